This design comes from an exercise in tuning for small area, a short achievable clock period and few clock cycles per item on the open sky130 flow, not from production work.
At most, simulation tests tie the RTL to the original design; equivalence was not proved.
Runs are listed by start time; runs that overlapped did not see each other's results, and the first one shown may already differ from the original design.
Not every run is shown, and edits may drop behaviour that the tests do not exercise.
Function not checked in runs 3 to 5, 7, 11 and 14: the RTL went through the layout flow alone.

--- design/flow/constraint.sdc ---
create_clock -name core_clock -period 5.0 [get_ports {clk}]
set_input_delay 1.0000 -clock core_clock [delete_from_list [all_inputs] [get_ports {clk}]]
set_output_delay 1.0000 -clock core_clock [all_outputs]
set_load 0.01 [all_outputs]
--- design/flow/run.sh ---
#!/bin/bash
# synth_recipe.tcl (not shown) runs the flow's synth.tcl, then flattens the netlist and writes it again
# the make line also repeats each setting of config.mk as NAME=value (left out here)
make -C /OpenROAD-flow-scripts/flow DESIGN_CONFIG=/design/flow/config.mk WORK_HOME=/design/flow/orfs CLKGATE_MAP_FILE= SYNTH_SCRIPT=/design/flow/synth_recipe.tcl finish
--- design/flow/design.v ---
module tophat_subtract #(
    parameter int DATA_WIDTH = 16,
    parameter int LAG        = 35,
    parameter int DEPTH      = 128,
    localparam int PTR_W     = (DEPTH > 1) ? $clog2(DEPTH) : 1,
    localparam int CNT_W     = $clog2(DEPTH + 1),
    localparam int DROP_W    = $clog2(LAG + 2)
) (
    input  logic                  clk,
    input  logic                  areset,
    input  logic [DATA_WIDTH-1:0] axis_raw_tdata,
    input  logic                  axis_raw_tvalid,
    output logic                  axis_raw_tready,
    input  logic [DATA_WIDTH-1:0] axis_base_tdata,
    input  logic                  axis_base_tvalid,
    output logic                  axis_base_tready,
    output logic [DATA_WIDTH-1:0] axis_out_tdata,
    output logic                  axis_out_tvalid,
    input  logic                  axis_out_tready,
    output logic                  sat_flag
);
    typedef enum logic [1:0] {
        S_IDLE  = 2'd0,
        S_FETCH = 2'd1,
        S_CALC  = 2'd2,
        S_OUT   = 2'd3
    } state_t;
    localparam logic [CNT_W-1:0]  DEPTH_C = CNT_W'(DEPTH);
    localparam logic [PTR_W-1:0]  PTR_MAX = PTR_W'(DEPTH - 1);
    localparam logic [DROP_W-1:0] LAG_C   = DROP_W'(LAG);
    state_t                  state;
    logic [PTR_W-1:0]        wr_ptr;
    logic [PTR_W-1:0]        rd_ptr;
    logic [CNT_W-1:0]        count;
    logic [DROP_W-1:0]       drop_cnt;
    logic [DATA_WIDTH-1:0]   base_reg;
    logic [DATA_WIDTH-1:0]   rd_data;
    logic [DATA_WIDTH-1:0]   mem [DEPTH];
    logic                    raw_push;
    logic                    base_hs;
    logic                    pop;
    logic                    warm;
    logic [DATA_WIDTH:0]     diff;
    logic                    sat_hi;
    logic                    sat_lo;
    logic [DATA_WIDTH-1:0]   sat_val;
    function automatic logic [PTR_W-1:0] ptr_next(input logic [PTR_W-1:0] p);
        ptr_next = (p == PTR_MAX) ? '0 : p + 1'b1;
    endfunction
    assign warm     = drop_cnt < LAG_C;
    assign pop      = state == S_FETCH;
    assign raw_push = axis_raw_tvalid && axis_raw_tready;
    assign base_hs  = axis_base_tvalid && axis_base_tready;
    assign axis_raw_tready  = !areset && (count < DEPTH_C);
    assign axis_base_tready = !areset && (state == S_IDLE) && (warm || count != '0);
    assign diff   = {rd_data[DATA_WIDTH-1], rd_data} - {base_reg[DATA_WIDTH-1], base_reg};
    assign sat_hi = !diff[DATA_WIDTH] && diff[DATA_WIDTH-1];
    assign sat_lo = diff[DATA_WIDTH] && !diff[DATA_WIDTH-1];
    always_comb begin
        sat_val = diff[DATA_WIDTH-1:0];
        if (sat_hi) begin
            sat_val = {1'b0, {(DATA_WIDTH-1){1'b1}}};
        end else if (sat_lo) begin
            sat_val = {1'b1, {(DATA_WIDTH-1){1'b0}}};
        end
    end
    always_ff @(posedge clk) begin
        if (raw_push) begin
            mem[wr_ptr] <= axis_raw_tdata;
        end
        if (pop) begin
            rd_data <= mem[rd_ptr];
        end
    end
    always_ff @(posedge clk or posedge areset) begin
        if (areset) begin
            wr_ptr <= '0;
            rd_ptr <= '0;
            count  <= '0;
        end else begin
            if (raw_push) begin
                wr_ptr <= ptr_next(wr_ptr);
            end
            if (pop) begin
                rd_ptr <= ptr_next(rd_ptr);
            end
            case ({raw_push, pop})
                2'b10:   count <= count + 1'b1;
                2'b01:   count <= count - 1'b1;
                default: count <= count;
            endcase
        end
    end
    always_ff @(posedge clk or posedge areset) begin
        if (areset) begin
            state           <= S_IDLE;
            drop_cnt        <= '0;
            base_reg        <= '0;
            axis_out_tdata  <= '0;
            axis_out_tvalid <= 1'b0;
            sat_flag        <= 1'b0;
        end else begin
            case (state)
                S_IDLE: begin
                    if (base_hs) begin
                        if (warm) begin
                            drop_cnt <= drop_cnt + 1'b1;
                        end else begin
                            base_reg <= axis_base_tdata;
                            state    <= S_FETCH;
                        end
                    end
                end
                S_FETCH: begin
                    state <= S_CALC;
                end
                S_CALC: begin
                    axis_out_tdata  <= sat_val;
                    axis_out_tvalid <= 1'b1;
                    if (sat_hi || sat_lo) begin
                        sat_flag <= 1'b1;
                    end
                    state <= S_OUT;
                end
                S_OUT: begin
                    if (axis_out_tready) begin
                        axis_out_tvalid <= 1'b0;
                        state           <= S_IDLE;
                    end
                end
                default: begin
                    state <= S_IDLE;
                end
            endcase
        end
    end
endmodule
--- design/flow/config.mk ---
export PLATFORM = sky130hd
export DESIGN_NAME = tophat_subtract
export DESIGN_NICKNAME = tophat_subtract
export VERILOG_FILES = /design/flow/design.v
export SDC_FILE = /design/flow/constraint.sdc
export NUM_CORES = 4
export LEC_CHECK = 0
export CAP_MARGIN = 20
export CORE_MARGIN = 2
export CORE_UTILIZATION = 40
export SLEW_MARGIN = 20
==> results.py, run 1 <==
metrics = {
    "placement": {
        "dp_hpwl_um": 139000,
        "finalWeightedCongestion": 0.881,
        "io_buffers": 56,
    },
    "timing": {
        "fmax_ghz": 0.214,
        "rsz0062_at_grt": "false",
        "slew_headroom": 0.298,
        "setup-tns-final_ns": 0,
        "finalSetupViolations": 0,
        "drv_slew": 0,
        "period_minus_slack_ns": 4.68,
        "clock_skew_ns": 0.0627,
        "hold_viol_final": 0,
        "fin_crit_sh": 0.936,
        "worst_pin_slew_ns": 1.05,
    },
    "grt": {
        "overflow": 0,
        "grt_pass1_wl_um": 316000,
        "grt_max_degree": 129,
        "grtUsageTotal": 0.209,
        "first_global_vias": 42300,
        "antenna_found_initial": 15,
    },
    "floorplanning": {
        "fp.dieH_um": 460,
        "rows": 167,
        "coreArea_um2": 207000,
        "ioPinCount": 57,
        "die_width_um": 460,
        "start_util": 0.402,
        "die_area_um2": 212000,
    },
    "critical_path": {
        "path_delay_family": "compound AO/OA/AOI/OAI gates",
        "r2r_end": "rd_data[0]$_DFFE_PP_",
        "crit_type": "reg -> reg",
        "critPathSlowestCell": "dfrtp_4",
        "path_max_fanout": 35,
        "cp-end-kind": "flop",
        "reg2reg_from": "rd_ptr[0]$_DFFE_PP0P_",
        "crit_top_cell": "a2111oi_2",
        "crit_path_start_kind": "flop",
        "ff2ff_path_depth": 8,
        "rrSetupSlack_ns": 0.32,
        "cp.depth": 8,
        "arrival_ns": 5.23,
        "crit_start": "rd_ptr[0]$_DFFE_PP0P_",
        "cpPeakStageDelay_ns": 1.08,
        "cp.required_ns": 5.55,
        "path_cells": "buf_12 -> mux4_2 -> a22o_1 -> a2111oi_2 -> a211oi_1 -> buf_4 -> a2111oi_2 -> a31oi_1",
        "timing.critical_path.buf_inv": 2,
    },
    "cells_and_area": {
        "fillers": 17300,
        "final_cell_mix": "2064 x edfxtp_1, 370 x mux4_2, 297 x buf_4, 275 x mux2i_1, 214 x nor2_1",
        "drive_above_1_share": 0.226,
        "fin_nets": 4610,
        "top_register": "mem",
        "largest_reg_flops": 2048,
        "area_growth_pct": 14.8,
        "mostFrequentLayoutCell": "edfxtp_1",
    },
    "logic_synthesis": {
        "synth_cells": 4188,
        "synth_seq_cells": 2128,
        "synth_xor_area_frac": 0.00231,
        "ys_warn_count": 1,
        "synth_area_per_cell_um2": 19.9,
        "yosysSeqAreaShare": 0.763,
        "ys_async_sr_fraction": 0.0301,
        "synth_mux_area_frac": 0.140,
        "synth.distinct_cells": 72,
        "synth-adder-area-share": 0.00544,
        "syn_area_um2": 83300,
        "synth_comb_area_leader": "multiplexers",
        "ys.flop_type": "edfxtp_1",
        "yosys.area_share.simple": 0.0262,
        "synth-edff-count": 2064,
        "syn_nets": 4260,
        "synth_compound_area_frac": 0.0457,
    },
    "flow_run": {
        "cap_viol_max_count": 0,
    },
    "cts": {
        "clock_insertion_delay_worst_skew_ns": 0.87,
        "holdBufCountCts": 0,
        "clk_path_buf_depth": 3,
        "post-cts-setup-buffers": 0,
        "root_buffer": "clkbuf_16",
        "htree_levels": 4,
        "cts_tree": "built",
        "post_cts_resized": 0,
        "cts_made_buffers": 212,
        "clk_pin_slew_ns": 0.06,
        "cts.sinks": 2128,
    },
    "routing": {
        "dr_total_vias": 43400,
        "drt_iter0_drc": 5519,
        "wl_per_cell_um": 29.5,
        "drc_errors": 0,
        "ant_nets": 0,
        "detail_route.vias_per_cell": 5.78,
        "firstDrtPassIters": 6,
        "routed_wl_um": 222000,
    },
    "min_path": {
        "hold_path_end": "sat_flag$_DFFE_PP0P_",
        "hp-start": "sat_flag$_DFFE_PP0P_",
        "hold-path-cell-count": 1,
        "hold_class": "reg -> reg",
    },
    "status": {
        "status": "complete, no violations",
    },
}
-- layer usage --
layer	part of all wire	global-route usage	up-vias
met1	0.42	0.298	23100
met5	0.00051	0	-
li1	-	-	18000
met3	0.084	0.0406	357
met2	0.47	0.323	1921
met4	0.032	0.0682	10
-- worst max path at each step --
| stage | end | slack, ns |
|---|---|---|
| after global placement | count[7]$_DFFE_PP0P_ | 0.65 |
| final | rd_data[0]$_DFFE_PP_ | 0.32 |
| after detailed placement | rd_data[0]$_DFFE_PP_ | 0.58 |
| after global routing | rd_data[0]$_DFFE_PP_ | 0.39 |
| after CTS | rd_data[0]$_DFFE_PP_ | 0.58 |
| after floorplan | axis_base_tready | 1.27 |
-- synth_stat cells (31+ instances only) --
| library cell | number | area share |
|---|---|---|
| ha_1 | 33 | 0.0050 |
| a221oi_1 | 47 | 0.0049 |
| dfrtp_1 | 64 | 0.019 |
| mux4_2 | 370 | 0.10 |
| nor2_1 | 217 | 0.0098 |
| o21ai_0 | 68 | 0.0041 |
| a22oi_1 | 98 | 0.0088 |
| nand3_1 | 50 | 0.0030 |
| buf_2 | 82 | 0.0049 |
| mux2_2 | 33 | 0.0045 |
| mux2i_1 | 275 | 0.033 |
| nand2_1 | 138 | 0.0062 |
| edfxtp_1 | 2064 | 0.74 |
| buf_4 | 31 | 0.0028 |
| a21oi_1 | 142 | 0.0085 |
| clkbuf_1 | 71 | 0.0032 |
| inv_1 | 38 | 0.0017 |
-- cell type report --
type	instances	area, um2	area share
sequential	2128	63600	0.665
multi-input combinational	1795	18300	0.192
clock buffer	244	5450	0.0570
tap	2788	3490	0.0365
timing repair buffer	363	3150	0.0329
clock inverter	150	1480	0.0154
inverter	38	145	0.00152
antenna	1	2.50	0.0000262
-- kinds of logic after synthesis --
group | count (synthesis)
flip-flops | 2128
AND/OR/NAND/NOR | 499
multiplexers | 685
adder cells (fa/ha/maj) | 35
AO/OA/AOI/OAI | 554
buffers and inverters | 265
XOR/XNOR | 22
-- through the flow --
| step | cells | cell area, um2 | utilization | worst slack (ns) | hold slack [ns] |
|---|---|---|---|---|---|
| 3_3_place_gp | 7112 | 88700 | 0.428 | 0.650 | 0.476 |
| 6_report | 7507 | 95600 | 0.462 | 0.319 | 0.503 |
| 3_5_place_dp | 7112 | 88700 | 0.428 | 0.576 | 0.480 |
| 2_1_floorplan | 4188 | 83300 | - | 1.27 | 0.465 |
| 5_1_grt | 7507 | 95600 | 0.462 | 0.391 | 0.533 |
| 4_1_cts | 7506 | 95600 | 0.462 | 0.575 | 0.498 |
Testbench counts, summed over its fixed seeds: cycles 9,880, items 2,400.
Power of run 1 is not shown: the default activity estimate is doubtful for this run.
==> run 2: changes to the inputs <==
==> design/flow/design.v (replaced) <==
module tophat_subtract #(
    parameter int DATA_WIDTH = 16,
    parameter int LAG        = 35,
    parameter int DEPTH      = 128,
    localparam int PTR_W     = (DEPTH > 1) ? $clog2(DEPTH) : 1,
    localparam int CNT_W     = $clog2(DEPTH + 1),
    localparam int DROP_W    = $clog2(LAG + 2)
) (
    input  logic                  clk,
    input  logic                  areset,
    input  logic [DATA_WIDTH-1:0] axis_raw_tdata,
    input  logic                  axis_raw_tvalid,
    output logic                  axis_raw_tready,
    input  logic [DATA_WIDTH-1:0] axis_base_tdata,
    input  logic                  axis_base_tvalid,
    output logic                  axis_base_tready,
    output logic [DATA_WIDTH-1:0] axis_out_tdata,
    output logic                  axis_out_tvalid,
    input  logic                  axis_out_tready,
    output logic                  sat_flag
);
    localparam int                NENT    = DEPTH - 1;
    localparam logic [PTR_W-1:0]  PTR_MAX = PTR_W'(NENT - 1);
    localparam logic [PTR_W-1:0]  HOLD_MAX = PTR_W'(NENT);
    localparam logic [DROP_W-1:0] LAG_C   = DROP_W'(LAG);
    logic [DATA_WIDTH-1:0] mem [NENT];
    logic [PTR_W-1:0]      wr_ptr, rd_ptr;
    logic [PTR_W-1:0]      held;           
    logic [DROP_W-1:0]     drop_cnt;
    logic                  warm;           
    logic                  raw_rdy, base_rdy;
    logic                  p1_v;
    logic [DATA_WIDTH-1:0] p1_raw, p1_base;
    logic                  s_v, s_sat;
    logic [DATA_WIDTH-1:0] s_data;
    logic                  o_v, o_sat;
    logic [DATA_WIDTH-1:0] o_data;
    logic                  sticky;
    function automatic logic [PTR_W-1:0] ptr_next(input logic [PTR_W-1:0] p);
        ptr_next = (p == PTR_MAX) ? '0 : p + 1'b1;
    endfunction
    assign axis_raw_tready  = raw_rdy;
    assign axis_base_tready = base_rdy;
    assign axis_out_tdata   = o_data;
    assign axis_out_tvalid  = o_v;
    assign sat_flag         = o_sat;
    logic raw_hs, base_hs, pair, drop;
    assign raw_hs  = axis_raw_tvalid && raw_rdy;
    assign base_hs = axis_base_tvalid && base_rdy;
    assign pair    = base_hs && !warm;
    assign drop    = base_hs && warm;
    logic [DATA_WIDTH:0]   diff;
    logic                  sat_hi, sat_lo, sat;
    logic [DATA_WIDTH-1:0] res;
    assign diff   = {p1_raw[DATA_WIDTH-1], p1_raw} - {p1_base[DATA_WIDTH-1], p1_base};
    assign sat_hi = !diff[DATA_WIDTH] && diff[DATA_WIDTH-1];
    assign sat_lo = diff[DATA_WIDTH] && !diff[DATA_WIDTH-1];
    assign sat    = sat_hi || sat_lo;
    always_comb begin
        res = diff[DATA_WIDTH-1:0];
        if (sat_hi)      res = {1'b0, {(DATA_WIDTH-1){1'b1}}};
        else if (sat_lo) res = {1'b1, {(DATA_WIDTH-1){1'b0}}};
    end
    logic p1_go, o_free;
    assign p1_go  = p1_v && !s_v;
    assign o_free = !o_v || axis_out_tready;
    logic [PTR_W-1:0] held_n;
    logic             warm_n, p1_v_n, s_v_n;
    always_comb begin
        held_n = held + PTR_W'(raw_hs) - PTR_W'(pair);
        warm_n = warm && !(drop && drop_cnt == LAG_C - 1'b1);
        p1_v_n = pair || (p1_v && !p1_go);
        s_v_n  = !o_free && (s_v || p1_go);
    end
    always_ff @(posedge clk) begin
        if (raw_hs) mem[wr_ptr] <= axis_raw_tdata;
        if (pair) begin
            p1_raw  <= mem[rd_ptr];
            p1_base <= axis_base_tdata;
        end
        if (!o_free && p1_go) begin
            s_data <= res;
            s_sat  <= sticky || sat;
        end
        if (o_free) begin
            if (s_v) begin
                o_data <= s_data;
                o_sat  <= s_sat;
            end else if (p1_go) begin
                o_data <= res;
                o_sat  <= sticky || sat;
            end
        end
    end
    always_ff @(posedge clk or posedge areset) begin
        if (areset) begin
            wr_ptr   <= '0;
            rd_ptr   <= '0;
            held     <= '0;
            drop_cnt <= '0;
            warm     <= 1'b1;
            raw_rdy  <= 1'b1;
            base_rdy <= 1'b1;
            p1_v     <= 1'b0;
            s_v      <= 1'b0;
            o_v      <= 1'b0;
            sticky   <= 1'b0;
        end else begin
            if (raw_hs) wr_ptr <= ptr_next(wr_ptr);
            if (pair)   rd_ptr <= ptr_next(rd_ptr);
            if (drop)   drop_cnt <= drop_cnt + 1'b1;
            held     <= held_n;
            warm     <= warm_n;
            raw_rdy  <= held_n != HOLD_MAX;
            base_rdy <= warm_n || (held_n != '0 && (!p1_v_n || !s_v_n));
            p1_v     <= p1_v_n;
            s_v      <= s_v_n;
            if (o_free) o_v <= s_v || p1_go;
            if (p1_go && sat) sticky <= 1'b1;
        end
    end
endmodule
==> run 2 against run 1 <==
  * Register-to-register slack gained 0.58 ns
  * Fmax grew 14%
  * Clock skew shrank 0.017 ns
  * Highest routed layer unchanged
  * Critical path depth grew 1
  * Via count shrank 5.0%
  * Utilization shrank 0.10 points
  * Sequential share of layout area grew 0.44 points
  * Area after synthesis is essentially flat
==> results.py, run 2 <==
metrics = {
    "status": {
        "status": "complete, no violations",
    },
    "grt": {
        "first_global_vias": 40800,
        "grtUsageMet1": 0.293,
        "busiest_layer": "met2",
        "antenna_found_initial": 11,
        "grtUsageTotal": 0.205,
        "gr-usage-met3": 0.0354,
        "overflow": 0,
        "grt_max_degree": 98,
        "grt_use_met2": 0.321,
        "grt_pass1_wl_um": 309000,
    },
    "flow_run": {
        "cap_viol_max_count": 0,
    },
    "routing": {
        "dr_total_vias": 41200,
        "ant_nets": 0,
        "firstDrtPassIters": 5,
        "drt_iter0_drc": 5025,
        "routed_wl_um": 216000,
        "wl_per_cell_um": 30.2,
        "detail_route.vias_per_cell": 5.75,
        "drc_errors": 0,
    },
    "cts": {
        "post_cts_resized": 0,
        "cts_tree": "built",
        "clk_pin_slew_ns": 0.07,
        "htree_levels": 4,
        "holdBufCountCts": 0,
        "root_buffer": "clkbuf_16",
        "cts.sinks": 2132,
        "clock_insertion_delay_worst_skew_ns": 0.87,
        "cts_made_buffers": 210,
        "clk_path_buf_depth": 3,
        "post-cts-setup-buffers": 0,
    },
    "logic_synthesis": {
        "synth-edff-count": 2098,
        "synth_common_cells": "2098 x edfxtp_1, 536 x mux4_2, 189 x nor2_1, 133 x nand2_1, 125 x mux2i_1",
        "synthTopCellsByArea": "edfxtp_1 76%, mux4_2 14%, mux2i_1 1.5%",
        "yosysSeqAreaShare": 0.766,
        "yosys.area.top_type": "edfxtp_1",
        "ys_warn_count": 1,
        "ys_async_sr_fraction": 0.0159,
        "synth_top_area_share": 0.756,
        "ys.flop_type": "edfxtp_1",
        "yosysMostFrequentCell": "edfxtp_1",
        "syn_nets": 3927,
        "synth_seq_cells": 2132,
        "syn_area_um2": 83300,
        "synth_cells": 3857,
        "synth_area_per_cell_um2": 21.6,
        "synth.distinct_cells": 71,
    },
    "cells_and_area": {
        "final_cell_mix": "2098 x edfxtp_1, 536 x mux4_2, 266 x buf_4, 211 x clkbuf_16, 139 x nor2_1",
        "drive_above_1_share": 0.277,
        "area_growth_pct": 14.5,
        "top_register": "mem",
        "mostFrequentLayoutCell": "edfxtp_1",
        "fin_nets": 4268,
        "largest_reg_flops": 2032,
    },
    "timing": {
        "clock_skew_ns": 0.0458,
        "drv_slew": 0,
        "fmax_ghz": 0.244,
        "whs_ns": 0.469,
        "period_minus_slack_ns": 4.10,
        "fin_crit_sh": 0.820,
        "slew_headroom": 0.282,
        "finalSetupViolations": 0,
        "worst_pin_slew_ns": 1.08,
        "rsz0062_at_grt": "false",
        "hold_viol_final": 0,
        "setup-tns-final_ns": 0,
    },
    "floorplanning": {
        "rows": 167,
        "ioPinCount": 57,
        "start_util": 0.402,
        "coreArea_um2": 207000,
        "die_area_um2": 212000,
        "die_width_um": 460,
        "fp.dieH_um": 460,
    },
    "min_path": {
        "hold_class": "reg -> reg",
    },
    "critical_path": {
        "crit_path_start_kind": "flop",
        "crit_type": "reg -> reg",
        "cp.required_ns": 5.58,
        "cp-end-kind": "flop",
        "arrival_ns": 4.67,
        "path_max_fanout": 27,
    },
    "placement": {
        "finalWeightedCongestion": 0.841,
        "io_buffers": 56,
        "dp_hpwl_um": 129000,
    },
}
==> run 2: changes by cell type after synthesis, moves of 26 or more <==
cell,delta
mux4_2,+166
nor2_1,-28
mux2i_1,-150
a22oi_1,-90
edfxtp_1,+34
a221oi_1,-34
buf_2,-26
a21oi_1,-81
dfrtp_1,-33
==> run 2: worst paths after layout <==
kind	to	startpoint	slack, ns	depth (start not counted)
worst min register to register	sticky$_DFFE_PP0P_	sticky$_DFFE_PP0P_	0.47	1
max in group asynchronous	rd_ptr[2]$_DFFE_PP0P_	areset	4.02	3
min in group asynchronous	drop_cnt[3]$_DFFE_PP0P_	areset	0.57	3
worst max-delay path	p1_raw[12]$_DFFE_PP_	rd_ptr[0]$_DFFE_PP0P_	0.90	9
worst max register to register	p1_raw[12]$_DFFE_PP_	rd_ptr[0]$_DFFE_PP0P_	0.90	9
worst min-delay path	sticky$_DFFE_PP0P_	sticky$_DFFE_PP0P_	0.47	1
==> run 2: kinds of logic (layout without fill, tap and decap cells) <==
kind of cell | count (synthesis) | in the layout | synth area share
multiplexers | 687 | 687 | 0.163
XOR/XNOR | 19 | 19 | 0.00200
flip-flops | 2132 | 2132 | 0.766
adder cells (fa/ha/maj) | 33 | 33 | 0.00514
buffers and inverters | 247 | 761 | 0.0165
other | 0 | 3 | 0
AO/OA/AOI/OAI | 289 | 289 | 0.0230
AND/OR/NAND/NOR | 450 | 450 | 0.0235
==> run 2: worst max-delay path: stages, from the launching register on <==
cell and delay (ns):
dfrtp_4 0.81, buf_12 0.32, buf_4 0.21, mux4_2 0.53, mux4_2 0.47, nor2_1 0.33
a2111oi_0 0.18, buf_4 0.21, a311oi_1 0.54, o21ai_1 0.16
==> run 2: area by class of cell <==
cell class                 count  area [um2]
antenna                        3        7.51
clock buffer                 257        5450
clock inverter               128        1320
fill                       17100      112000
inverter                      47         183
multi-input combinational   1478       18200
sequential                  2132       63900
tap                         2788        3490
timing repair buffer         329        2870
==> run 2: routing by layer <==
layer | vias up | share of wire
met5 | - | 0.00029
met4 | 10 | 0.029
met3 | 354 | 0.080
met2 | 1811 | 0.47
met1 | 22200 | 0.42
li1 | 16800 | -
==> run 2: stage by stage <==
stage	std cells	utilization	area [um2]	setup WS, ns
finish	7162	0.461	95400	0.901
global route	7159	0.461	95400	0.605
CTS	7157	0.461	95400	0.982
detailed placement	6772	0.428	88600	0.601
global placement	6772	0.428	88600	0.542
floorplan	3857	-	83300	0.555
Testbench counts for the RTL of run 2, summed over its fixed seeds: cycles 2,696, items 2,400.
Power of run 2 is not shown: the default activity estimate is doubtful for this run.
==> run 3: changes to the inputs <==
==> design/flow/design.v (replaced) <==
module tophat_subtract #(
    parameter int DATA_WIDTH = 16,
    parameter int LAG        = 35,
    parameter int DEPTH      = 128,
    localparam int PTR_W     = (DEPTH > 1) ? $clog2(DEPTH) : 1,
    localparam int CNT_W     = $clog2(DEPTH + 1),
    localparam int DROP_W    = $clog2(LAG + 2)
) (
    input  logic                  clk,
    input  logic                  areset,
    input  logic [DATA_WIDTH-1:0] axis_raw_tdata,
    input  logic                  axis_raw_tvalid,
    output logic                  axis_raw_tready,
    input  logic [DATA_WIDTH-1:0] axis_base_tdata,
    input  logic                  axis_base_tvalid,
    output logic                  axis_base_tready,
    output logic [DATA_WIDTH-1:0] axis_out_tdata,
    output logic                  axis_out_tvalid,
    input  logic                  axis_out_tready,
    output logic                  sat_flag
);
    localparam int                NENT     = DEPTH - 1;
    localparam int                NLO      = 8;                         
    localparam int                NHI      = (NENT + NLO - 1) / NLO;    
    localparam int                LAST_LO  = NENT - 1 - (NHI - 1) * NLO;
    localparam logic [PTR_W-1:0]  HOLD_MAX = PTR_W'(NENT);
    localparam logic [DROP_W-1:0] LAG_C    = DROP_W'(LAG);
    logic [DATA_WIDTH-1:0] mem [NENT];
    logic [NLO-1:0]        wr_lo;
    logic [NHI-1:0]        wr_hi;
    logic [NENT-1:0]       rd_oh;
    logic [PTR_W-1:0]      held;           
    logic [DROP_W-1:0]     drop_cnt;
    logic                  warm;           
    logic                  raw_rdy, base_rdy;
    logic                  p1_v;
    logic [DATA_WIDTH-1:0] p1_raw, p1_base;
    logic                  d_v, d_ovf;
    logic [DATA_WIDTH-1:0] d_diff;
    logic                  s_v, s_sat;
    logic [DATA_WIDTH-1:0] s_data;
    logic                  o_v, o_sat;
    logic [DATA_WIDTH-1:0] o_data;
    logic                  sticky;
    assign axis_raw_tready  = raw_rdy;
    assign axis_base_tready = base_rdy;
    assign axis_out_tdata   = o_data;
    assign axis_out_tvalid  = o_v;
    assign sat_flag         = o_sat;
    logic raw_ok, base_ok;
    assign raw_ok  = held != HOLD_MAX;
    assign base_ok = warm || (held != '0 && (!s_v || !p1_v));
    logic raw_hs, base_hs, pair, drop;
    assign raw_hs  = axis_raw_tvalid && raw_ok;
    assign base_hs = axis_base_tvalid && base_ok;
    assign pair    = base_hs && !warm;
    assign drop    = base_hs && warm;
    function automatic logic lo_wrap(input logic [NLO-1:0] lo, input logic [NHI-1:0] hi);
        lo_wrap = lo[NLO-1] || (lo[LAST_LO] && hi[NHI-1]);
    endfunction
    logic [DATA_WIDTH-1:0] rd_data;
    always_comb begin
        rd_data = '0;
        for (int i = 0; i < NENT; i++) begin
            rd_data = rd_data | ({DATA_WIDTH{rd_oh[i]}} & mem[i]);
        end
    end
    logic [DATA_WIDTH-1:0] diff;
    logic                  ovf;
    assign diff = p1_raw - p1_base;
    assign ovf  = (p1_raw[DATA_WIDTH-1] ^ p1_base[DATA_WIDTH-1]) &&
                  (p1_raw[DATA_WIDTH-1] ^ diff[DATA_WIDTH-1]);
    logic [DATA_WIDTH-1:0] res;
    assign res = d_ovf ? {d_diff[DATA_WIDTH-1] ? 1'b0 : 1'b1,
                          {(DATA_WIDTH-1){d_diff[DATA_WIDTH-1]}}} : d_diff;
    logic o_free;
    assign o_free = !o_v || axis_out_tready;
    logic [PTR_W-1:0] held_n;
    logic             warm_n, p1_v_n, s_v_n;
    always_comb begin
        case ({raw_hs, pair})
            2'b10:   held_n = held + 1'b1;
            2'b01:   held_n = held - 1'b1;
            default: held_n = held;
        endcase
        warm_n = warm && !(drop && drop_cnt == LAG_C - 1'b1);
        p1_v_n = pair || (p1_v && s_v);
        s_v_n  = !o_free && (s_v || d_v);
    end
    always_ff @(posedge clk) begin
        for (int j = 0; j < NHI; j++) begin
            for (int i = 0; i < NLO; i++) begin
                if (j * NLO + i < NENT) begin
                    if (raw_hs && wr_hi[j] && wr_lo[i]) mem[j * NLO + i] <= axis_raw_tdata;
                end
            end
        end
        if (pair) begin
            p1_raw  <= rd_data;
            p1_base <= axis_base_tdata;
        end
        if (!s_v) begin
            d_diff <= diff;
            d_ovf  <= ovf;
        end
        if (!o_free && !s_v && d_v) begin
            s_data <= res;
            s_sat  <= sticky || d_ovf;
        end
        if (o_free) begin
            if (s_v) begin
                o_data <= s_data;
                o_sat  <= s_sat;
            end else if (d_v) begin
                o_data <= res;
                o_sat  <= sticky || d_ovf;
            end
        end
    end
    always_ff @(posedge clk or posedge areset) begin
        if (areset) begin
            wr_lo    <= NLO'(1);
            wr_hi    <= NHI'(1);
            rd_oh    <= NENT'(1);
            held     <= '0;
            drop_cnt <= '0;
            warm     <= 1'b1;
            raw_rdy  <= 1'b1;
            base_rdy <= 1'b1;
            p1_v     <= 1'b0;
            d_v      <= 1'b0;
            s_v      <= 1'b0;
            o_v      <= 1'b0;
            sticky   <= 1'b0;
        end else begin
            if (raw_hs) begin
                wr_lo <= lo_wrap(wr_lo, wr_hi) ? NLO'(1) : {wr_lo[NLO-2:0], 1'b0};
                if (lo_wrap(wr_lo, wr_hi)) wr_hi <= {wr_hi[NHI-2:0], wr_hi[NHI-1]};
            end
            if (pair)   rd_oh <= {rd_oh[NENT-2:0], rd_oh[NENT-1]};
            if (drop)   drop_cnt <= drop_cnt + 1'b1;
            held     <= held_n;
            warm     <= warm_n;
            raw_rdy  <= held_n != HOLD_MAX;
            base_rdy <= warm_n || (held_n != '0 && (!s_v_n || !p1_v_n));
            p1_v     <= p1_v_n;
            if (!s_v) d_v <= p1_v;
            s_v      <= s_v_n;
            o_v      <= !o_free || s_v || d_v;
            if (!s_v && d_v && d_ovf) sticky <= 1'b1;
        end
    end
endmodule
--- a/design/flow/config.mk
+++ b/design/flow/config.mk
@@ -9,3 +9,6 @@
 export CORE_MARGIN = 2
-export CORE_UTILIZATION = 40
+export CORE_UTILIZATION = 50
+export CTS_CLUSTER_DIAMETER = 80
+export CTS_CLUSTER_SIZE = 24
+export SETUP_SLACK_MARGIN = 2.6
 export SLEW_MARGIN = 20
==> run 3 against run 2 <==
  * Non-clock buffer count grew 291
  * Global-route usage grew 34 points
  * Count of clock-buffer cells in the layout shrank 88
  * Hold slack gained 0.019 ns
  * Fmax grew 22%
  * Critical endpoint is now p1_raw[10]$_DFFE_PP_
  * Utilization grew 13 points
  * Final cell count grew 0.64%
  * Still clean
==> results.py, run 3 <==
metrics = {
    "critical_path": {
        "path_max_fanout": 3,
        "arrival_ns": 3.68,
        "crit_path_start_kind": "flop",
        "crit_type": "reg -> reg",
        "cp-end-kind": "flop",
        "cp.required_ns": 5.34,
    },
    "routing": {
        "wl_per_cell_um": 64.2,
        "firstDrtPassIters": 8,
        "ant_nets": 0,
        "drc_errors": 0,
        "detail_route.vias_per_cell": 8.11,
        "routed_wl_um": 463000,
        "drt_iter0_drc": 14900,
        "dr_total_vias": 58500,
    },
    "cells_and_area": {
        "mostFrequentLayoutCell": "edfxtp_1",
        "final_cell_mix": "2115 x edfxtp_1, 502 x a22oi_1, 364 x buf_4, 198 x a22o_1, 182 x nand4_1",
        "top_register": "mem",
        "fin_nets": 4929,
        "fillers": 12300,
        "drive_above_1_share": 0.276,
        "largest_reg_flops": 2032,
        "area_growth_pct": 17.8,
        "top_regs": "mem x2032, rd_oh x127",
    },
    "status": {
        "status": "complete, no violations",
    },
    "timing": {
        "fin_crit_sh": 0.670,
        "drv_slew": 0,
        "finalSetupViolations": 0,
        "hold_viol_final": 0,
        "period_minus_slack_ns": 3.35,
        "rsz0062_at_grt": "true",
        "whs_ns": 0.488,
        "clock_skew_ns": 0.0478,
        "setup-tns-final_ns": 0,
        "fmax_ghz": 0.299,
        "slew_headroom": 0.193,
        "worst_slack_ns": 1.65,
        "worst_pin_slew_ns": 1.21,
    },
    "logic_synthesis": {
        "synthTopCellsByArea": "edfxtp_1 77%, a22oi_1 5.3%, dfrtp_1 5.0%",
        "synth_common_cells": "2115 x edfxtp_1, 582 x a22oi_1, 243 x clkbuf_1, 206 x a221oi_1, 205 x a22o_1",
        "synth_seq_cells": 2287,
        "yosysSeqAreaShare": 0.817,
        "ys_async_sr_fraction": 0.0752,
        "synth_area_per_cell_um2": 18.8,
        "syn_area_um2": 83000,
        "yosysMostFrequentCell": "edfxtp_1",
        "synth.distinct_cells": 57,
        "yosys.area.top_type": "edfxtp_1",
        "synth_cells": 4424,
        "synth_top_area_share": 0.765,
        "synth-edff-count": 2115,
        "ys.flop_type": "edfxtp_1",
        "ys_warn_count": 2,
        "syn_nets": 4486,
    },
    "grt": {
        "antenna_found_initial": 70,
        "grt_max_degree": 128,
        "overflow": 0,
        "grt_pass1_wl_um": 568000,
        "first_global_vias": 50400,
        "grtUsageTotal": 0.540,
    },
    "floorplanning": {
        "rows": 149,
        "fp.dieH_um": 411,
        "die_area_um2": 169000,
        "ioPinCount": 57,
        "die_width_um": 411,
        "start_util": 0.503,
        "coreArea_um2": 165000,
    },
    "cts": {
        "cts.sinks": 2287,
        "clk_path_buf_depth": 3,
        "root_buffer": "clkbuf_16",
        "cts_made_buffers": 120,
        "clock_insertion_delay_worst_skew_ns": 0.83,
        "clk_pin_slew_ns": 0.10,
        "htree_levels": 3,
        "cts_tree": "built",
    },
    "placement": {
        "io_buffers": 56,
        "dp_slack_ns": 0.877,
        "finalWeightedCongestion": 1.08,
        "dp_hpwl_um": 299000,
    },
    "flow_run": {
        "cap_viol_max_count": 0,
    },
    "min_path": {
        "hold_class": "reg -> reg",
    },
}
run 3: cells by family (layout without fill, tap and decap cells):
kind of cell,Yosys count,count (layout),share of synthesized area
AO/OA/AOI/OAI,1078,1078,0.103
XOR/XNOR,23,23,0.00243
adder cells (fa/ha/maj),25,25,0.00395
buffers and inverters,345,895,0.0158
flip-flops,2287,2287,0.817
multiplexers,162,162,0.0220
other,0,45,0
AND/OR/NAND/NOR,504,504,0.0352
run 3: worst paths after layout:
check / endpoint / from / slack (ns) / cells past startpoint
worst max-delay path: p1_raw[10]$_DFFE_PP_ / rd_oh[115]$_DFFE_PP0P_ / 1.65 / 7
worst min-delay path: sticky$_DFFE_PP0P_ / sticky$_DFFE_PP0P_ / 0.49 / 1
worst max register to register: p1_raw[10]$_DFFE_PP_ / rd_oh[115]$_DFFE_PP0P_ / 1.65 / 7
worst min register to register: sticky$_DFFE_PP0P_ / sticky$_DFFE_PP0P_ / 0.49 / 1
max in group asynchronous: rd_oh[111]$_DFFE_PP0P_ / areset / 3.46 / 4
min in group asynchronous: rd_oh[71]$_DFFE_PP0P_ / areset / 0.91 / 3
run 3: repair_timing:
item | in CTS | in global routing
endpoints found under the setup margin | 2147 | 810
pin swaps | 100 | 90
setup buffers | 114 | 57
gates cloned | 4 | 4
hold endpoints to repair | 0 | 0
gates resized for setup | 554 | 220
hold buffers | 0 | 0
run 3: stage by stage:
step           utilization  instance area (um2)  cells
2_1_floorplan            -                83100   4424
3_3_place_gp         0.538                88700   6750
3_5_place_dp         0.538                88700   6752
4_1_cts              0.582                95900   7099
5_1_grt              0.592                97600   7168
6_report             0.593                97700   7208
run 3: metal layers:
| layer | GRT usage | vias up | share of wire |
|---|---|---|---|
| met5 | 0.0105 | - | 0.0012 |
| li1 | - | 19400 | - |
| met2 | 0.727 | 7201 | 0.40 |
| met3 | 0.268 | 1761 | 0.18 |
| met4 | 0.428 | 30 | 0.11 |
| met1 | 0.656 | 30000 | 0.31 |
run 3: area by class of cell:
cell class                 count  area (um2)  area share
multi-input combinational   1792       16100       0.165
antenna                       45         113     0.00115
sequential                  2287       68000       0.696
tap                         2189        2740      0.0280
timing repair buffer         620        6550      0.0670
inverter                      46         191     0.00196
clock inverter                60         661     0.00676
clock buffer                 169        3360      0.0344
run 3: critical path: stages, from the launching register on:
cell     delay (ns)
dfrtp_4        0.53
buf_12         0.17
buf_8          0.12
a22oi_2        0.48
nand4_1        0.49
nor4_1         0.32
buf_4          0.21
nand4_1        0.55
Power of run 3 is not shown: the default activity estimate is doubtful for this run.
==> run 4: changes to the inputs <==
--- a/design/flow/design.v
+++ b/design/flow/design.v
@@ -49,8 +49,5 @@
     assign sat_flag         = o_sat;
-    logic raw_ok, base_ok;
-    assign raw_ok  = held != HOLD_MAX;
-    assign base_ok = warm || (held != '0 && (!s_v || !p1_v));
     logic raw_hs, base_hs, pair, drop;
-    assign raw_hs  = axis_raw_tvalid && raw_ok;
-    assign base_hs = axis_base_tvalid && base_ok;
+    assign raw_hs  = axis_raw_tvalid && raw_rdy;
+    assign base_hs = axis_base_tvalid && base_rdy;
     assign pair    = base_hs && !warm;
@@ -60,8 +57,25 @@
     endfunction
+    localparam int NGRP  = 32;
+    localparam int NPART = (NENT + NGRP - 1) / NGRP;
+    logic [NENT-1:0]       rd_oh_n;
+    logic [DATA_WIDTH-1:0] rd_part [NPART];
+    logic [DATA_WIDTH-1:0] byp_data;
+    logic                  byp_sel, byp_sel_n;
     logic [DATA_WIDTH-1:0] rd_data;
+    assign rd_oh_n = pair ? {rd_oh[NENT-2:0], rd_oh[NENT-1]} : rd_oh;
+    logic [DATA_WIDTH-1:0] rd_part_n [NPART];
+    always_comb begin
+        for (int k = 0; k < NPART; k++) rd_part_n[k] = '0;
+        for (int i = 0; i < NENT; i++) begin
+            rd_part_n[i / NGRP] = rd_part_n[i / NGRP] | ({DATA_WIDTH{rd_oh_n[i]}} & mem[i]);
+        end
+    end
+    always_ff @(posedge clk) begin
+        for (int k = 0; k < NPART; k++) rd_part[k] <= rd_part_n[k];
+        byp_data <= axis_raw_tdata;
+    end
     always_comb begin
         rd_data = '0;
-        for (int i = 0; i < NENT; i++) begin
-            rd_data = rd_data | ({DATA_WIDTH{rd_oh[i]}} & mem[i]);
-        end
+        for (int k = 0; k < NPART; k++) rd_data = rd_data | rd_part[k];
+        if (byp_sel) rd_data = byp_data;
     end
@@ -77,9 +91,33 @@
     assign o_free = !o_v || axis_out_tready;
-    logic [PTR_W-1:0] held_n;
+    logic [PTR_W-1:0] held_inc, held_dec, held_n;
+    logic             raw_rdy_n, nz_n;
     logic             warm_n, p1_v_n, s_v_n;
+    assign held_inc = held + 1'b1;
+    assign held_dec = held - 1'b1;
     always_comb begin
         case ({raw_hs, pair})
-            2'b10:   held_n = held + 1'b1;
-            2'b01:   held_n = held - 1'b1;
-            default: held_n = held;
+            2'b10: begin
+                held_n    = held_inc;
+                byp_sel_n = held == '0;
+                raw_rdy_n = held != HOLD_MAX - 1'b1;
+                nz_n      = 1'b1;
+            end
+            2'b01: begin
+                held_n    = held_dec;
+                byp_sel_n = 1'b0;
+                raw_rdy_n = 1'b1;
+                nz_n      = held != PTR_W'(1);
+            end
+            2'b11: begin
+                held_n    = held;
+                raw_rdy_n = held != HOLD_MAX;
+                nz_n      = held != '0;
+                byp_sel_n = held == PTR_W'(1);
+            end
+            default: begin
+                held_n    = held;
+                byp_sel_n = 1'b0;
+                raw_rdy_n = held != HOLD_MAX;
+                nz_n      = held != '0;
+            end
         endcase
@@ -134,3 +172,5 @@
             sticky   <= 1'b0;
+            byp_sel  <= 1'b0;
         end else begin
+            byp_sel  <= byp_sel_n;
             if (raw_hs) begin
@@ -143,4 +183,4 @@
             warm     <= warm_n;
-            raw_rdy  <= held_n != HOLD_MAX;
-            base_rdy <= warm_n || (held_n != '0 && (!s_v_n || !p1_v_n));
+            raw_rdy  <= raw_rdy_n;
+            base_rdy <= warm_n || (nz_n && (!s_v_n || !p1_v_n));
             p1_v     <= p1_v_n;
--- a/design/flow/config.mk
+++ b/design/flow/config.mk
@@ -12,3 +12,2 @@
 export CTS_CLUSTER_SIZE = 24
-export SETUP_SLACK_MARGIN = 2.6
 export SLEW_MARGIN = 20
==> run 4 against run 3 <==
  * Global-route usage fell by 23 points
  * Clock skew rose by 0.0021 ns
  * Hold slack got worse by 0.013 ns
  * Area after synthesis rose by 2.5%
  * Register-to-register slack got worse by 0.34 ns
  * Utilization fell by 4.4 points
  * First-iteration DRC count fell by 44%
  * Design area fell by 4.9%
  * Die area rose by 2.4%
  * Critical path depth rose by 4
  * Count of clock-buffer cells in the layout rose by 21
  * Largest cell class unchanged
==> results.py, run 4 <==
metrics = {
    "cts": {
        "clk_path_buf_depth": 3,
        "cts_made_buffers": 117,
        "root_buffer": "clkbuf_16",
        "htree_levels": 3,
        "clk_pin_slew_ns": 0.10,
        "post_cts_resized": 0,
        "holdBufCountCts": 0,
        "clock_insertion_delay_worst_skew_ns": 0.80,
        "cts.sinks": 2368,
        "cts_tree": "built",
        "post-cts-setup-buffers": 0,
    },
    "critical_path": {
        "cpPeakStageDelay_ns": 0.53,
        "cp.required_ns": 5.65,
        "cp-end-kind": "flop",
        "path_cells": "clkdlybuf4s50_1 -> nand2_1 -> nor2_4 -> inv_8 -> buf_4 -> mux2_2 -> buf_4 -> a22o_1 -> a221oi_1 -> nand3_1 -> or4_1",
        "crit_top_cell": "buf_4",
        "crit_path_start_kind": "input pin",
        "r2r_end": "rd_part[3][12]$_DFF_P_",
        "critPathSlowestCell": "mux2_2",
        "ff2ff_path_depth": 9,
        "crit_type": "in -> reg",
        "crit_start": "axis_base_tvalid",
        "rrSetupSlack_ns": 1.31,
        "arrival_ns": 4.61,
        "reg2reg_from": "warm$_DFF_PP1_",
        "path_max_fanout": 49,
    },
    "timing": {
        "period_minus_slack_ns": 3.96,
        "worst_pin_slew_ns": 1.17,
        "clock_skew_ns": 0.0499,
        "setup-tns-final_ns": 0,
        "finalSetupViolations": 0,
        "fmax_ghz": 0.252,
        "hold_viol_final": 0,
        "slew_headroom": 0.219,
        "drv_slew": 0,
        "fin_crit_sh": 0.793,
        "rsz0062_at_grt": "false",
    },
    "min_path": {
        "hp-start": "sticky$_DFFE_PP0P_",
        "hold_path_end": "sticky$_DFFE_PP0P_",
        "hold-path-cell-count": 1,
        "hold_class": "reg -> reg",
    },
    "logic_synthesis": {
        "yosysSeqAreaShare": 0.817,
        "yosys.area_share.simple": 0.0378,
        "synth-adder-area-share": 0.00377,
        "ys.flop_type": "edfxtp_1",
        "syn_nets": 4518,
        "synth_compound_area_frac": 0.102,
        "synthTopCellsByArea": "edfxtp_1 75%, a22oi_1 5.6%, dfrtp_1 4.9%",
        "synth_area_per_cell_um2": 19.1,
        "syn_area_um2": 85000,
        "synth_xor_area_frac": 0.00237,
        "synth_seq_cells": 2368,
        "synth-edff-count": 2115,
        "synth_mux_area_frac": 0.0254,
        "ys_warn_count": 4,
        "synth_top_area_share": 0.747,
        "ys_async_sr_fraction": 0.0731,
        "synth_common_cells": "2115 x edfxtp_1, 636 x a22oi_1, 196 x nand3_1, 185 x a22o_1, 167 x dfrtp_1",
        "yosysMostFrequentCell": "edfxtp_1",
        "synth.distinct_cells": 60,
        "synth_comb_area_leader": "compound AO/OA/AOI/OAI gates",
        "yosys.area.top_type": "edfxtp_1",
        "synth_cells": 4456,
    },
    "grt": {
        "antenna_found_initial": 13,
        "grtUsageTotal": 0.307,
        "grt_max_degree": 104,
        "first_global_vias": 44300,
        "grt_pass1_wl_um": 368000,
        "overflow": 0,
    },
    "floorplanning": {
        "fp.dieH_um": 416,
        "ioPinCount": 57,
        "die_area_um2": 173000,
        "start_util": 0.503,
        "rows": 151,
        "coreArea_um2": 169000,
        "die_width_um": 416,
    },
    "routing": {
        "drt_iter0_drc": 8356,
        "dr.max_layer_used": "met5",
        "routed_wl_um": 270000,
        "met2_length_um": 125000,
        "dr_total_vias": 47700,
        "wl_met1_um": 104000,
        "drc_errors": 0,
        "met3WireLength_um": 32500,
        "detail_route.vias_per_cell": 6.84,
        "ant_nets": 0,
        "firstDrtPassIters": 8,
        "wl_per_cell_um": 38.7,
    },
    "cells_and_area": {
        "largest_reg_flops": 2032,
        "top_regs": "mem x2032, rd_oh x127, rd_part x64",
        "area_growth_pct": 9.26,
        "fin_nets": 4710,
        "final_cell_mix": "2115 x edfxtp_1, 636 x a22oi_1, 200 x buf_4, 196 x nand3_1, 185 x a22o_1",
        "mostFrequentLayoutCell": "edfxtp_1",
        "fin_util": 0.549,
        "drive_above_1_share": 0.120,
        "top_register": "mem",
    },
    "flow_run": {
        "cap_viol_max_count": 0,
    },
    "placement": {
        "io_buffers": 56,
        "finalWeightedCongestion": 0.869,
        "dp_hpwl_um": 159000,
    },
    "status": {
        "status": "complete, no violations",
    },
}
==> run 4: cell types whose count changed in the layout (fill, tap and decap cells not counted), moves of 81 or more <==
cell,before,now
mux2_4,0,81
a22oi_1,502,636
buf_6,83,1
nand4_1,182,68
buf_4,364,200
nand3_1,49,196
buf_12,95,11
dfrtp_1,83,167
==> run 4: worst max-delay path by stage <==
stage,end,slack [ns],depth (start not counted)
2_1_floorplan,rd_part[1][14]$_DFF_P_,1.08,10
3_3_place_gp,rd_part[0][2]$_DFF_P_,0.33,10
3_5_place_dp,rd_part[3][13]$_DFF_P_,0.35,10
4_1_cts,rd_part[3][13]$_DFF_P_,1.14,10
5_1_grt,rd_part[3][13]$_DFF_P_,1.0,10
6_report,rd_part[3][12]$_DFF_P_,1.04,11
==> run 4: final cells by class <==
| class | instances | area [um2] |
|---|---|---|
| fillers | 12900 | 76200 |
| flip-flops and latches | 2368 | 69400 |
| multi-input cells | 1868 | 14600 |
| clock buffers | 190 | 3340 |
| well taps | 2218 | 2780 |
| repair buffers | 252 | 2130 |
| clock inverters | 32 | 409 |
| inverters | 41 | 166 |
| diodes | 7 | 17.5 |
==> run 4: cell families (layout without fill, tap and decap cells) <==
logic type | Yosys count | after routing
flops | 2368 | 2368
compound gates | 1097 | 1097
simple gates | 558 | 558
buf+inv | 220 | 515
mux | 165 | 165
fa+ha+maj | 25 | 25
xor+xnor | 23 | 23
other cells | 0 | 7
==> run 4: routing by layer <==
metal / vias up / track usage
met5: - / 0
met4: 4 / 0.0857
met3: 372 / 0.0618
met2: 3365 / 0.477
met1: 24900 / 0.444
li1: 19100 / -
==> run 4: through the flow <==
stage | setup WS, ns | hold slack (ns) | std cells | area [um2]
floorplan | 1.08 | 0.433 | 4456 | 85000
global placement | 0.328 | 0.443 | 6747 | 89100
detailed placement | 0.353 | 0.452 | 6747 | 89100
CTS | 1.14 | 0.474 | 6969 | 92900
global route | 0.999 | 0.484 | 6969 | 92900
finish | 1.04 | 0.474 | 6976 | 92900
==> run 4: critical path, delay by kind of cell <==
kind / cells / cell delay [ns]
AO/OA/AOI/OAI: 2 / 0.48
multiplexers: 1 / 0.53
buffers and inverters: 4 / 1.39
AND/OR/NAND/NOR: 4 / 1.06
Power of run 4 is not shown: the default activity estimate is doubtful for this run.
==> run 5: changes to the inputs <==
--- a/design/flow/config.mk
+++ b/design/flow/config.mk
@@ -12,2 +12,4 @@
 export CTS_CLUSTER_SIZE = 24
+export SETUP_SLACK_MARGIN = 2.4
 export SLEW_MARGIN = 20
+export TNS_END_PERCENT = 10
==> run 5 against run 4 <==
  * Still clean on timing, DRC and antenna
  * Synthesized cell count stayed put
  * Global-route usage is 1.7 points higher
  * Via count up 5.7%
  * Fmax up 26%
  * Non-clock buffer count increased by 392
  * Routed wire length grew 6.2%
  * Area after synthesis unchanged
  * Register-to-register slack better by 0.56 ns
  * Flip-flop and latch count did not move
  * Setup slack gained 0.82 ns
  * Sequential share of layout area fell by 4.3 points
  * First-iteration DRC count is 2.1% higher
  * Critical endpoint is now rd_part[3][3]$_DFF_P_
  * Highest routed layer unchanged
==> results.py, run 5 <==
metrics = {
    "status": {
        "status": "complete, no violations",
    },
    "cts": {
        "holdBufCountCts": 0,
        "root_buffer": "clkbuf_16",
        "clk_pin_slew_ns": 0.09,
        "cts_made_buffers": 117,
        "clk_path_buf_depth": 3,
        "htree_levels": 3,
        "clock_insertion_delay_worst_skew_ns": 0.81,
        "cts.sinks": 2368,
        "cts_tree": "built",
    },
    "logic_synthesis": {
        "synth_top_area_share": 0.747,
        "synth_seq_cells": 2368,
        "syn_area_um2": 85000,
        "synth.distinct_cells": 60,
        "synthTopCellsByArea": "edfxtp_1 75%, a22oi_1 5.6%, dfrtp_1 4.9%",
        "yosys.area.top_type": "edfxtp_1",
        "syn_nets": 4518,
        "ys.flop_type": "edfxtp_1",
        "ys_async_sr_fraction": 0.0731,
        "synth_cells": 4456,
        "yosysMostFrequentCell": "edfxtp_1",
        "ys_warn_count": 4,
        "synth_common_cells": "2115 x edfxtp_1, 636 x a22oi_1, 196 x nand3_1, 185 x a22o_1, 167 x dfrtp_1",
        "synth_area_per_cell_um2": 19.1,
        "synth-edff-count": 2115,
        "yosysSeqAreaShare": 0.817,
    },
    "floorplanning": {
        "die_width_um": 416,
        "die_area_um2": 173000,
        "rows": 151,
        "start_util": 0.503,
        "ioPinCount": 57,
        "coreArea_um2": 169000,
        "fp.dieH_um": 416,
    },
    "cells_and_area": {
        "mostFrequentLayoutCell": "edfxtp_1",
        "final_cell_mix": "2115 x edfxtp_1, 597 x a22oi_1, 501 x buf_4, 183 x a22o_1, 167 x dfrtp_1",
        "largest_reg_flops": 2032,
        "fin_nets": 5121,
        "top_regs": "mem x2032, rd_oh x127, rd_part x64",
        "multi_input_area_um2": 16400,
        "fillers": 12400,
        "seqCellArea_um2": 69400,
        "top_register": "mem",
        "area_growth_pct": 16.0,
        "drive_above_1_share": 0.232,
    },
    "placement": {
        "dp_hpwl_um": 160000,
        "finalWeightedCongestion": 0.871,
        "io_buffers": 56,
    },
    "routing": {
        "firstDrtPassIters": 8,
        "drt_iter0_drc": 8534,
        "dr_total_vias": 50400,
        "drc_errors": 0,
        "ant_nets": 0,
        "detail_route.vias_per_cell": 6.82,
        "wl_per_cell_um": 38.8,
        "routed_wl_um": 287000,
    },
    "critical_path": {
        "path_max_fanout": 15,
        "crit_path_start_kind": "input pin",
        "cp.required_ns": 5.67,
        "crit_type": "in -> reg",
        "cp-end-kind": "flop",
        "arrival_ns": 3.82,
    },
    "grt": {
        "grt_max_degree": 129,
        "antenna_found_initial": 28,
        "overflow": 0,
        "grt_pass1_wl_um": 388000,
        "first_global_vias": 47200,
        "grtUsageTotal": 0.324,
    },
    "timing": {
        "finalSetupViolations": 0,
        "hold_viol_final": 0,
        "fmax_ghz": 0.318,
        "slew_headroom": 0.152,
        "period_minus_slack_ns": 3.14,
        "rsz0062_at_grt": "true",
        "clock_skew_ns": 0.0516,
        "setup-tns-final_ns": 0,
        "drv_slew": 0,
        "worst_pin_slew_ns": 1.26,
        "fin_crit_sh": 0.629,
    },
    "flow_run": {
        "cap_viol_max_count": 0,
    },
    "min_path": {
        "hold_class": "reg -> reg",
    },
}
## run 5: cell counts after synthesis
No cell type changed its count.
## run 5: path summary, 6_finish.rpt
path / startpoint / to / slack [ns] / depth (start not counted)
min in group asynchronous: areset / rd_oh[15]$_DFF_PP0_ / 0.75 / 2
worst max register to register: base_rdy$_DFF_PP1_ / rd_part[3][15]$_DFF_P_ / 1.87 / 9
worst max-delay path: axis_base_tvalid / rd_part[3][3]$_DFF_P_ / 1.86 / 11
worst min-delay path: sticky$_DFFE_PP0P_ / sticky$_DFFE_PP0P_ / 0.48 / 1
worst min register to register: sticky$_DFFE_PP0P_ / sticky$_DFFE_PP0P_ / 0.48 / 1
max in group asynchronous: areset / rd_oh[54]$_DFF_PP0_ / 3.15 / 3
## run 5: what timing repair did
item                       4_1_cts  5_1_grt
pin swaps                      113       70
cloned                          14       11
setup buffers                  320       62
setup endpoints to repair      572     1866
resized for setup              241       92
## run 5: stage by stage
| step | utilization | instance area (um2) | worst slack [ns] | hold WS, ns | instances |
|---|---|---|---|---|---|
| CTS | 0.576 | 97400 | 1.89 | 0.486 | 7308 |
| detailed placement | 0.528 | 89300 | 0.285 | 0.467 | 6751 |
| global placement | 0.528 | 89300 | 0.225 | 0.442 | 6751 |
| floorplan | - | 85300 | 1.48 | 0.433 | 4456 |
| finish | 0.583 | 98600 | 1.86 | 0.482 | 7389 |
| global route | 0.583 | 98600 | 1.83 | 0.517 | 7382 |
## run 5: area by class of cell
| class | count | area share |
|---|---|---|
| timing repair buffer | 644 | 0.0619 |
| multi-input combinational | 1884 | 0.166 |
| tap | 2218 | 0.0281 |
| timing repair inverter | 3 | 0.000292 |
| clock inverter | 32 | 0.00332 |
| sequential | 2368 | 0.704 |
| antenna | 8 | 0.000203 |
| inverter | 41 | 0.00178 |
| clock buffer | 191 | 0.0343 |
## run 5: logic make-up (layout without fill, tap and decap cells)
family	Yosys count	in the layout	share of synthesized area
flops	2368	2368	0.817
buf+inv	220	911	0.0116
fa+ha+maj	25	25	0.00377
mux	165	181	0.0254
xor+xnor	23	23	0.00237
other cells	0	8	0
simple gates	558	558	0.0378
compound gates	1097	1097	0.102
## run 5: worst max-delay path, stage by stage
cell and delay (ns):
dlygate4sd2_1 0.29, nand2_4 0.10, nor2_4 0.04, buf_12 0.15
inv_16 0.14, bufbuf_16 0.29, mux2_2 0.36, buf_4 0.24
a22oi_1 0.19, nand4_1 0.39, or4_4 0.58
## run 5: metal layers
metal / wire, um / part of all wire / GRT usage / vias to the layer above
li1: - / - / - / 19900
met1: 106000 / 0.37 / 0.448 / 26300
met2: 132000 / 0.46 / 0.508 / 3536
met3: 35100 / 0.12 / 0.0716 / 614
met4: 13000 / 0.046 / 0.119 / 32
met5: 225 / 0.00078 / 0 / -
Power of run 5 is not shown: the default activity estimate is doubtful for this run.
==> run 6: changes to the inputs <==
--- a/design/flow/design.v
+++ b/design/flow/design.v
@@ -21,12 +21,15 @@
 );
-    localparam int                NENT     = DEPTH - 1;
-    localparam int                NLO      = 8;                         
-    localparam int                NHI      = (NENT + NLO - 1) / NLO;    
-    localparam int                LAST_LO  = NENT - 1 - (NHI - 1) * NLO;
-    localparam logic [PTR_W-1:0]  HOLD_MAX = PTR_W'(NENT);
+    localparam int                NB       = DEPTH / 2;       
+    localparam int                NGRP     = NB / 2;          
+    localparam int                NLO      = 8;               
+    localparam int                NHI      = DEPTH / NLO;
+    localparam logic [PTR_W-1:0]  HOLD_MAX = PTR_W'(DEPTH - 1);
     localparam logic [DROP_W-1:0] LAG_C    = DROP_W'(LAG);
-    logic [DATA_WIDTH-1:0] mem [NENT];
+    logic [DATA_WIDTH-1:0] mem [DEPTH];
     logic [NLO-1:0]        wr_lo;
     logic [NHI-1:0]        wr_hi;
-    logic [NENT-1:0]       rd_oh;
+    logic [NGRP-1:0]       rd_lo [2];
+    logic                  rd_hi [2];
+    logic                  rd_bank;        
+    logic [DATA_WIDTH-1:0] rd_part [2][2];
     logic [PTR_W-1:0]      held;           
@@ -54,29 +57,4 @@
     assign drop    = base_hs && warm;
-    function automatic logic lo_wrap(input logic [NLO-1:0] lo, input logic [NHI-1:0] hi);
-        lo_wrap = lo[NLO-1] || (lo[LAST_LO] && hi[NHI-1]);
-    endfunction
-    localparam int NGRP  = 32;
-    localparam int NPART = (NENT + NGRP - 1) / NGRP;
-    logic [NENT-1:0]       rd_oh_n;
-    logic [DATA_WIDTH-1:0] rd_part [NPART];
-    logic [DATA_WIDTH-1:0] byp_data;
-    logic                  byp_sel, byp_sel_n;
     logic [DATA_WIDTH-1:0] rd_data;
-    assign rd_oh_n = pair ? {rd_oh[NENT-2:0], rd_oh[NENT-1]} : rd_oh;
-    logic [DATA_WIDTH-1:0] rd_part_n [NPART];
-    always_comb begin
-        for (int k = 0; k < NPART; k++) rd_part_n[k] = '0;
-        for (int i = 0; i < NENT; i++) begin
-            rd_part_n[i / NGRP] = rd_part_n[i / NGRP] | ({DATA_WIDTH{rd_oh_n[i]}} & mem[i]);
-        end
-    end
-    always_ff @(posedge clk) begin
-        for (int k = 0; k < NPART; k++) rd_part[k] <= rd_part_n[k];
-        byp_data <= axis_raw_tdata;
-    end
-    always_comb begin
-        rd_data = '0;
-        for (int k = 0; k < NPART; k++) rd_data = rd_data | rd_part[k];
-        if (byp_sel) rd_data = byp_data;
-    end
+    assign rd_data = rd_hi[rd_bank] ? rd_part[rd_bank][1] : rd_part[rd_bank][0];
     logic [DATA_WIDTH-1:0] diff;
@@ -92,3 +70,3 @@
     logic [PTR_W-1:0] held_inc, held_dec, held_n;
-    logic             raw_rdy_n, nz_n;
+    logic             raw_rdy_n, old_n;
     logic             warm_n, p1_v_n, s_v_n;
@@ -98,27 +76,12 @@
         case ({raw_hs, pair})
-            2'b10: begin
-                held_n    = held_inc;
-                byp_sel_n = held == '0;
-                raw_rdy_n = held != HOLD_MAX - 1'b1;
-                nz_n      = 1'b1;
-            end
-            2'b01: begin
-                held_n    = held_dec;
-                byp_sel_n = 1'b0;
-                raw_rdy_n = 1'b1;
-                nz_n      = held != PTR_W'(1);
-            end
-            2'b11: begin
-                held_n    = held;
-                raw_rdy_n = held != HOLD_MAX;
-                nz_n      = held != '0;
-                byp_sel_n = held == PTR_W'(1);
-            end
-            default: begin
-                held_n    = held;
-                byp_sel_n = 1'b0;
-                raw_rdy_n = held != HOLD_MAX;
-                nz_n      = held != '0;
-            end
+            2'b10:   held_n = held_inc;
+            2'b01:   held_n = held_dec;
+            default: held_n = held;
         endcase
+        case ({raw_hs, pair})
+            2'b10:   raw_rdy_n = held != HOLD_MAX - 1'b1;
+            2'b01:   raw_rdy_n = 1'b1;
+            default: raw_rdy_n = held != HOLD_MAX;
+        endcase
+        old_n  = pair ? (held > PTR_W'(1)) : (held != '0);
         warm_n = warm && !(drop && drop_cnt == LAG_C - 1'b1);
@@ -130,5 +93,13 @@
             for (int i = 0; i < NLO; i++) begin
-                if (j * NLO + i < NENT) begin
-                    if (raw_hs && wr_hi[j] && wr_lo[i]) mem[j * NLO + i] <= axis_raw_tdata;
+                if (raw_hs && wr_hi[j] && wr_lo[i]) mem[j * NLO + i] <= axis_raw_tdata;
+            end
+        end
+        for (int b = 0; b < 2; b++) begin
+            for (int h = 0; h < 2; h++) begin
+                logic [DATA_WIDTH-1:0] acc;
+                acc = '0;
+                for (int i = 0; i < NGRP; i++) begin
+                    acc = acc | ({DATA_WIDTH{rd_lo[b][i]}} & mem[2 * (h * NGRP + i) + b]);
                 end
+                rd_part[b][h] <= acc;
             end
@@ -161,3 +132,7 @@
             wr_hi    <= NHI'(1);
-            rd_oh    <= NENT'(1);
+            rd_lo[0] <= NGRP'(1);
+            rd_lo[1] <= NGRP'(1);
+            rd_hi[0] <= 1'b0;
+            rd_hi[1] <= 1'b0;
+            rd_bank  <= 1'b0;
             held     <= '0;
@@ -172,10 +147,16 @@
             sticky   <= 1'b0;
-            byp_sel  <= 1'b0;
         end else begin
-            byp_sel  <= byp_sel_n;
             if (raw_hs) begin
-                wr_lo <= lo_wrap(wr_lo, wr_hi) ? NLO'(1) : {wr_lo[NLO-2:0], 1'b0};
-                if (lo_wrap(wr_lo, wr_hi)) wr_hi <= {wr_hi[NHI-2:0], wr_hi[NHI-1]};
+                wr_lo <= {wr_lo[NLO-2:0], wr_lo[NLO-1]};
+                if (wr_lo[NLO-1]) wr_hi <= {wr_hi[NHI-2:0], wr_hi[NHI-1]};
             end
-            if (pair)   rd_oh <= {rd_oh[NENT-2:0], rd_oh[NENT-1]};
+            if (pair) begin
+                rd_bank <= !rd_bank;
+                for (int b = 0; b < 2; b++) begin
+                    if (rd_bank == 1'(b)) begin
+                        rd_lo[b] <= {rd_lo[b][NGRP-2:0], rd_lo[b][NGRP-1]};
+                        if (rd_lo[b][NGRP-1]) rd_hi[b] <= !rd_hi[b];
+                    end
+                end
+            end
             if (drop)   drop_cnt <= drop_cnt + 1'b1;
@@ -184,3 +165,3 @@
             raw_rdy  <= raw_rdy_n;
-            base_rdy <= warm_n || (nz_n && (!s_v_n || !p1_v_n));
+            base_rdy <= warm_n || (old_n && (!s_v_n || !p1_v_n));
             p1_v     <= p1_v_n;
--- a/design/flow/config.mk
+++ b/design/flow/config.mk
@@ -12,4 +12,4 @@
 export CTS_CLUSTER_SIZE = 24
-export SETUP_SLACK_MARGIN = 2.4
+export SETUP_SLACK_MARGIN = 1.5
 export SLEW_MARGIN = 20
-export TNS_END_PERCENT = 10
+export TNS_END_PERCENT = 5
==> run 6 against run 5 <==
  * Critical endpoint is now axis_raw_tready
  * Via count fell by 3.6%
  * Sequential share of layout area rose by 5.0 points
  * Setup slack got worse by 0.020 ns
  * Count of clock-buffer cells in the layout fell by 1
  * Register-to-register slack improved by 0.24 ns
  * Global-route usage rose by 1.3 points
  * Still clean on timing, DRC and antenna
  * Fmax fell by 0.64%
==> results.py, run 6 <==
metrics = {
    "status": {
        "status": "complete, no violations",
    },
    "timing": {
        "drv_slew": 0,
        "hold_viol_final": 0,
        "setup-tns-final_ns": 0,
        "slew_headroom": 0.139,
        "fmax_ghz": 0.316,
        "period_minus_slack_ns": 3.16,
        "fin_crit_sh": 0.633,
        "clock_skew_ns": 0.0371,
        "finalSetupViolations": 0,
        "worst_pin_slew_ns": 1.29,
        "rsz0062_at_grt": "false",
    },
    "critical_path": {
        "cp-end-kind": "output port",
        "cp.depth": 1,
        "cpPeakStageDelay_ns": 0.73,
        "path_max_fanout": 10,
        "critPathSlowestCell": "clkdlybuf4s50_1",
        "path_cells": "clkdlybuf4s50_1",
        "timing.critical_path.buf_inv": 1,
        "path_delay_family": "buffers and inverters",
        "rrSetupSlack_ns": 2.11,
        "cp.required_ns": 4.00,
        "crit_type": "reg -> out",
        "r2r_end": "rd_part[0][6]$_DFF_P_",
        "crit_path_start_kind": "flop",
        "ff2ff_path_depth": 5,
        "crit_start": "raw_rdy$_DFF_PP1_",
        "arrival_ns": 2.16,
        "reg2reg_from": "rd_lo[0][18]$_DFFE_PP0P_",
        "critPathCapture": "axis_raw_tready",
    },
    "cells_and_area": {
        "drive_above_1_share": 0.0959,
        "fillers": 12900,
        "fin_nets": 4551,
        "mostFrequentLayoutCell": "edfxtp_1",
        "top_regs": "mem x2048, rd_lo x64, rd_part x64",
        "top_register": "mem",
        "area_growth_pct": 8.09,
        "final_cell_mix": "2131 x edfxtp_1, 756 x a22oi_1, 134 x nand4_1, 134 x a22o_1, 131 x nand3_1",
        "largest_reg_flops": 2048,
    },
    "placement": {
        "dp_hpwl_um": 185000,
        "finalWeightedCongestion": 1.02,
        "io_buffers": 56,
    },
    "floorplanning": {
        "rows": 150,
        "ioPinCount": 57,
        "die_width_um": 413,
        "start_util": 0.501,
        "coreArea_um2": 167000,
        "die_area_um2": 170000,
        "fp.dieH_um": 413,
    },
    "logic_synthesis": {
        "synth_xor_area_frac": 0.00273,
        "synth-edff-count": 2131,
        "synth_seq_cells": 2307,
        "yosysMostFrequentCell": "edfxtp_1",
        "synth_cells": 4500,
        "synth_comb_area_leader": "compound AO/OA/AOI/OAI gates",
        "ys_async_sr_fraction": 0.0485,
        "syn_nets": 4561,
        "ys_warn_count": 5,
        "synthTopCellsByArea": "edfxtp_1 77%, a22oi_1 6.8%, dfrtp_1 3.1%",
        "synth_top_area_share": 0.766,
        "synth_area_per_cell_um2": 18.6,
        "syn_area_um2": 83600,
        "synth-adder-area-share": 0.00368,
        "yosys.area.top_type": "edfxtp_1",
        "synth.distinct_cells": 60,
        "yosysSeqAreaShare": 0.815,
        "synth_common_cells": "2131 x edfxtp_1, 756 x a22oi_1, 208 x clkbuf_1, 134 x a22o_1, 134 x nand4_1",
        "synth_compound_area_frac": 0.106,
        "synth_mux_area_frac": 0.0153,
        "yosys.area_share.simple": 0.0399,
        "ys.flop_type": "edfxtp_1",
    },
    "min_path": {
        "hold_class": "in -> reg",
    },
    "cts": {
        "holdBufCountCts": 0,
        "cts_made_buffers": 114,
        "htree_levels": 3,
        "post-cts-setup-buffers": 0,
        "cts_tree": "built",
        "clk_path_buf_depth": 3,
        "post_cts_resized": 0,
        "clk_pin_slew_ns": 0.09,
        "clock_insertion_delay_worst_skew_ns": 0.81,
        "root_buffer": "clkbuf_16",
        "cts.sinks": 2307,
    },
    "grt": {
        "grtUsageMet1": 0.473,
        "antenna_found_initial": 31,
        "busiest_layer": "met2",
        "first_global_vias": 44500,
        "overflow": 0,
        "gr-usage-met3": 0.0946,
        "grtUsageTotal": 0.337,
        "grt_max_degree": 129,
        "grt_pass1_wl_um": 388000,
        "grt_use_met2": 0.502,
    },
    "routing": {
        "firstDrtPassIters": 19,
        "detail_route.vias_per_cell": 7.14,
        "wl_per_cell_um": 42.5,
        "routed_wl_um": 289000,
        "drc_errors": 0,
        "ant_nets": 0,
        "dr_total_vias": 48600,
        "drt_iter0_drc": 10200,
    },
    "flow_run": {
        "cap_viol_max_count": 0,
    },
}
[run 6: cell count changes in the layout (fill, tap and decap cells not counted), moves of 56 or more]
| cell | before | now |
|---|---|---|
| buf_4 | 501 | 108 |
| a22oi_1 | 597 | 756 |
| mux2_4 | 122 | 0 |
| and2_1 | 3 | 123 |
| dfrtp_1 | 167 | 54 |
| and3_1 | 126 | 15 |
| a221oi_2 | 101 | 26 |
| nand4_1 | 68 | 134 |
| nand3_2 | 56 | 0 |
[run 6: worst min path at each step]
| stage | from | to | slack, ns | cells after the start |
|---|---|---|---|---|
| final | axis_raw_tdata[12] | mem[14][12]$_DFFE_PP_ | 0.43 | 1 |
| after global routing | axis_raw_tdata[12] | mem[14][12]$_DFFE_PP_ | 0.40 | 1 |
| after CTS | axis_raw_tdata[12] | mem[14][12]$_DFFE_PP_ | 0.40 | 1 |
| after detailed placement | sticky$_DFFE_PP0P_ | sticky$_DFFE_PP0P_ | 0.45 | 1 |
| after global placement | sticky$_DFFE_PP0P_ | sticky$_DFFE_PP0P_ | 0.45 | 1 |
| after floorplan | sticky$_DFFE_PP0P_ | sticky$_DFFE_PP0P_ | 0.43 | 1 |
[run 6: cell type report]
| class | instances | area [um2] | area share |
|---|---|---|---|
| Multi-Input combinational cell | 1856 | 14000 | 0.155 |
| Tap cell | 2204 | 2760 | 0.0305 |
| Clock buffer | 190 | 3320 | 0.0367 |
| Sequential cell | 2307 | 68100 | 0.755 |
| Inverter | 43 | 165 | 0.00183 |
| Timing Repair Buffer | 168 | 1590 | 0.0176 |
| Clock inverter | 26 | 285 | 0.00316 |
| Antenna cell | 13 | 32.5 | 0.000360 |
[run 6: layer usage]
layer  vias up  wire (um)
li1      18600          -
met1     24800     105000
met2      4517     128000
met3       716      41500
met4        28      14200
met5         -        195
[run 6: through the flow]
stage          hold slack, ns  utilization  instance area [um2]  cells  setup WS, ns
6_report                0.433        0.542                90300   6807          1.84
4_1_cts                 0.397        0.542                90300   6794          1.79
2_1_floorplan           0.433            -                83600   4500          2.03
3_3_place_gp            0.447        0.520                86700   6578          1.15
5_1_grt                 0.403        0.542                90300   6795          1.80
3_5_place_dp            0.449        0.520                86700   6578          1.13
[run 6: cells by family after synthesis]
group                    Yosys count
AO/OA/AOI/OAI                   1129
buffers and inverters            337
multiplexers                     116
adder cells (fa/ha/maj)           24
flip-flops                      2307
XOR/XNOR                          26
AND/OR/NAND/NOR                  561
Testbench counts for the RTL of run 6, summed over its fixed seeds: cycles 2,704, items 2,400.
Power of run 6 is not shown: the default activity estimate is doubtful for this run.
==> run 7: changes to the inputs <==
--- a/design/flow/design.v
+++ b/design/flow/design.v
@@ -38,4 +38,2 @@
     logic                  raw_rdy, base_rdy;
-    logic                  p1_v;
-    logic [DATA_WIDTH-1:0] p1_raw, p1_base;
     logic                  d_v, d_ovf;
@@ -61,5 +59,5 @@
     logic                  ovf;
-    assign diff = p1_raw - p1_base;
-    assign ovf  = (p1_raw[DATA_WIDTH-1] ^ p1_base[DATA_WIDTH-1]) &&
-                  (p1_raw[DATA_WIDTH-1] ^ diff[DATA_WIDTH-1]);
+    assign diff = rd_data - axis_base_tdata;
+    assign ovf  = (rd_data[DATA_WIDTH-1] ^ axis_base_tdata[DATA_WIDTH-1]) &&
+                  (rd_data[DATA_WIDTH-1] ^ diff[DATA_WIDTH-1]);
     logic [DATA_WIDTH-1:0] res;
@@ -71,3 +69,3 @@
     logic             raw_rdy_n, old_n;
-    logic             warm_n, p1_v_n, s_v_n;
+    logic             warm_n, d_v_n, s_v_n;
     assign held_inc = held + 1'b1;
@@ -87,3 +85,3 @@
         warm_n = warm && !(drop && drop_cnt == LAG_C - 1'b1);
-        p1_v_n = pair || (p1_v && s_v);
+        d_v_n  = pair || (d_v && s_v);
         s_v_n  = !o_free && (s_v || d_v);
@@ -107,6 +105,2 @@
         if (pair) begin
-            p1_raw  <= rd_data;
-            p1_base <= axis_base_tdata;
-        end
-        if (!s_v) begin
             d_diff <= diff;
@@ -142,3 +136,2 @@
             base_rdy <= 1'b1;
-            p1_v     <= 1'b0;
             d_v      <= 1'b0;
@@ -165,5 +158,4 @@
             raw_rdy  <= raw_rdy_n;
-            base_rdy <= warm_n || (old_n && (!s_v_n || !p1_v_n));
-            p1_v     <= p1_v_n;
-            if (!s_v) d_v <= p1_v;
+            base_rdy <= warm_n || (old_n && (!s_v_n || !d_v_n));
+            d_v      <= d_v_n;
             s_v      <= s_v_n;
--- a/design/flow/config.mk
+++ b/design/flow/config.mk
@@ -12,3 +12,3 @@
 export CTS_CLUSTER_SIZE = 24
-export SETUP_SLACK_MARGIN = 1.5
+export SETUP_SLACK_MARGIN = 2.5
 export SLEW_MARGIN = 20
==> run 7 against run 6 <==
  * Still clean
  * First-iteration DRC count fell by 22%
  * Setup slack better by 0.25 ns
  * Routed wire length is 7.9% lower
  * Register-to-register slack barely moved
  * Utilization rose by 0.59 points
  * Design area shrank 1.3%
  * Count of clock-buffer cells in the layout is 9 lower
  * Fmax grew 8.5%
  * Critical path depth grew 2
  * Flip-flop and latch count is 33 lower
  * Die area decreased by 2.0%
  * Global-route usage decreased by 2.2 points
  * Critical path type is now in -> reg
  * Highest routed layer unchanged
==> results.py, run 7 <==
metrics = {
    "logic_synthesis": {
        "ys.flop_type": "edfxtp_1",
        "syn_area_um2": 81900,
        "ys_async_sr_fraction": 0.0488,
        "synth_cells": 4432,
        "synthTopCellsByArea": "edfxtp_1 77%, a22oi_1 9.4%, dfrtp_1 3.2%",
        "syn_nets": 4493,
        "synth_top_area_share": 0.770,
        "yosysSeqAreaShare": 0.819,
        "yosys.area.top_type": "edfxtp_1",
        "synth_seq_cells": 2274,
        "synth_area_per_cell_um2": 18.5,
        "synth-edff-count": 2099,
        "synth.distinct_cells": 56,
        "synth_common_cells": "2099 x edfxtp_1, 1024 x a22oi_1, 278 x clkbuf_1, 260 x nand4_1, 123 x and2_1",
        "yosysMostFrequentCell": "edfxtp_1",
        "ys_warn_count": 5,
    },
    "routing": {
        "drt_iter0_drc": 7999,
        "wl_per_cell_um": 39.5,
        "routed_wl_um": 266000,
        "detail_route.vias_per_cell": 6.91,
        "drc_errors": 0,
        "firstDrtPassIters": 6,
        "dr_total_vias": 46700,
        "ant_nets": 0,
    },
    "grt": {
        "overflow": 0,
        "grtUsageMet1": 0.442,
        "grt_use_met2": 0.499,
        "first_global_vias": 43300,
        "busiest_layer": "met2",
        "gr-usage-met3": 0.0638,
        "grt_pass1_wl_um": 363000,
        "antenna_found_initial": 20,
        "grtUsageTotal": 0.315,
        "grt_max_degree": 129,
    },
    "critical_path": {
        "crit_path_start_kind": "input pin",
        "path_max_fanout": 16,
        "crit_type": "in -> reg",
        "cp.required_ns": 5.39,
        "arrival_ns": 3.30,
        "crit_start": "axis_raw_tvalid",
        "reg2reg_from": "rd_lo[0][28]$_DFFE_PP0P_",
        "cp-end-kind": "flop",
    },
    "floorplanning": {
        "fp.dieH_um": 409,
        "coreArea_um2": 163000,
        "start_util": 0.503,
        "die_width_um": 409,
        "die_area_um2": 167000,
        "ioPinCount": 57,
        "rows": 148,
    },
    "placement": {
        "placed_cell_area_um2": 85400,
        "dp_hpwl_um": 160000,
        "finalWeightedCongestion": 0.908,
        "io_buffers": 56,
    },
    "cells_and_area": {
        "largest_reg_flops": 2048,
        "top_regs": "mem x2048, rd_lo x64, rd_part x64",
        "mostFrequentLayoutCell": "edfxtp_1",
        "drive_above_1_share": 0.123,
        "fin_util": 0.548,
        "top_register": "mem",
        "area_growth_pct": 8.87,
        "final_area_um2": 89200,
        "fillers": 12500,
        "final_cell_mix": "2099 x edfxtp_1, 1024 x a22oi_1, 260 x nand4_1, 162 x buf_4, 108 x clkbuf_16",
        "fin_nets": 4535,
    },
    "cts": {
        "clk_path_buf_depth": 3,
        "cts_made_buffers": 107,
        "cts_tree": "built",
        "clock_insertion_delay_worst_skew_ns": 0.79,
        "root_buffer": "clkbuf_16",
        "clk_pin_slew_ns": 0.10,
        "htree_levels": 3,
        "holdBufCountCts": 0,
        "cts.sinks": 2274,
    },
    "timing": {
        "setup-tns-final_ns": 0,
        "fin_crit_sh": 0.583,
        "drv_slew": 0,
        "hold_viol_final": 0,
        "period_minus_slack_ns": 2.92,
        "fmax_ghz": 0.343,
        "finalSetupViolations": 0,
        "slew_headroom": 0.183,
        "clock_skew_ns": 0.0419,
        "worst_pin_slew_ns": 1.23,
        "rsz0062_at_grt": "true",
    },
    "min_path": {
        "hp-start": "drop_cnt[5]$_DFFE_PP0P_",
        "hold_class": "reg -> reg",
    },
    "status": {
        "status": "complete, no violations",
    },
    "flow_run": {
        "cap_viol_max_count": 0,
    },
}
## run 7: cell types whose count changed after synthesis, sizes merged, moves of 70 or more
cell    previous run  this run
buf               86        13
nand3            131         7
nand4            134       260
a221oi           136         1
clkbuf           208       278
a22o             134         0
a22oi            756      1024
## run 7: through the flow
step | hold slack (ns) | setup WS (ns) | cells
after floorplan | 0.433 | 2.07 | 4432
after global placement | 0.463 | 1.09 | 6512
after detailed placement | 0.479 | 1.06 | 6512
after CTS | 0.497 | 2.15 | 6738
after global routing | 0.518 | 2.10 | 6743
final | 0.491 | 2.08 | 6751
## run 7: critical path, cell delays in order
cell and delay [ns]:
clkdlybuf4s50_1 0.69, and3_1 0.65, and2_1 0.95
## run 7: cell type report
cell class / instances / area (um2) / share of cell area
clock inverter: 22 / 260 / 0.00292
antenna: 8 / 20.0 / 0.000225
sequential: 2274 / 67200 / 0.753
clock buffer: 181 / 2990 / 0.0335
timing repair buffer: 224 / 2040 / 0.0229
tap: 2175 / 2720 / 0.0305
multi-input combinational: 1828 / 13800 / 0.155
inverter: 39 / 153 / 0.00171
## run 7: cell families after synthesis
| kind of cell | Yosys count | synth area share |
|---|---|---|
| AO/OA/AOI/OAI | 1119 | 0.102 |
| XOR/XNOR | 30 | 0.00321 |
| adder cells (fa/ha/maj) | 24 | 0.00376 |
| buffers and inverters | 330 | 0.0153 |
| flip-flops | 2274 | 0.819 |
| multiplexers | 115 | 0.0155 |
| AND/OR/NAND/NOR | 540 | 0.0413 |
## run 7: what timing repair did
item | CTS | global route
endpoints found under the setup margin | 1678 | 1399
resized for setup | 86 | 23
pin swaps | 8 | 7
cloned | 2 | 0
setup buffers | 21 | 5
## run 7: final timing paths
check	to	slack, ns	depth (start not counted)
max in group asynchronous	rd_lo[0][6]$_DFFE_PP0P_	3.50	3
setup / recovery	mem[58][15]$_DFFE_PP_	2.08	3
hold reg to reg	drop_cnt[5]$_DFFE_PP0P_	0.49	1
hold / removal	drop_cnt[5]$_DFFE_PP0P_	0.49	1
min in group asynchronous	d_v$_DFF_PP0_	0.59	2
setup reg to reg	rd_part[1][1]$_DFF_P_	2.12	4
## run 7: routing by layer
layer	vias up	part of all wire
met5	-	0.00034
met4	14	0.037
met3	497	0.11
met2	3396	0.47
met1	24400	0.38
li1	18400	-
Power of run 7 is not shown: the default activity estimate is doubtful for this run.
==> run 8: changes to the inputs <==
--- a/design/flow/design.v
+++ b/design/flow/design.v
@@ -38,2 +38,4 @@
     logic                  raw_rdy, base_rdy;
+    logic                  p1_v;
+    logic [DATA_WIDTH-1:0] p1_raw, p1_base;
     logic                  d_v, d_ovf;
@@ -59,5 +61,5 @@
     logic                  ovf;
-    assign diff = rd_data - axis_base_tdata;
-    assign ovf  = (rd_data[DATA_WIDTH-1] ^ axis_base_tdata[DATA_WIDTH-1]) &&
-                  (rd_data[DATA_WIDTH-1] ^ diff[DATA_WIDTH-1]);
+    assign diff = p1_raw - p1_base;
+    assign ovf  = (p1_raw[DATA_WIDTH-1] ^ p1_base[DATA_WIDTH-1]) &&
+                  (p1_raw[DATA_WIDTH-1] ^ diff[DATA_WIDTH-1]);
     logic [DATA_WIDTH-1:0] res;
@@ -69,3 +71,3 @@
     logic             raw_rdy_n, old_n;
-    logic             warm_n, d_v_n, s_v_n;
+    logic             warm_n, p1_v_n, s_v_n;
     assign held_inc = held + 1'b1;
@@ -85,3 +87,3 @@
         warm_n = warm && !(drop && drop_cnt == LAG_C - 1'b1);
-        d_v_n  = pair || (d_v && s_v);
+        p1_v_n = pair || (p1_v && s_v);
         s_v_n  = !o_free && (s_v || d_v);
@@ -105,2 +107,6 @@
         if (pair) begin
+            p1_raw  <= rd_data;
+            p1_base <= axis_base_tdata;
+        end
+        if (!s_v) begin
             d_diff <= diff;
@@ -136,2 +142,3 @@
             base_rdy <= 1'b1;
+            p1_v     <= 1'b0;
             d_v      <= 1'b0;
@@ -158,4 +165,5 @@
             raw_rdy  <= raw_rdy_n;
-            base_rdy <= warm_n || (old_n && (!s_v_n || !d_v_n));
-            d_v      <= d_v_n;
+            base_rdy <= warm_n || (old_n && (!s_v_n || !p1_v_n));
+            p1_v     <= p1_v_n;
+            if (!s_v) d_v <= p1_v;
             s_v      <= s_v_n;
==> run 8 against run 7 <==
  * Setup slack gained 0.11 ns
  * Final cell count grew 0.93%
  * Critical path depth grew 1
  * Via count grew 3.8%
  * Area after synthesis grew 2.0%
  * Die area grew 2.0%
  * Fmax grew 3.9%
  * Flip-flop and latch count grew 33
  * Count of clock-buffer cells in the layout grew 9
  * Critical endpoint is now mem[106][13]$_DFFE_PP_
  * First-iteration DRC count grew 27%
==> results.py, run 8 <==
metrics = {
    "logic_synthesis": {
        "synth_area_per_cell_um2": 18.6,
        "syn_nets": 4561,
        "syn_area_um2": 83600,
        "synth_top_area_share": 0.766,
        "yosysSeqAreaShare": 0.815,
        "synth_seq_cells": 2307,
        "synthTopCellsByArea": "edfxtp_1 77%, a22oi_1 6.8%, dfrtp_1 3.1%",
        "yosys.area.top_type": "edfxtp_1",
        "synth_common_cells": "2131 x edfxtp_1, 756 x a22oi_1, 208 x clkbuf_1, 134 x a22o_1, 134 x nand4_1",
        "ys_warn_count": 5,
        "synth.distinct_cells": 60,
        "ys_async_sr_fraction": 0.0485,
        "synth-edff-count": 2131,
        "ys.flop_type": "edfxtp_1",
        "synth_cells": 4500,
        "yosysMostFrequentCell": "edfxtp_1",
    },
    "critical_path": {
        "arrival_ns": 3.23,
        "crit_path_start_kind": "input pin",
        "ff2ff_path_depth": 4,
        "path_delay_family": "buffers and inverters",
        "path_max_fanout": 16,
        "critPathSlowestCell": "and2_1",
        "cpPeakStageDelay_ns": 0.87,
        "crit_type": "in -> reg",
        "cp.depth": 4,
        "timing.critical_path.buf_inv": 2,
        "path_cells": "clkdlybuf4s50_1 -> and3_1 -> buf_4 -> and2_1",
        "cp-end-kind": "flop",
        "cp.required_ns": 5.42,
    },
    "placement": {
        "placed_cell_area_um2": 86700,
        "dp_hpwl_um": 185000,
        "io_buffers": 56,
        "finalWeightedCongestion": 1.02,
    },
    "cts": {
        "clk_path_buf_depth": 3,
        "htree_levels": 3,
        "holdBufCountCts": 0,
        "root_buffer": "clkbuf_16",
        "clk_pin_slew_ns": 0.09,
        "cts.sinks": 2307,
        "cts_tree": "built",
        "cts_made_buffers": 114,
        "clock_insertion_delay_worst_skew_ns": 0.81,
    },
    "min_path": {
        "hold-path-cell-count": 1,
        "hold_class": "in -> reg",
    },
    "routing": {
        "ant_nets": 0,
        "firstDrtPassIters": 9,
        "wl_per_cell_um": 42.5,
        "drc_errors": 0,
        "dr_total_vias": 48400,
        "routed_wl_um": 289000,
        "detail_route.vias_per_cell": 7.11,
        "drt_iter0_drc": 10200,
    },
    "grt": {
        "grtUsageTotal": 0.337,
        "overflow": 0,
        "antenna_found_initial": 30,
        "grt_pass1_wl_um": 388000,
        "grt_max_degree": 129,
        "first_global_vias": 44500,
    },
    "timing": {
        "drv_slew": 0,
        "hold_viol_final": 0,
        "worst_pin_slew_ns": 1.28,
        "fin_crit_sh": 0.562,
        "finalSetupViolations": 0,
        "period_minus_slack_ns": 2.81,
        "fmax_ghz": 0.356,
        "rsz0062_at_grt": "true",
        "setup-tns-final_ns": 0,
        "clock_skew_ns": 0.0307,
        "slew_headroom": 0.145,
    },
    "floorplanning": {
        "fp.dieH_um": 413,
        "coreArea_um2": 167000,
        "ioPinCount": 57,
        "rows": 150,
        "die_width_um": 413,
        "die_area_um2": 170000,
        "start_util": 0.501,
    },
    "cells_and_area": {
        "largest_reg_flops": 2048,
        "final_cell_mix": "2131 x edfxtp_1, 756 x a22oi_1, 134 x nand4_1, 134 x a22o_1, 131 x nand3_1",
        "drive_above_1_share": 0.106,
        "mostFrequentLayoutCell": "edfxtp_1",
        "top_regs": "mem x2048, rd_lo x64, rd_part x64",
        "fin_nets": 4552,
        "area_growth_pct": 8.19,
        "top_register": "mem",
        "fillers": 12900,
        "final_area_um2": 90400,
    },
    "status": {
        "status": "complete, no violations",
    },
    "flow_run": {
        "cap_viol_max_count": 0,
    },
}
-- run 8: cell count changes after synthesis, moves of 25 or more --
cell / before / now
a221oi_1: 0 / 110
a221oi_2: 1 / 26
a22o_1: 0 / 134
a22oi_1: 1024 / 756
buf_2: 10 / 65
clkbuf_1: 278 / 208
edfxtp_1: 2099 / 2131
nand3_1: 7 / 131
nand4_1: 260 / 134
-- run 8: logic make-up after synthesis --
kind of cell / count (synthesis) / synth area share
AO/OA/AOI/OAI: 1129 / 0.106
AND/OR/NAND/NOR: 561 / 0.0399
multiplexers: 116 / 0.0153
flip-flops: 2307 / 0.815
adder cells (fa/ha/maj): 24 / 0.00368
XOR/XNOR: 26 / 0.00273
buffers and inverters: 337 / 0.0175
-- run 8: cell type report --
class	count	area, um2	area share
repair buffers	169	1580	0.0175
flip-flops and latches	2307	68200	0.754
clock inverters	26	285	0.00316
diodes	19	47.5	0.000526
inverters	43	165	0.00183
clock buffers	190	3320	0.0367
multi-input cells	1856	14100	0.156
well taps	2204	2760	0.0305
-- run 8: path summary, 6_finish.rpt --
| path | start | to | slack, ns |
|---|---|---|---|
| max | axis_raw_tvalid | mem[106][13]$_DFFE_PP_ | 2.19 |
| min reg2reg | sticky$_DFFE_PP0P_ | sticky$_DFFE_PP0P_ | 0.47 |
| max reg2reg | rd_lo[0][3]$_DFFE_PP0P_ | rd_part[0][9]$_DFF_P_ | 2.27 |
| min in group asynchronous | areset | rd_lo[0][13]$_DFFE_PP0P_ | 0.96 |
| max in group asynchronous | areset | rd_lo[1][9]$_DFFE_PP0P_ | 3.13 |
| min | axis_raw_tdata[12] | mem[14][12]$_DFFE_PP_ | 0.43 |
-- run 8: metrics by stage --
stage	setup WS, ns	utilization	cells	hold slack (ns)
detailed placement	1.13	0.520	6578	0.449
finish	2.19	0.542	6814	0.431
global placement	1.15	0.520	6578	0.447
CTS	2.23	0.542	6795	0.397
global route	2.21	0.542	6799	0.403
floorplan	2.03	-	4500	0.433
-- run 8: what timing repair did --
| item | CTS | global route |
|---|---|---|
| setup endpoints to repair | 1900 | 1856 |
| gates resized for setup | 34 | 22 |
| setup buffers | 1 | 0 |
-- run 8: routing by layer --
layer  global-route usage  vias to the layer above  share of wire
met3               0.0941                      696           0.14
li1                     -                    18600              -
met5                    0                        -        0.00068
met4                0.131                       26          0.050
met2                0.503                     4280           0.44
met1                0.473                    24900           0.37
Testbench counts for the RTL of run 8, summed over its fixed seeds: cycles 2,704, items 2,400.
Power of run 8 is not shown: the default activity estimate is doubtful for this run.
==> run 9: changes to the inputs <==
--- a/design/flow/design.v
+++ b/design/flow/design.v
@@ -28,2 +28,4 @@
     logic [DATA_WIDTH-1:0] mem [DEPTH];
+    logic [DATA_WIDTH-1:0] w_data;
+    logic                  w_v;
     logic [NLO-1:0]        wr_lo;
@@ -85,3 +87,8 @@
         endcase
-        old_n  = pair ? (held > PTR_W'(1)) : (held != '0);
+        case ({pair, w_v})
+            2'b11:   old_n = held > PTR_W'(2);
+            2'b10,
+            2'b01:   old_n = held > PTR_W'(1);
+            default: old_n = held != '0;
+        endcase
         warm_n = warm && !(drop && drop_cnt == LAG_C - 1'b1);
@@ -93,5 +100,6 @@
             for (int i = 0; i < NLO; i++) begin
-                if (raw_hs && wr_hi[j] && wr_lo[i]) mem[j * NLO + i] <= axis_raw_tdata;
+                if (w_v && wr_hi[j] && wr_lo[i]) mem[j * NLO + i] <= w_data;
             end
         end
+        w_data <= axis_raw_tdata;
         for (int b = 0; b < 2; b++) begin
@@ -130,2 +138,3 @@
         if (areset) begin
+            w_v      <= 1'b0;
             wr_lo    <= NLO'(1);
@@ -148,3 +157,4 @@
         end else begin
-            if (raw_hs) begin
+            w_v <= raw_hs;
+            if (w_v) begin
                 wr_lo <= {wr_lo[NLO-2:0], wr_lo[NLO-1]};
==> design/flow/flow/run.sh (new file) <==
#!/bin/bash
set -euo pipefail
export MAKEFLAGS="MATCH_CELL_FOOTPRINT=0"
export BUFFER_PORTS_ARGS="-buffer_cell sky130_fd_sc_hd__buf_4"
bash standard.sh > make_finish.log 2>&1
==> design/flow/standard.sh (new file) <==
#!/bin/bash
# synth_recipe.tcl (not shown) runs the flow's synth.tcl, then flattens the netlist and writes it again
# the make line also repeats each setting of config.mk as NAME=value (left out here)
make -C /OpenROAD-flow-scripts/flow DESIGN_CONFIG=/design/flow/config.mk WORK_HOME=/design/flow/orfs CLKGATE_MAP_FILE= SYNTH_SCRIPT=/design/flow/synth_recipe.tcl "${@:-finish}"
removed: design/flow/run.sh
==> run 9 against run 8 <==
  * Still clean on timing, DRC and antenna
  * Synthesized cell count increased by 0.53%
  * Die area decreased by 0.14%
  * Design area increased by 0.18%
  * Sequential share of layout area increased by 0.30 points
  * Fmax increased by 6.2%
  * Non-clock buffer count increased by 70
  * Via count decreased by 2.4%
  * Area after synthesis decreased by 0.14%
  * Critical path type is now reg -> reg
  * Highest routed layer unchanged
==> results.py, run 9 <==
metrics = {
    "placement": {
        "finalWeightedCongestion": 0.868,
        "io_buffers": 56,
        "dp_slack_ns": 1.78,
        "dp_hpwl_um": 150000,
    },
    "min_path": {
        "hold_class": "in -> reg",
    },
    "cts": {
        "holdBufCountCts": 0,
        "cts.sinks": 2324,
        "clock_insertion_delay_worst_skew_ns": 0.78,
        "root_buffer": "clkbuf_16",
        "cts_tree": "built",
        "cts_made_buffers": 114,
        "clk_pin_slew_ns": 0.09,
        "clk_path_buf_depth": 3,
        "htree_levels": 3,
    },
    "routing": {
        "wl_per_cell_um": 38.5,
        "ant_nets": 0,
        "dr_total_vias": 47300,
        "routed_wl_um": 265000,
        "firstDrtPassIters": 6,
        "drc_errors": 0,
        "detail_route.vias_per_cell": 6.89,
        "drt_iter0_drc": 7870,
    },
    "critical_path": {
        "cp.required_ns": 5.46,
        "crit_type": "reg -> reg",
        "arrival_ns": 3.11,
        "path_max_fanout": 68,
        "crit_path_start_kind": "flop",
        "cp-end-kind": "flop",
    },
    "cells_and_area": {
        "area_growth_pct": 8.53,
        "fin_nets": 4638,
        "mostFrequentLayoutCell": "edfxtp_1",
        "final_cell_mix": "2131 x edfxtp_1, 1024 x a22oi_1, 259 x nand4_1, 237 x buf_4, 115 x clkbuf_16",
        "top_register": "mem",
        "drive_above_1_share": 0.128,
        "fillers": 12800,
        "top_regs": "mem x2048, rd_lo x64, rd_part x64",
        "largest_reg_flops": 2048,
    },
    "timing": {
        "clock_skew_ns": 0.0371,
        "drv_slew": 0,
        "hold_viol_final": 0,
        "fmax_ghz": 0.378,
        "rsz0062_at_grt": "true",
        "slew_headroom": 0.190,
        "period_minus_slack_ns": 2.64,
        "whs_ns": 0.318,
        "worst_pin_slew_ns": 1.21,
        "fin_crit_sh": 0.529,
        "finalSetupViolations": 0,
        "worst_slack_ns": 2.36,
        "setup-tns-final_ns": 0,
    },
    "floorplanning": {
        "coreArea_um2": 165000,
        "rows": 149,
        "die_width_um": 413,
        "die_area_um2": 170000,
        "start_util": 0.505,
        "fp.dieH_um": 413,
        "ioPinCount": 57,
    },
    "logic_synthesis": {
        "syn_nets": 4588,
        "syn_area_um2": 83400,
        "synth.distinct_cells": 64,
        "synth_seq_cells": 2324,
        "synthTopCellsByArea": "edfxtp_1 77%, a22oi_1 9.2%, dfrtp_1 3.2%",
        "yosys.area.top_type": "edfxtp_1",
        "synth_common_cells": "2131 x edfxtp_1, 1024 x a22oi_1, 290 x clkbuf_1, 259 x nand4_1, 130 x and3_1",
        "yosysSeqAreaShare": 0.820,
        "yosysMostFrequentCell": "edfxtp_1",
        "synth_top_area_share": 0.767,
        "synth_area_per_cell_um2": 18.4,
        "synth_cells": 4524,
        "ys.flop_type": "edfxtp_1",
        "ys_warn_count": 5,
        "ys_async_sr_fraction": 0.0486,
        "synth-edff-count": 2131,
    },
    "status": {
        "status": "complete, no violations",
    },
    "flow_run": {
        "cap_viol_max_count": 0,
    },
    "grt": {
        "overflow": 0,
        "grtUsageTotal": 0.309,
        "grt_pass1_wl_um": 364000,
        "first_global_vias": 44500,
        "antenna_found_initial": 16,
        "grt_max_degree": 114,
    },
}
run 9: cell count changes after synthesis, sizes merged, moves of 16 or more:
cell and delta:
a221oi -134, a22o -132, a22oi +269, and2 -122
and3 +114, buf -71, clkbuf +82, dfxtp +16
nand3 -125, nand4 +125
run 9: final cells by class:
cell class / instances / area, um2 / area share
Clock buffer: 182 / 3200 / 0.0353
Clock inverter: 36 / 370 / 0.00409
Antenna cell: 1 / 2.50 / 0.0000276
Tap cell: 2189 / 2740 / 0.0302
Inverter: 45 / 173 / 0.00191
Timing Repair Buffer: 239 / 1810 / 0.0200
Multi-Input combinational cell: 1850 / 13700 / 0.151
Sequential cell: 2324 / 68500 / 0.757
run 9: path summary, 6_finish.rpt:
check,endpoint,cells past startpoint,from,slack (ns)
worst min register to register,sticky$_DFFE_PP0P_,1,sticky$_DFFE_PP0P_,0.47
max in group asynchronous,rd_lo[1][9]$_DFFE_PP0P_,3,areset,3.88
worst max-delay path,mem[71][1]$_DFFE_PP_,3,w_v$_DFF_PP0_,2.36
worst min-delay path,w_data[7]$_DFF_P_,1,axis_raw_tdata[7],0.32
worst max register to register,mem[71][1]$_DFFE_PP_,3,w_v$_DFF_PP0_,2.36
min in group asynchronous,o_v$_DFF_PP0_,3,areset,0.35
run 9: per-layer routing:
metal  wire length, um  up-vias  GRT usage
met1            101000    24800      0.441
met3             29500      481     0.0541
met4             10200       10     0.0965
li1                  -    18800          -
met2            123000     3190      0.488
met5                69        -          0
run 9: logic make-up after synthesis:
logic type | synth area share
AND/OR/NAND/NOR | 0.0402
buffers and inverters | 0.0164
AO/OA/AOI/OAI | 0.102
XOR/XNOR | 0.00283
multiplexers | 0.0139
flip-flops | 0.820
adder cells (fa/ha/maj) | 0.00414
run 9: per-stage QoR:
| step | util | instances | instance area (um2) |
|---|---|---|---|
| after detailed placement | 0.526 | 6646 | 86900 |
| after global placement | 0.526 | 6646 | 86900 |
| after global routing | 0.548 | 6865 | 90600 |
| final | 0.548 | 6866 | 90600 |
| after floorplan | - | 4524 | 83400 |
| after CTS | 0.547 | 6864 | 90500 |
run 9: worst max-delay path, cell delays in order (launching register included):
cell	delay (ns)
dfrtp_4	0.78
buf_4	0.45
and3_1	0.69
buf_4	0.34
run 9: repair_timing:
action	4_1_cts	5_1_grt
endpoints found under the setup margin	73	142
resized for setup	1	3
pin swaps	0	0
setup buffers	0	0
endpoints found under the hold margin	0	0
Testbench counts for the RTL of run 9, summed over its fixed seeds: cycles 2,704, items 2,400.
Power of run 9 is not shown: the default activity estimate is doubtful for this run.
==> run 10: changes to the inputs <==
==> design/flow/run.sh (new file) <==
#!/bin/bash
# synth_recipe.tcl (not shown) runs the flow's synth.tcl, then flattens the netlist and writes it again
# the make line also repeats each setting of config.mk as NAME=value (left out here)
make -C /OpenROAD-flow-scripts/flow DESIGN_CONFIG=/design/flow/config.mk WORK_HOME=/design/flow/orfs CLKGATE_MAP_FILE= SYNTH_SCRIPT=/design/flow/synth_recipe.tcl finish
removed: design/flow/flow/run.sh
removed: design/flow/standard.sh
==> run 10 against run 9 <==
  * Area after synthesis is the same
  * Non-clock buffer count up 17
  * Clock skew up 0.015 ns
  * Routed wire length grew 0.31%
  * Global-route usage grew 0.073 points
  * Setup slack worse by 0.040 ns
  * Critical path depth up 2
  * Synthesized cell count stayed put
  * Fmax decreased by 1.5%
  * Design area increased by 0.33%
  * Die area stayed put
  * Utilization up 0.18 points
==> results.py, run 10 <==
metrics = {
    "timing": {
        "hold_viol_final": 0,
        "period_minus_slack_ns": 2.68,
        "worst_pin_slew_ns": 1.25,
        "finalSetupViolations": 0,
        "fin_crit_sh": 0.537,
        "setup-tns-final_ns": 0,
        "drv_slew": 0,
        "clock_skew_ns": 0.0517,
        "rsz0062_at_grt": "true",
        "slew_headroom": 0.165,
        "fmax_ghz": 0.373,
    },
    "critical_path": {
        "path_cells": "buf_4 -> buf_4 -> a22oi_1 -> nand4_1 -> or4_1",
        "cp-end-kind": "flop",
        "crit_type": "reg -> reg",
        "path_max_fanout": 16,
        "arrival_ns": 3.35,
        "cpPeakStageDelay_ns": 0.73,
        "crit_path_start_kind": "flop",
        "critPathSlowestCell": "dfrtp_1",
        "crit_top_cell": "buf_4",
        "cp.required_ns": 5.67,
    },
    "logic_synthesis": {
        "synthTopCellsByArea": "edfxtp_1 77%, a22oi_1 9.2%, dfrtp_1 3.2%",
        "ys_warn_count": 5,
        "yosys.area.top_type": "edfxtp_1",
        "synth_common_cells": "2131 x edfxtp_1, 1024 x a22oi_1, 290 x clkbuf_1, 259 x nand4_1, 130 x and3_1",
        "synth_area_per_cell_um2": 18.4,
        "syn_area_um2": 83400,
        "yosysSeqAreaShare": 0.820,
        "synth_seq_cells": 2324,
        "synth-edff-count": 2131,
        "syn_nets": 4588,
        "ys_async_sr_fraction": 0.0486,
        "synth_top_area_share": 0.767,
        "yosysMostFrequentCell": "edfxtp_1",
        "synth_cells": 4524,
        "ys.flop_type": "edfxtp_1",
        "synth.distinct_cells": 64,
    },
    "grt": {
        "antenna_found_initial": 10,
        "grt_max_degree": 91,
        "overflow": 0,
        "grt_pass1_wl_um": 363000,
        "first_global_vias": 44500,
        "grtUsageTotal": 0.310,
    },
    "floorplanning": {
        "die_width_um": 413,
        "fp.dieH_um": 413,
        "coreArea_um2": 165000,
        "rows": 149,
        "ioPinCount": 57,
        "die_area_um2": 170000,
        "start_util": 0.505,
    },
    "cts": {
        "htree_levels": 3,
        "clock_insertion_delay_worst_skew_ns": 0.79,
        "cts.sinks": 2324,
        "holdBufCountCts": 0,
        "clk_path_buf_depth": 3,
        "cts_tree": "built",
        "root_buffer": "clkbuf_16",
        "cts_made_buffers": 115,
        "clk_pin_slew_ns": 0.10,
    },
    "cells_and_area": {
        "area_growth_pct": 8.89,
        "largest_reg_flops": 2048,
        "final_area_um2": 90900,
        "top_regs": "mem x2048, rd_lo x64, rd_part x64",
        "top_register": "mem",
        "fin_nets": 4656,
        "final_cell_mix": "2131 x edfxtp_1, 1024 x a22oi_1, 259 x nand4_1, 196 x buf_4, 117 x clkbuf_16",
        "drive_above_1_share": 0.118,
        "fillers": 12700,
        "mostFrequentLayoutCell": "edfxtp_1",
    },
    "routing": {
        "detail_route.vias_per_cell": 6.90,
        "ant_nets": 0,
        "drc_errors": 0,
        "drt_iter0_drc": 7854,
        "firstDrtPassIters": 6,
        "dr_total_vias": 47500,
        "wl_per_cell_um": 38.6,
        "routed_wl_um": 266000,
    },
    "placement": {
        "io_buffers": 56,
        "finalWeightedCongestion": 0.861,
        "dp_hpwl_um": 149000,
        "placed_cell_area_um2": 87200,
    },
    "status": {
        "status": "complete, no violations",
    },
    "flow_run": {
        "cap_viol_max_count": 0,
    },
    "min_path": {
        "hold_class": "reg -> reg",
    },
}
-- run 10: per-layer routing --
metal  GRT usage  vias up  wire length (um)
met5           0        -                69
met4       0.115       10             12000
met3      0.0582      516             29400
met2       0.483     3138            123000
met1       0.438    25000            101000
li1            -    18800                 -
-- run 10: critical path, delay by kind of cell (launching register included) --
kind,cells,cell delay (ns)
AND/OR/NAND/NOR,2,0.95
flip-flops,1,0.73
buffers and inverters,2,0.68
AO/OA/AOI/OAI,1,0.19
-- run 10: repair_timing --
item,CTS,global route
setup endpoints to repair,227,338
setup buffers,0,1
resized for setup,6,4
-- run 10: final timing paths --
| check | start | to | cells after the start | slack [ns] |
|---|---|---|---|---|
| max in group asynchronous | areset | rd_lo[1][17]$_DFFE_PP0P_ | 3 | 3.33 |
| worst max register to register | rd_lo[0][17]$_DFFE_PP0P_ | rd_part[1][2]$_DFF_P_ | 5 | 2.32 |
| worst max-delay path | rd_lo[0][17]$_DFFE_PP0P_ | rd_part[1][2]$_DFF_P_ | 5 | 2.32 |
| min in group asynchronous | areset | held[0]$_DFFE_PP0P_ | 2 | 0.65 |
| worst min register to register | sticky$_DFFE_PP0P_ | sticky$_DFFE_PP0P_ | 1 | 0.48 |
| worst min-delay path | sticky$_DFFE_PP0P_ | sticky$_DFFE_PP0P_ | 1 | 0.48 |
-- run 10: cell type report --
cell class | count | area, um2 | area share
clock buffers | 179 | 3200 | 0.0352
multi-input cells | 1850 | 13700 | 0.151
well taps | 2189 | 2740 | 0.0301
clock inverters | 35 | 365 | 0.00402
flip-flops and latches | 2324 | 68500 | 0.754
inverters | 45 | 173 | 0.00190
repair buffers | 256 | 2110 | 0.0232
diodes | 5 | 12.5 | 0.000138
-- run 10: stage by stage --
stage | hold slack (ns) | setup slack (ns) | cells | utilization
2_1_floorplan | 0.433 | 1.52 | 4524 | -
3_3_place_gp | 0.449 | 1.16 | 6662 | 0.527
3_5_place_dp | 0.461 | 1.16 | 6662 | 0.527
4_1_cts | 0.482 | 2.24 | 6876 | 0.549
5_1_grt | 0.494 | 2.23 | 6878 | 0.549
6_report | 0.483 | 2.32 | 6883 | 0.549
-- run 10: cell families (layout without fill, tap and decap cells) --
group,after synthesis,in the layout,share of synthesized area
AOI/OAI and AO/OA,1152,1152,0.102
DFF,2324,2324,0.820
other,0,5,0
xor gates and xnor gates,27,27,0.00283
adders and majority gates,27,27,0.00414
and+or+nand+nor,539,539,0.0402
buffers and inverters,350,515,0.0164
muxes,105,105,0.0139
Power of run 10 is not shown: the default activity estimate is doubtful for this run.
==> run 11: changes to the inputs <==
--- a/design/flow/design.v
+++ b/design/flow/design.v
@@ -30,2 +30,5 @@
     logic                  w_v;
+    logic [NLO-1:0]        w_lo;
+    logic [NLO-1:0]        wr_lo_n;
+    logic [NHI-1:0]        wr_hi_n;
     logic [NLO-1:0]        wr_lo;
@@ -69,2 +72,4 @@
                           {(DATA_WIDTH-1){d_diff[DATA_WIDTH-1]}}} : d_diff;
+    assign wr_lo_n = w_v ? {wr_lo[NLO-2:0], wr_lo[NLO-1]} : wr_lo;
+    assign wr_hi_n = (w_v && wr_lo[NLO-1]) ? {wr_hi[NHI-2:0], wr_hi[NHI-1]} : wr_hi;
     logic o_free;
@@ -100,3 +105,3 @@
             for (int i = 0; i < NLO; i++) begin
-                if (w_v && wr_hi[j] && wr_lo[i]) mem[j * NLO + i] <= w_data;
+                if (w_lo[i] && wr_hi[j]) mem[j * NLO + i] <= w_data;
             end
@@ -139,2 +144,3 @@
             w_v      <= 1'b0;
+            w_lo     <= '0;
             wr_lo    <= NLO'(1);
@@ -158,6 +164,5 @@
             w_v <= raw_hs;
-            if (w_v) begin
-                wr_lo <= {wr_lo[NLO-2:0], wr_lo[NLO-1]};
-                if (wr_lo[NLO-1]) wr_hi <= {wr_hi[NHI-2:0], wr_hi[NHI-1]};
-            end
+            wr_lo <= wr_lo_n;
+            wr_hi <= wr_hi_n;
+            w_lo  <= raw_hs ? wr_lo_n : '0;
             if (pair) begin
==> run 11 against run 10 <==
  * Routed wire length is 0.20% lower
  * First-iteration DRC count decreased by 1.4%
  * Count of clock-buffer cells in the layout grew 5
  * Clock skew is 0.027 ns lower
  * Via count down 0.60%
  * Global-route usage fell by 0.27 points
  * Non-clock buffer count decreased by 6
  * Critical path type unchanged
  * Fmax is 5.7% lower
  * Area after synthesis is 0.69% higher
  * Die area up 0.68%
==> results.py, run 11 <==
metrics = {
    "status": {
        "status": "complete, no violations",
    },
    "logic_synthesis": {
        "synth_area_per_cell_um2": 18.6,
        "syn_area_um2": 84000,
        "ys_warn_count": 5,
        "syn_nets": 4584,
        "synth-edff-count": 2131,
        "yosys.area.top_type": "edfxtp_1",
        "synth_top_area_share": 0.762,
        "synth_seq_cells": 2332,
        "synth_cells": 4520,
        "ys.flop_type": "edfxtp_1",
        "yosysSeqAreaShare": 0.817,
        "ys_async_sr_fraction": 0.0519,
        "synth.distinct_cells": 64,
        "yosysMostFrequentCell": "edfxtp_1",
        "synthTopCellsByArea": "edfxtp_1 76%, a22oi_1 6.3%, dfrtp_1 3.4%",
        "synth_common_cells": "2131 x edfxtp_1, 700 x a22oi_1, 221 x clkbuf_1, 162 x a22o_1, 161 x a221oi_1",
    },
    "timing": {
        "hold_viol_final": 0,
        "clock_skew_ns": 0.0251,
        "whs_ns": 0.466,
        "setup-tns-final_ns": 0,
        "worst_slack_ns": 2.16,
        "period_minus_slack_ns": 2.84,
        "rsz0062_at_grt": "true",
        "fin_crit_sh": 0.569,
        "worst_pin_slew_ns": 1.18,
        "fmax_ghz": 0.352,
        "drv_slew": 0,
        "slew_headroom": 0.214,
        "finalSetupViolations": 0,
    },
    "cts": {
        "clock_insertion_delay_worst_skew_ns": 0.77,
        "cts_tree": "built",
        "clk_pin_slew_ns": 0.09,
        "cts_made_buffers": 112,
        "htree_levels": 3,
        "cts.sinks": 2332,
        "root_buffer": "clkbuf_16",
        "post-cts-setup-buffers": 0,
        "clk_path_buf_depth": 3,
    },
    "cells_and_area": {
        "multi_input_area_um2": 14000,
        "mostFrequentLayoutCell": "edfxtp_1",
        "fin_nets": 4656,
        "fillers": 12900,
        "area_growth_pct": 8.58,
        "top_regs": "mem x2048, rd_lo x64, rd_part x64",
        "top_register": "mem",
        "seqCellArea_um2": 68700,
        "fin_util": 0.546,
        "largest_reg_flops": 2048,
        "drive_above_1_share": 0.117,
        "final_cell_mix": "2131 x edfxtp_1, 700 x a22oi_1, 188 x buf_4, 162 x a22o_1, 161 x a221oi_1",
    },
    "routing": {
        "dr_total_vias": 47200,
        "firstDrtPassIters": 5,
        "ant_nets": 0,
        "routed_wl_um": 265000,
        "detail_route.vias_per_cell": 6.86,
        "drt_iter0_drc": 7745,
        "wl_per_cell_um": 38.5,
        "drc_errors": 0,
    },
    "placement": {
        "io_buffers": 56,
        "dp_slack_ns": 1.60,
        "dp_hpwl_um": 146000,
        "finalWeightedCongestion": 0.836,
    },
    "flow_run": {
        "cap_viol_max_count": 0,
    },
    "critical_path": {
        "arrival_ns": 3.26,
        "crit_path_start_kind": "flop",
        "cp.required_ns": 5.41,
        "crit_type": "reg -> reg",
        "r2r_end": "p1_raw[9]$_DFFE_PP_",
        "ff2ff_path_depth": 3,
        "reg2reg_from": "rd_bank$_DFFE_PP0P_",
        "cp-end-kind": "flop",
        "rrSetupSlack_ns": 2.16,
        "path_max_fanout": 19,
    },
    "min_path": {
        "hold-path-cell-count": 1,
        "hold_path_end": "sticky$_DFFE_PP0P_",
        "hold_class": "reg -> reg",
        "hp-start": "sticky$_DFFE_PP0P_",
    },
    "floorplanning": {
        "fp.dieH_um": 414,
        "die_area_um2": 171000,
        "ioPinCount": 57,
        "coreArea_um2": 167000,
        "rows": 150,
        "die_width_um": 414,
        "start_util": 0.503,
    },
    "grt": {
        "busiest_layer": "met2",
        "overflow": 0,
        "first_global_vias": 44500,
        "gr-usage-met3": 0.0555,
        "grtUsageMet1": 0.438,
        "grt_pass1_wl_um": 361000,
        "antenna_found_initial": 9,
        "grtUsageTotal": 0.307,
        "grt_max_degree": 109,
        "grt_use_met2": 0.478,
    },
}
-- run 11: changes by cell type after synthesis, sizes merged, moves of 18 or more --
cell / change
or4: -18
nand3: +95
nand4: -109
and2: +130
a22oi: -325
or3: +18
a22o: +160
and3: -126
buf: +55
a221oi: +161
clkbuf: -68
-- run 11: worst max-delay path: stages (launching register included) --
cell	delay, ns
dfrtp_1	0.79
buf_4	0.45
a211oi_1	0.95
a21oi_1	0.29
-- run 11: cell type report --
| class | count | area share |
|---|---|---|
| well taps | 2204 | 0.0302 |
| clock inverters | 17 | 0.00246 |
| clock buffers | 184 | 0.0352 |
| multi-input cells | 1850 | 0.154 |
| diodes | 4 | 0.000110 |
| repair buffers | 250 | 0.0228 |
| inverters | 46 | 0.00193 |
| flip-flops and latches | 2332 | 0.753 |
-- run 11: cells by family (layout without fill, tap and decap cells) --
family | count (synthesis) | after routing | synth area share
AND/OR/NAND/NOR | 546 | 546 | 0.0389
other | 0 | 4 | 0
flip-flops | 2332 | 2332 | 0.817
XOR/XNOR | 25 | 25 | 0.00261
AO/OA/AOI/OAI | 1130 | 1130 | 0.104
buffers and inverters | 338 | 497 | 0.0169
adder cells (fa/ha/maj) | 27 | 27 | 0.00411
multiplexers | 122 | 122 | 0.0161
-- run 11: per-layer routing --
layer  up-vias  share of wire
met5         -        0.00020
met4         8          0.043
met3       475           0.11
met2      2944           0.46
met1     25100           0.39
li1      18700              -
-- run 11: how the worst max path moves through the flow --
| stage | slack (ns) | depth (start not counted) | endpoint | startpoint |
|---|---|---|---|---|
| detailed placement | 1.60 | 9 | base_rdy$_DFF_PP1_ | axis_base_tvalid |
| finish | 2.16 | 3 | p1_raw[9]$_DFFE_PP_ | rd_bank$_DFFE_PP0P_ |
| floorplan | 1.55 | 10 | held[6]$_DFFE_PP0P_ | axis_base_tvalid |
| global placement | 1.62 | 9 | base_rdy$_DFF_PP1_ | axis_base_tvalid |
| global route | 2.27 | 3 | rd_lo[0][17]$_DFFE_PP0P_ | rd_bank$_DFFE_PP0P_ |
| CTS | 2.31 | 1 | axis_out_tdata[9] | o_data[9]$_DFFE_PP_ |
-- run 11: repair_timing --
item	in CTS	in global routing
setup endpoints to repair	88	120
gates resized for setup	8	3
hold buffers	0	0
pin swaps	0	2
-- run 11: metrics by stage --
step           instance area [um2]  std cells
2_1_floorplan                84000       4520
4_1_cts                      91200       6882
5_1_grt                      91200       6883
6_report                     91200       6887
3_5_place_dp                 87700       6681
3_3_place_gp                 87700       6681
Power of run 11 is not shown: the default activity estimate is doubtful for this run.
==> run 12: changes to the inputs <==
--- a/design/flow/design.v
+++ b/design/flow/design.v
@@ -43,2 +43,5 @@
     logic                  raw_rdy, base_rdy;
+    logic                  raw_nrdy, base_nrdy;
+    assign raw_rdy  = !raw_nrdy;
+    assign base_rdy = !base_nrdy;
     logic                  p1_v;
@@ -155,4 +158,4 @@
             warm     <= 1'b1;
-            raw_rdy  <= 1'b1;
-            base_rdy <= 1'b1;
+            raw_nrdy  <= 1'b0;
+            base_nrdy <= 1'b0;
             p1_v     <= 1'b0;
@@ -179,4 +182,4 @@
             warm     <= warm_n;
-            raw_rdy  <= raw_rdy_n;
-            base_rdy <= warm_n || (old_n && (!s_v_n || !p1_v_n));
+            raw_nrdy  <= !raw_rdy_n;
+            base_nrdy <= !(warm_n || (old_n && (!s_v_n || !p1_v_n)));
             p1_v     <= p1_v_n;
==> design/flow/flow/run.sh (new file) <==
#!/bin/bash
set -euo pipefail
export MAKEFLAGS="MATCH_CELL_FOOTPRINT=0"
export BUFFER_PORTS_ARGS="-buffer_cell sky130_fd_sc_hd__buf_4"
bash standard.sh > make_finish.log 2>&1
==> design/flow/standard.sh (new file) <==
#!/bin/bash
# synth_recipe.tcl (not shown) runs the flow's synth.tcl, then flattens the netlist and writes it again
# the make line also repeats each setting of config.mk as NAME=value (left out here)
make -C /OpenROAD-flow-scripts/flow DESIGN_CONFIG=/design/flow/config.mk WORK_HOME=/design/flow/orfs CLKGATE_MAP_FILE= SYNTH_SCRIPT=/design/flow/synth_recipe.tcl "${@:-finish}"
--- a/design/flow/config.mk
+++ b/design/flow/config.mk
@@ -12,4 +12,4 @@
 export CTS_CLUSTER_SIZE = 24
-export SETUP_SLACK_MARGIN = 2.5
+export SETUP_SLACK_MARGIN = 2.7
 export SLEW_MARGIN = 20
-export TNS_END_PERCENT = 5
+export TNS_END_PERCENT = 100
removed: design/flow/run.sh
==> run 12 against run 11 <==
  * Register-to-register slack better by 0.53 ns
  * Flip-flop and latch count stayed put
  * Critical path type is now reg -> out
  * Routed wire length is 0.49% higher
  * Final cell count is 0.61% higher
  * Non-clock buffer count is 36 higher
  * Setup slack better by 0.43 ns
  * Via count is 0.70% higher
  * Synthesized cell count hardly changed
  * Sequential share of layout area is 0.32 points lower
  * First-iteration DRC count is 3.8% higher
==> results.py, run 12 <==
metrics = {
    "min_path": {
        "hp-start": "axis_raw_tdata[12]",
        "hold-path-cell-count": 1,
        "hold_path_end": "w_data[12]$_DFF_P_",
        "hold_class": "in -> reg",
    },
    "cts": {
        "cts_tree": "built",
        "clk_pin_slew_ns": 0.09,
        "cts.sinks": 2332,
        "cts_made_buffers": 110,
        "clock_insertion_delay_worst_skew_ns": 0.78,
        "root_buffer": "clkbuf_16",
        "clk_path_buf_depth": 3,
        "htree_levels": 3,
    },
    "cells_and_area": {
        "largest_reg_flops": 2048,
        "fillers": 12900,
        "drive_above_1_share": 0.141,
        "final_area_um2": 91800,
        "top_register": "mem",
        "top_regs": "mem x2048, rd_lo x64, rd_part x64",
        "fin_nets": 4691,
        "mostFrequentLayoutCell": "edfxtp_1",
        "area_growth_pct": 9.27,
        "final_cell_mix": "2131 x edfxtp_1, 696 x a22oi_1, 233 x buf_4, 164 x a22o_1, 161 x a221oi_1",
    },
    "logic_synthesis": {
        "ys_async_sr_fraction": 0.0519,
        "synth_top_area_share": 0.762,
        "synth_mux_area_frac": 0.0161,
        "syn_nets": 4586,
        "synth_comb_area_leader": "compound AO/OA/AOI/OAI gates",
        "synth_cells": 4522,
        "yosys.area_share.simple": 0.0386,
        "synth_compound_area_frac": 0.104,
        "synth_common_cells": "2131 x edfxtp_1, 696 x a22oi_1, 219 x clkbuf_1, 165 x a221oi_1, 164 x a22o_1",
        "synth.distinct_cells": 59,
        "synthTopCellsByArea": "edfxtp_1 76%, a22oi_1 6.2%, dfrtp_1 3.5%",
        "synth-adder-area-share": 0.00411,
        "ys_warn_count": 5,
        "synth_seq_cells": 2332,
        "syn_area_um2": 84000,
        "synth_xor_area_frac": 0.00261,
        "yosysMostFrequentCell": "edfxtp_1",
        "yosysSeqAreaShare": 0.817,
        "yosys.area.top_type": "edfxtp_1",
        "ys.flop_type": "edfxtp_1",
        "synth-edff-count": 2131,
        "synth_area_per_cell_um2": 18.6,
    },
    "timing": {
        "hold_viol_final": 0,
        "slew_headroom": 0.310,
        "worst_pin_slew_ns": 1.03,
        "setup-tns-final_ns": 0,
        "fin_crit_sh": 0.483,
        "clock_skew_ns": 0.0285,
        "fmax_ghz": 0.414,
        "finalSetupViolations": 0,
        "drv_slew": 0,
        "rsz0062_at_grt": "true",
        "period_minus_slack_ns": 2.42,
        "whs_ns": 0.323,
    },
    "floorplanning": {
        "die_area_um2": 171000,
        "coreArea_um2": 167000,
        "die_width_um": 414,
        "start_util": 0.503,
        "ioPinCount": 57,
        "fp.dieH_um": 414,
        "rows": 150,
    },
    "routing": {
        "drt_iter0_drc": 8036,
        "ant_nets": 0,
        "firstDrtPassIters": 6,
        "drc_errors": 0,
        "dr_total_vias": 47600,
        "detail_route.vias_per_cell": 6.86,
        "wl_per_cell_um": 38.4,
        "routed_wl_um": 266000,
    },
    "critical_path": {
        "crit_path_start_kind": "flop",
        "cp.depth": 2,
        "path_max_fanout": 2,
        "crit_start": "raw_nrdy$_DFF_PP0_",
        "crit_type": "reg -> out",
        "rrSetupSlack_ns": 2.69,
        "cp-end-kind": "output port",
        "critPathSlowestCell": "dfrtp_1",
        "path_cells": "clkinvlp_4 -> buf_6",
        "ff2ff_path_depth": 9,
        "arrival_ns": 1.42,
        "path_delay_family": "flip-flops",
        "cpPeakStageDelay_ns": 0.38,
        "reg2reg_from": "p1_raw[0]$_DFFE_PP_",
        "cp.required_ns": 4.00,
        "r2r_end": "d_diff[12]$_DFFE_PN_",
        "timing.critical_path.buf_inv": 2,
    },
    "placement": {
        "placed_cell_area_um2": 87600,
        "finalWeightedCongestion": 0.831,
        "io_buffers": 56,
        "dp_hpwl_um": 145000,
    },
    "flow_run": {
        "cap_viol_max_count": 0,
    },
    "grt": {
        "grt_max_degree": 122,
        "overflow": 0,
        "first_global_vias": 44500,
        "grtUsageTotal": 0.308,
        "grt_pass1_wl_um": 363000,
        "antenna_found_initial": 7,
    },
    "status": {
        "status": "complete, no violations",
    },
}
run 12: changes by cell type after synthesis, sizes merged, moves of 3 or more:
cell,previous run,this run
and3,4,11
nor2b,27,22
a22oi,700,696
buf,70,74
inv,46,50
clkbuf,222,219
nand2,25,22
run 12: final cells by class:
cell class / count / area (um2) / area share
antenna: 1 / 2.50 / 0.0000273
clock buffer: 191 / 3180 / 0.0347
clock inverter: 18 / 139 / 0.00151
inverter: 50 / 208 / 0.00226
multi-input combinational: 1847 / 14200 / 0.155
sequential: 2332 / 68800 / 0.750
tap: 2204 / 2760 / 0.0301
timing repair buffer: 286 / 2420 / 0.0264
run 12: how the worst max path moves through the flow:
stage	endpoint	slack (ns)
after CTS	axis_raw_tready	2.51
final	axis_raw_tready	2.58
after global placement	held[6]$_DFFE_PP0P_	1.85
after global routing	axis_raw_tready	2.52
after floorplan	base_nrdy$_DFF_PP0_	2.52
after detailed placement	held[6]$_DFFE_PP0P_	1.83
run 12: through the flow:
stage | utilization | worst slack [ns] | std cells
4_1_cts | 0.547 | 2.51 | 6895
6_report | 0.549 | 2.58 | 6929
3_5_place_dp | 0.525 | 1.83 | 6675
2_1_floorplan | - | 2.52 | 4522
5_1_grt | 0.549 | 2.52 | 6928
3_3_place_gp | 0.525 | 1.85 | 6675
run 12: metal layers:
layer | vias up | global-route usage | share of wire
li1 | 18800 | - | -
met1 | 25000 | 0.430 | 0.38
met2 | 3172 | 0.491 | 0.47
met3 | 532 | 0.0527 | 0.11
met4 | 4 | 0.113 | 0.045
met5 | - | 0 | 0.00010
run 12: repair_timing:
action,CTS,global route
setup buffers,11,33
hold endpoints to repair,0,0
gates resized for setup,67,45
hold buffers,0,0
setup endpoints to repair,141,52
pin swaps,4,7
run 12: worst register-to-register path, stage by stage, from the launching register on:
cell      delay, ns
edfxtp_1       0.34
inv_1          0.04
ha_1           0.21
fa_2           0.37
nor2b_4        0.12
o31a_1         0.21
o21ai_2        0.09
a211oi_2       0.27
nor4_1         0.09
a2111o_1       0.34
run 12: kinds of logic (layout without fill, tap and decap cells):
group / Yosys count / after routing
muxes: 122 / 122
AOI/OAI and AO/OA: 1131 / 1131
and+or+nand+nor: 542 / 542
other: 0 / 1
DFF: 2332 / 2332
adders and majority gates: 27 / 27
buffers and inverters: 343 / 545
xor gates and xnor gates: 25 / 25
Testbench counts for the RTL of run 12, summed over its fixed seeds: cycles 2,704, items 2,400.
Power of run 12 is not shown: the default activity estimate is doubtful for this run.
==> run 13: changes to the inputs <==
--- a/design/flow/design.v
+++ b/design/flow/design.v
@@ -30,5 +30,2 @@
     logic                  w_v;
-    logic [NLO-1:0]        w_lo;
-    logic [NLO-1:0]        wr_lo_n;
-    logic [NHI-1:0]        wr_hi_n;
     logic [NLO-1:0]        wr_lo;
@@ -43,5 +40,2 @@
     logic                  raw_rdy, base_rdy;
-    logic                  raw_nrdy, base_nrdy;
-    assign raw_rdy  = !raw_nrdy;
-    assign base_rdy = !base_nrdy;
     logic                  p1_v;
@@ -75,4 +69,2 @@
                           {(DATA_WIDTH-1){d_diff[DATA_WIDTH-1]}}} : d_diff;
-    assign wr_lo_n = w_v ? {wr_lo[NLO-2:0], wr_lo[NLO-1]} : wr_lo;
-    assign wr_hi_n = (w_v && wr_lo[NLO-1]) ? {wr_hi[NHI-2:0], wr_hi[NHI-1]} : wr_hi;
     logic o_free;
@@ -108,3 +100,3 @@
             for (int i = 0; i < NLO; i++) begin
-                if (w_lo[i] && wr_hi[j]) mem[j * NLO + i] <= w_data;
+                if (w_v && wr_hi[j] && wr_lo[i]) mem[j * NLO + i] <= w_data;
             end
@@ -147,3 +139,2 @@
             w_v      <= 1'b0;
-            w_lo     <= '0;
             wr_lo    <= NLO'(1);
@@ -158,4 +149,4 @@
             warm     <= 1'b1;
-            raw_nrdy  <= 1'b0;
-            base_nrdy <= 1'b0;
+            raw_rdy  <= 1'b1;
+            base_rdy <= 1'b1;
             p1_v     <= 1'b0;
@@ -167,5 +158,6 @@
             w_v <= raw_hs;
-            wr_lo <= wr_lo_n;
-            wr_hi <= wr_hi_n;
-            w_lo  <= raw_hs ? wr_lo_n : '0;
+            if (w_v) begin
+                wr_lo <= {wr_lo[NLO-2:0], wr_lo[NLO-1]};
+                if (wr_lo[NLO-1]) wr_hi <= {wr_hi[NHI-2:0], wr_hi[NHI-1]};
+            end
             if (pair) begin
@@ -182,4 +174,4 @@
             warm     <= warm_n;
-            raw_nrdy  <= !raw_rdy_n;
-            base_nrdy <= !(warm_n || (old_n && (!s_v_n || !p1_v_n)));
+            raw_rdy  <= raw_rdy_n;
+            base_rdy <= warm_n || (old_n && (!s_v_n || !p1_v_n));
             p1_v     <= p1_v_n;
==> run 13 against run 12 <==
  * Sequential share of layout area about the same
  * Critical path depth decreased by 1
  * First-iteration DRC count increased by 1.5%
  * Non-clock buffer count decreased by 27
  * Area after synthesis decreased by 0.63%
  * Die area decreased by 0.63%
  * Synthesized cell count about the same
  * Global-route usage increased by 0.45 points
  * Critical path type unchanged
  * Critical endpoint is now axis_base_tready
  * Highest routed layer unchanged
==> results.py, run 13 <==
metrics = {
    "grt": {
        "first_global_vias": 45100,
        "antenna_found_initial": 11,
        "grt_max_degree": 114,
        "grt_pass1_wl_um": 367000,
        "grtUsageTotal": 0.313,
        "overflow": 0,
    },
    "cts": {
        "cts_made_buffers": 118,
        "clk_path_buf_depth": 3,
        "htree_levels": 3,
        "clk_pin_slew_ns": 0.09,
        "clock_insertion_delay_worst_skew_ns": 0.80,
        "cts.sinks": 2324,
        "holdBufCountCts": 0,
        "cts_tree": "built",
        "root_buffer": "clkbuf_16",
    },
    "floorplanning": {
        "fp.dieH_um": 413,
        "start_util": 0.505,
        "rows": 149,
        "ioPinCount": 57,
        "die_area_um2": 170000,
        "coreArea_um2": 165000,
        "die_width_um": 413,
    },
    "critical_path": {
        "path_max_fanout": 2,
        "critPathSlowestCell": "dfstp_2",
        "crit_path_start_kind": "flop",
        "path_cells": "buf_6",
        "path_delay_family": "flip-flops",
        "arrival_ns": 1.44,
        "crit_type": "reg -> out",
        "cp.required_ns": 4.00,
        "cpPeakStageDelay_ns": 0.56,
        "cp-end-kind": "output port",
        "timing.critical_path.buf_inv": 1,
    },
    "timing": {
        "clock_skew_ns": 0.0509,
        "fmax_ghz": 0.409,
        "rsz0062_at_grt": "true",
        "period_minus_slack_ns": 2.44,
        "setup-tns-final_ns": 0,
        "drv_slew": 0,
        "slew_headroom": 0.245,
        "hold_viol_final": 0,
        "fin_crit_sh": 0.489,
        "worst_pin_slew_ns": 1.13,
        "finalSetupViolations": 0,
    },
    "routing": {
        "drc_errors": 0,
        "detail_route.vias_per_cell": 6.93,
        "routed_wl_um": 268000,
        "dr_total_vias": 47800,
        "wl_per_cell_um": 38.9,
        "ant_nets": 0,
        "firstDrtPassIters": 6,
        "drt_iter0_drc": 8155,
    },
    "min_path": {
        "hold_class": "in -> async",
    },
    "logic_synthesis": {
        "synth_top_area_share": 0.767,
        "ys_warn_count": 5,
        "synth_cells": 4524,
        "syn_area_um2": 83400,
        "yosys.area.top_type": "edfxtp_1",
        "yosysMostFrequentCell": "edfxtp_1",
        "yosysSeqAreaShare": 0.820,
        "synthTopCellsByArea": "edfxtp_1 77%, a22oi_1 9.2%, dfrtp_1 3.2%",
        "synth.distinct_cells": 64,
        "synth_common_cells": "2131 x edfxtp_1, 1024 x a22oi_1, 290 x clkbuf_1, 259 x nand4_1, 130 x and3_1",
        "synth_area_per_cell_um2": 18.4,
        "synth_seq_cells": 2324,
        "ys_async_sr_fraction": 0.0486,
        "synth-edff-count": 2131,
        "syn_nets": 4588,
        "ys.flop_type": "edfxtp_1",
    },
    "flow_run": {
        "cap_viol_max_count": 0,
    },
    "cells_and_area": {
        "multi_input_area_um2": 13900,
        "fillers": 12600,
        "final_cell_mix": "2131 x edfxtp_1, 1021 x a22oi_1, 259 x nand4_1, 223 x buf_4, 123 x clkbuf_16",
        "largest_reg_flops": 2048,
        "drive_above_1_share": 0.142,
        "area_growth_pct": 9.57,
        "top_register": "mem",
        "seqCellArea_um2": 68600,
        "mostFrequentLayoutCell": "edfxtp_1",
        "top_regs": "mem x2048, rd_lo x64, rd_part x64",
        "fin_nets": 4663,
        "final_area_um2": 91400,
    },
    "placement": {
        "finalWeightedCongestion": 0.863,
        "placed_cell_area_um2": 86900,
        "dp_hpwl_um": 149000,
        "io_buffers": 56,
    },
    "status": {
        "status": "complete, no violations",
    },
}
-- run 13: cell count changes after synthesis, moves of 93 or more --
cell and delta:
a22o_1 -162, nand3_1 -93, and2_1 -130, nand4_1 +111, a22oi_1 +328, and3_1 +119, a221oi_1 -163
-- run 13: worst min-delay path, stage by stage --
cell	delay (ns)
buf_4	0.12
clkinvlp_4	0.07
buf_12	0.34
-- run 13: stage by stage --
stage	std cells	utilization	worst slack, ns	hold WS, ns
3_3_place_gp	6636	0.525	2.14	0.445
4_1_cts	6875	0.551	2.50	0.265
5_1_grt	6894	0.553	2.50	0.274
6_report	6899	0.553	2.56	0.265
2_1_floorplan	4524	-	2.11	0.433
3_5_place_dp	6637	0.526	2.10	0.447
-- run 13: repair_timing --
action	in CTS	in global routing
setup endpoints to repair	345	62
pin swaps	12	14
cloned	1	0
resized for setup	68	29
endpoints found under the hold margin	0	0
setup buffers	12	17
-- run 13: final timing paths --
| check | startpoint | end | slack, ns | depth (start not counted) |
|---|---|---|---|---|
| max | base_rdy$_DFF_PP1_ | axis_base_tready | 2.56 | 1 |
| min | areset | rd_hi[1]$_DFFE_PP0P_ | 0.26 | 3 |
| max reg2reg | p1_base[0]$_DFFE_PP_ | d_diff[12]$_DFFE_PN_ | 2.60 | 8 |
| min reg2reg | sticky$_DFFE_PP0P_ | sticky$_DFFE_PP0P_ | 0.47 | 1 |
| max in group asynchronous | areset | rd_lo[1][18]$_DFFE_PP0P_ | 3.79 | 3 |
| min in group core_clock | axis_raw_tdata[14] | w_data[14]$_DFF_P_ | 0.31 | 1 |
-- run 13: cells by family (layout without fill, tap and decap cells) --
logic type / Yosys count / in the layout / synth area share
AOI/OAI and AO/OA: 1152 / 1152 / 0.102
buffers and inverters: 350 / 529 / 0.0164
xor gates and xnor gates: 27 / 27 / 0.00283
DFF: 2324 / 2324 / 0.820
adders and majority gates: 27 / 27 / 0.00414
other: 0 / 6 / 0
and+or+nand+nor: 539 / 540 / 0.0402
muxes: 105 / 105 / 0.0139
-- run 13: per-layer routing --
metal | global-route usage | vias up | part of all wire | wire length [um]
met1 | 0.442 | 25100 | 0.38 | 102000
met5 | 0 | - | 0.00013 | 34
met2 | 0.484 | 3292 | 0.46 | 123000
met4 | 0.124 | 6 | 0.047 | 12700
met3 | 0.0598 | 522 | 0.11 | 30500
li1 | - | 18900 | - | -
-- run 13: layout make-up --
class,count,area share
sequential,2324,0.750
multi-input combinational,1851,0.152
clock buffer,184,0.0364
tap,2189,0.0300
timing repair buffer,259,0.0233
clock inverter,41,0.00594
inverter,45,0.00193
antenna,6,0.000164
Testbench counts for the RTL of run 13, summed over its fixed seeds: cycles 2,704, items 2,400.
Power of run 13 is not shown: the default activity estimate is doubtful for this run.
==> run 14: changes to the inputs <==
--- a/design/flow/design.v
+++ b/design/flow/design.v
@@ -30,2 +30,5 @@
     logic                  w_v;
+    logic [NLO-1:0]        w_lo;
+    logic [NLO-1:0]        wr_lo_n;
+    logic [NHI-1:0]        wr_hi_n;
     logic [NLO-1:0]        wr_lo;
@@ -40,4 +43,5 @@
     logic                  raw_rdy, base_rdy;
-    logic                  p1_v;
-    logic [DATA_WIDTH-1:0] p1_raw, p1_base;
+    logic                  raw_nrdy, base_nrdy;
+    assign raw_rdy  = !raw_nrdy;
+    assign base_rdy = !base_nrdy;
     logic                  d_v, d_ovf;
@@ -63,5 +67,5 @@
     logic                  ovf;
-    assign diff = p1_raw - p1_base;
-    assign ovf  = (p1_raw[DATA_WIDTH-1] ^ p1_base[DATA_WIDTH-1]) &&
-                  (p1_raw[DATA_WIDTH-1] ^ diff[DATA_WIDTH-1]);
+    assign diff = rd_data - axis_base_tdata;
+    assign ovf  = (rd_data[DATA_WIDTH-1] ^ axis_base_tdata[DATA_WIDTH-1]) &&
+                  (rd_data[DATA_WIDTH-1] ^ diff[DATA_WIDTH-1]);
     logic [DATA_WIDTH-1:0] res;
@@ -69,2 +73,4 @@
                           {(DATA_WIDTH-1){d_diff[DATA_WIDTH-1]}}} : d_diff;
+    assign wr_lo_n = w_v ? {wr_lo[NLO-2:0], wr_lo[NLO-1]} : wr_lo;
+    assign wr_hi_n = (w_v && wr_lo[NLO-1]) ? {wr_hi[NHI-2:0], wr_hi[NHI-1]} : wr_hi;
     logic o_free;
@@ -73,3 +79,3 @@
     logic             raw_rdy_n, old_n;
-    logic             warm_n, p1_v_n, s_v_n;
+    logic             warm_n, d_v_n, s_v_n;
     assign held_inc = held + 1'b1;
@@ -94,3 +100,3 @@
         warm_n = warm && !(drop && drop_cnt == LAG_C - 1'b1);
-        p1_v_n = pair || (p1_v && s_v);
+        d_v_n  = pair || (d_v && s_v);
         s_v_n  = !o_free && (s_v || d_v);
@@ -100,3 +106,3 @@
             for (int i = 0; i < NLO; i++) begin
-                if (w_v && wr_hi[j] && wr_lo[i]) mem[j * NLO + i] <= w_data;
+                if (w_lo[i] && wr_hi[j]) mem[j * NLO + i] <= w_data;
             end
@@ -115,6 +121,2 @@
         if (pair) begin
-            p1_raw  <= rd_data;
-            p1_base <= axis_base_tdata;
-        end
-        if (!s_v) begin
             d_diff <= diff;
@@ -139,2 +141,3 @@
             w_v      <= 1'b0;
+            w_lo     <= '0;
             wr_lo    <= NLO'(1);
@@ -149,5 +152,4 @@
             warm     <= 1'b1;
-            raw_rdy  <= 1'b1;
-            base_rdy <= 1'b1;
-            p1_v     <= 1'b0;
+            raw_nrdy  <= 1'b0;
+            base_nrdy <= 1'b0;
             d_v      <= 1'b0;
@@ -158,6 +160,5 @@
             w_v <= raw_hs;
-            if (w_v) begin
-                wr_lo <= {wr_lo[NLO-2:0], wr_lo[NLO-1]};
-                if (wr_lo[NLO-1]) wr_hi <= {wr_hi[NHI-2:0], wr_hi[NHI-1]};
-            end
+            wr_lo <= wr_lo_n;
+            wr_hi <= wr_hi_n;
+            w_lo  <= raw_hs ? wr_lo_n : '0;
             if (pair) begin
@@ -174,6 +175,5 @@
             warm     <= warm_n;
-            raw_rdy  <= raw_rdy_n;
-            base_rdy <= warm_n || (old_n && (!s_v_n || !p1_v_n));
-            p1_v     <= p1_v_n;
-            if (!s_v) d_v <= p1_v;
+            raw_nrdy  <= !raw_rdy_n;
+            base_nrdy <= !(warm_n || (old_n && (!s_v_n || !d_v_n)));
+            d_v      <= d_v_n;
             s_v      <= s_v_n;
==> run 14 against run 13 <==
  * Routed wire length decreased by 0.40%
  * Clock skew is 0.018 ns lower
  * Flip-flop and latch count fell by 25
  * Hold slack improved by 0.062 ns
  * Utilization increased by 0.095 points
  * Fmax shrank 7.4%
  * First-iteration DRC count fell by 3.7%
  * Global-route usage about the same
  * Register-to-register slack worse by 0.24 ns
  * Design area shrank 0.28%
  * Synthesized cell count shrank 0.35%
  * Critical endpoint is now d_diff[11]$_DFFE_PP_
==> results.py, run 14 <==
metrics = {
    "status": {
        "status": "complete, no violations",
    },
    "routing": {
        "firstDrtPassIters": 8,
        "ant_nets": 0,
        "detail_route.vias_per_cell": 6.86,
        "drc_errors": 0,
        "dr_total_vias": 47600,
        "drt_iter0_drc": 7854,
        "wl_per_cell_um": 38.5,
        "routed_wl_um": 267000,
    },
    "grt": {
        "grtUsageTotal": 0.313,
        "grt_pass1_wl_um": 365000,
        "first_global_vias": 44800,
        "overflow": 0,
        "grt_max_degree": 95,
        "antenna_found_initial": 19,
    },
    "cts": {
        "root_buffer": "clkbuf_16",
        "holdBufCountCts": 0,
        "cts.sinks": 2299,
        "cts_made_buffers": 108,
        "cts_tree": "built",
        "clk_pin_slew_ns": 0.10,
        "clock_insertion_delay_worst_skew_ns": 0.78,
        "clk_path_buf_depth": 3,
        "htree_levels": 3,
    },
    "cells_and_area": {
        "fin_util": 0.554,
        "fillers": 12600,
        "top_regs": "mem x2048, rd_lo x64, rd_part x64",
        "area_growth_pct": 10.2,
        "largest_reg_flops": 2048,
        "fin_nets": 4713,
        "top_register": "mem",
        "final_cell_mix": "2099 x edfxtp_1, 1023 x a22oi_1, 264 x buf_4, 257 x nand4_1, 116 x and2_1",
        "mostFrequentLayoutCell": "edfxtp_1",
        "drive_above_1_share": 0.148,
    },
    "logic_synthesis": {
        "ys_warn_count": 5,
        "synth-edff-count": 2099,
        "synth_area_per_cell_um2": 18.4,
        "synth_comb_area_leader": "compound AO/OA/AOI/OAI gates",
        "synth_top_area_share": 0.762,
        "synth_compound_area_frac": 0.101,
        "synth_xor_area_frac": 0.00265,
        "yosysMostFrequentCell": "edfxtp_1",
        "ys_async_sr_fraction": 0.0522,
        "syn_nets": 4572,
        "synth_seq_cells": 2299,
        "synth_common_cells": "2099 x edfxtp_1, 1024 x a22oi_1, 276 x clkbuf_1, 257 x nand4_1, 129 x and2_1",
        "ys.flop_type": "edfxtp_1",
        "yosys.area.top_type": "edfxtp_1",
        "synth-adder-area-share": 0.00430,
        "yosysSeqAreaShare": 0.818,
        "synthTopCellsByArea": "edfxtp_1 76%, a22oi_1 9.3%, dfrtp_1 3.5%",
        "synth_cells": 4508,
        "synth_mux_area_frac": 0.0165,
        "syn_area_um2": 82700,
        "synth.distinct_cells": 65,
        "yosys.area_share.simple": 0.0424,
    },
    "timing": {
        "setup-tns-final_ns": 0,
        "rsz0062_at_grt": "true",
        "period_minus_slack_ns": 2.64,
        "worst_pin_slew_ns": 1.18,
        "slew_headroom": 0.214,
        "drv_slew": 0,
        "finalSetupViolations": 0,
        "fin_crit_sh": 0.528,
        "hold_viol_final": 0,
        "fmax_ghz": 0.379,
        "clock_skew_ns": 0.0330,
    },
    "floorplanning": {
        "rows": 149,
        "ioPinCount": 57,
        "coreArea_um2": 165000,
        "die_area_um2": 169000,
        "start_util": 0.503,
        "die_width_um": 411,
        "fp.dieH_um": 411,
    },
    "flow_run": {
        "cap_viol_max_count": 0,
    },
    "critical_path": {
        "arrival_ns": 3.17,
        "crit_type": "reg -> reg",
        "crit_path_start_kind": "flop",
        "cp-end-kind": "flop",
        "cp.required_ns": 5.53,
        "crit_start": "rd_hi[0]$_DFFE_PP0P_",
        "path_max_fanout": 5,
        "reg2reg_from": "rd_hi[0]$_DFFE_PP0P_",
    },
    "placement": {
        "io_buffers": 56,
        "finalWeightedCongestion": 0.838,
        "dp_hpwl_um": 148000,
    },
    "min_path": {
        "hp-start": "axis_raw_tdata[7]",
        "hold_class": "in -> reg",
    },
}
[run 14: changes by cell type after synthesis, sizes merged, moves of 3 or more]
cell	delta
inv	+3
edfxtp	-32
nor2	+5
a21o	-15
nor2b	+3
mux2	+17
clkbuf	-14
and3	-117
a211oi	-3
dfrtp	+9
nand2b	+3
and2	+128
[run 14: cells by family after synthesis]
logic type | after synthesis
flip-flops | 2299
buffers and inverters | 339
multiplexers | 123
AO/OA/AOI/OAI | 1128
adder cells (fa/ha/maj) | 28
XOR/XNOR | 25
AND/OR/NAND/NOR | 566
[run 14: layer usage]
layer / global-route usage / share of wire
met3: 0.0595 / 0.11
met1: 0.437 / 0.38
met2: 0.493 / 0.46
met4: 0.116 / 0.046
met5: 0 / 0.00045
[run 14: area by class of cell]
cell class | count | area (um2) | area share
clock inverters | 14 | 129 | 0.00141
flip-flops and latches | 2299 | 67800 | 0.744
diodes | 11 | 27.5 | 0.000302
repair buffers | 322 | 2760 | 0.0303
multi-input cells | 1870 | 14300 | 0.157
clock buffers | 181 | 3130 | 0.0344
well taps | 2189 | 2740 | 0.0300
inverters | 48 | 211 | 0.00232
[run 14: repair_timing]
item,in CTS,in global routing
hold endpoints to repair,0,0
setup buffers,45,17
pin swaps,18,15
gates resized for setup,125,56
cloned,0,1
endpoints found under the setup margin,159,82
[run 14: worst max-delay path: stages, from the launching register on]
cell and delay (ns):
dfrtp_4 0.53, mux2_4 0.33, o21ai_4 0.15, inv_2 0.06, ha_4 0.20, nor2b_4 0.13, o2111ai_4 0.24, a21oi_4 0.11
or4_1 0.46, and3_1 0.18
[run 14: per-stage QoR]
step,setup WS [ns],instance area (um2),hold WS [ns],std cells
final,2.36,91200,0.327,6934
after global routing,2.30,91100,0.296,6924
after CTS,2.34,90700,0.280,6904
after detailed placement,1.87,86600,0.461,6664
after global placement,1.87,86600,0.444,6664
after floorplan,2.48,83000,0.433,4508
[run 14: worst paths after layout]
path                       slack, ns                  endpoint  cells after the start
hold / removal                  0.33         w_data[7]$_DFF_P_                      1
setup reg to reg                2.36      d_diff[11]$_DFFE_PP_                      9
setup / recovery                2.36      d_diff[11]$_DFFE_PP_                      9
min in group asynchronous       0.34   drop_cnt[1]$_DFFE_PP0P_                      2
hold reg to reg                 0.48        sticky$_DFFE_PP0P_                      1
max in group asynchronous       3.65  rd_lo[1][20]$_DFFE_PP0P_                      3
Power of run 14 is not shown: the default activity estimate is doubtful for this run.
==> run 15: changes to the inputs <==
--- a/design/flow/design.v
+++ b/design/flow/design.v
@@ -46,2 +46,4 @@
     assign base_rdy = !base_nrdy;
+    logic                  p1_v;
+    logic [DATA_WIDTH-1:0] p1_raw, p1_base;
     logic                  d_v, d_ovf;
@@ -67,5 +69,5 @@
     logic                  ovf;
-    assign diff = rd_data - axis_base_tdata;
-    assign ovf  = (rd_data[DATA_WIDTH-1] ^ axis_base_tdata[DATA_WIDTH-1]) &&
-                  (rd_data[DATA_WIDTH-1] ^ diff[DATA_WIDTH-1]);
+    assign diff = p1_raw - p1_base;
+    assign ovf  = (p1_raw[DATA_WIDTH-1] ^ p1_base[DATA_WIDTH-1]) &&
+                  (p1_raw[DATA_WIDTH-1] ^ diff[DATA_WIDTH-1]);
     logic [DATA_WIDTH-1:0] res;
@@ -79,3 +81,3 @@
     logic             raw_rdy_n, old_n;
-    logic             warm_n, d_v_n, s_v_n;
+    logic             warm_n, p1_v_n, s_v_n;
     assign held_inc = held + 1'b1;
@@ -100,3 +102,3 @@
         warm_n = warm && !(drop && drop_cnt == LAG_C - 1'b1);
-        d_v_n  = pair || (d_v && s_v);
+        p1_v_n = pair || (p1_v && s_v);
         s_v_n  = !o_free && (s_v || d_v);
@@ -121,2 +123,6 @@
         if (pair) begin
+            p1_raw  <= rd_data;
+            p1_base <= axis_base_tdata;
+        end
+        if (!s_v) begin
             d_diff <= diff;
@@ -154,2 +160,3 @@
             base_nrdy <= 1'b0;
+            p1_v     <= 1'b0;
             d_v      <= 1'b0;
@@ -176,4 +183,5 @@
             raw_nrdy  <= !raw_rdy_n;
-            base_nrdy <= !(warm_n || (old_n && (!s_v_n || !d_v_n)));
-            d_v      <= d_v_n;
+            base_nrdy <= !(warm_n || (old_n && (!s_v_n || !p1_v_n)));
+            p1_v     <= p1_v_n;
+            if (!s_v) d_v <= p1_v;
             s_v      <= s_v_n;
--- a/design/flow/config.mk
+++ b/design/flow/config.mk
@@ -12,3 +12,3 @@
 export CTS_CLUSTER_SIZE = 24
-export SETUP_SLACK_MARGIN = 2.7
+export SETUP_SLACK_MARGIN = 2.9
 export SLEW_MARGIN = 20
==> run 15 against run 14 <==
  * Hold slack lost 0.087 ns
  * Utilization grew 0.36 points
  * Fmax grew 8.4%
  * First-iteration DRC count grew 3.2%
  * Register-to-register slack gained 0.26 ns
  * Synthesized cell count grew 0.31%
  * Count of clock-buffer cells in the layout grew 2
  * Routed wire length grew 1.6%
  * Sequential share of layout area shrank 0.42 points
  * Critical path type is now reg -> out
==> results.py, run 15 <==
metrics = {
    "timing": {
        "worst_slack_ns": 2.57,
        "setup-tns-final_ns": 0,
        "finalSetupViolations": 0,
        "fmax_ghz": 0.411,
        "drv_slew": 0,
        "period_minus_slack_ns": 2.43,
        "slew_headroom": 0.235,
        "worst_pin_slew_ns": 1.15,
        "clock_skew_ns": 0.0285,
        "hold_viol_final": 0,
        "rsz0062_at_grt": "true",
        "fin_crit_sh": 0.487,
    },
    "cts": {
        "clk_path_buf_depth": 3,
        "cts_made_buffers": 110,
        "htree_levels": 3,
        "cts.sinks": 2332,
        "root_buffer": "clkbuf_16",
        "cts_tree": "built",
        "clock_insertion_delay_worst_skew_ns": 0.78,
        "clk_pin_slew_ns": 0.10,
    },
    "critical_path": {
        "r2r_end": "d_diff[12]$_DFFE_PN_",
        "reg2reg_from": "p1_base[0]$_DFFE_PP_",
        "arrival_ns": 1.43,
        "cp-end-kind": "output port",
        "rrSetupSlack_ns": 2.62,
        "path_max_fanout": 2,
        "crit_path_start_kind": "flop",
        "critPathSlowestCell": "dfrtp_1",
        "ff2ff_path_depth": 8,
        "cpPeakStageDelay_ns": 0.40,
        "crit_type": "reg -> out",
        "cp.required_ns": 4.00,
        "path_cells": "clkinvlp_4 -> buf_6",
    },
    "routing": {
        "dr_total_vias": 48300,
        "firstDrtPassIters": 6,
        "detail_route.vias_per_cell": 6.89,
        "drt_iter0_drc": 8104,
        "wl_per_cell_um": 38.7,
        "ant_nets": 0,
        "drc_errors": 0,
        "routed_wl_um": 271000,
    },
    "grt": {
        "antenna_found_initial": 8,
        "overflow": 0,
        "grt_max_degree": 105,
        "grt_pass1_wl_um": 368000,
        "first_global_vias": 45100,
        "grtUsageTotal": 0.314,
    },
    "logic_synthesis": {
        "synth-adder-area-share": 0.00411,
        "synth_xor_area_frac": 0.00261,
        "synthTopCellsByArea": "edfxtp_1 76%, a22oi_1 6.2%, dfrtp_1 3.5%",
        "synth_cells": 4522,
        "synth.distinct_cells": 59,
        "syn_area_um2": 84000,
        "synth_compound_area_frac": 0.104,
        "yosysSeqAreaShare": 0.817,
        "ys_warn_count": 5,
        "yosysMostFrequentCell": "edfxtp_1",
        "yosys.area_share.simple": 0.0386,
        "ys.flop_type": "edfxtp_1",
        "synth_top_area_share": 0.762,
        "yosys.area.top_type": "edfxtp_1",
        "synth_common_cells": "2131 x edfxtp_1, 696 x a22oi_1, 219 x clkbuf_1, 165 x a221oi_1, 164 x a22o_1",
        "syn_nets": 4586,
        "synth_seq_cells": 2332,
        "synth_mux_area_frac": 0.0161,
        "synth-edff-count": 2131,
        "synth_comb_area_leader": "compound AO/OA/AOI/OAI gates",
        "ys_async_sr_fraction": 0.0519,
        "synth_area_per_cell_um2": 18.6,
    },
    "cells_and_area": {
        "fin_nets": 4771,
        "fin_util": 0.557,
        "area_growth_pct": 10.9,
        "final_cell_mix": "2131 x edfxtp_1, 694 x a22oi_1, 272 x buf_4, 164 x a22o_1, 148 x nand4_1",
        "fillers": 12700,
        "mostFrequentLayoutCell": "edfxtp_1",
        "multi_input_area_um2": 14500,
        "top_regs": "mem x2048, rd_lo x64, rd_part x64",
        "drive_above_1_share": 0.164,
        "largest_reg_flops": 2048,
        "seqCellArea_um2": 68900,
        "top_register": "mem",
        "final_area_um2": 93100,
    },
    "floorplanning": {
        "start_util": 0.503,
        "die_area_um2": 171000,
        "die_width_um": 414,
        "fp.dieH_um": 414,
        "coreArea_um2": 167000,
        "ioPinCount": 57,
        "rows": 150,
    },
    "placement": {
        "placed_cell_area_um2": 87800,
        "dp_hpwl_um": 145000,
        "finalWeightedCongestion": 0.830,
        "dp_slack_ns": 1.95,
        "io_buffers": 56,
    },
    "min_path": {
        "hold_class": "in -> async",
    },
    "status": {
        "status": "complete, no violations",
    },
    "flow_run": {
        "cap_viol_max_count": 0,
    },
}
==> run 15: per-stage QoR <==
stage,hold slack (ns),std cells
after floorplan,0.433,4522
final,0.240,7006
after global placement,0.442,6682
after detailed placement,0.448,6682
after CTS,0.209,6974
after global routing,0.246,7004
==> run 15: area by class of cell <==
class,instances,share of cell area
inverters,50,0.00238
clock inverters,20,0.00249
flip-flops and latches,2332,0.740
well taps,2204,0.0296
repair buffers,363,0.0362
clock buffers,183,0.0332
repair inverters,1,0.000121
diodes,4,0.000108
multi-input cells,1849,0.156
==> run 15: worst max-delay path by stage <==
| stage | startpoint | endpoint | slack [ns] | depth (start not counted) |
|---|---|---|---|---|
| global route | raw_nrdy$_DFF_PP0_ | axis_raw_tready | 2.50 | 2 |
| finish | raw_nrdy$_DFF_PP0_ | axis_raw_tready | 2.57 | 2 |
| CTS | raw_nrdy$_DFF_PP0_ | axis_raw_tready | 2.51 | 2 |
| detailed placement | axis_base_tvalid | rd_lo[0][16]$_DFFE_PP0P_ | 1.95 | 6 |
| global placement | axis_base_tvalid | rd_lo[1][13]$_DFFE_PP0P_ | 1.95 | 7 |
| floorplan | areset | base_nrdy$_DFF_PP0_ | 2.52 | 1 |
==> run 15: worst max-delay path, delay by kind of cell, from the launching register on <==
family,cells,cell delay [ns]
buffers and inverters,2,0.28
DFF,1,0.40
==> run 15: kinds of logic after synthesis <==
family	Yosys count
compound gates	1131
xor+xnor	25
fa+ha+maj	27
buf+inv	343
flops	2332
mux	122
simple gates	542
==> run 15: timing repair <==
action,4_1_cts,5_1_grt
pin swaps,9,26
gates resized for setup,151,65
setup endpoints to repair,186,109
gates cloned,2,1
hold buffers,0,0
setup buffers,87,27
==> run 15: layer usage <==
| layer | wire, um | track usage | part of all wire |
|---|---|---|---|
| met5 | 43 | 0 | 0.00016 |
| met2 | 127000 | 0.498 | 0.47 |
| met3 | 28600 | 0.0553 | 0.11 |
| met4 | 11000 | 0.110 | 0.041 |
| met1 | 105000 | 0.441 | 0.39 |
Testbench counts for the RTL of run 15, summed over its fixed seeds: cycles 2,704, items 2,400.
Power of run 15 is not shown: the default activity estimate is doubtful for this run.
==> run 16: changes to the inputs <==
--- a/design/flow/config.mk
+++ b/design/flow/config.mk
@@ -12,3 +12,3 @@
 export CTS_CLUSTER_SIZE = 24
-export SETUP_SLACK_MARGIN = 2.9
+export SETUP_SLACK_MARGIN = 2.6
 export SLEW_MARGIN = 20
==> run 16 against run 15 <==
  * Final cell count decreased by 1.4%
  * First-iteration DRC count fell by 4.4%
  * Non-clock buffer count shrank 107
==> results.py, run 16 <==
metrics = {
    "status": {
        "status": "complete, no violations",
    },
    "critical_path": {
        "crit_type": "reg -> reg",
        "path_cells": "buf_4 -> a22o_1 -> a221oi_1 -> nand4_1 -> or3_1",
        "path_max_fanout": 24,
        "crit_start": "rd_lo[0][7]$_DFFE_PP0P_",
        "critPathSlowestCell": "dfrtp_2",
        "arrival_ns": 3.12,
        "rrSetupSlack_ns": 2.54,
        "cp.required_ns": 5.66,
        "cp-end-kind": "flop",
        "reg2reg_from": "rd_lo[0][7]$_DFFE_PP0P_",
        "path_delay_family": "simple AND/OR/NAND/NOR gates",
        "cpPeakStageDelay_ns": 0.58,
        "timing.critical_path.buf_inv": 1,
        "crit_path_start_kind": "flop",
    },
    "cells_and_area": {
        "largest_reg_flops": 2048,
        "fin_nets": 4663,
        "area_growth_pct": 8.61,
        "top_register": "mem",
        "fin_cells": 6906,
        "drive_above_1_share": 0.135,
        "final_cell_mix": "2131 x edfxtp_1, 696 x a22oi_1, 249 x buf_4, 165 x a221oi_1, 164 x a22o_1",
        "mostFrequentLayoutCell": "edfxtp_1",
        "top_regs": "mem x2048, rd_lo x64, rd_part x64",
    },
    "logic_synthesis": {
        "synth-edff-count": 2131,
        "yosysMostFrequentCell": "edfxtp_1",
        "syn_area_um2": 84000,
        "ys.flop_type": "edfxtp_1",
        "synth_cells": 4522,
        "ys_async_sr_fraction": 0.0519,
        "yosys.area.top_type": "edfxtp_1",
        "synth_area_per_cell_um2": 18.6,
        "synth_top_area_share": 0.762,
        "synthTopCellsByArea": "edfxtp_1 76%, a22oi_1 6.2%, dfrtp_1 3.5%",
        "synth.distinct_cells": 59,
        "synth_common_cells": "2131 x edfxtp_1, 696 x a22oi_1, 219 x clkbuf_1, 165 x a221oi_1, 164 x a22o_1",
        "yosysSeqAreaShare": 0.817,
        "ys_warn_count": 5,
        "synth_seq_cells": 2332,
        "syn_nets": 4586,
    },
    "grt": {
        "first_global_vias": 44900,
        "grtUsageTotal": 0.305,
        "overflow": 0,
        "antenna_found_initial": 6,
        "grt_pass1_wl_um": 360000,
        "grt_max_degree": 122,
    },
    "routing": {
        "wl_per_cell_um": 38.2,
        "ant_nets": 0,
        "dr.max_layer_used": "met5",
        "met2_length_um": 123000,
        "routed_wl_um": 264000,
        "wl_met1_um": 103000,
        "dr_total_vias": 47200,
        "detail_route.vias_per_cell": 6.84,
        "met3WireLength_um": 27200,
        "drt_iter0_drc": 7750,
        "drc_errors": 0,
        "firstDrtPassIters": 6,
    },
    "timing": {
        "hold_viol_final": 0,
        "fmax_ghz": 0.406,
        "worst_pin_slew_ns": 1.20,
        "fin_crit_sh": 0.493,
        "clock_skew_ns": 0.0353,
        "rsz0062_at_grt": "true",
        "drv_slew": 0,
        "finalSetupViolations": 0,
        "setup-tns-final_ns": 0,
        "period_minus_slack_ns": 2.46,
        "slew_headroom": 0.199,
    },
    "cts": {
        "htree_levels": 3,
        "cts.sinks": 2332,
        "root_buffer": "clkbuf_16",
        "clk_pin_slew_ns": 0.10,
        "cts_made_buffers": 112,
        "cts_tree": "built",
        "clk_path_buf_depth": 3,
        "clock_insertion_delay_worst_skew_ns": 0.79,
    },
    "placement": {
        "finalWeightedCongestion": 0.843,
        "placed_cells": 6680,
        "dp_hpwl_um": 144000,
        "io_buffers": 56,
    },
    "floorplanning": {
        "coreArea_um2": 167000,
        "die_width_um": 414,
        "rows": 150,
        "die_area_um2": 171000,
        "fp.dieH_um": 414,
        "ioPinCount": 57,
        "start_util": 0.503,
    },
    "min_path": {
        "hold_class": "in -> reg",
        "hp-start": "axis_raw_tdata[11]",
    },
    "flow_run": {
        "cap_viol_max_count": 0,
    },
}
## run 16: cell counts after synthesis
No cell type changed its count.
## run 16: worst paths after layout
check                                           end  cells after the start
setup / recovery             rd_part[1][13]$_DFF_P_                      5
hold / removal                   w_data[11]$_DFF_P_                      1
setup reg to reg             rd_part[1][13]$_DFF_P_                      5
hold reg to reg             drop_cnt[5]$_DFFE_PP0P_                      1
max in group asynchronous  rd_lo[1][18]$_DFFE_PP0P_                      3
min in group asynchronous        sticky$_DFFE_PP0P_                      3
## run 16: logic make-up (layout without fill, tap and decap cells)
logic type,after synthesis,count (layout),share of synthesized area
xor+xnor,25,25,0.00261
compound gates,1131,1131,0.104
buf+inv,343,519,0.0169
other cells,0,4,0
flops,2332,2332,0.817
simple gates,542,542,0.0386
mux,122,122,0.0161
fa+ha+maj,27,27,0.00411
## run 16: worst reg2reg max path: stages (launching register included)
cell and delay (ns):
dfrtp_2 0.58, buf_4 0.39, a22o_1 0.28, a221oi_1 0.33, nand4_1 0.32, or3_1 0.44
## run 16: per-stage QoR
| stage | util | setup WS (ns) | area (um2) | hold slack [ns] |
|---|---|---|---|---|
| after floorplan | - | 2.52 | 84000 | 0.433 |
| after global placement | 0.524 | 2.03 | 87600 | 0.443 |
| after detailed placement | 0.524 | 1.99 | 87600 | 0.463 |
| after CTS | 0.545 | 2.49 | 91000 | 0.270 |
| after global routing | 0.546 | 2.49 | 91200 | 0.280 |
| final | 0.546 | 2.54 | 91200 | 0.310 |
## run 16: area by class of cell
class,count,area (um2)
timing repair buffer,256,1980
antenna,4,10.0
fill,12900,75800
clock inverter,30,293
multi-input combinational,1847,14000
tap,2204,2760
clock buffer,183,3120
inverter,50,208
sequential,2332,68800
## run 16: per-layer routing
layer / vias to the layer above / global-route usage
met2: 2910 / 0.482
met3: 447 / 0.0542
met4: 4 / 0.106
met1: 25100 / 0.430
met5: - / 0
li1: 18800 / -
## run 16: what timing repair did
action	4_1_cts	5_1_grt
setup buffers	1	7
resized for setup	11	22
hold buffers	0	0
hold endpoints to repair	0	0
endpoints found under the setup margin	14	54
pin swaps	1	4
Power of run 16 is not shown: the default activity estimate is doubtful for this run.
==> run 17: changes to the inputs <==
--- a/design/flow/config.mk
+++ b/design/flow/config.mk
@@ -9,6 +9,6 @@
 export CORE_MARGIN = 2
-export CORE_UTILIZATION = 50
+export CORE_UTILIZATION = 56
 export CTS_CLUSTER_DIAMETER = 80
 export CTS_CLUSTER_SIZE = 24
-export SETUP_SLACK_MARGIN = 2.6
+export SETUP_SLACK_MARGIN = 2.7
 export SLEW_MARGIN = 20
==> run 17 against run 16 <==
  * Die area decreased by 11%
  * Fmax is 2.7% higher
  * Routed wire length increased by 1.2%
  * Area after synthesis unchanged
  * Critical path depth decreased by 3
  * Synthesized cell count unchanged
  * Non-clock buffer count increased by 44
  * First-iteration DRC count shrank 12%
  * Register-to-register slack improved by 0.13 ns
  * Via count up 0.58%
==> results.py, run 17 <==
metrics = {
    "critical_path": {
        "ff2ff_path_depth": 8,
        "cp.required_ns": 4.00,
        "path_max_fanout": 2,
        "crit_start": "raw_nrdy$_DFF_PP0_",
        "reg2reg_from": "p1_base[0]$_DFFE_PP_",
        "rrSetupSlack_ns": 2.67,
        "cp-end-kind": "output port",
        "crit_type": "reg -> out",
        "r2r_end": "d_diff[12]$_DFFE_PN_",
        "crit_path_start_kind": "flop",
        "arrival_ns": 1.40,
        "critPathCapture": "axis_raw_tready",
    },
    "floorplanning": {
        "coreArea_um2": 149000,
        "fp.dieH_um": 391,
        "ioPinCount": 57,
        "die_area_um2": 153000,
        "rows": 142,
        "start_util": 0.562,
        "die_width_um": 391,
    },
    "timing": {
        "clock_skew_ns": 0.0401,
        "period_minus_slack_ns": 2.40,
        "hold_viol_final": 0,
        "fin_crit_sh": 0.480,
        "worst_pin_slew_ns": 1.25,
        "whs_ns": 0.206,
        "finalSetupViolations": 0,
        "drv_slew": 0,
        "rsz0062_at_grt": "true",
        "slew_headroom": 0.163,
        "fmax_ghz": 0.417,
        "setup-tns-final_ns": 0,
    },
    "placement": {
        "finalWeightedCongestion": 0.824,
        "io_buffers": 56,
        "dp_hpwl_um": 147000,
    },
    "logic_synthesis": {
        "synth_top_area_share": 0.762,
        "synth.distinct_cells": 59,
        "yosys.area.top_type": "edfxtp_1",
        "synth_xor_area_frac": 0.00261,
        "synth_comb_area_leader": "compound AO/OA/AOI/OAI gates",
        "synthTopCellsByArea": "edfxtp_1 76%, a22oi_1 6.2%, dfrtp_1 3.5%",
        "synth-edff-count": 2131,
        "yosysMostFrequentCell": "edfxtp_1",
        "ys.flop_type": "edfxtp_1",
        "synth_cells": 4522,
        "ys_async_sr_fraction": 0.0519,
        "synth-adder-area-share": 0.00411,
        "synth_common_cells": "2131 x edfxtp_1, 696 x a22oi_1, 219 x clkbuf_1, 165 x a221oi_1, 164 x a22o_1",
        "synth_area_per_cell_um2": 18.6,
        "yosys.area_share.simple": 0.0386,
        "ys_warn_count": 5,
        "synth_seq_cells": 2332,
        "syn_area_um2": 84000,
        "syn_nets": 4586,
        "synth_mux_area_frac": 0.0161,
        "yosysSeqAreaShare": 0.817,
        "synth_compound_area_frac": 0.104,
    },
    "cells_and_area": {
        "top_register": "mem",
        "fin_util": 0.616,
        "mostFrequentLayoutCell": "edfxtp_1",
        "drive_above_1_share": 0.148,
        "largest_reg_flops": 2048,
        "final_cell_mix": "2131 x edfxtp_1, 696 x a22oi_1, 241 x buf_4, 164 x a22o_1, 159 x a221oi_1",
        "top_regs": "mem x2048, rd_lo x64, rd_part x64",
        "fin_nets": 4710,
        "area_growth_pct": 9.65,
    },
    "grt": {
        "overflow": 0,
        "grtUsageTotal": 0.348,
        "first_global_vias": 44900,
        "antenna_found_initial": 9,
        "grt_max_degree": 109,
        "grt_pass1_wl_um": 363000,
    },
    "cts": {
        "clock_insertion_delay_worst_skew_ns": 0.78,
        "clk_path_buf_depth": 3,
        "clk_pin_slew_ns": 0.10,
        "cts_made_buffers": 112,
        "htree_levels": 3,
        "cts.sinks": 2332,
        "root_buffer": "clkbuf_16",
        "holdBufCountCts": 0,
        "cts_tree": "built",
    },
    "routing": {
        "ant_nets": 0,
        "detail_route.vias_per_cell": 7.02,
        "drt_iter0_drc": 6822,
        "routed_wl_um": 267000,
        "firstDrtPassIters": 5,
        "drc_errors": 0,
        "wl_per_cell_um": 39.4,
        "dr_total_vias": 47500,
    },
    "status": {
        "status": "complete, no violations",
    },
    "min_path": {
        "hold_class": "in -> async",
    },
    "flow_run": {
        "cap_viol_max_count": 0,
    },
}
-- run 17: cell counts after synthesis --
Identical to the previous run, type by type.
-- run 17: critical path: stages, from the launching register on --
cell	delay, ns
dfrtp_1	0.38
clkinvlp_4	0.12
buf_6	0.13
-- run 17: through the flow --
step	setup WS, ns	area (um2)	cells
3_3_place_gp	1.92	87400	6492
2_1_floorplan	2.52	84200	4522
3_5_place_dp	1.90	87500	6494
5_1_grt	2.50	92100	6763
6_report	2.60	92100	6766
4_1_cts	2.55	91500	6725
-- run 17: per-layer routing --
metal	global-route usage	vias to the layer above	part of all wire
met2	0.556	2927	0.48
met1	0.487	25200	0.38
met5	0	-	0.00012
met4	0.120	4	0.042
met3	0.0624	468	0.10
li1	-	18900	-
-- run 17: worst min-delay path by stage --
| stage | startpoint | endpoint | cells past startpoint |
|---|---|---|---|
| floorplan | sticky$_DFFE_PP0P_ | sticky$_DFFE_PP0P_ | 1 |
| global placement | sticky$_DFFE_PP0P_ | sticky$_DFFE_PP0P_ | 1 |
| detailed placement | sticky$_DFFE_PP0P_ | sticky$_DFFE_PP0P_ | 1 |
| CTS | areset | base_nrdy$_DFF_PP0_ | 2 |
| global route | areset | base_nrdy$_DFF_PP0_ | 2 |
| finish | areset | base_nrdy$_DFF_PP0_ | 2 |
-- run 17: cell families (layout without fill, tap and decap cells) --
kind of cell / count (synthesis) / after routing
DFF: 2332 / 2332
AOI/OAI and AO/OA: 1131 / 1131
and+or+nand+nor: 542 / 544
buffers and inverters: 343 / 564
muxes: 122 / 122
adders and majority gates: 27 / 27
xor gates and xnor gates: 25 / 25
other: 0 / 5
-- run 17: repair_timing --
| item | in CTS | in global routing |
|---|---|---|
| setup buffers | 16 | 35 |
| resized for setup | 63 | 63 |
| setup endpoints to repair | 136 | 71 |
| pin swaps | 7 | 11 |
| gates cloned | 2 | 1 |
-- run 17: area by class of cell --
class / instances / area (um2)
flip-flops and latches: 2332 / 68800
fillers: 10800 / 57400
multi-input cells: 1849 / 14300
clock buffers: 190 / 3250
repair buffers: 300 / 2620
well taps: 2016 / 2520
clock inverters: 23 / 335
inverters: 50 / 221
diodes: 5 / 12.5
repair inverters: 1 / 11.3
Power of run 17 is not shown: the default activity estimate is doubtful for this run.
==> run 18: changes to the inputs <==
--- a/design/flow/config.mk
+++ b/design/flow/config.mk
@@ -9,3 +9,3 @@
 export CORE_MARGIN = 2
-export CORE_UTILIZATION = 56
+export CORE_UTILIZATION = 62
 export CTS_CLUSTER_DIAMETER = 80
==> run 18 against run 17 <==
  * Highest routed layer unchanged
  * Clock skew rose by 0.0046 ns
  * Setup slack worse by 0.018 ns
  * Global-route usage is 3.1 points higher
  * Count of clock-buffer cells in the layout grew 5
  * Utilization increased by 6.3 points
  * Routed wire length is 1.3% lower
  * Largest cell class unchanged
  * Hold slack improved by 0.11 ns
  * Critical endpoint is now d_diff[12]$_DFFE_PN_
==> results.py, run 18 <==
metrics = {
    "status": {
        "status": "complete, no violations",
    },
    "logic_synthesis": {
        "yosys.area.top_type": "edfxtp_1",
        "synth_cells": 4522,
        "ys_async_sr_fraction": 0.0519,
        "syn_nets": 4586,
        "ys.flop_type": "edfxtp_1",
        "syn_area_um2": 84000,
        "synth_top_area_share": 0.762,
        "synth_common_cells": "2131 x edfxtp_1, 696 x a22oi_1, 219 x clkbuf_1, 165 x a221oi_1, 164 x a22o_1",
        "ys_warn_count": 5,
        "synth_seq_cells": 2332,
        "synth_area_per_cell_um2": 18.6,
        "synthTopCellsByArea": "edfxtp_1 76%, a22oi_1 6.2%, dfrtp_1 3.5%",
        "yosysMostFrequentCell": "edfxtp_1",
        "yosysSeqAreaShare": 0.817,
        "synth.distinct_cells": 59,
        "synth-edff-count": 2131,
    },
    "routing": {
        "drc_errors": 0,
        "firstDrtPassIters": 5,
        "detail_route.vias_per_cell": 7.29,
        "ant_nets": 0,
        "drt_iter0_drc": 7660,
        "wl_per_cell_um": 40.3,
        "routed_wl_um": 263000,
        "dr_total_vias": 47600,
    },
    "grt": {
        "grt_max_degree": 122,
        "grtUsageTotal": 0.378,
        "first_global_vias": 44000,
        "grt_pass1_wl_um": 357000,
        "overflow": 0,
        "antenna_found_initial": 6,
    },
    "cells_and_area": {
        "final_cell_mix": "2131 x edfxtp_1, 696 x a22oi_1, 253 x buf_4, 164 x a22o_1, 160 x a221oi_1",
        "fin_nets": 4714,
        "drive_above_1_share": 0.141,
        "area_growth_pct": 9.11,
        "top_register": "mem",
        "fin_cells": 6534,
        "mostFrequentLayoutCell": "edfxtp_1",
        "fillers": 8867,
        "top_regs": "mem x2048, rd_lo x64, rd_part x64",
        "largest_reg_flops": 2048,
    },
    "cts": {
        "cts.sinks": 2332,
        "holdBufCountCts": 0,
        "clk_path_buf_depth": 3,
        "htree_levels": 3,
        "cts_made_buffers": 111,
        "clk_pin_slew_ns": 0.10,
        "clock_insertion_delay_worst_skew_ns": 0.78,
        "cts_tree": "built",
        "root_buffer": "clkbuf_16",
    },
    "critical_path": {
        "cpPeakStageDelay_ns": 0.39,
        "crit_type": "reg -> reg",
        "path_max_fanout": 3,
        "cp-end-kind": "flop",
        "crit_path_start_kind": "flop",
        "arrival_ns": 2.91,
        "critPathSlowestCell": "fa_2",
        "path_cells": "ha_1 -> fa_2 -> nor2b_4 -> o31a_1 -> o21ai_2 -> a211oi_2 -> nor4_1 -> a2111o_1",
        "cp.required_ns": 5.49,
    },
    "timing": {
        "period_minus_slack_ns": 2.42,
        "clock_skew_ns": 0.0447,
        "slew_headroom": 0.249,
        "rsz0062_at_grt": "true",
        "finalSetupViolations": 0,
        "drv_slew": 0,
        "fmax_ghz": 0.414,
        "fin_crit_sh": 0.483,
        "worst_pin_slew_ns": 1.13,
        "hold_viol_final": 0,
        "setup-tns-final_ns": 0,
    },
    "placement": {
        "io_buffers": 56,
        "placed_cells": 6267,
        "dp_hpwl_um": 144000,
        "finalWeightedCongestion": 0.843,
    },
    "flow_run": {
        "cap_viol_max_count": 0,
    },
    "floorplanning": {
        "rows": 135,
        "fp.dieH_um": 372,
        "coreArea_um2": 135000,
        "start_util": 0.622,
        "die_area_um2": 138000,
        "die_width_um": 372,
        "ioPinCount": 57,
    },
    "min_path": {
        "hold_class": "in -> reg",
    },
}
## run 18: cell counts after synthesis
Identical to the previous run, type by type.
## run 18: what timing repair did
action	in CTS	in global routing
cloned	0	2
setup endpoints to repair	146	119
setup buffers	16	33
pin swaps	3	6
resized for setup	77	35
hold endpoints to repair	0	0
## run 18: cell families (layout without fill, tap and decap cells)
group                    after synthesis  in the layout  synth area share
adder cells (fa/ha/maj)               27             27           0.00411
AND/OR/NAND/NOR                      542            543            0.0386
AO/OA/AOI/OAI                       1131           1131             0.104
buffers and inverters                343            568            0.0169
flip-flops                          2332           2332             0.817
XOR/XNOR                              25             25           0.00261
other                                  0              5                 0
multiplexers                         122            122            0.0161
## run 18: area by class of cell
class                           count  area, um2  share of cell area
Sequential cell                  2332      68800               0.751
Multi-Input combinational cell   1848      14200               0.155
Clock buffer                      195       3360              0.0366
Antenna cell                        5       12.5            0.000137
Timing Repair Buffer              306       2620              0.0286
Timing Repair inverter              1       8.76           0.0000956
Clock inverter                     16        155             0.00169
Tap cell                         1781       2230              0.0243
Inverter                           50        208             0.00227
## run 18: worst max-delay path: cells and delay by family (launching register included)
| kind | cells | cell delay (ns) |
|---|---|---|
| AOI/OAI and AO/OA | 4 | 0.95 |
| and+or+nand+nor | 2 | 0.22 |
| DFF | 1 | 0.38 |
| adders and majority gates | 2 | 0.61 |
## run 18: worst paths after layout
kind	slack (ns)	cells past startpoint	end	startpoint
min	0.32	1	w_data[13]$_DFF_P_	axis_raw_tdata[13]
min reg2reg	0.48	1	drop_cnt[5]$_DFFE_PP0P_	drop_cnt[5]$_DFFE_PP0P_
max in group asynchronous	3.88	3	rd_lo[1][31]$_DFFE_PP0P_	areset
max reg2reg	2.58	8	d_diff[12]$_DFFE_PN_	p1_base[0]$_DFFE_PP_
min in group asynchronous	0.35	3	drop_cnt[0]$_DFFE_PP0P_	areset
max	2.58	8	d_diff[12]$_DFFE_PN_	p1_base[0]$_DFFE_PP_
## run 18: metal layers
| layer | share of wire | vias up | track usage |
|---|---|---|---|
| met5 | 0.00010 | - | 0 |
| met1 | 0.37 | 24800 | 0.544 |
| li1 | - | 18900 | - |
| met3 | 0.11 | 554 | 0.0556 |
| met2 | 0.46 | 3419 | 0.588 |
| met4 | 0.052 | 4 | 0.162 |
## run 18: through the flow
step	setup slack, ns	utilization	cell area, um2	hold WS [ns]
2_1_floorplan	2.52	-	84200	0.433
5_1_grt	2.54	0.679	91600	0.306
4_1_cts	2.56	0.675	91100	0.288
6_report	2.58	0.679	91600	0.318
3_5_place_dp	1.80	0.646	87200	0.469
3_3_place_gp	1.83	0.646	87200	0.466
Power of run 18 is not shown: the default activity estimate is doubtful for this run.

==> afterwards: timing with drivers on the ports <==
Ports are ideal in the flow. The routed layouts listed here were re-timed in OpenROAD.
Step 1: set_driving_cell puts a clkbuf_16 on clk and a buf_2 on each other input, an assumption about the parent block.
Step 2 also shifts input and output timing later by t, the mid clock arrival at the registers, as if the neighbouring blocks saw the same clock.
Slacks: ideal / step 1 / step 2; pairs: ideal / step 1.
| run | t, ns | setup WS [ns] | worst slew at a driven data input, ns |
|---|---|---|---|
| run 1 | 0.935 | 0.319 / 0.319 / 0.319 | 0.12 |
| run 2 | 0.943 | 0.901 / 0.901 / 0.551 | 0.14 |
| run 3 | 0.903 | 1.652 / 1.652 / 1.116 | 0.07 |
| run 4 | 0.859 | 1.037 / 1.094 / 0.235 | 0.04 |
| run 5 | 0.859 | 1.856 / 1.871 / 1.054 | 0.04 |
| run 6 | 0.870 | 1.836 / 1.729 / 0.859 | 0.19 |
| run 7 | 0.847 | 2.084 / 2.035 / 1.188 | 0.12 |
| run 8 | 0.871 | 2.192 / 2.083 / 1.212 | 0.19 |
| run 9 | 0.848 | 2.356 / 2.356 / 1.919 | 0.06 |
| run 10 | 0.853 | 2.316 / 2.241 / 1.643 | 0.05 |
| run 11 | 0.838 | 2.155 / 2.155 / 1.584 | 0.04 |
| run 12 | 0.853 | 2.584 / 2.496 / 2.244 | 0.09 |
| run 13 | 0.850 | 2.557 / 2.478 / 2.293 | 0.05 |
| run 14 | 0.852 | 2.361 / 2.361 / 2.105 | 0.15 |
| run 15 | 0.847 | 2.566 / 2.481 / 2.300 | 0.10 |
| run 16 | 0.855 | 2.536 / 2.461 / 2.289 | 0.11 |
| run 17 | 0.847 | 2.602 / 2.516 / 2.404 | 0.10 |
| run 18 | 0.848 | 2.584 / 2.528 / 2.162 | 0.07 |
After both steps every run listed still meets setup and hold. For run 8, which loses most, drivers alone change the setup slack by -0.109 ns; drivers and shift together by -0.980 ns.
